Source: an optimization exercise on an open RTL-to-GDS flow (aim: small area, a short achievable clock period and few clock cycles). Production flows keep margins and buffers that such runs may drop. At most, simulation tests tie the RTL to the original design; equivalence was not proved. Runs are listed by start time; runs that overlapped did not see each other's results, and the first one shown may already differ from the original design. Not every run is shown, and edits may drop behaviour that the tests do not exercise. Function not checked in runs 2 and 4: the RTL went through the layout flow alone.

==> flow/design.v <==
package conv_dp_pkg;
    localparam int img_w  = 8;
    localparam int img_h  = 8;
    localparam int k_size = 3;
    localparam int n_taps = k_size * k_size;
    localparam int col_w  = $clog2(img_w);
    localparam int row_w  = $clog2(img_h);
    localparam int pix_w   = 8;
    localparam int wt_w    = 2;
    localparam int scale_w = 8;
    localparam int sum_w   = 13;  
    localparam int res_w   = 21;
    localparam int n_pix = img_w * img_h;
    localparam int n_res = (img_w - k_size + 1) * (img_h - k_size + 1);
    localparam logic [wt_w-1:0] wt_pos = 2'b01;
    localparam logic [wt_w-1:0] wt_neg = 2'b11;
    typedef logic [$clog2(n_pix)-1:0] pix_addr_t;
    typedef logic [5:0]               res_addr_t;
    typedef struct packed {
        logic             valid;
        logic             win_ok;  
        logic [pix_w-1:0] data;
    } pix_t;
    typedef struct packed {
        logic                         valid;
        logic [n_taps-1:0][pix_w-1:0] taps;  
    } win_t;
    typedef struct packed {
        logic                    valid;
        logic signed [res_w-1:0] data;
    } res_t;
    typedef struct packed {
        logic             en;
        pix_addr_t        addr;
        logic [pix_w-1:0] data;
    } feat_wr_t;
endpackage
package conv_cfg_pkg;
    localparam int apb_aw = 12;
    localparam int apb_dw = 32;
    localparam logic [apb_aw-1:0] addr_ctrl    = 12'h000;  
    localparam logic [apb_aw-1:0] addr_status  = 12'h004;  
    localparam logic [apb_aw-1:0] addr_weights = 12'h008;
    localparam logic [apb_aw-1:0] addr_scale   = 12'h00C;
    localparam logic [apb_aw-1:0] feat_base = 12'h100;
    localparam logic [apb_aw-1:0] res_base  = 12'h200;
    localparam int wt_bits = 18;  
    typedef struct packed {
        logic [wt_bits-1:0]              weights;
        logic [7:0]         scale;  
    } conv_cfg_t;
endpackage
module conv_regs (
    input  logic                             clk,
    input  logic                             rst_n,
    input  logic [conv_cfg_pkg::apb_aw-1:0]  paddr,
    input  logic                             psel,
    input  logic                             penable,
    input  logic                             pwrite,
    input  logic [conv_cfg_pkg::apb_dw-1:0]  pwdata,
    output logic [conv_cfg_pkg::apb_dw-1:0]  prdata,
    output logic                             pready,
    output logic                             pslverr,
    output conv_dp_pkg::feat_wr_t            feat_wr,
    output conv_cfg_pkg::conv_cfg_t          cfg,
    output logic                             start,
    input  conv_dp_pkg::res_t                res
);
    logic access;
    logic wr;
    logic hit_ctrl;
    logic hit_status;
    logic hit_weights;
    logic hit_scale;
    logic hit_feat;
    logic hit_res;
    logic mapped;
    conv_dp_pkg::pix_addr_t word_idx;
    logic busy;
    logic done;
    conv_dp_pkg::res_addr_t res_idx;
    logic signed [conv_dp_pkg::res_w-1:0] res_mem [conv_dp_pkg::n_res];
    assign access   = psel && penable;
    assign wr       = access && pwrite;
    assign word_idx = paddr[7:2];
    assign hit_ctrl    = (paddr == conv_cfg_pkg::addr_ctrl);
    assign hit_status  = (paddr == conv_cfg_pkg::addr_status);
    assign hit_weights = (paddr == conv_cfg_pkg::addr_weights);
    assign hit_scale   = (paddr == conv_cfg_pkg::addr_scale);
    assign hit_feat    = (paddr[11:8] == conv_cfg_pkg::feat_base[11:8]) && (paddr[1:0] == 2'b00);
    assign hit_res     = (paddr[11:8] == conv_cfg_pkg::res_base[11:8]) && (paddr[1:0] == 2'b00)
                         && (word_idx < conv_dp_pkg::pix_addr_t'(conv_dp_pkg::n_res));
    assign mapped  = hit_ctrl || hit_status || hit_weights || hit_scale || hit_feat || hit_res;
    assign pready  = 1'b1;  
    assign pslverr = access && (!mapped || (hit_res && pwrite));
    assign feat_wr.en   = wr && hit_feat && !busy;
    assign feat_wr.addr = word_idx;
    assign feat_wr.data = pwdata[conv_dp_pkg::pix_w-1:0];
    always_comb
    begin
        prdata = '0;
        if (hit_status)
            prdata[1:0] = {done, busy};
        else if (hit_weights)
            prdata[conv_cfg_pkg::wt_bits-1:0] = cfg.weights;
        else if (hit_scale)
            prdata[conv_dp_pkg::scale_w-1:0] = cfg.scale;
        else if (hit_res)
            prdata = {{(conv_cfg_pkg::apb_dw - conv_dp_pkg::res_w)
                         {res_mem[word_idx][conv_dp_pkg::res_w-1]}},
                      res_mem[word_idx]};
    end
    always_ff @(posedge clk or negedge rst_n)
    begin
        if (!rst_n)
        begin
            cfg     <= '0;
            start   <= 1'b0;
            busy    <= 1'b0;
            done    <= 1'b0;
            res_idx <= '0;
        end
        else
        begin
            start <= 1'b0;
            if (wr && hit_weights)
                cfg.weights <= pwdata[conv_cfg_pkg::wt_bits-1:0];
            if (wr && hit_scale)
                cfg.scale <= pwdata[conv_dp_pkg::scale_w-1:0];
            if (wr && hit_ctrl && pwdata[0] && !busy)
            begin
                start   <= 1'b1;
                busy    <= 1'b1;
                done    <= 1'b0;
                res_idx <= '0;
            end
            else if (res.valid)
            begin
                res_idx <= res_idx + 1'b1;
                if (res_idx == conv_dp_pkg::res_addr_t'(conv_dp_pkg::n_res - 1))
                begin
                    busy <= 1'b0;  
                    done <= 1'b1;
                end
            end
        end
    end
    always_ff @(posedge clk)
    begin
        if (res.valid)
            res_mem[res_idx] <= res.data;
    end
endmodule
module feature_scan (
    input  logic                  clk,
    input  logic                  rst_n,
    input  conv_dp_pkg::feat_wr_t feat_wr,
    input  logic                  start,
    output conv_dp_pkg::pix_t     pix
);
    logic [conv_dp_pkg::pix_w-1:0] mem [conv_dp_pkg::n_pix];
    conv_dp_pkg::pix_addr_t          rd_cnt;
    logic                            running;
    logic [conv_dp_pkg::row_w-1:0]   rd_row;
    logic [conv_dp_pkg::col_w-1:0]   rd_col;
    logic                            pix_valid;
    logic                            pix_win_ok;
    logic [conv_dp_pkg::pix_w-1:0]   pix_data;
    assign rd_col = rd_cnt[conv_dp_pkg::col_w-1:0];
    assign rd_row = rd_cnt[conv_dp_pkg::col_w +: conv_dp_pkg::row_w];
    always_ff @(posedge clk)
    begin
        if (feat_wr.en)
            mem[feat_wr.addr] <= feat_wr.data;
        pix_data <= mem[rd_cnt];  
    end
    always_ff @(posedge clk or negedge rst_n)
    begin
        if (!rst_n)
        begin
            rd_cnt     <= '0;
            running    <= 1'b0;
            pix_valid  <= 1'b0;
            pix_win_ok <= 1'b0;
        end
        else if (start || running)
        begin
            rd_cnt     <= rd_cnt + 1'b1;  
            running    <= (rd_cnt != conv_dp_pkg::pix_addr_t'(conv_dp_pkg::n_pix - 1));
            pix_valid  <= 1'b1;
            pix_win_ok <= (int'(rd_row) >= conv_dp_pkg::k_size - 1)
                          && (int'(rd_col) >= conv_dp_pkg::k_size - 1);
        end
        else
        begin
            pix_valid  <= 1'b0;
            pix_win_ok <= 1'b0;
        end
    end
    assign pix.valid = pix_valid;
    assign pix.win_ok = pix_win_ok;
    assign pix.data = pix_data;
endmodule
module window_buffer (
    input  logic              clk,
    input  logic              rst_n,
    input  conv_dp_pkg::pix_t pix,
    output conv_dp_pkg::win_t win
);
    logic [conv_dp_pkg::pix_w-1:0] line_buf [2][conv_dp_pkg::img_w];
    logic [conv_dp_pkg::pix_w-1:0] row_in [conv_dp_pkg::k_size];
    logic [conv_dp_pkg::n_taps-1:0][conv_dp_pkg::pix_w-1:0] taps;
    logic win_valid;
    always_comb
    begin
        row_in[0] = line_buf[1][conv_dp_pkg::img_w-1];
        row_in[1] = line_buf[0][conv_dp_pkg::img_w-1];
        row_in[2] = pix.data;  
    end
    always_ff @(posedge clk)
    begin
        if (pix.valid)
        begin
            line_buf[0][0] <= pix.data;
            line_buf[1][0] <= line_buf[0][conv_dp_pkg::img_w-1];
            for (int b = 0; b < 2; b++)
            begin
                for (int n = 1; n < conv_dp_pkg::img_w; n++)
                    line_buf[b][n] <= line_buf[b][n-1];
            end
            for (int i = 0; i < conv_dp_pkg::k_size; i++)
            begin
                for (int j = 0; j < conv_dp_pkg::k_size - 1; j++)
                    taps[i*conv_dp_pkg::k_size + j] <= taps[i*conv_dp_pkg::k_size + j + 1];
                taps[i*conv_dp_pkg::k_size + conv_dp_pkg::k_size - 1] <= row_in[i];
            end
        end
    end
    always_ff @(posedge clk or negedge rst_n)
    begin
        if (!rst_n)
            win_valid <= 1'b0;
        else
            win_valid <= pix.valid && pix.win_ok;
    end
    assign win.valid = win_valid;
    assign win.taps = taps;
endmodule
module ternary_mac (
    input  logic                    clk,
    input  logic                    rst_n,
    input  conv_dp_pkg::win_t       win,
    input  conv_cfg_pkg::conv_cfg_t cfg,
    output conv_dp_pkg::res_t       res
);
    logic signed [conv_dp_pkg::sum_w-1:0] acc;
    logic signed [conv_dp_pkg::sum_w-1:0] s1_sum;
    logic                                 s1_valid;
    logic signed [conv_dp_pkg::res_w-1:0] res_data;
    logic                                 res_valid;
    always_comb
    begin
        acc = '0;
        for (int n = 0; n < conv_dp_pkg::n_taps; n++)
        begin
            case (cfg.weights[n*conv_dp_pkg::wt_w +: conv_dp_pkg::wt_w])
                conv_dp_pkg::wt_pos:
                    acc = acc + {{(conv_dp_pkg::sum_w - conv_dp_pkg::pix_w){1'b0}}, win.taps[n]};
                conv_dp_pkg::wt_neg:
                    acc = acc - {{(conv_dp_pkg::sum_w - conv_dp_pkg::pix_w){1'b0}}, win.taps[n]};
                default:
                    acc = acc;  
            endcase
        end
    end
    always_ff @(posedge clk)
    begin
        s1_sum <= acc;
        res_data <= s1_sum * $signed({1'b0, cfg.scale});
    end
    always_ff @(posedge clk or negedge rst_n)
    begin
        if (!rst_n)
        begin
            s1_valid  <= 1'b0;
            res_valid <= 1'b0;
        end
        else
        begin
            s1_valid  <= win.valid;
            res_valid <= s1_valid;
        end
    end
    assign res.valid = res_valid;
    assign res.data = res_data;
endmodule
module conv_top (
    input  logic                             clk,
    input  logic                             rst_n,
    input  logic [conv_cfg_pkg::apb_aw-1:0]  paddr,
    input  logic                             psel,
    input  logic                             penable,
    input  logic                             pwrite,
    input  logic [conv_cfg_pkg::apb_dw-1:0]  pwdata,
    output logic [conv_cfg_pkg::apb_dw-1:0]  prdata,
    output logic                             pready,
    output logic                             pslverr
);
    conv_dp_pkg::feat_wr_t   feat_wr;
    conv_cfg_pkg::conv_cfg_t cfg;
    logic                    start;
    conv_dp_pkg::pix_t       pix;
    conv_dp_pkg::win_t       win;
    conv_dp_pkg::res_t       res;
    conv_regs u_regs (
        .clk     (clk),
        .rst_n   (rst_n),
        .paddr   (paddr),
        .psel    (psel),
        .penable (penable),
        .pwrite  (pwrite),
        .pwdata  (pwdata),
        .prdata  (prdata),
        .pready  (pready),
        .pslverr (pslverr),
        .feat_wr (feat_wr),
        .cfg     (cfg),
        .start   (start),
        .res     (res)
    );
    feature_scan u_scan (.clk(clk), .rst_n(rst_n), .feat_wr(feat_wr), .start(start), .pix(pix));
    window_buffer u_win (.clk(clk), .rst_n(rst_n), .pix(pix), .win(win));
    ternary_mac u_mac (.clk(clk), .rst_n(rst_n), .win(win), .cfg(cfg), .res(res));
endmodule
==> flow/run.sh <==
#!/bin/bash
# synth_recipe.tcl (not shown) runs the flow's synth.tcl, then flattens the netlist and writes it again
# the make line also repeats each setting of config.mk as NAME=value (left out here)
make -C /OpenROAD-flow-scripts/flow DESIGN_CONFIG=/design/flow/config.mk WORK_HOME=/design/flow/orfs CLKGATE_MAP_FILE= SYNTH_SCRIPT=/design/flow/synth_recipe.tcl finish
==> flow/config.mk <==
export PLATFORM = sky130hd
export DESIGN_NAME = conv_top
export DESIGN_NICKNAME = conv_top
export VERILOG_FILES = /design/flow/design.v
export SDC_FILE = /design/flow/constraint.sdc
export NUM_CORES = 4
export LEC_CHECK = 0
export CAP_MARGIN = 20
export CORE_MARGIN = 2
export CORE_UTILIZATION = 40
export SLEW_MARGIN = 20
==> flow/constraint.sdc <==
create_clock -name core_clock -period 12.5 [get_ports {clk}]
set_input_delay 2.5000 -clock core_clock [delete_from_list [all_inputs] [get_ports {clk}]]
set_output_delay 2.5000 -clock core_clock [all_outputs]
set_load 0.01 [all_outputs]
==> results.yml, run 1 <==
layout:
  drive_above_1_share_pct: 20.1
  n_fill_cell: 14200
  syn_to_final_growth_pct: 12.7
  final_nets: 4336
worst_setup_path:
  arrival_ns: 12.41
  cp.required_ns: 13.18
  cpPeakStageDelay_ns: 0.47
  cp-start-kind: "register"
  crit_path_frequent_cell: "ha_1"
  slowest_stage: "xor3_1"
  critPathCaptureType: "register"
  ff2ff_setup_slack_ns: 0.77
  critical_path_class: "reg2reg"
  critPathMaxFanout: 7
  critPathTopFamily: "compound AO/OA/AOI/OAI gates"
  path_buf_inv: 4
route:
  routed_wl_mm: 155
  detail-route-antenna-nets: 0
  first_pass_iters: 5
  drt_iter0_drc: 3140
  routedWlPerCell_um: 24.3
  drc: 0
  viasPerCell: 5.42
  vias: 34600
grt:
  grt.total_usage_pct: 18.2
  grt_pass1_wl_mm: 228
  antenna_found_initial: 1
  grt_max_degree: 138
  grt_overflow: 0
  grt_pass1_vias: 34800
timing:
  worstMarginPinSlew_ns: 1.07
  min_period_ns: 11.73
  hold_violations: 0
  max_clock_freq_mhz: 85.3
  fin_tns_setup_ns: 0
  finClkSkew_ns: 0.0409
  maxSlewViolCount: 0
  finalWorstSetupSlack_ns: 0.770
  setup_viol: 0
  relSlewSlack_pct: 28.3
  min_period_over_period_pct: 93.8
  rsz0062_at_grt: "no"
yosys:
  syn_nets: 4185
  ys_ff_latch: 1509
  ys_types: 92
  ys_seq_area_share_pct: 66.6
  yosys.area.top_type_share_pct: 63.6
  ys.flop_type: "edfxtp_1"
  yosysTopAreaCell: "edfxtp_1"
  synthCells: 3900
  synthArstFlopShare_pct: 3.11
  postSynthAreaPerCell_um2: 17.2
  synth_edf_count: 1420
  synth_area_um2: 67000
  synth.area.top_cells: "edfxtp_1 (64%), mux4_2 (13%), ha_1 (2.7%)"
  yosysWarningCount: 6
cts:
  cts.path.max_buffers: 3
  cts_inserted_buffers: 155
  cts.sinks: 1509
  root_buffer: "clkbuf_16"
  htreeDepth: 4
  cts_tree: "done"
  cts_setup_buffers: 0
  path_clk_slew_ns: 0.06
  clkLatencyLatePin_ns: 0.79
run_status:
  outcome: "finished clean"
placed_design:
  place_congestion: 0.831
  io_buffers: 67
  hpwl_mm: 94.0
  place_ws_ns: 0.290
floorplanning:
  initial_utilization_pct: 40.2
  core_um2: 167000
  num_io_pins: 83
  num_rows: 150
  dieArea_um2: 171000
  die_y_um: 413
  fp.dieW_um: 413
flow_run:
  drv_cap: 0
min_path:
  hp-class: "reg2reg"
## cell usage in the layout (no fill, tap or decap), drive strengths merged, types with 28 or more instances in the layout
cell type      instances
fa                    90
clkinv                59
xor2                  56
inv                  218
a21oi                111
nor2                 240
xnor2                 87
a21o                  28
mux2i                 74
nand2                169
ha                   146
dfxtp                 42
nand2b                34
mux2                  51
buf                  109
mux4                 375
o21ai                140
and2                  89
edfxtp              1420
dfrtp                 47
nor2b                 32
clkbuf               191
clkdlybuf4s50         53
## cell usage after synthesis (7+ instances only)
master and instances:
a21boi_0 19, a21o_1 28, a21oi_1 111, a31oi_1 12
and2_1 89, and3_1 13, buf_1 49, buf_4 12
buf_6 8, clkbuf_1 96, dfrtp_1 47, dfxtp_1 42
edfxtp_1 1420, fa_1 90, ha_1 146, inv_1 203
mux2_2 51, mux2i_1 73, mux4_2 375, nand2_1 168
nand2b_1 34, nand3_1 23, nand3b_1 10, nand4_1 7
nor2_1 240, nor2b_1 32, nor3_1 25, nor4_1 11
o21a_1 20, o21ai_0 134, o22ai_1 15, o31ai_1 18
o41ai_1 14, or2_2 7, or3_1 17, xnor2_1 86
xor2_1 56
## cells by family after synthesis
group | count (synthesis) | share of synthesized area (%)
flops | 1509 | 66.6
other cells | 1 | 0.00560
xor+xnor | 145 | 1.95
compound gates | 437 | 4.14
fa+ha+maj | 236 | 5.41
simple gates | 698 | 5.01
buf+inv | 374 | 2.27
mux | 500 | 14.6
## through the flow
step                instance area [um2]  std cells  util, %  hold WS [ns]
floorplan                         67000       3900        -         0.331
global placement                  70500       6098     42.3         0.336
detailed placement                70500       6098     42.3         0.358
CTS                               75500       6373     45.2         0.365
global route                      75500       6373     45.3         0.370
finish                            75500       6374     45.3         0.363
## routing by layer
metal / global-route usage [%] / part of all wire [%]
met5: 0 / 0
met4: 4.58 / 2.1
met3: 3.21 / 5.5
met2: 29.9 / 49
met1: 25.2 / 44
## flip-flops by register name, summed over array words and instances (netlist names), 6 cells and up
name and cells:
u_regs.res_mem 756, u_scan.mem 512, u_win.line_buf 123, u_win.taps 29, u_regs.cfg 26, u_mac.res_data 21, u_mac.s1_sum 13, u_scan.pix_data 8
u_regs.res_idx 6, u_scan.rd_cnt 6
## timing repair
item                                    in CTS  in global routing
hold buffers                                 0                  0
endpoints found under the hold margin        0                  0
endpoints found under the setup margin       0                  1
resized for setup                            0                 20
## worst paths after layout
kind | endpoint | cells past startpoint | startpoint
max | u_mac.s1_sum[12]$_DFF_P_ | 53 | u_win.taps[0]$_DFFE_PP_
min | u_mac.res_valid$_DFF_PN0_ | 0 | u_mac.s1_valid$_DFF_PN0_
max reg2reg | u_mac.s1_sum[12]$_DFF_P_ | 53 | u_win.taps[0]$_DFFE_PP_
min reg2reg | u_mac.res_valid$_DFF_PN0_ | 0 | u_mac.s1_valid$_DFF_PN0_
max in group asynchronous | u_scan.rd_cnt[0]$_DFFE_PN0P_ | 2 | rst_n
min in group asynchronous | u_regs.cfg[18]$_DFFE_PN0P_ | 2 | rst_n
## cell type report
class | instances | area (um2) | area share, %
sequential | 1509 | 44700 | 59.1
multi-input combinational | 2017 | 21000 | 27.8
clock buffer | 191 | 4130 | 5.47
tap | 2204 | 2760 | 3.65
timing repair buffer | 162 | 1360 | 1.80
clock inverter | 84 | 817 | 1.08
inverter | 206 | 774 | 1.03
antenna | 1 | 2.50 | 0.00331
Testbench counts, summed over its fixed seeds: cycles 13,248.
Power of run 1 is not shown: the default activity estimate is doubtful for this run.
==> run 2, diff against run 1 <==
==> flow/design.v (replaced) <==
package conv_dp_pkg;
    localparam int img_w  = 8;
    localparam int img_h  = 8;
    localparam int k_size = 3;
    localparam int n_taps = k_size * k_size;
    localparam int col_w  = $clog2(img_w);
    localparam int row_w  = $clog2(img_h);
    localparam int pix_w   = 8;
    localparam int wt_w    = 2;
    localparam int scale_w = 8;
    localparam int sum_w   = 13;  
    localparam int res_w   = 21;
    localparam int n_pix = img_w * img_h;
    localparam int n_res = (img_w - k_size + 1) * (img_h - k_size + 1);
    localparam logic [wt_w-1:0] wt_pos = 2'b01;
    localparam logic [wt_w-1:0] wt_neg = 2'b11;
    typedef logic [$clog2(n_pix)-1:0] pix_addr_t;
    typedef logic [5:0]               res_addr_t;
    typedef struct packed {
        logic             valid;
        logic             win_ok;  
        logic [pix_w-1:0] data;
    } pix_t;
    typedef struct packed {
        logic                         valid;
        logic [n_taps-1:0][pix_w-1:0] taps;  
    } win_t;
    typedef struct packed {
        logic                    valid;
        logic signed [res_w-1:0] data;
    } res_t;
    typedef struct packed {
        logic             en;
        pix_addr_t        addr;
        logic [pix_w-1:0] data;
    } feat_wr_t;
endpackage
package conv_cfg_pkg;
    localparam int apb_aw = 12;
    localparam int apb_dw = 32;
    localparam logic [apb_aw-1:0] addr_ctrl    = 12'h000;  
    localparam logic [apb_aw-1:0] addr_status  = 12'h004;  
    localparam logic [apb_aw-1:0] addr_weights = 12'h008;
    localparam logic [apb_aw-1:0] addr_scale   = 12'h00C;
    localparam logic [apb_aw-1:0] feat_base = 12'h100;
    localparam logic [apb_aw-1:0] res_base  = 12'h200;
    localparam int wt_bits = 18;  
    typedef struct packed {
        logic [wt_bits-1:0]              weights;
        logic [7:0]         scale;  
    } conv_cfg_t;
endpackage
module conv_regs (
    input  logic        clk,
    input  logic        rst_n,
    input  logic [11:0] paddr,
    input  logic        psel,
    input  logic        penable,
    input  logic        pwrite,
    input  logic [31:0] pwdata,
    output logic [31:0] prdata,
    output logic        pready,
    output logic        pslverr,
    output logic        feat_we,
    output logic [5:0]  feat_addr,
    output logic [7:0]  feat_data,
    output logic [17:0] weights,
    output logic [3:0]  nneg,
    output logic        step,
    output logic        first,
    output logic [2:0]  bitsel,
    output logic [5:0]  rd_ptr,
    output logic [3:0]  nneg_snap,
    output logic [7:0]  scale_snap,
    input  logic [20:0] rd_prod
);
    logic [7:0]  scale;
    logic        busy;
    logic        done;
    logic        run_q;
    logic [2:0]  bitcnt;
    logic [5:0]  ptr;
    logic        w1;
    logic        w2;
    logic        acc_q;
    logic        wr_q;
    logic        ctrl_q;
    logic        wts_q;
    logic        scl_q;
    logic        feat_q;
    logic        err_q;
    logic        res_sel_q;
    logic [5:0]  idx_q;
    logic [7:0]  pw_q;
    logic [17:0] misc_q;
    logic setup;
    logic a_ctrl, a_status, a_wts, a_scl, a_feat, a_res, mapped;
    logic finishing;
    logic [17:0] misc_d;
    assign setup    = psel && !penable;
    assign a_ctrl   = (paddr == 12'h000);
    assign a_status = (paddr == 12'h004);
    assign a_wts    = (paddr == 12'h008);
    assign a_scl    = (paddr == 12'h00C);
    assign a_feat   = (paddr[11:8] == 4'h1) && (paddr[1:0] == 2'b00);
    assign a_res    = (paddr[11:8] == 4'h2) && (paddr[1:0] == 2'b00) && (paddr[7:2] < 6'd36);
    assign mapped   = a_ctrl || a_status || a_wts || a_scl || a_feat || a_res;
    assign finishing = run_q && (bitcnt == 3'd7);
    always_comb
    begin
        misc_d = '0;
        if (a_status)
            misc_d[1:0] = {done || finishing, busy && !finishing};
        else if (a_wts)
            misc_d = weights;
        else if (a_scl)
            misc_d[7:0] = scale;
    end
    always_ff @(posedge clk)
    begin
        wr_q      <= pwrite;
        ctrl_q    <= a_ctrl;
        wts_q     <= a_wts;
        scl_q     <= a_scl;
        feat_q    <= a_feat;
        err_q     <= !mapped || (a_res && pwrite);
        res_sel_q <= a_res && !pwrite;
        idx_q     <= paddr[7:2];
        pw_q      <= pwdata[7:0];
        misc_q    <= misc_d;
    end
    assign pready  = !(w1 || w2);
    assign pslverr = err_q;
    assign prdata  = res_sel_q ? {{11{rd_prod[20]}}, rd_prod} : {14'b0, misc_q};
    logic wcommit;
    logic start_now;
    assign wcommit   = acc_q && wr_q;
    assign start_now = wcommit && ctrl_q && pw_q[0] && !busy;
    assign feat_we   = wcommit && feat_q && !busy;
    assign feat_addr = idx_q;
    assign feat_data = pw_q;
    assign step   = start_now || run_q;
    assign first  = start_now;
    assign bitsel = bitcnt;
    assign rd_ptr = ptr;
    always_ff @(posedge clk)
        nneg <= 4'(weights[1] & weights[0]) + 4'(weights[3] & weights[2])
              + 4'(weights[5] & weights[4]) + 4'(weights[7] & weights[6])
              + 4'(weights[9] & weights[8]) + 4'(weights[11] & weights[10])
              + 4'(weights[13] & weights[12]) + 4'(weights[15] & weights[14])
              + 4'(weights[17] & weights[16]);
    always_ff @(posedge clk)
    begin
        if (start_now)
        begin
            nneg_snap  <= nneg;
            scale_snap <= scale;
        end
    end
    logic res_rd;
    logic hit;
    assign res_rd = setup && a_res && !pwrite;
    assign hit    = (paddr[7:2] == ptr);
    always_ff @(posedge clk or negedge rst_n)
    begin
        if (!rst_n)
        begin
            acc_q   <= 1'b0;
            weights <= '0;
            scale   <= '0;
            busy    <= 1'b0;
            done    <= 1'b0;
            run_q   <= 1'b0;
            bitcnt  <= '0;
            ptr     <= '0;
            w1      <= 1'b0;
            w2      <= 1'b0;
        end
        else
        begin
            acc_q <= setup;
            if (wcommit && wts_q)
                weights <= pwdata[17:0];
            if (wcommit && scl_q)
                scale <= pwdata[7:0];
            if (start_now)
            begin
                busy   <= 1'b1;
                done   <= 1'b0;
                run_q  <= 1'b1;
                bitcnt <= 3'd1;
            end
            else if (run_q)
            begin
                bitcnt <= bitcnt + 3'd1;
                if (bitcnt == 3'd7)
                begin
                    run_q <= 1'b0;
                    busy  <= 1'b0;
                    done  <= 1'b1;
                end
            end
            if (start_now)
                ptr <= '0;
            else if (res_rd)
                ptr <= hit ? ptr + 6'd1 : paddr[7:2];
            w1 <= res_rd && !hit;
            w2 <= w1;
        end
    end
endmodule
module feature_scan (
    input  logic        clk,
    input  logic        we,
    input  logic [5:0]  waddr,
    input  logic [7:0]  wdata,
    input  logic [2:0]  bitsel,
    output logic [63:0] pbits
);
    logic [7:0] mem [64];
    for (genvar p = 0; p < 64; p++)
    begin : g_pix
        always_ff @(posedge clk)
        begin
            if (we && (waddr == 6'(p)))
                mem[p] <= wdata;
        end
        assign pbits[p] = mem[p][bitsel];
    end
endmodule
module window_buffer (
    input  logic             clk,
    input  logic [36*12-1:0] sums,
    input  logic [5:0]       ptr,
    input  logic [3:0]       nneg_snap,
    input  logic [7:0]       scale_snap,
    output logic [20:0]      prod
);
    logic [11:0]       sel;
    logic signed [12:0] p1;
    logic signed [21:0] full;
    always_comb
    begin
        sel = '0;
        for (int k = 0; k < 36; k++)
            if (ptr == 6'(k))
                sel = sums[k*12 +: 12];
    end
    assign full = p1 * $signed({1'b0, scale_snap});
    always_ff @(posedge clk)
    begin
        p1   <= {5'({1'b0, sel[11:8]} - {1'b0, nneg_snap}), sel[7:0]};
        prod <= full[20:0];
    end
endmodule
module ternary_mac (
    input  logic            clk,
    input  logic [63:0]     pbits,
    input  logic [17:0]     weights,
    input  logic [3:0]      nneg,
    input  logic            step,
    input  logic            first,
    output logic [36*12-1:0] sums    
);
    for (genvar r = 0; r < 6; r++)
    begin : g_r
        for (genvar c = 0; c < 6; c++)
        begin : g_c
            logic [8:0] g;
            logic [3:0] cin;
            logic [4:0] t;
            logic [7:0] low;
            logic [3:0] cy;
            for (genvar i = 0; i < 3; i++)
            begin : g_i
                for (genvar j = 0; j < 3; j++)
                begin : g_j
                    assign g[3*i+j] = weights[2*(3*i+j)]
                                      & (pbits[(r+i)*8 + c + j] ^ weights[2*(3*i+j)+1]);
                end
            end
            assign cin = first ? nneg : cy;
            assign t = 5'(g[0]) + 5'(g[1]) + 5'(g[2]) + 5'(g[3]) + 5'(g[4])
                     + 5'(g[5]) + 5'(g[6]) + 5'(g[7]) + 5'(g[8]) + 5'(cin);
            always_ff @(posedge clk)
            begin
                if (step)
                begin
                    low <= {t[0], low[7:1]};
                    cy  <= t[4:1];
                end
            end
            assign sums[(6*r+c)*12 +: 12] = {cy, low};
        end
    end
endmodule
module conv_top (
    input  logic        clk,
    input  logic        rst_n,
    input  logic [11:0] paddr,
    input  logic        psel,
    input  logic        penable,
    input  logic        pwrite,
    input  logic [31:0] pwdata,
    output logic [31:0] prdata,
    output logic        pready,
    output logic        pslverr
);
    logic        feat_we;
    logic [5:0]  feat_addr;
    logic [7:0]  feat_data;
    logic [17:0] weights;
    logic [3:0]  nneg;
    logic        step;
    logic        first;
    logic [2:0]  bitsel;
    logic [5:0]  rd_ptr;
    logic [3:0]  nneg_snap;
    logic [7:0]  scale_snap;
    logic [20:0] rd_prod;
    logic [63:0] pbits;
    logic [36*12-1:0] sums;
    conv_regs u_regs (
        .clk        (clk),
        .rst_n      (rst_n),
        .paddr      (paddr),
        .psel       (psel),
        .penable    (penable),
        .pwrite     (pwrite),
        .pwdata     (pwdata),
        .prdata     (prdata),
        .pready     (pready),
        .pslverr    (pslverr),
        .feat_we    (feat_we),
        .feat_addr  (feat_addr),
        .feat_data  (feat_data),
        .weights    (weights),
        .nneg       (nneg),
        .step       (step),
        .first      (first),
        .bitsel     (bitsel),
        .rd_ptr     (rd_ptr),
        .nneg_snap  (nneg_snap),
        .scale_snap (scale_snap),
        .rd_prod    (rd_prod)
    );
    feature_scan u_scan (
        .clk    (clk),
        .we     (feat_we),
        .waddr  (feat_addr),
        .wdata  (feat_data),
        .bitsel (bitsel),
        .pbits  (pbits)
    );
    ternary_mac u_mac (
        .clk     (clk),
        .pbits   (pbits),
        .weights (weights),
        .nneg    (nneg),
        .step    (step),
        .first   (first),
        .sums    (sums)
    );
    window_buffer u_rd (
        .clk        (clk),
        .sums       (sums),
        .ptr        (rd_ptr),
        .nneg_snap  (nneg_snap),
        .scale_snap (scale_snap),
        .prod       (rd_prod)
    );
endmodule
==> run 2 against run 1 <==
Maximum frequency rose by 57%. Critical path depth fell by 36. Wire length rose by 9.3%. First-iteration DRC count rose by 13%. Non-clock buffer count fell by 6. Via count rose by 8.2%. Global-route usage rose by 3.2 points. Setup slack improved by 4.3 ns. Area after synthesis fell by 7.7%. Highest routed layer is now met5. Utilization fell by 0.65 points. Register-to-register slack improved by 4.3 ns. Clock skew rose by 0.011 ns.
==> results.yml, run 2 <==
grt:
  antenna_found_initial: 9
  grt_pass1_vias: 38000
  grt_pass1_wl_mm: 250
  grt_max_degree: 75
  grt_overflow: 0
  grt.total_usage_pct: 21.4
layout:
  drive_above_1_share_pct: 11.3
  largest_register_ffs: 512
  layout_common_cells: "edfxtp_1 (956), xnor2_1 (418), ha_1 (410), nand2_1 (294), and2_1 (281)"
  mostFrequentLayoutCell: "edfxtp_1"
  syn_to_final_growth_pct: 11.0
  largestRegisters: "u_scan.mem (512), u_mac.g_r.g_c.low (288), u_mac.g_r.g_c.cy (144)"
  final_nets: 5373
  top_register: "u_scan.mem"
  n_fill_cell: 13900
timing:
  min_period_over_period_pct: 59.7
  hold_violations: 0
  finClkSkew_ns: 0.0524
  min_period_ns: 7.47
  maxSlewViolCount: 0
  fin_tns_setup_ns: 0
  max_clock_freq_mhz: 134
  rsz0062_at_grt: "no"
  worstMarginPinSlew_ns: 1.22
  setup_viol: 0
  relSlewSlack_pct: 18.7
yosys:
  synthTopCellsByCount: "edfxtp_1 (956), xnor2_1 (418), ha_1 (413)"
  postSynthAreaPerCell_um2: 13.4
  ys.flop_type: "edfxtp_1"
  synth_edf_count: 956
  synth.area.top_cells: "edfxtp_1 (46%), fa_1 (8.7%), ha_1 (8.4%)"
  synth.most_common_cell: "edfxtp_1"
  yosysTopAreaCell: "edfxtp_1"
  yosys.area.top_type_share_pct: 46.4
  synthArstFlopShare_pct: 3.82
  syn_nets: 5344
  synth_area_um2: 61800
  ys_seq_area_share_pct: 50.6
  ys_ff_latch: 1074
  yosysWarningCount: 5
  ys_types: 90
  synthCells: 4614
route:
  drc: 0
  viasPerCell: 5.51
  drt_iter0_drc: 3557
  wl_met3_mm: 11.4
  detail-route-antenna-nets: 0
  first_pass_iters: 6
  vias: 37400
  wl_met2_mm: 79.3
  routedWlPerCell_um: 25.0
  top_layer: "met5"
  wl_met1_mm: 73.9
  routed_wl_mm: 169
flow_run:
  drv_cap: 0
worst_setup_path:
  cp.required_ns: 12.98
  arrival_ns: 7.95
  critical_path_class: "reg2reg"
  critPathMaxFanout: 38
  cp-start-kind: "register"
  ff2ff_setup_slack_ns: 5.03
  reg2regPathDepth: 17
  critPathCaptureType: "register"
cts:
  cts_tree: "done"
  cts_resized: 0
  cts_inserted_buffers: 111
  cts_setup_buffers: 0
  cts.path.max_buffers: 3
  root_buffer: "clkbuf_16"
  htreeDepth: 3
  cts_hold_buffers: 0
  cts.sinks: 1074
  clkLatencyLatePin_ns: 0.74
  path_clk_slew_ns: 0.07
run_status:
  outcome: "finished clean"
min_path:
  hp-class: "reg2reg"
  holdPathStages: 0
floorplanning:
  num_rows: 144
  num_io_pins: 83
  dieArea_um2: 158000
  initial_utilization_pct: 40.2
  core_um2: 154000
  fp.dieW_um: 397
  die_y_um: 397
placed_design:
  place_congestion: 0.856
  hpwl_mm: 112
  io_buffers: 68
run 2: cell types whose count changed after synthesis, sizes merged, moves of 178 or more:
cell	previous run	this run
edfxtp	1420	956
xnor2	87	418
ha	146	413
mux4	375	128
a21o	28	227
and2	89	282
fa	90	268
run 2: final timing paths:
| check | start | end |
|---|---|---|
| max | u_regs.bitcnt[0]$_DFFE_PN0P_ | u_mac.g_r[1].g_c[5].cy[3]$_DFFE_PP_ |
| min | u_regs.w1$_DFF_PN0_ | u_regs.w2$_DFF_PN0_ |
| max reg2reg | u_regs.bitcnt[0]$_DFFE_PN0P_ | u_mac.g_r[1].g_c[5].cy[3]$_DFFE_PP_ |
| min reg2reg | u_regs.w1$_DFF_PN0_ | u_regs.w2$_DFF_PN0_ |
| max in group asynchronous | rst_n | u_regs.weights[15]$_DFFE_PN0P_ |
| min in group asynchronous | rst_n | u_regs.w2$_DFF_PN0_ |
run 2: cell families after synthesis:
family	Yosys count	share of synthesized area, %
adders and majority gates	681	17.0
and+or+nand+nor	949	7.85
DFF	1074	50.6
muxes	242	6.92
xor gates and xnor gates	461	6.53
buffers and inverters	520	3.39
AOI/OAI and AO/OA	687	7.71
run 2: stage by stage:
step	cells	utilization [%]	area, um2	hold slack (ns)	setup slack (ns)
after floorplan	4614	-	61800	0.355	0.823
after global placement	6574	42.1	64800	0.366	4.94
after detailed placement	6574	42.1	64800	0.383	4.90
after CTS	6782	44.6	68700	0.386	4.88
after global routing	6783	44.6	68700	0.395	4.58
final	6786	44.6	68700	0.372	5.03
run 2: per-layer routing:
layer	vias to the layer above	track usage, %
met5	-	0
met4	2	6.57
met3	278	3.15
met2	1238	34.7
met1	19200	29.9
li1	16700	-
run 2: area by class of cell:
| class | instances | area, um2 | share of cell area, % |
|---|---|---|---|
| clock buffers | 141 | 3050 | 4.44 |
| flip-flops and latches | 1074 | 31300 | 45.6 |
| repair buffers | 156 | 1340 | 1.95 |
| diodes | 4 | 10.0 | 0.0146 |
| clock inverters | 67 | 836 | 1.22 |
| multi-input cells | 3020 | 28500 | 41.5 |
| well taps | 2044 | 2560 | 3.72 |
| inverters | 280 | 1050 | 1.53 |
run 2: critical path, stage by stage, from the launching register on:
cell	delay [ns]
dfrtp_4	0.77
buf_4	0.70
buf_4	0.61
mux4_2	0.59
mux2i_2	0.74
xnor2_1	0.13
and2_1	0.20
ha_1	0.33
fa_1	0.55
inv_1	0.06
fa_1	0.50
fa_1	0.55
inv_1	0.05
fa_1	0.46
fa_1	0.42
a21o_1	0.20
a21oi_1	0.17
xnor2_1	0.08
Power of run 2 is not shown: the default activity estimate is doubtful for this run.
==> run 3, diff against run 2 <==
--- a/flow/design.v
+++ b/flow/design.v
@@ -78,6 +78,7 @@
     logic        busy;
     logic        done;
     logic        run_q;
+    logic        first_q;
     logic [2:0]  bitcnt;
     logic [5:0]  ptr;
     logic        w1;
@@ -105,7 +106,7 @@
     assign a_feat   = (paddr[11:8] == 4'h1) && (paddr[1:0] == 2'b00);
     assign a_res    = (paddr[11:8] == 4'h2) && (paddr[1:0] == 2'b00) && (paddr[7:2] < 6'd36);
     assign mapped   = a_ctrl || a_status || a_wts || a_scl || a_feat || a_res;
-    assign finishing = run_q && (bitcnt == 3'd7);
+    assign finishing = run_q && (bitcnt == 3'd0);
     always_comb
     begin
         misc_d = '0;
@@ -135,12 +136,12 @@
     logic wcommit;
     logic start_now;
     assign wcommit   = acc_q && wr_q;
-    assign start_now = wcommit && ctrl_q && pw_q[0] && !busy;
+    assign start_now = setup && a_ctrl && pwrite && pwdata[0] && !(busy && !finishing);
     assign feat_we   = wcommit && feat_q && !busy;
     assign feat_addr = idx_q;
     assign feat_data = pw_q;
-    assign step   = start_now || run_q;
-    assign first  = start_now;
+    assign step   = run_q;
+    assign first  = first_q;
     assign bitsel = bitcnt;
     assign rd_ptr = ptr;
     always_ff @(posedge clk)
@@ -151,7 +152,7 @@
               + 4'(weights[17] & weights[16]);
     always_ff @(posedge clk)
     begin
-        if (start_now)
+        if (first_q)
         begin
             nneg_snap  <= nneg;
             scale_snap <= scale;
@@ -171,6 +172,7 @@
             busy    <= 1'b0;
             done    <= 1'b0;
             run_q   <= 1'b0;
+            first_q <= 1'b0;
             bitcnt  <= '0;
             ptr     <= '0;
             w1      <= 1'b0;
@@ -183,6 +185,7 @@
                 weights <= pwdata[17:0];
             if (wcommit && scl_q)
                 scale <= pwdata[7:0];
+            first_q <= start_now;
             if (start_now)
             begin
                 busy   <= 1'b1;
@@ -192,8 +195,9 @@
             end
             else if (run_q)
             begin
-                bitcnt <= bitcnt + 3'd1;
-                if (bitcnt == 3'd7)
+                if (!finishing)
+                    bitcnt <= bitcnt + 3'd1;
+                if (finishing)
                 begin
                     run_q <= 1'b0;
                     busy  <= 1'b0;
@@ -224,8 +228,8 @@
         begin
             if (we && (waddr == 6'(p)))
                 mem[p] <= wdata;
+            pbits[p] <= mem[p][bitsel];
         end
-        assign pbits[p] = mem[p][bitsel];
     end
 endmodule
 module window_buffer (
@@ -280,8 +284,22 @@
                 end
             end
             assign cin = first ? nneg : cy;
-            assign t = 5'(g[0]) + 5'(g[1]) + 5'(g[2]) + 5'(g[3]) + 5'(g[4])
-                     + 5'(g[5]) + 5'(g[6]) + 5'(g[7]) + 5'(g[8]) + 5'(cin);
+            logic s0, c0, s1, c1, s2, c2, s3, c3, c4;
+            logic s5, c5, s6, c6, c7, s8, c8, c9;
+            assign {c0, s0} = 2'(g[0]) + 2'(g[1]) + 2'(g[2]);
+            assign {c1, s1} = 2'(g[3]) + 2'(g[4]) + 2'(g[5]);
+            assign {c2, s2} = 2'(g[6]) + 2'(g[7]) + 2'(g[8]);
+            assign {c3, s3} = 2'(s0) + 2'(s1) + 2'(s2);
+            assign t[0] = s3 ^ cin[0];
+            assign c4   = s3 & cin[0];
+            assign {c5, s5} = 2'(c0) + 2'(c1) + 2'(c2);
+            assign {c6, s6} = 2'(c3) + 2'(c4) + 2'(cin[1]);
+            assign t[1] = s5 ^ s6;
+            assign c7   = s5 & s6;
+            assign {c8, s8} = 2'(c5) + 2'(c6) + 2'(c7);
+            assign t[2] = s8 ^ cin[2];
+            assign c9   = s8 & cin[2];
+            assign {t[4], t[3]} = 2'(c8) + 2'(c9) + 2'(cin[3]);
             always_ff @(posedge clk)
             begin
                 if (step)
==> run 3 against run 2 <==
Sequential cell count grew 64. Sequential share of layout area rose by 2.7 points. Still clean. Area after synthesis shrank 1.8%. Cell count decreased by 1.9%. Maximum frequency grew 42%. Critical path type unchanged. Critical endpoint is now u_rd.prod[19]$_DFF_P_.
==> results.yml, run 3 <==
run_status:
  outcome: "finished clean"
worst_setup_path:
  critical_path_class: "reg2reg"
  crit_start: "u_regs.scale_snap[2]$_DFFE_PP_"
  cp.required_ns: 13.13
  critPathTopFamily: "adder cells"
  arrival_ns: 5.88
  crit_path_cell_trace: "nand2_1, fa_1, inv_1, fa_1, ha_1, inv_1, fa_1, inv_1, ha_1, a211oi_1, nor2_1, o41ai_1, o21ai_0, o41ai_1, o2111ai_1, a21oi_1, xnor2_1"
  critPathMaxFanout: 13
  path_buf_inv: 3
  cp-start-kind: "register"
  cpPeakStageDelay_ns: 0.65
  worstReg2RegStart: "u_regs.scale_snap[2]$_DFFE_PP_"
  slowest_stage: "edfxtp_1"
  critPathCaptureType: "register"
grt:
  antenna_found_initial: 4
  grt_pass1_vias: 36600
  grt_pass1_wl_mm: 235
  grt_overflow: 0
  grt.total_usage_pct: 20.0
  grt_max_degree: 183
yosys:
  synth_area_um2: 60800
  ys_seq_area_share_pct: 53.6
  synth.area.top_cells: "edfxtp_1 (47%), fa_1 (12%), xor2_1 (4.8%)"
  synth_edf_count: 956
  syn_nets: 5128
  postSynthAreaPerCell_um2: 13.4
  yosys.area.top_type_share_pct: 47.3
  synth.most_common_cell: "edfxtp_1"
  yosysTopAreaCell: "edfxtp_1"
  synthTopCellsByCount: "edfxtp_1 (956), inv_1 (489), nand2_1 (378)"
  ys.flop_type: "edfxtp_1"
  synthCells: 4542
  yosysWarningCount: 5
  ys_types: 96
  synthArstFlopShare_pct: 3.69
  ys_ff_latch: 1138
timing:
  maxSlewViolCount: 0
  min_period_over_period_pct: 42.0
  rsz0062_at_grt: "no"
  relSlewSlack_pct: 26.4
  max_clock_freq_mhz: 191
  min_period_ns: 5.25
  finalWorstSetupSlack_ns: 7.25
  setup_viol: 0
  finClkSkew_ns: 0.0326
  fin_tns_setup_ns: 0
  worstMarginPinSlew_ns: 1.10
  hold_violations: 0
floorplanning:
  core_um2: 151000
  fp.dieW_um: 394
  initial_utilization_pct: 40.1
  die_y_um: 394
  dieArea_um2: 155000
  num_rows: 143
  num_io_pins: 83
route:
  drt_iter0_drc: 3351
  routed_wl_mm: 156
  routedWlPerCell_um: 23.4
  drc: 0
  vias: 35500
  first_pass_iters: 7
  detail-route-antenna-nets: 0
  viasPerCell: 5.34
cts:
  htreeDepth: 3
  cts.sinks: 1138
  path_clk_slew_ns: 0.06
  cts_setup_buffers: 0
  cts_tree: "done"
  clkLatencyLatePin_ns: 0.73
  cts.path.max_buffers: 3
  cts_hold_buffers: 0
  cts_resized: 0
  cts_inserted_buffers: 117
  root_buffer: "clkbuf_16"
layout:
  final_cells: 6654
  largestRegisters: "u_scan.mem (512), u_mac.g_r.g_c.low (288), u_mac.g_r.g_c.cy (144)"
  drive_above_1_share_pct: 12.2
  layout_common_cells: "edfxtp_1 (956), inv_1 (489), fa_1 (376), nand2_1 (375), xor2_1 (330)"
  largest_register_ffs: 512
  final_nets: 5108
  top_register: "u_scan.mem"
  syn_to_final_growth_pct: 11.1
  seqCellArea_um2: 32600
  mostFrequentLayoutCell: "edfxtp_1"
  n_fill_cell: 13700
  fin_util_pct: 44.6
  multi_input_area_um2: 25200
placed_design:
  placed_cells: 6433
  place_congestion: 0.840
  hpwl_mm: 102
  io_buffers: 68
  place_ws_ns: 7.01
min_path:
  min_from: "u_regs.w1$_DFF_PN0_"
  hp-class: "reg2reg"
flow_run:
  drv_cap: 0
-- run 3: final timing paths --
kind	to	depth (start not counted)	slack (ns)
max	u_rd.prod[19]$_DFF_P_	17	7.25
max in group asynchronous	u_regs.first_q$_DFF_PN0_	2	10.05
min in group asynchronous	u_regs.weights[9]$_DFFE_PN0P_	2	1.91
max reg2reg	u_rd.prod[19]$_DFF_P_	17	7.25
min reg2reg	u_regs.w2$_DFF_PN0_	0	0.38
min	u_regs.w2$_DFF_PN0_	0	0.38
-- run 3: metrics by stage --
step,hold slack (ns),cell area [um2]
2_1_floorplan,0.355,60800
3_3_place_gp,0.367,63300
3_5_place_dp,0.372,63300
4_1_cts,0.388,67500
5_1_grt,0.404,67500
6_report,0.383,67500
-- run 3: logic make-up after synthesis --
kind of cell	count (synthesis)	share of synthesized area [%]
compound gates	553	5.91
fa+ha+maj	537	15.7
buf+inv	754	4.94
mux	244	6.88
xor+xnor	353	5.09
flops	1138	53.6
simple gates	963	7.88
-- run 3: layout make-up --
class	instances	share of cell area (%)
Inverter	489	2.72
Timing Repair Buffer	126	1.68
Clock inverter	63	1.22
Antenna cell	1	0.00371
Clock buffer	157	4.94
Multi-Input combinational cell	2650	37.3
Tap cell	2030	3.76
Sequential cell	1138	48.3
-- run 3: worst register-to-register path: cells and delay by family (launching register included) --
family | cells | cell delay, ns
AO/OA/AOI/OAI | 6 | 1.73
flip-flops | 1 | 0.65
adder cells (fa/ha/maj) | 5 | 2.19
AND/OR/NAND/NOR | 2 | 0.28
buffers and inverters | 3 | 0.17
XOR/XNOR | 1 | 0.16
-- run 3: metal layers --
| layer | vias up | track usage (%) | wire length (um) |
|---|---|---|---|
| met4 | 0 | 6.49 | 4620 |
| met5 | - | 0 | 0 |
| met2 | 1186 | 31.7 | 71900 |
| met3 | 249 | 2.51 | 9340 |
| met1 | 18300 | 28.6 | 69700 |
| li1 | 15800 | - | - |
Testbench counts for the RTL of run 3, summed over its fixed seeds: cycles 10,272.
Power of run 3 is not shown: the default activity estimate is doubtful for this run.
==> run 4, diff against run 3 <==
--- a/flow/design.v
+++ b/flow/design.v
@@ -68,21 +68,24 @@
     output logic [3:0]  nneg,
     output logic        step,
     output logic        first,
-    output logic [2:0]  bitsel,
-    output logic [5:0]  rd_ptr,
+    output logic [7:0]  bsel,
+    output logic [35:0] sel_oh,
     output logic [3:0]  nneg_snap,
-    output logic [7:0]  scale_snap,
-    input  logic [20:0] rd_prod
+    output logic [14:0] booth,
+    output logic        rd_res,
+    output logic [17:0] misc,
+    input  logic [20:0] rdata,
+    input  logic [1:0]  rsign
 );
     logic [7:0]  scale;
     logic        busy;
     logic        done;
     logic        run_q;
     logic        first_q;
-    logic [2:0]  bitcnt;
+    logic [7:0]  boh;
     logic [5:0]  ptr;
     logic        w1;
-    logic        w2;
+    logic        rdy_q;
     logic        acc_q;
     logic        wr_q;
     logic        ctrl_q;
@@ -90,10 +93,8 @@
     logic        scl_q;
     logic        feat_q;
     logic        err_q;
-    logic        res_sel_q;
     logic [5:0]  idx_q;
     logic [7:0]  pw_q;
-    logic [17:0] misc_q;
     logic setup;
     logic a_ctrl, a_status, a_wts, a_scl, a_feat, a_res, mapped;
     logic finishing;
@@ -106,7 +107,7 @@
     assign a_feat   = (paddr[11:8] == 4'h1) && (paddr[1:0] == 2'b00);
     assign a_res    = (paddr[11:8] == 4'h2) && (paddr[1:0] == 2'b00) && (paddr[7:2] < 6'd36);
     assign mapped   = a_ctrl || a_status || a_wts || a_scl || a_feat || a_res;
-    assign finishing = run_q && (bitcnt == 3'd0);
+    assign finishing = run_q && boh[0];
     always_comb
     begin
         misc_d = '0;
@@ -125,14 +126,14 @@
         scl_q     <= a_scl;
         feat_q    <= a_feat;
         err_q     <= !mapped || (a_res && pwrite);
-        res_sel_q <= a_res && !pwrite;
         idx_q     <= paddr[7:2];
         pw_q      <= pwdata[7:0];
-        misc_q    <= misc_d;
     end
-    assign pready  = !(w1 || w2);
+    assign rd_res = a_res && !pwrite;
+    assign misc   = misc_d;
+    assign pready  = rdy_q;
     assign pslverr = err_q;
-    assign prdata  = res_sel_q ? {{11{rd_prod[20]}}, rd_prod} : {14'b0, misc_q};
+    assign prdata  = {{6{rsign[1]}}, {5{rsign[0]}}, rdata};
     logic wcommit;
     logic start_now;
     assign wcommit   = acc_q && wr_q;
@@ -142,20 +143,32 @@
     assign feat_data = pw_q;
     assign step   = run_q;
     assign first  = first_q;
-    assign bitsel = bitcnt;
-    assign rd_ptr = ptr;
+    assign bsel   = boh;
     always_ff @(posedge clk)
         nneg <= 4'(weights[1] & weights[0]) + 4'(weights[3] & weights[2])
               + 4'(weights[5] & weights[4]) + 4'(weights[7] & weights[6])
               + 4'(weights[9] & weights[8]) + 4'(weights[11] & weights[10])
               + 4'(weights[13] & weights[12]) + 4'(weights[15] & weights[14])
               + 4'(weights[17] & weights[16]);
+    logic [10:0] sx;
+    logic [14:0] booth_d;
+    assign sx = {2'b00, scale, 1'b0};
+    always_comb
+    begin
+        for (int i = 0; i < 5; i++)
+        begin
+            booth_d[3*i]   = sx[2*i+1] ^ sx[2*i];                                    
+            booth_d[3*i+1] = (sx[2*i+2] & !sx[2*i+1] & !sx[2*i])
+                           | (!sx[2*i+2] & sx[2*i+1] & sx[2*i]);                     
+            booth_d[3*i+2] = sx[2*i+2] & !(sx[2*i+1] & sx[2*i]);                    
+        end
+    end
     always_ff @(posedge clk)
     begin
         if (first_q)
         begin
-            nneg_snap  <= nneg;
-            scale_snap <= scale;
+            nneg_snap <= nneg;
+            booth     <= booth_d;
         end
     end
     logic res_rd;
@@ -173,10 +186,11 @@
             done    <= 1'b0;
             run_q   <= 1'b0;
             first_q <= 1'b0;
-            bitcnt  <= '0;
+            boh     <= 8'b1;
+            sel_oh  <= 36'b1;
             ptr     <= '0;
             w1      <= 1'b0;
-            w2      <= 1'b0;
+            rdy_q   <= 1'b1;
         end
         else
         begin
@@ -191,12 +205,12 @@
                 busy   <= 1'b1;
                 done   <= 1'b0;
                 run_q  <= 1'b1;
-                bitcnt <= 3'd1;
+                boh    <= 8'b10;
             end
             else if (run_q)
             begin
                 if (!finishing)
-                    bitcnt <= bitcnt + 3'd1;
+                    boh <= {boh[6:0], boh[7]};
                 if (finishing)
                 begin
                     run_q <= 1'b0;
@@ -205,11 +219,25 @@
                 end
             end
             if (start_now)
-                ptr <= '0;
+            begin
+                ptr    <= '0;
+                sel_oh <= 36'b1;
+            end
             else if (res_rd)
-                ptr <= hit ? ptr + 6'd1 : paddr[7:2];
-            w1 <= res_rd && !hit;
-            w2 <= w1;
+            begin
+                if (hit)
+                begin
+                    ptr    <= (ptr == 6'd35) ? 6'd0 : ptr + 6'd1;
+                    sel_oh <= {sel_oh[34:0], sel_oh[35]};
+                end
+                else
+                begin
+                    ptr    <= paddr[7:2];
+                    sel_oh <= 36'b1 << paddr[7:2];
+                end
+            end
+            w1    <= res_rd && !hit;
+            rdy_q <= !((res_rd && !hit) || w1);
         end
     end
 endmodule
@@ -218,7 +246,7 @@
     input  logic        we,
     input  logic [5:0]  waddr,
     input  logic [7:0]  wdata,
-    input  logic [2:0]  bitsel,
+    input  logic [7:0]  bsel,
     output logic [63:0] pbits
 );
     logic [7:0] mem [64];
@@ -228,49 +256,342 @@
         begin
             if (we && (waddr == 6'(p)))
                 mem[p] <= wdata;
-            pbits[p] <= mem[p][bitsel];
         end
+        assign pbits[p] = |(mem[p] & bsel);
     end
 endmodule
 module window_buffer (
     input  logic             clk,
     input  logic [36*12-1:0] sums,
-    input  logic [5:0]       ptr,
+    input  logic [35:0]      sel_oh,     
     input  logic [3:0]       nneg_snap,
-    input  logic [7:0]       scale_snap,
-    output logic [20:0]      prod
+    input  logic [14:0]      booth,      
+    input  logic             rd_res,     
+    input  logic [17:0]      misc,       
+    output logic [20:0]      rdata,
+    output logic [1:0]       rsign
 );
-    logic [11:0]       sel;
+    logic [11:0]        sel;
     logic signed [12:0] p1;
-    logic signed [21:0] full;
     always_comb
     begin
         sel = '0;
         for (int k = 0; k < 36; k++)
-            if (ptr == 6'(k))
-                sel = sums[k*12 +: 12];
+            sel = sel | (sums[k*12 +: 12] & {12{sel_oh[k]}});
     end
-    assign full = p1 * $signed({1'b0, scale_snap});
+    always_ff @(posedge clk)
+        p1 <= {5'({1'b0, sel[11:8]} - {1'b0, nneg_snap}), sel[7:0]};
+    logic [14:0] pp0;
+    logic [14:0] pp1;
+    logic [14:0] pp2;
+    logic [14:0] pp3;
+    logic [14:0] pp4;
+    assign pp0 = (({15{booth[0]}} & {{2{p1[12]}}, p1})
+                 | ({15{booth[1]}} & {p1[12], p1, 1'b0})) ^ {15{booth[2]}};
+    assign pp1 = (({15{booth[3]}} & {{2{p1[12]}}, p1})
+                 | ({15{booth[4]}} & {p1[12], p1, 1'b0})) ^ {15{booth[5]}};
+    assign pp2 = (({15{booth[6]}} & {{2{p1[12]}}, p1})
+                 | ({15{booth[7]}} & {p1[12], p1, 1'b0})) ^ {15{booth[8]}};
+    assign pp3 = (({15{booth[9]}} & {{2{p1[12]}}, p1})
+                 | ({15{booth[10]}} & {p1[12], p1, 1'b0})) ^ {15{booth[11]}};
+    assign pp4 = (({15{booth[12]}} & {{2{p1[12]}}, p1})
+                 | ({15{booth[13]}} & {p1[12], p1, 1'b0})) ^ {15{booth[14]}};
+    logic s1;
+    logic c2;
+    logic s3;
+    logic c4;
+    logic s5;
+    logic c6;
+    logic s7;
+    logic c8;
+    logic s9;
+    logic c10;
+    logic s11;
+    logic c12;
+    logic s13;
+    logic c14;
+    logic s15;
+    logic c16;
+    logic s17;
+    logic c18;
+    logic s19;
+    logic c20;
+    logic s21;
+    logic c22;
+    logic s23;
+    logic c24;
+    logic s25;
+    logic c26;
+    logic s27;
+    logic c28;
+    logic s29;
+    logic c30;
+    logic s31;
+    logic c32;
+    logic s33;
+    logic c34;
+    logic s35;
+    logic c36;
+    logic s37;
+    logic c38;
+    logic s39;
+    logic c40;
+    logic s41;
+    logic c42;
+    logic s43;
+    logic c44;
+    logic s45;
+    logic c46;
+    logic s47;
+    logic c48;
+    logic s49;
+    logic c50;
+    logic s51;
+    logic c52;
+    logic s53;
+    logic c54;
+    logic s55;
+    logic c56;
+    logic s57;
+    logic c58;
+    logic s59;
+    logic c60;
+    logic s61;
+    logic c62;
+    logic s63;
+    logic c64;
+    logic s65;
+    logic c66;
+    logic s67;
+    logic c68;
+    logic s69;
+    logic c70;
+    logic s71;
+    logic c72;
+    logic s73;
+    logic c74;
+    logic s75;
+    logic c76;
+    logic s77;
+    logic c78;
+    logic s79;
+    logic c80;
+    logic s81;
+    logic c82;
+    logic s83;
+    logic c84;
+    logic s85;
+    logic c86;
+    logic s87;
+    logic c88;
+    logic s89;
+    logic c90;
+    logic s91;
+    logic c92;
+    logic s93;
+    logic c94;
+    logic s95;
+    logic c96;
+    logic s97;
+    logic c98;
+    assign s1 = booth[5] ^ pp0[2] ^ pp1[0];
+    assign c2 = (booth[5] & pp0[2]) | (booth[5] & pp1[0]) | (pp0[2] & pp1[0]);
+    assign s3 = booth[8] ^ pp0[4] ^ pp1[2];
+    assign c4 = (booth[8] & pp0[4]) | (booth[8] & pp1[2]) | (pp0[4] & pp1[2]);
+    assign s5 = pp0[5] ^ pp1[3] ^ pp2[1];
+    assign c6 = (pp0[5] & pp1[3]) | (pp0[5] & pp2[1]) | (pp1[3] & pp2[1]);
+    assign s7 = booth[11] ^ pp0[6] ^ pp1[4];
+    assign c8 = (booth[11] & pp0[6]) | (booth[11] & pp1[4]) | (pp0[6] & pp1[4]);
+    assign s9 = pp0[7] ^ pp1[5] ^ pp2[3];
+    assign c10 = (pp0[7] & pp1[5]) | (pp0[7] & pp2[3]) | (pp1[5] & pp2[3]);
+    assign s11 = pp0[8] ^ pp1[6] ^ pp2[4];
+    assign c12 = (pp0[8] & pp1[6]) | (pp0[8] & pp2[4]) | (pp1[6] & pp2[4]);
+    assign s13 = pp0[9] ^ pp1[7] ^ pp2[5];
+    assign c14 = (pp0[9] & pp1[7]) | (pp0[9] & pp2[5]) | (pp1[7] & pp2[5]);
+    assign s15 = pp0[10] ^ pp1[8] ^ pp2[6];
+    assign c16 = (pp0[10] & pp1[8]) | (pp0[10] & pp2[6]) | (pp1[8] & pp2[6]);
+    assign s17 = pp0[11] ^ pp1[9] ^ pp2[7];
+    assign c18 = (pp0[11] & pp1[9]) | (pp0[11] & pp2[7]) | (pp1[9] & pp2[7]);
+    assign s19 = pp0[12] ^ pp1[10] ^ pp2[8];
+    assign c20 = (pp0[12] & pp1[10]) | (pp0[12] & pp2[8]) | (pp1[10] & pp2[8]);
+    assign s21 = pp0[13] ^ pp1[11] ^ pp2[9];
+    assign c22 = (pp0[13] & pp1[11]) | (pp0[13] & pp2[9]) | (pp1[11] & pp2[9]);
+    assign s23 = 1'b1 ^ ~pp0[14] ^ pp1[12];
+    assign c24 = (1'b1 & ~pp0[14]) | (1'b1 & pp1[12]) | (~pp0[14] & pp1[12]);
+    assign s25 = pp2[10] ^ pp3[8] ^ pp4[6];
+    assign c26 = (pp2[10] & pp3[8]) | (pp2[10] & pp4[6]) | (pp3[8] & pp4[6]);
+    assign s27 = 1'b1 ^ pp1[13] ^ pp2[11];
+    assign c28 = (1'b1 & pp1[13]) | (1'b1 & pp2[11]) | (pp1[13] & pp2[11]);
+    assign s29 = ~pp1[14] ^ pp2[12] ^ pp3[10];
+    assign c30 = (~pp1[14] & pp2[12]) | (~pp1[14] & pp3[10]) | (pp2[12] & pp3[10]);
+    assign s31 = 1'b1 ^ pp2[13] ^ pp3[11];
+    assign c32 = (1'b1 & pp2[13]) | (1'b1 & pp3[11]) | (pp2[13] & pp3[11]);
+    assign s33 = ~pp2[14] ^ pp3[12] ^ pp4[10];
+    assign c34 = (~pp2[14] & pp3[12]) | (~pp2[14] & pp4[10]) | (pp3[12] & pp4[10]);
+    assign s35 = 1'b1 ^ pp3[13] ^ pp4[11];
+    assign c36 = (1'b1 & pp3[13]) | (1'b1 & pp4[11]) | (pp3[13] & pp4[11]);
+    assign s37 = pp0[3] ^ pp1[1] ^ c2;
+    assign c38 = (pp0[3] & pp1[1]) | (pp0[3] & c2) | (pp1[1] & c2);
+    assign s39 = pp2[2] ^ pp3[0] ^ c6;
+    assign c40 = (pp2[2] & pp3[0]) | (pp2[2] & c6) | (pp3[0] & c6);
+    assign s41 = pp3[1] ^ c8 ^ s9;
+    assign c42 = (pp3[1] & c8) | (pp3[1] & s9) | (c8 & s9);
+    assign s43 = pp3[2] ^ pp4[0] ^ c10;
+    assign c44 = (pp3[2] & pp4[0]) | (pp3[2] & c10) | (pp4[0] & c10);
+    assign s45 = pp3[3] ^ pp4[1] ^ c12;
+    assign c46 = (pp3[3] & pp4[1]) | (pp3[3] & c12) | (pp4[1] & c12);
+    assign s47 = pp3[4] ^ pp4[2] ^ c14;
+    assign c48 = (pp3[4] & pp4[2]) | (pp3[4] & c14) | (pp4[2] & c14);
+    assign s49 = pp3[5] ^ pp4[3] ^ c16;
+    assign c50 = (pp3[5] & pp4[3]) | (pp3[5] & c16) | (pp4[3] & c16);
+    assign s51 = pp3[6] ^ pp4[4] ^ c18;
+    assign c52 = (pp3[6] & pp4[4]) | (pp3[6] & c18) | (pp4[4] & c18);
+    assign s53 = pp3[7] ^ pp4[5] ^ c20;
+    assign c54 = (pp3[7] & pp4[5]) | (pp3[7] & c20) | (pp4[5] & c20);
+    assign s55 = c22 ^ s23 ^ s25;
+    assign c56 = (c22 & s23) | (c22 & s25) | (s23 & s25);
+    assign s57 = pp3[9] ^ pp4[7] ^ c24;
+    assign c58 = (pp3[9] & pp4[7]) | (pp3[9] & c24) | (pp4[7] & c24);
+    assign s59 = pp4[8] ^ c28 ^ s29;
+    assign c60 = (pp4[8] & c28) | (pp4[8] & s29) | (c28 & s29);
+    assign s61 = pp4[9] ^ c30 ^ s31;
+    assign c62 = (pp4[9] & c30) | (pp4[9] & s31) | (c30 & s31);
+    assign s63 = ~pp3[14] ^ pp4[12] ^ c36;
+    assign c64 = (~pp3[14] & pp4[12]) | (~pp3[14] & c36) | (pp4[12] & c36);
+    assign s65 = pp2[0] ^ s3 ^ c38;
+    assign c66 = (pp2[0] & s3) | (pp2[0] & c38) | (s3 & c38);
+    assign s67 = s11 ^ c42 ^ s43;
+    assign c68 = (s11 & c42) | (s11 & s43) | (c42 & s43);
+    assign s69 = s13 ^ c44 ^ s45;
+    assign c70 = (s13 & c44) | (s13 & s45) | (c44 & s45);
+    assign s71 = s15 ^ c46 ^ s47;
+    assign c72 = (s15 & c46) | (s15 & s47) | (c46 & s47);
+    assign s73 = s17 ^ c48 ^ s49;
+    assign c74 = (s17 & c48) | (s17 & s49) | (c48 & s49);
+    assign s75 = s19 ^ c50 ^ s51;
+    assign c76 = (s19 & c50) | (s19 & s51) | (c50 & s51);
+    assign s77 = s21 ^ c52 ^ s53;
+    assign c78 = (s21 & c52) | (s21 & s53) | (c52 & s53);
+    assign s79 = c26 ^ s27 ^ c56;
+    assign c80 = (c26 & s27) | (c26 & c56) | (s27 & c56);
+    assign s81 = c32 ^ s33 ^ c62;
+    assign c82 = (c32 & s33) | (c32 & c62) | (s33 & c62);
+    assign s83 = c4 ^ s5 ^ c66;
+    assign c84 = (c4 & s5) | (c4 & c66) | (s5 & c66);
+    assign s85 = c54 ^ s55 ^ c78;
+    assign c86 = (c54 & s55) | (c54 & c78) | (s55 & c78);
+    assign s87 = c58 ^ s59 ^ c80;
+    assign c88 = (c58 & s59) | (c58 & c80) | (s59 & c80);
+    assign s89 = c34 ^ s35 ^ c82;
+    assign c90 = (c34 & s35) | (c34 & c82) | (s35 & c82);
+    assign s91 = s7 ^ s39 ^ c84;
+    assign c92 = (s7 & s39) | (s7 & c84) | (s39 & c84);
+    assign s93 = s57 ^ s79 ^ c86;
+    assign c94 = (s57 & s79) | (s57 & c86) | (s79 & c86);
+    assign s95 = c60 ^ s61 ^ c88;
+    assign c96 = (c60 & s61) | (c60 & c88) | (s61 & c88);
+    assign s97 = c40 ^ s41 ^ c92;
+    assign c98 = (c40 & s41) | (c40 & c92) | (s41 & c92);
+    logic [20:0] ra, rb;
+    assign ra = {s63, s89, s81, s95, s87, s93, s85, c76, c74, c72, c70, c68, c98, s97, s91, s83, s65, s37, s1, pp0[1], booth[2]};
+    assign rb = {c90, 1'b0, c96, 1'b0, c94, 1'b0, 1'b0, s77, s75, s73, s71, s69, s67, 1'b0, 1'b0, 1'b0, 1'b0, 1'b0, 1'b0, 1'b0, pp0[0]};
+    logic [20:0] kg0, kp0;
+    assign kg0 = ra & rb;
+    assign kp0 = ra ^ rb;
+    logic [20:0] kg1, kp1;
+    for (genvar b = 0; b < 21; b++)
+    begin : g_ks0
+        if (b >= 1)
+        begin : g_op
+            assign kg1[b] = kg0[b] | (kp0[b] & kg0[b-1]);
+            assign kp1[b] = kp0[b] & kp0[b-1];
+        end
+        else
+        begin : g_pass
+            assign kg1[b] = kg0[b];
+            assign kp1[b] = kp0[b];
+        end
+    end
+    logic [20:0] kg2, kp2;
+    for (genvar b = 0; b < 21; b++)
+    begin : g_ks1
+        if (b >= 2)
+        begin : g_op
+            assign kg2[b] = kg1[b] | (kp1[b] & kg1[b-2]);
+            assign kp2[b] = kp1[b] & kp1[b-2];
+        end
+        else
+        begin : g_pass
+            assign kg2[b] = kg1[b];
+            assign kp2[b] = kp1[b];
+        end
+    end
+    logic [20:0] kg3, kp3;
+    for (genvar b = 0; b < 21; b++)
+    begin : g_ks2
+        if (b >= 4)
+        begin : g_op
+            assign kg3[b] = kg2[b] | (kp2[b] & kg2[b-4]);
+            assign kp3[b] = kp2[b] & kp2[b-4];
+        end
+        else
+        begin : g_pass
+            assign kg3[b] = kg2[b];
+            assign kp3[b] = kp2[b];
+        end
+    end
+    logic [20:0] kg4, kp4;
+    for (genvar b = 0; b < 21; b++)
+    begin : g_ks3
+        if (b >= 8)
+        begin : g_op
+            assign kg4[b] = kg3[b] | (kp3[b] & kg3[b-8]);
+            assign kp4[b] = kp3[b] & kp3[b-8];
+        end
+        else
+        begin : g_pass
+            assign kg4[b] = kg3[b];
+            assign kp4[b] = kp3[b];
+        end
+    end
+    logic [20:0] kg5, kp5;
+    for (genvar b = 0; b < 21; b++)
+    begin : g_ks4
+        if (b >= 16)
+        begin : g_op
+            assign kg5[b] = kg4[b] | (kp4[b] & kg4[b-16]);
+            assign kp5[b] = kp4[b] & kp4[b-16];
+        end
+        else
+        begin : g_pass
+            assign kg5[b] = kg4[b];
+            assign kp5[b] = kp4[b];
+        end
+    end
+    logic [20:0] prod;
+    assign prod = kp0 ^ {kg5[19:0], 1'b0};
     always_ff @(posedge clk)
     begin
-        p1   <= {5'({1'b0, sel[11:8]} - {1'b0, nneg_snap}), sel[7:0]};
-        prod <= full[20:0];
+        rdata <= rd_res ? prod : {3'b0, misc};
+        rsign <= rd_res ? {2{prod[20]}} : 2'b00;
     end
 endmodule
 module ternary_mac (
-    input  logic            clk,
-    input  logic [63:0]     pbits,
-    input  logic [17:0]     weights,
-    input  logic [3:0]      nneg,
-    input  logic            step,
-    input  logic            first,
-    output logic [36*12-1:0] sums    
+    input  logic             clk,
+    input  logic [63:0]      pbits,
+    input  logic [17:0]      weights,
+    input  logic [3:0]       nneg,
+    input  logic             step,
+    input  logic             first,
+    output logic [36*12-1:0] sums     
 );
     for (genvar r = 0; r < 6; r++)
     begin : g_r
         for (genvar c = 0; c < 6; c++)
         begin : g_c
             logic [8:0] g;
+            logic [3:0] pc;
+            logic [3:0] pc_q;
             logic [3:0] cin;
             logic [4:0] t;
             logic [7:0] low;
@@ -283,25 +604,26 @@
                                       & (pbits[(r+i)*8 + c + j] ^ weights[2*(3*i+j)+1]);
                 end
             end
+            logic sa, ca, sb, cb, sc, cc, cd, se, ce, cf;
+            assign sa = g[0] ^ g[1] ^ g[2];
+            assign ca = (g[0] & g[1]) | (g[0] & g[2]) | (g[1] & g[2]);
+            assign sb = g[3] ^ g[4] ^ g[5];
+            assign cb = (g[3] & g[4]) | (g[3] & g[5]) | (g[4] & g[5]);
+            assign sc = g[6] ^ g[7] ^ g[8];
+            assign cc = (g[6] & g[7]) | (g[6] & g[8]) | (g[7] & g[8]);
+            assign pc[0] = sa ^ sb ^ sc;
+            assign cd    = (sa & sb) | (sa & sc) | (sb & sc);
+            assign se    = ca ^ cb ^ cc;
+            assign ce    = (ca & cb) | (ca & cc) | (cb & cc);
+            assign pc[1] = se ^ cd;
+            assign cf    = se & cd;
+            assign pc[2] = ce ^ cf;
+            assign pc[3] = ce & cf;
             assign cin = first ? nneg : cy;
-            logic s0, c0, s1, c1, s2, c2, s3, c3, c4;
-            logic s5, c5, s6, c6, c7, s8, c8, c9;
-            assign {c0, s0} = 2'(g[0]) + 2'(g[1]) + 2'(g[2]);
-            assign {c1, s1} = 2'(g[3]) + 2'(g[4]) + 2'(g[5]);
-            assign {c2, s2} = 2'(g[6]) + 2'(g[7]) + 2'(g[8]);
-            assign {c3, s3} = 2'(s0) + 2'(s1) + 2'(s2);
-            assign t[0] = s3 ^ cin[0];
-            assign c4   = s3 & cin[0];
-            assign {c5, s5} = 2'(c0) + 2'(c1) + 2'(c2);
-            assign {c6, s6} = 2'(c3) + 2'(c4) + 2'(cin[1]);
-            assign t[1] = s5 ^ s6;
-            assign c7   = s5 & s6;
-            assign {c8, s8} = 2'(c5) + 2'(c6) + 2'(c7);
-            assign t[2] = s8 ^ cin[2];
-            assign c9   = s8 & cin[2];
-            assign {t[4], t[3]} = 2'(c8) + 2'(c9) + 2'(cin[3]);
+            assign t   = 5'(pc_q) + 5'(cin);
             always_ff @(posedge clk)
             begin
+                pc_q <= pc;
                 if (step)
                 begin
                     low <= {t[0], low[7:1]};
@@ -331,11 +653,14 @@
     logic [3:0]  nneg;
     logic        step;
     logic        first;
-    logic [2:0]  bitsel;
-    logic [5:0]  rd_ptr;
+    logic [7:0]  bsel;
+    logic [35:0] sel_oh;
     logic [3:0]  nneg_snap;
-    logic [7:0]  scale_snap;
-    logic [20:0] rd_prod;
+    logic [14:0] booth;
+    logic        rd_res;
+    logic [17:0] misc;
+    logic [20:0] rdata;
+    logic [1:0]  rsign;
     logic [63:0] pbits;
     logic [36*12-1:0] sums;
     conv_regs u_regs (
@@ -356,18 +681,21 @@
         .nneg       (nneg),
         .step       (step),
         .first      (first),
-        .bitsel     (bitsel),
-        .rd_ptr     (rd_ptr),
+        .bsel       (bsel),
+        .sel_oh     (sel_oh),
         .nneg_snap  (nneg_snap),
-        .scale_snap (scale_snap),
-        .rd_prod    (rd_prod)
+        .booth      (booth),
+        .rd_res     (rd_res),
+        .misc       (misc),
+        .rdata      (rdata),
+        .rsign      (rsign)
     );
     feature_scan u_scan (
         .clk    (clk),
         .we     (feat_we),
         .waddr  (feat_addr),
         .wdata  (feat_data),
-        .bitsel (bitsel),
+        .bsel   (bsel),
         .pbits  (pbits)
     );
     ternary_mac u_mac (
@@ -382,9 +710,12 @@
     window_buffer u_rd (
         .clk        (clk),
         .sums       (sums),
-        .ptr        (rd_ptr),
+        .sel_oh     (sel_oh),
         .nneg_snap  (nneg_snap),
-        .scale_snap (scale_snap),
-        .prod       (rd_prod)
+        .booth      (booth),
+        .rd_res     (rd_res),
+        .misc       (misc),
+        .rdata      (rdata),
+        .rsign      (rsign)
     );
 endmodule
==> flow/flow/run.sh (new file) <==
#!/bin/bash
# The standard layout, with timing repair asked to keep SETUP_MARGIN ns of
# setup slack at the design's clock period (the constraints are unchanged),
# so that the resizer works on the paths that set the achieved period.
set -euo pipefail
SETUP_MARGIN=8.7
bash standard.sh SETUP_SLACK_MARGIN=$SETUP_MARGIN finish > orfs_make.log 2>&1
==> flow/standard.sh (new file) <==
#!/bin/bash
# synth_recipe.tcl (not shown) runs the flow's synth.tcl, then flattens the netlist and writes it again
# the make line also repeats each setting of config.mk as NAME=value (left out here)
make -C /OpenROAD-flow-scripts/flow DESIGN_CONFIG=/design/flow/config.mk WORK_HOME=/design/flow/orfs CLKGATE_MAP_FILE= SYNTH_SCRIPT=/design/flow/synth_recipe.tcl "${@:-finish}"
--- a/flow/config.mk
+++ b/flow/config.mk
@@ -7,5 +7,5 @@
 export LEC_CHECK = 0
 export CAP_MARGIN = 20
 export CORE_MARGIN = 2
-export CORE_UTILIZATION = 40
+export CORE_UTILIZATION = 65
 export SLEW_MARGIN = 20
removed: flow/run.sh
==> run 4 against run 3 <==
Maximum frequency is 20% higher. Clock skew about the same. Non-clock buffer count rose by 139. Sequential share of layout area rose by 2.2 points. Critical endpoint is now u_rd.rdata[11]$_DFF_P_.
==> results.yml, run 4 <==
grt:
  grt_overflow: 0
  grt_pass1_vias: 39200
  antenna_found_initial: 7
  grt_pass1_wl_mm: 259
  grt_max_degree: 100
  grt.total_usage_pct: 36.5
min_path:
  holdPathStages: 1
  min_to: "u_regs.rdy_q$_DFF_PN1_"
  min_from: "u_regs.w1$_DFF_PN0_"
  hp-class: "reg2reg"
placed_design:
  io_buffers: 68
  place_congestion: 0.984
  hpwl_mm: 112
yosys:
  postSynthAreaPerCell_um2: 12.8
  synthTopCellsByCount: "edfxtp_1 (961), inv_1 (486), a22oi_1 (453)"
  yosysWarningCount: 5
  yosysTopAreaCell: "edfxtp_1"
  syn_nets: 5388
  synth_edf_count: 961
  yosys.area.top_type_share_pct: 46.8
  synthArstFlopShare_pct: 6.67
  synthSimpleGateAreaFrac_pct: 7.32
  synth.area.top_cells: "edfxtp_1 (47%), fa_1 (8.6%), dfxtp_1 (6.5%)"
  ys_types: 66
  synthCells: 4835
  synth.most_common_cell: "edfxtp_1"
  synth_xor_area_share_pct: 6.87
  synth_compound_area_share_pct: 10.2
  synthMuxAreaShare_pct: 0.588
  synth_area_um2: 61700
  synthAdderAreaFrac_pct: 13.5
  ys.flop_type: "edfxtp_1"
  ys_seq_area_share_pct: 56.7
  synth_comb_area_leader: "adder cells"
  ys_ff_latch: 1245
cts:
  htreeDepth: 4
  path_clk_slew_ns: 0.06
  cts_inserted_buffers: 131
  root_buffer: "clkbuf_16"
  clkLatencyLatePin_ns: 0.77
  cts_hold_buffers: 0
  cts_tree: "done"
  cts.sinks: 1245
  cts.path.max_buffers: 3
worst_setup_path:
  cp.required_ns: 13.20
  critPathTopFamily: "adder cells"
  slowest_stage: "fa_2"
  path_buf_inv: 7
  critPathMaxFanout: 6
  worstReg2RegStart: "u_regs.booth[0]$_DFFE_PP_"
  ff2ff_setup_slack_ns: 8.13
  cpPeakStageDelay_ns: 0.52
  reg2regPathDepth: 20
  cp-start-kind: "register"
  crit_path_frequent_cell: "fa_2"
  critPathCaptureType: "register"
  regToRegEndpoint: "u_rd.rdata[11]$_DFF_P_"
  arrival_ns: 5.07
  crit_path_cell_trace: "buf_6, a22oi_2, xnor2_1, fa_1, fa_2, inv_2, fa_2, inv_2, fa_2, inv_2, fa_2, and4bb_2, buf_6, o2111ai_4, buf_4, buf_6, o21ai_4, a31oi_1, xnor2_1, a22o_1"
  critical_path_class: "reg2reg"
layout:
  top_register: "u_scan.mem"
  fin_util_pct: 74.1
  syn_to_final_growth_pct: 12.5
  largest_register_ffs: 512
  mostFrequentLayoutCell: "edfxtp_1"
  n_fill_cell: 6195
  final_nets: 5496
  drive_above_1_share_pct: 12.1
  largestRegisters: "u_scan.mem (512), u_mac.g_r.g_c.low (288)"
  layout_common_cells: "edfxtp_1 (961), inv_1 (473), a22oi_1 (443), xor2_1 (342), fa_1 (250)"
route:
  drt_iter0_drc: 4593
  routedWlPerCell_um: 28.0
  drc: 0
  detail-route-antenna-nets: 0
  vias: 39700
  first_pass_iters: 7
  routed_wl_mm: 176
  viasPerCell: 6.29
timing:
  min_period_ns: 4.37
  hold_violations: 0
  relSlewSlack_pct: 19.5
  fin_tns_setup_ns: 0
  max_clock_freq_mhz: 229
  rsz0062_at_grt: "yes"
  setup_viol: 0
  min_period_over_period_pct: 34.9
  maxSlewViolCount: 0
  worstMarginPinSlew_ns: 1.20
  finClkSkew_ns: 0.0323
floorplanning:
  num_io_pins: 83
  dieArea_um2: 97400
  num_rows: 112
  fp.dieW_um: 312
  die_y_um: 312
  core_um2: 93600
  initial_utilization_pct: 65.9
run_status:
  outcome: "finished clean"
flow_run:
  drv_cap: 0
==> run 4: what timing repair did <==
action	in CTS	in global routing
gates cloned	3	3
pin swaps	73	61
setup buffers	95	25
setup endpoints to repair	256	171
gates resized for setup	293	71
==> run 4: worst register-to-register path: stages (launching register included) <==
cell	delay, ns
edfxtp_1	0.39
buf_6	0.16
a22oi_2	0.20
xnor2_1	0.12
fa_1	0.51
fa_2	0.20
inv_2	0.04
fa_2	0.33
inv_2	0.06
fa_2	0.18
inv_2	0.04
fa_2	0.52
and4bb_2	0.25
buf_6	0.11
o2111ai_4	0.10
buf_4	0.17
buf_6	0.11
o21ai_4	0.17
a31oi_1	0.13
xnor2_1	0.34
a22o_1	0.19
==> run 4: logic make-up after synthesis <==
group,count (synthesis)
flops,1245
compound gates,937
simple gates,850
buf+inv,784
fa+ha+maj,504
xor+xnor,482
mux,33
==> run 4: area by class of cell <==
type | count | area (um2) | area share, %
inverters | 489 | 1840 | 2.65
repair buffers | 265 | 2380 | 3.43
clock buffers | 166 | 3470 | 5.01
clock inverters | 71 | 742 | 1.07
flip-flops and latches | 1245 | 35000 | 50.5
diodes | 1 | 2.50 | 0.00361
well taps | 1254 | 1570 | 2.26
multi-input cells | 2811 | 24400 | 35.1
==> run 4: stage by stage <==
step	instances	cell area (um2)	hold slack, ns	setup WS (ns)
6_report	6302	69400	0.373	8.13
5_1_grt	6301	69400	0.388	8.02
4_1_cts	6273	69000	0.374	8.24
3_5_place_dp	5938	63500	0.351	6.20
3_3_place_gp	5937	63500	0.353	6.18
2_1_floorplan	4835	61900	0.344	8.25
==> run 4: metal layers <==
metal,GRT usage (%),vias to the layer above,wire length [um]
met5,0,-,13
met4,20.6,2,11400
met3,7.47,496,16500
met2,55.8,2088,80400
met1,49.3,19800,67900
li1,-,17300,-
==> run 4: worst max path at each step <==
stage | start | end | slack [ns] | cells after the start
finish | u_regs.booth[0]$_DFFE_PP_ | u_rd.rdata[11]$_DFF_P_ | 8.13 | 20
CTS | u_regs.booth[0]$_DFFE_PP_ | u_rd.rdata[15]$_DFF_P_ | 8.24 | 21
global placement | paddr[4] | u_regs.ptr[3]$_DFFE_PN0P_ | 6.18 | 7
global route | u_regs.booth[0]$_DFFE_PP_ | u_rd.rdata[17]$_DFF_P_ | 8.02 | 18
detailed placement | paddr[4] | u_regs.ptr[3]$_DFFE_PN0P_ | 6.20 | 7
floorplan | paddr[4] | u_regs.ptr[2]$_DFFE_PN0P_ | 8.25 | 9
Power of run 4 is not shown: the default activity estimate is doubtful for this run.
==> run 5, diff against run 4 <==
--- a/flow/design.v
+++ b/flow/design.v
@@ -75,7 +75,7 @@
     output logic        rd_res,
     output logic [17:0] misc,
     input  logic [20:0] rdata,
-    input  logic [1:0]  rsign
+    input  logic        rsign
 );
     logic [7:0]  scale;
     logic        busy;
@@ -133,7 +133,7 @@
     assign misc   = misc_d;
     assign pready  = rdy_q;
     assign pslverr = err_q;
-    assign prdata  = {{6{rsign[1]}}, {5{rsign[0]}}, rdata};
+    assign prdata  = {{6{rsign}}, {5{rdata[20]}}, rdata};
     logic wcommit;
     logic start_now;
     assign wcommit   = acc_q && wr_q;
@@ -155,12 +155,19 @@
     assign sx = {2'b00, scale, 1'b0};
     always_comb
     begin
-        for (int i = 0; i < 5; i++)
+        for (int i = 0; i < 3; i++)
         begin
-            booth_d[3*i]   = sx[2*i+1] ^ sx[2*i];                                    
-            booth_d[3*i+1] = (sx[2*i+2] & !sx[2*i+1] & !sx[2*i])
-                           | (!sx[2*i+2] & sx[2*i+1] & sx[2*i]);                     
-            booth_d[3*i+2] = sx[2*i+2] & !(sx[2*i+1] & sx[2*i]);                    
+            case (sx[3*i +: 4])
+                4'b0001, 4'b0010: booth_d[5*i +: 5] = 5'b00001;
+                4'b0011, 4'b0100: booth_d[5*i +: 5] = 5'b00010;
+                4'b0101, 4'b0110: booth_d[5*i +: 5] = 5'b00100;
+                4'b0111:          booth_d[5*i +: 5] = 5'b01000;
+                4'b1000:          booth_d[5*i +: 5] = 5'b11000;
+                4'b1001, 4'b1010: booth_d[5*i +: 5] = 5'b10100;
+                4'b1011, 4'b1100: booth_d[5*i +: 5] = 5'b10010;
+                4'b1101, 4'b1110: booth_d[5*i +: 5] = 5'b10001;
+                default:          booth_d[5*i +: 5] = 5'b00000;
+            endcase
         end
     end
     always_ff @(posedge clk)
@@ -269,33 +276,37 @@
     input  logic             rd_res,     
     input  logic [17:0]      misc,       
     output logic [20:0]      rdata,
-    output logic [1:0]       rsign
+    output logic             rsign       
 );
     logic [11:0]        sel;
     logic signed [12:0] p1;
+    logic [14:0]        p3;      
+    logic signed [12:0] v;
     always_comb
     begin
         sel = '0;
         for (int k = 0; k < 36; k++)
             sel = sel | (sums[k*12 +: 12] & {12{sel_oh[k]}});
     end
+    assign v = {5'({1'b0, sel[11:8]} - {1'b0, nneg_snap}), sel[7:0]};
     always_ff @(posedge clk)
-        p1 <= {5'({1'b0, sel[11:8]} - {1'b0, nneg_snap}), sel[7:0]};
+    begin
+        p1 <= v;
+        p3 <= {{2{v[12]}}, v} + {v[12], v, 1'b0};
+    end
     logic [14:0] pp0;
     logic [14:0] pp1;
     logic [14:0] pp2;
-    logic [14:0] pp3;
-    logic [14:0] pp4;
-    assign pp0 = (({15{booth[0]}} & {{2{p1[12]}}, p1})
-                 | ({15{booth[1]}} & {p1[12], p1, 1'b0})) ^ {15{booth[2]}};
-    assign pp1 = (({15{booth[3]}} & {{2{p1[12]}}, p1})
-                 | ({15{booth[4]}} & {p1[12], p1, 1'b0})) ^ {15{booth[5]}};
-    assign pp2 = (({15{booth[6]}} & {{2{p1[12]}}, p1})
-                 | ({15{booth[7]}} & {p1[12], p1, 1'b0})) ^ {15{booth[8]}};
-    assign pp3 = (({15{booth[9]}} & {{2{p1[12]}}, p1})
-                 | ({15{booth[10]}} & {p1[12], p1, 1'b0})) ^ {15{booth[11]}};
-    assign pp4 = (({15{booth[12]}} & {{2{p1[12]}}, p1})
-                 | ({15{booth[13]}} & {p1[12], p1, 1'b0})) ^ {15{booth[14]}};
+    logic [14:0] m1, m2, m4;
+    assign m1 = {{2{p1[12]}}, p1};
+    assign m2 = {p1[12], p1, 1'b0};
+    assign m4 = {p1, 2'b0};
+    assign pp0 = (({15{booth[0]}} & m1) | ({15{booth[1]}} & m2)
+                 | ({15{booth[2]}} & p3) | ({15{booth[3]}} & m4)) ^ {15{booth[4]}};
+    assign pp1 = (({15{booth[5]}} & m1) | ({15{booth[6]}} & m2)
+                 | ({15{booth[7]}} & p3) | ({15{booth[8]}} & m4)) ^ {15{booth[9]}};
+    assign pp2 = (({15{booth[10]}} & m1) | ({15{booth[11]}} & m2)
+                 | ({15{booth[12]}} & p3) | ({15{booth[13]}} & m4)) ^ {15{booth[14]}};
     logic s1;
     logic c2;
     logic s3;
@@ -326,175 +337,39 @@
     logic c28;
     logic s29;
     logic c30;
-    logic s31;
-    logic c32;
-    logic s33;
-    logic c34;
-    logic s35;
-    logic c36;
-    logic s37;
-    logic c38;
-    logic s39;
-    logic c40;
-    logic s41;
-    logic c42;
-    logic s43;
-    logic c44;
-    logic s45;
-    logic c46;
-    logic s47;
-    logic c48;
-    logic s49;
-    logic c50;
-    logic s51;
-    logic c52;
-    logic s53;
-    logic c54;
-    logic s55;
-    logic c56;
-    logic s57;
-    logic c58;
-    logic s59;
-    logic c60;
-    logic s61;
-    logic c62;
-    logic s63;
-    logic c64;
-    logic s65;
-    logic c66;
-    logic s67;
-    logic c68;
-    logic s69;
-    logic c70;
-    logic s71;
-    logic c72;
-    logic s73;
-    logic c74;
-    logic s75;
-    logic c76;
-    logic s77;
-    logic c78;
-    logic s79;
-    logic c80;
-    logic s81;
-    logic c82;
-    logic s83;
-    logic c84;
-    logic s85;
-    logic c86;
-    logic s87;
-    logic c88;
-    logic s89;
-    logic c90;
-    logic s91;
-    logic c92;
-    logic s93;
-    logic c94;
-    logic s95;
-    logic c96;
-    logic s97;
-    logic c98;
-    assign s1 = booth[5] ^ pp0[2] ^ pp1[0];
-    assign c2 = (booth[5] & pp0[2]) | (booth[5] & pp1[0]) | (pp0[2] & pp1[0]);
-    assign s3 = booth[8] ^ pp0[4] ^ pp1[2];
-    assign c4 = (booth[8] & pp0[4]) | (booth[8] & pp1[2]) | (pp0[4] & pp1[2]);
-    assign s5 = pp0[5] ^ pp1[3] ^ pp2[1];
-    assign c6 = (pp0[5] & pp1[3]) | (pp0[5] & pp2[1]) | (pp1[3] & pp2[1]);
-    assign s7 = booth[11] ^ pp0[6] ^ pp1[4];
-    assign c8 = (booth[11] & pp0[6]) | (booth[11] & pp1[4]) | (pp0[6] & pp1[4]);
-    assign s9 = pp0[7] ^ pp1[5] ^ pp2[3];
-    assign c10 = (pp0[7] & pp1[5]) | (pp0[7] & pp2[3]) | (pp1[5] & pp2[3]);
-    assign s11 = pp0[8] ^ pp1[6] ^ pp2[4];
-    assign c12 = (pp0[8] & pp1[6]) | (pp0[8] & pp2[4]) | (pp1[6] & pp2[4]);
-    assign s13 = pp0[9] ^ pp1[7] ^ pp2[5];
-    assign c14 = (pp0[9] & pp1[7]) | (pp0[9] & pp2[5]) | (pp1[7] & pp2[5]);
-    assign s15 = pp0[10] ^ pp1[8] ^ pp2[6];
-    assign c16 = (pp0[10] & pp1[8]) | (pp0[10] & pp2[6]) | (pp1[8] & pp2[6]);
-    assign s17 = pp0[11] ^ pp1[9] ^ pp2[7];
-    assign c18 = (pp0[11] & pp1[9]) | (pp0[11] & pp2[7]) | (pp1[9] & pp2[7]);
-    assign s19 = pp0[12] ^ pp1[10] ^ pp2[8];
-    assign c20 = (pp0[12] & pp1[10]) | (pp0[12] & pp2[8]) | (pp1[10] & pp2[8]);
-    assign s21 = pp0[13] ^ pp1[11] ^ pp2[9];
-    assign c22 = (pp0[13] & pp1[11]) | (pp0[13] & pp2[9]) | (pp1[11] & pp2[9]);
-    assign s23 = 1'b1 ^ ~pp0[14] ^ pp1[12];
-    assign c24 = (1'b1 & ~pp0[14]) | (1'b1 & pp1[12]) | (~pp0[14] & pp1[12]);
-    assign s25 = pp2[10] ^ pp3[8] ^ pp4[6];
-    assign c26 = (pp2[10] & pp3[8]) | (pp2[10] & pp4[6]) | (pp3[8] & pp4[6]);
-    assign s27 = 1'b1 ^ pp1[13] ^ pp2[11];
-    assign c28 = (1'b1 & pp1[13]) | (1'b1 & pp2[11]) | (pp1[13] & pp2[11]);
-    assign s29 = ~pp1[14] ^ pp2[12] ^ pp3[10];
-    assign c30 = (~pp1[14] & pp2[12]) | (~pp1[14] & pp3[10]) | (pp2[12] & pp3[10]);
-    assign s31 = 1'b1 ^ pp2[13] ^ pp3[11];
-    assign c32 = (1'b1 & pp2[13]) | (1'b1 & pp3[11]) | (pp2[13] & pp3[11]);
-    assign s33 = ~pp2[14] ^ pp3[12] ^ pp4[10];
-    assign c34 = (~pp2[14] & pp3[12]) | (~pp2[14] & pp4[10]) | (pp3[12] & pp4[10]);
-    assign s35 = 1'b1 ^ pp3[13] ^ pp4[11];
-    assign c36 = (1'b1 & pp3[13]) | (1'b1 & pp4[11]) | (pp3[13] & pp4[11]);
-    assign s37 = pp0[3] ^ pp1[1] ^ c2;
-    assign c38 = (pp0[3] & pp1[1]) | (pp0[3] & c2) | (pp1[1] & c2);
-    assign s39 = pp2[2] ^ pp3[0] ^ c6;
-    assign c40 = (pp2[2] & pp3[0]) | (pp2[2] & c6) | (pp3[0] & c6);
-    assign s41 = pp3[1] ^ c8 ^ s9;
-    assign c42 = (pp3[1] & c8) | (pp3[1] & s9) | (c8 & s9);
-    assign s43 = pp3[2] ^ pp4[0] ^ c10;
-    assign c44 = (pp3[2] & pp4[0]) | (pp3[2] & c10) | (pp4[0] & c10);
-    assign s45 = pp3[3] ^ pp4[1] ^ c12;
-    assign c46 = (pp3[3] & pp4[1]) | (pp3[3] & c12) | (pp4[1] & c12);
-    assign s47 = pp3[4] ^ pp4[2] ^ c14;
-    assign c48 = (pp3[4] & pp4[2]) | (pp3[4] & c14) | (pp4[2] & c14);
-    assign s49 = pp3[5] ^ pp4[3] ^ c16;
-    assign c50 = (pp3[5] & pp4[3]) | (pp3[5] & c16) | (pp4[3] & c16);
-    assign s51 = pp3[6] ^ pp4[4] ^ c18;
-    assign c52 = (pp3[6] & pp4[4]) | (pp3[6] & c18) | (pp4[4] & c18);
-    assign s53 = pp3[7] ^ pp4[5] ^ c20;
-    assign c54 = (pp3[7] & pp4[5]) | (pp3[7] & c20) | (pp4[5] & c20);
-    assign s55 = c22 ^ s23 ^ s25;
-    assign c56 = (c22 & s23) | (c22 & s25) | (s23 & s25);
-    assign s57 = pp3[9] ^ pp4[7] ^ c24;
-    assign c58 = (pp3[9] & pp4[7]) | (pp3[9] & c24) | (pp4[7] & c24);
-    assign s59 = pp4[8] ^ c28 ^ s29;
-    assign c60 = (pp4[8] & c28) | (pp4[8] & s29) | (c28 & s29);
-    assign s61 = pp4[9] ^ c30 ^ s31;
-    assign c62 = (pp4[9] & c30) | (pp4[9] & s31) | (c30 & s31);
-    assign s63 = ~pp3[14] ^ pp4[12] ^ c36;
-    assign c64 = (~pp3[14] & pp4[12]) | (~pp3[14] & c36) | (pp4[12] & c36);
-    assign s65 = pp2[0] ^ s3 ^ c38;
-    assign c66 = (pp2[0] & s3) | (pp2[0] & c38) | (s3 & c38);
-    assign s67 = s11 ^ c42 ^ s43;
-    assign c68 = (s11 & c42) | (s11 & s43) | (c42 & s43);
-    assign s69 = s13 ^ c44 ^ s45;
-    assign c70 = (s13 & c44) | (s13 & s45) | (c44 & s45);
-    assign s71 = s15 ^ c46 ^ s47;
-    assign c72 = (s15 & c46) | (s15 & s47) | (c46 & s47);
-    assign s73 = s17 ^ c48 ^ s49;
-    assign c74 = (s17 & c48) | (s17 & s49) | (c48 & s49);
-    assign s75 = s19 ^ c50 ^ s51;
-    assign c76 = (s19 & c50) | (s19 & s51) | (c50 & s51);
-    assign s77 = s21 ^ c52 ^ s53;
-    assign c78 = (s21 & c52) | (s21 & s53) | (c52 & s53);
-    assign s79 = c26 ^ s27 ^ c56;
-    assign c80 = (c26 & s27) | (c26 & c56) | (s27 & c56);
-    assign s81 = c32 ^ s33 ^ c62;
-    assign c82 = (c32 & s33) | (c32 & c62) | (s33 & c62);
-    assign s83 = c4 ^ s5 ^ c66;
-    assign c84 = (c4 & s5) | (c4 & c66) | (s5 & c66);
-    assign s85 = c54 ^ s55 ^ c78;
-    assign c86 = (c54 & s55) | (c54 & c78) | (s55 & c78);
-    assign s87 = c58 ^ s59 ^ c80;
-    assign c88 = (c58 & s59) | (c58 & c80) | (s59 & c80);
-    assign s89 = c34 ^ s35 ^ c82;
-    assign c90 = (c34 & s35) | (c34 & c82) | (s35 & c82);
-    assign s91 = s7 ^ s39 ^ c84;
-    assign c92 = (s7 & s39) | (s7 & c84) | (s39 & c84);
-    assign s93 = s57 ^ s79 ^ c86;
-    assign c94 = (s57 & s79) | (s57 & c86) | (s79 & c86);
-    assign s95 = c60 ^ s61 ^ c88;
-    assign c96 = (c60 & s61) | (c60 & c88) | (s61 & c88);
-    assign s97 = c40 ^ s41 ^ c92;
-    assign c98 = (c40 & s41) | (c40 & c92) | (s41 & c92);
+    assign s1 = booth[9] ^ pp0[3];
+    assign c2 = booth[9] & pp0[3];
+    assign s3 = pp0[4] ^ pp1[1];
+    assign c4 = pp0[4] & pp1[1];
+    assign s5 = pp0[5] ^ pp1[2];
+    assign c6 = pp0[5] & pp1[2];
+    assign s7 = pp0[6] ^ pp1[3] ^ pp2[0];
+    assign c8 = (pp0[6] & pp1[3]) | (pp0[6] & pp2[0]) | (pp1[3] & pp2[0]);
+    assign s9 = pp0[7] ^ pp1[4] ^ pp2[1];
+    assign c10 = (pp0[7] & pp1[4]) | (pp0[7] & pp2[1]) | (pp1[4] & pp2[1]);
+    assign s11 = pp0[8] ^ pp1[5] ^ pp2[2];
+    assign c12 = (pp0[8] & pp1[5]) | (pp0[8] & pp2[2]) | (pp1[5] & pp2[2]);
+    assign s13 = pp0[9] ^ pp1[6] ^ pp2[3];
+    assign c14 = (pp0[9] & pp1[6]) | (pp0[9] & pp2[3]) | (pp1[6] & pp2[3]);
+    assign s15 = pp0[10] ^ pp1[7] ^ pp2[4];
+    assign c16 = (pp0[10] & pp1[7]) | (pp0[10] & pp2[4]) | (pp1[7] & pp2[4]);
+    assign s17 = pp0[11] ^ pp1[8] ^ pp2[5];
+    assign c18 = (pp0[11] & pp1[8]) | (pp0[11] & pp2[5]) | (pp1[8] & pp2[5]);
+    assign s19 = pp0[12] ^ pp1[9] ^ pp2[6];
+    assign c20 = (pp0[12] & pp1[9]) | (pp0[12] & pp2[6]) | (pp1[9] & pp2[6]);
+    assign s21 = pp0[13] ^ pp1[10] ^ pp2[7];
+    assign c22 = (pp0[13] & pp1[10]) | (pp0[13] & pp2[7]) | (pp1[10] & pp2[7]);
+    assign s23 = ~(~pp0[14]) ^ pp1[11] ^ pp2[8];
+    assign c24 = (~(~pp0[14]) & pp1[11]) | (~(~pp0[14]) & pp2[8]) | (pp1[11] & pp2[8]);
+    assign s25 = ~(pp1[12]) ^ pp2[9] ^ ~pp0[14];
+    assign c26 = (~(pp1[12]) & pp2[9]) | (~(pp1[12]) & ~pp0[14]) | (pp2[9] & ~pp0[14]);
+    assign s27 = ~(pp1[13]) ^ pp2[10] ^ pp1[12];
+    assign c28 = (~(pp1[13]) & pp2[10]) | (~(pp1[13]) & pp1[12]) | (pp2[10] & pp1[12]);
+    assign s29 = ~pp1[14] ^ pp2[11] ^ pp1[13];
+    assign c30 = (~pp1[14] & pp2[11]) | (~pp1[14] & pp1[13]) | (pp2[11] & pp1[13]);
     logic [20:0] ra, rb;
-    assign ra = {s63, s89, s81, s95, s87, s93, s85, c76, c74, c72, c70, c68, c98, s97, s91, s83, s65, s37, s1, pp0[1], booth[2]};
-    assign rb = {c90, 1'b0, c96, 1'b0, c94, 1'b0, 1'b0, s77, s75, s73, s71, s69, s67, 1'b0, 1'b0, 1'b0, 1'b0, 1'b0, 1'b0, 1'b0, pp0[0]};
+    assign ra = {~pp2[14], ~(pp2[13]), ~(pp2[12]), s29, s27, s25, s23, s21, s19, s17, s15, s13, s11, s9, s7, s5, s3, pp1[0], pp0[2], pp0[1], booth[4]};
+    assign rb = {pp2[13], pp2[12], c30, c28, c26, c24, c22, c20, c18, c16, c14, c12, c10, c8, c6, c4, c2, s1, 1'b0, 1'b0, pp0[0]};
     logic [20:0] kg0, kp0;
     assign kg0 = ra & rb;
     assign kp0 = ra ^ rb;
@@ -573,7 +448,7 @@
     always_ff @(posedge clk)
     begin
         rdata <= rd_res ? prod : {3'b0, misc};
-        rsign <= rd_res ? {2{prod[20]}} : 2'b00;
+        rsign <= rd_res & p1[12] & (|{booth[13:10], booth[8:5], booth[3:0]});
     end
 endmodule
 module ternary_mac (
@@ -660,7 +535,7 @@
     logic        rd_res;
     logic [17:0] misc;
     logic [20:0] rdata;
-    logic [1:0]  rsign;
+    logic        rsign;
     logic [63:0] pbits;
     logic [36*12-1:0] sums;
     conv_regs u_regs (
==> flow/flow/run.sh (replaced) <==
#!/bin/bash
set -euo pipefail
SETUP_MARGIN=8.7
bash standard.sh SETUP_SLACK_MARGIN=$SETUP_MARGIN MATCH_CELL_FOOTPRINT=0 \
    "BUFFER_PORTS_ARGS=-buffer_cell sky130_fd_sc_hd__buf_4" finish > orfs_make.log 2>&1
==> run 5 against run 4 <==
Synthesized cell count is 1.6% higher. Die area is 0.74% higher. Clock skew hardly changed. Register-to-register slack better by 0.54 ns. Via count is 2.0% higher. Global-route usage is 0.15 points lower. Clock-buffer cell count is 10 higher. Utilization is 0.61 points lower. Critical path depth is 19 lower. Non-clock buffer count is 18 lower. Sequential share of layout area is 0.18 points higher. Worst hold slack worse by 0.0031 ns. Critical path type is now reg2out. Highest routed layer unchanged.
==> results.yml, run 5 <==
run_status:
  outcome: "finished clean"
layout:
  mostFrequentLayoutCell: "edfxtp_1"
  drive_above_1_share_pct: 12.0
  final_cell_area_um2: 69800
  largest_register_ffs: 512
  syn_to_final_growth_pct: 12.3
  layout_common_cells: "edfxtp_1 (962), inv_1 (482), a22oi_1 (413), xor2_1 (354), ha_1 (251)"
  largestRegisters: "u_scan.mem (512), u_mac.g_r.g_c.low (288)"
  top_register: "u_scan.mem"
  final_nets: 5539
timing:
  finClkSkew_ns: 0.0322
  min_period_ns: 3.90
  worstMarginPinSlew_ns: 1.10
  rsz0062_at_grt: "yes"
  max_clock_freq_mhz: 256
  hold_violations: 0
  relSlewSlack_pct: 26.4
  maxSlewViolCount: 0
  fin_tns_setup_ns: 0
  min_period_over_period_pct: 31.2
  setup_viol: 0
  fin_hold_ws_ns: 0.370
  finalWorstSetupSlack_ns: 8.60
worst_setup_path:
  slowest_stage: "dfstp_2"
  critPathTopFamily: "flip-flops"
  arrival_ns: 1.40
  critPathCaptureType: "output pin"
  reg2regPathDepth: 14
  cp.depth: 1
  path_buf_inv: 1
  critPathMaxFanout: 1
  cpPeakStageDelay_ns: 0.54
  critical_path_class: "reg2out"
  crit_path_cell_trace: "buf_6"
  cp.required_ns: 10.00
  cp-start-kind: "register"
min_path:
  hp-class: "reg2reg"
  holdPathStages: 1
route:
  vias: 40400
  wl_met2_mm: 81.8
  top_layer: "met5"
  drc: 0
  routedWlPerCell_um: 27.9
  wl_met1_mm: 70.7
  wl_met3_mm: 16.1
  detail-route-antenna-nets: 0
  first_pass_iters: 9
  viasPerCell: 6.35
  routed_wl_mm: 178
  drt_iter0_drc: 4608
yosys:
  syn_nets: 5456
  ys.flop_type: "edfxtp_1"
  ys_types: 63
  ys_ff_latch: 1260
  synth.area.top_cells: "edfxtp_1 (46%), fa_1 (7.6%), dfxtp_1 (6.9%)"
  synthArstFlopShare_pct: 6.59
  yosysWarningCount: 5
  postSynthAreaPerCell_um2: 12.7
  synth.most_common_cell: "edfxtp_1"
  ys_seq_area_share_pct: 56.8
  yosysTopAreaCell: "edfxtp_1"
  synth_area_um2: 62100
  yosys.area.top_type_share_pct: 46.5
  synthTopCellsByCount: "edfxtp_1 (962), inv_1 (483), a22oi_1 (415)"
  synth_edf_count: 962
  synthCells: 4911
grt:
  grt_pass1_vias: 39200
  grt_overflow: 0
  grt.total_usage_pct: 36.3
  antenna_found_initial: 3
  grt_pass1_wl_mm: 260
  grt_max_degree: 192
cts:
  clkLatencyLatePin_ns: 0.78
  cts_inserted_buffers: 132
  cts_tree: "done"
  cts.sinks: 1260
  cts.path.max_buffers: 3
  cts_hold_buffers: 0
  path_clk_slew_ns: 0.06
  root_buffer: "clkbuf_16"
  htreeDepth: 4
flow_run:
  drv_cap: 0
floorplanning:
  initial_utilization_pct: 65.5
  die_y_um: 313
  num_rows: 113
  core_um2: 94900
  dieArea_um2: 98100
  fp.dieW_um: 313
  num_io_pins: 83
placed_design:
  place_congestion: 0.911
  dpl_cell_area_um2: 63800
  io_buffers: 68
  place_ws_ns: 7.36
  hpwl_mm: 116
==> run 5: changes by cell type in the layout (fill, tap and decap cells not counted), moves of 22 or more <==
cell | before | now
buf_4 | 150 | 205
buf_2 | 22 | 0
o21ai_0 | 160 | 205
clkdlybuf4s50_1 | 25 | 0
o21ai_1 | 54 | 17
buf_6 | 42 | 13
a22o_1 | 36 | 63
a22oi_1 | 443 | 413
==> run 5: repair_timing <==
action / CTS / global route
pin swaps: 33 / 19
endpoints found under the hold margin: 0 / 0
setup endpoints to repair: 215 / 102
gates resized for setup: 59 / 83
setup buffers: 70 / 25
==> run 5: worst register-to-register path: cells and delay by family (launching register included) <==
family                     cells  cell delay (ns)
AOI/OAI and AO/OA              6             1.48
xor gates and xnor gates       2             0.49
adders and majority gates      2             0.67
buffers and inverters          2             0.31
DFF                            1             0.53
and+or+nand+nor                2             0.21
==> run 5: final timing paths <==
path / from / to / slack [ns]
worst max-delay path: u_regs.rdy_q$_DFF_PN1_ / pready / 8.60
worst min-delay path: u_regs.w1$_DFF_PN0_ / u_regs.rdy_q$_DFF_PN1_ / 0.37
worst max register to register: u_regs.booth[8]$_DFFE_PP_ / u_rd.rdata[18]$_SDFF_PN0_ / 8.67
worst min register to register: u_regs.w1$_DFF_PN0_ / u_regs.rdy_q$_DFF_PN1_ / 0.37
max in group asynchronous: rst_n / u_regs.sel_oh[9]$_DFFE_PN0P_ / 9.56
min in group asynchronous: rst_n / u_regs.boh[6]$_DFFE_PN0P_ / 1.62
==> run 5: through the flow <==
step,util [%],instances
after global routing,73.5,6370
after detailed placement,67.2,6030
after global placement,67.2,6030
after CTS,72.9,6345
after floorplan,-,4911
final,73.5,6372
==> run 5: layout make-up <==
| cell class | count | area, um2 |
|---|---|---|
| diodes | 2 | 5.00 |
| clock buffers | 176 | 3620 |
| clock inverters | 69 | 777 |
| fillers | 6325 | 25100 |
| inverters | 484 | 1820 |
| multi-input cells | 2869 | 24400 |
| flip-flops and latches | 1260 | 35300 |
| well taps | 1265 | 1580 |
| repair buffers | 247 | 2240 |
==> run 5: per-layer routing <==
metal / up-vias / global-route usage (%)
li1: 17600 / -
met1: 20300 / 50.3
met2: 2113 / 55.9
met3: 430 / 6.68
met4: 2 / 18.0
met5: - / 0
==> run 5: kinds of logic after synthesis <==
| logic type | share of synthesized area, % |
|---|---|
| adders and majority gates | 12.8 |
| AOI/OAI and AO/OA | 11.0 |
| DFF | 56.8 |
| xor gates and xnor gates | 6.61 |
| buffers and inverters | 4.82 |
| and+or+nand+nor | 7.33 |
| muxes | 0.620 |
Testbench counts for the RTL of run 5, summed over its fixed seeds: cycles 10,272.
Power of run 5 is not shown: the default activity estimate is doubtful for this run.
==> run 6, diff against run 5 <==
--- a/flow/design.v
+++ b/flow/design.v
@@ -64,7 +64,8 @@
     output logic        feat_we,
     output logic [5:0]  feat_addr,
     output logic [7:0]  feat_data,
-    output logic [17:0] weights,
+    output logic [8:0]  pos,
+    output logic [8:0]  neg,
     output logic [3:0]  nneg,
     output logic        step,
     output logic        first,
@@ -78,6 +79,8 @@
     input  logic        rsign
 );
     logic [7:0]  scale;
+    logic [8:0]  wsgn;       
+    logic [17:0] weights;    
     logic        busy;
     logic        done;
     logic        run_q;
@@ -108,6 +111,11 @@
     assign a_res    = (paddr[11:8] == 4'h2) && (paddr[1:0] == 2'b00) && (paddr[7:2] < 6'd36);
     assign mapped   = a_ctrl || a_status || a_wts || a_scl || a_feat || a_res;
     assign finishing = run_q && boh[0];
+    for (genvar n = 0; n < 9; n++)
+    begin : g_wr
+        assign weights[2*n]   = pos[n] | neg[n];
+        assign weights[2*n+1] = wsgn[n];
+    end
     always_comb
     begin
         misc_d = '0;
@@ -145,11 +153,8 @@
     assign first  = first_q;
     assign bsel   = boh;
     always_ff @(posedge clk)
-        nneg <= 4'(weights[1] & weights[0]) + 4'(weights[3] & weights[2])
-              + 4'(weights[5] & weights[4]) + 4'(weights[7] & weights[6])
-              + 4'(weights[9] & weights[8]) + 4'(weights[11] & weights[10])
-              + 4'(weights[13] & weights[12]) + 4'(weights[15] & weights[14])
-              + 4'(weights[17] & weights[16]);
+        nneg <= 4'(neg[0]) + 4'(neg[1]) + 4'(neg[2]) + 4'(neg[3]) + 4'(neg[4])
+              + 4'(neg[5]) + 4'(neg[6]) + 4'(neg[7]) + 4'(neg[8]);
     logic [10:0] sx;
     logic [14:0] booth_d;
     assign sx = {2'b00, scale, 1'b0};
@@ -186,24 +191,27 @@
     begin
         if (!rst_n)
         begin
-            acc_q   <= 1'b0;
-            weights <= '0;
+            wsgn    <= '0;
+            pos     <= '0;
+            neg     <= '0;
             scale   <= '0;
             busy    <= 1'b0;
             done    <= 1'b0;
             run_q   <= 1'b0;
             first_q <= 1'b0;
             boh     <= 8'b1;
-            sel_oh  <= 36'b1;
-            ptr     <= '0;
-            w1      <= 1'b0;
-            rdy_q   <= 1'b1;
         end
         else
         begin
-            acc_q <= setup;
             if (wcommit && wts_q)
-                weights <= pwdata[17:0];
+            begin
+                for (int n = 0; n < 9; n++)
+                begin
+                    wsgn[n] <= pwdata[2*n+1];
+                    pos[n]  <= pwdata[2*n] && !pwdata[2*n+1];
+                    neg[n]  <= pwdata[2*n] && pwdata[2*n+1];
+                end
+            end
             if (wcommit && scl_q)
                 scale <= pwdata[7:0];
             first_q <= start_now;
@@ -225,27 +233,31 @@
                     done  <= 1'b1;
                 end
             end
-            if (start_now)
+        end
+    end
+    always_ff @(posedge clk)
+    begin
+        acc_q <= setup;
+        if (start_now)
+        begin
+            ptr    <= '0;
+            sel_oh <= 36'b1;
+        end
+        else if (res_rd)
+        begin
+            if (hit)
             begin
-                ptr    <= '0;
-                sel_oh <= 36'b1;
+                ptr    <= (ptr == 6'd35) ? 6'd0 : ptr + 6'd1;
+                sel_oh <= {sel_oh[34:0], sel_oh[35]};
             end
-            else if (res_rd)
+            else
             begin
-                if (hit)
-                begin
-                    ptr    <= (ptr == 6'd35) ? 6'd0 : ptr + 6'd1;
-                    sel_oh <= {sel_oh[34:0], sel_oh[35]};
-                end
-                else
-                begin
-                    ptr    <= paddr[7:2];
-                    sel_oh <= 36'b1 << paddr[7:2];
-                end
+                ptr    <= paddr[7:2];
+                sel_oh <= 36'b1 << paddr[7:2];
             end
-            w1    <= res_rd && !hit;
-            rdy_q <= !((res_rd && !hit) || w1);
         end
+        w1    <= res_rd && !hit;
+        rdy_q <= !((res_rd && !hit) || w1);
     end
 endmodule
 module feature_scan (
@@ -454,7 +466,8 @@
 module ternary_mac (
     input  logic             clk,
     input  logic [63:0]      pbits,
-    input  logic [17:0]      weights,
+    input  logic [8:0]       pos,     
+    input  logic [8:0]       neg,     
     input  logic [3:0]       nneg,
     input  logic             step,
     input  logic             first,
@@ -475,8 +488,7 @@
             begin : g_i
                 for (genvar j = 0; j < 3; j++)
                 begin : g_j
-                    assign g[3*i+j] = weights[2*(3*i+j)]
-                                      & (pbits[(r+i)*8 + c + j] ^ weights[2*(3*i+j)+1]);
+                    assign g[3*i+j] = pbits[(r+i)*8 + c + j] ? pos[3*i+j] : neg[3*i+j];
                 end
             end
             logic sa, ca, sb, cb, sc, cc, cd, se, ce, cf;
@@ -495,7 +507,15 @@
             assign pc[2] = ce ^ cf;
             assign pc[3] = ce & cf;
             assign cin = first ? nneg : cy;
-            assign t   = 5'(pc_q) + 5'(cin);
+            logic k1, k2, k3;
+            assign t[0] = pc_q[0] ^ cin[0];
+            assign k1   = pc_q[0] & cin[0];
+            assign t[1] = pc_q[1] ^ cin[1] ^ k1;
+            assign k2   = (pc_q[1] & cin[1]) | (pc_q[1] & k1) | (cin[1] & k1);
+            assign t[2] = pc_q[2] ^ cin[2] ^ k2;
+            assign k3   = (pc_q[2] & cin[2]) | (pc_q[2] & k2) | (cin[2] & k2);
+            assign t[3] = pc_q[3] ^ cin[3] ^ k3;
+            assign t[4] = (pc_q[3] & cin[3]) | (pc_q[3] & k3) | (cin[3] & k3);
             always_ff @(posedge clk)
             begin
                 pc_q <= pc;
@@ -524,7 +544,8 @@
     logic        feat_we;
     logic [5:0]  feat_addr;
     logic [7:0]  feat_data;
-    logic [17:0] weights;
+    logic [8:0]  pos;
+    logic [8:0]  neg;
     logic [3:0]  nneg;
     logic        step;
     logic        first;
@@ -552,7 +573,8 @@
         .feat_we    (feat_we),
         .feat_addr  (feat_addr),
         .feat_data  (feat_data),
-        .weights    (weights),
+        .pos        (pos),
+        .neg        (neg),
         .nneg       (nneg),
         .step       (step),
         .first      (first),
@@ -576,7 +598,8 @@
     ternary_mac u_mac (
         .clk     (clk),
         .pbits   (pbits),
-        .weights (weights),
+        .pos     (pos),
+        .neg     (neg),
         .nneg    (nneg),
         .step    (step),
         .first   (first),
--- a/flow/config.mk
+++ b/flow/config.mk
@@ -7,5 +7,5 @@
 export LEC_CHECK = 0
 export CAP_MARGIN = 20
 export CORE_MARGIN = 2
-export CORE_UTILIZATION = 65
+export CORE_UTILIZATION = 70
 export SLEW_MARGIN = 20
==> run 6 against run 5 <==
Still clean on timing, DRC and antenna. First-iteration DRC count grew 15%. Critical path depth rose by 6. Area after synthesis is 4.6% lower. Non-clock buffer count down 3. Final area fell by 4.1%. Critical path type is now in2reg.
==> results.yml, run 6 <==
worst_setup_path:
  regToRegEndpoint: "u_rd.rdata[11]$_DFF_P_"
  critPathTopFamily: "simple AND/OR/NAND/NOR gates"
  critPathMaxFanout: 10
  cp-start-kind: "primary input"
  slowest_stage: "nor2_1"
  critPathCaptureType: "register"
  arrival_ns: 4.49
  path_buf_inv: 3
  reg2regPathDepth: 13
  ff2ff_setup_slack_ns: 8.77
  cpPeakStageDelay_ns: 0.73
  worstReg2RegStart: "u_regs.booth[2]$_DFFE_PP_"
  crit_path_cell_trace: "buf_4, nor2_1, nand4_1, nor3_4, buf_12, clkbuf_16, nand2b_4"
  cp.required_ns: 13.17
  critical_path_class: "in2reg"
placed_design:
  placed_cells: 5570
  io_buffers: 68
  place_congestion: 0.980
  hpwl_mm: 104
grt:
  antenna_found_initial: 2
  grt_util_met3_pct: 8.03
  grt_max_degree: 95
  met1_usage_pct: 52.4
  grt.total_usage_pct: 38.7
  grt_overflow: 0
  grt_busiest_layer: "met2"
  grt_pass1_vias: 38900
  grt_use_met2_pct: 59.1
  grt_pass1_wl_mm: 245
route:
  routed_wl_mm: 168
  vias: 39800
  routedWlPerCell_um: 28.4
  drt_iter0_drc: 5322
  detail-route-antenna-nets: 0
  viasPerCell: 6.73
  first_pass_iters: 10
  drc: 0
timing:
  fin_hold_ws_ns: 0.411
  maxSlewViolCount: 0
  max_clock_freq_mhz: 262
  min_period_over_period_pct: 30.5
  min_period_ns: 3.82
  setup_viol: 0
  hold_violations: 0
  fin_tns_setup_ns: 0
  worstMarginPinSlew_ns: 1.08
  relSlewSlack_pct: 28.2
  rsz0062_at_grt: "yes"
  finClkSkew_ns: 0.0359
yosys:
  ys_ff_latch: 1269
  ys_seq_area_share_pct: 59.5
  synth_area_um2: 59300
  syn_nets: 5099
  synth.area.top_cells: "edfxtp_1 (49%), fa_1 (10%), dfxtp_1 (8.8%)"
  synthArstFlopShare_pct: 3.70
  yosysTopAreaCell: "edfxtp_1"
  postSynthAreaPerCell_um2: 12.9
  yosys.area.top_type_share_pct: 48.7
  ys.flop_type: "edfxtp_1"
  synth.most_common_cell: "edfxtp_1"
  synthTopCellsByCount: "edfxtp_1 (962), inv_1 (488), a22oi_1 (430)"
  ys_types: 71
  synthCells: 4587
  yosysWarningCount: 5
  synth_edf_count: 962
floorplanning:
  initial_utilization_pct: 70.7
  dieArea_um2: 87000
  num_rows: 106
  fp.dieW_um: 295
  num_io_pins: 83
  core_um2: 83800
  die_y_um: 295
layout:
  antennaDiodeCount: 0
  largestRegisters: "u_scan.mem (512), u_mac.g_r.g_c.low (288)"
  drive_above_1_share_pct: 12.3
  fin_util_pct: 79.8
  seqCellArea_um2: 35300
  final_cells: 5910
  top_register: "u_scan.mem"
  multi_input_area_um2: 21500
  largest_register_ffs: 512
  mostFrequentLayoutCell: "edfxtp_1"
  layout_common_cells: "edfxtp_1 (962), inv_1 (487), a22oi_1 (429), nor2_1 (346), fa_1 (306)"
  final_nets: 5182
  n_fill_cell: 4902
  syn_to_final_growth_pct: 12.8
cts:
  clkLatencyLatePin_ns: 0.75
  cts_inserted_buffers: 130
  root_buffer: "clkbuf_16"
  cts.sinks: 1269
  htreeDepth: 4
  cts.path.max_buffers: 3
  cts_tree: "done"
  path_clk_slew_ns: 0.06
run_status:
  outcome: "finished clean"
min_path:
  min_from: "u_regs.w1$_DFF_P_"
  min_to: "u_regs.rdy_q$_DFF_P_"
  holdPathStages: 1
  hp-class: "reg2reg"
flow_run:
  drv_cap: 0
==> run 6: cell count changes in the layout (fill, tap and decap cells not counted), moves of 34 or more <==
cell,previous run,this run
xor2_1,354,34
nor2_1,92,346
and2_1,229,9
a21oi_1,139,297
nand2_1,218,105
mux2i_1,7,116
ha_1,251,148
xnor2_1,106,30
fa_1,235,306
o21ai_0,205,148
dfxtp_1,205,239
==> run 6: metrics by stage <==
step | cell area [um2] | worst slack (ns)
2_1_floorplan | 59400 | 7.78
3_3_place_gp | 60700 | 7.06
3_5_place_dp | 60700 | 7.00
4_1_cts | 66000 | 8.60
5_1_grt | 66900 | 8.62
6_report | 66900 | 8.68
==> run 6: what timing repair did <==
item,CTS,global route
pin swaps,32,27
setup buffers,56,38
cloned,2,6
gates resized for setup,50,76
hold buffers,0,0
setup endpoints to repair,300,196
endpoints found under the hold margin,0,0
==> run 6: worst max path at each step <==
stage	startpoint	endpoint	slack (ns)	cells past startpoint
3_3_place_gp	paddr[4]	u_regs.sel_oh[5]$_SDFFE_PP0P_	7.06	9
3_5_place_dp	paddr[4]	u_regs.sel_oh[5]$_SDFFE_PP0P_	7.00	9
6_report	paddr[2]	u_regs.run_q$_DFF_PN0_	8.68	7
5_1_grt	u_regs.sel_oh[17]$_SDFFE_PP0P_	u_rd.p3[9]$_DFF_P_	8.62	16
4_1_cts	u_regs.sel_oh[23]$_SDFFE_PP0P_	u_rd.p3[9]$_DFF_P_	8.60	15
2_1_floorplan	u_regs.run_q$_DFF_PN0_	u_regs.sel_oh[24]$_SDFFE_PP0P_	7.78	4
==> run 6: area by class of cell <==
| cell class | instances | area share, % |
|---|---|---|
| clock buffers | 170 | 5.40 |
| clock inverters | 68 | 1.14 |
| multi-input cells | 2530 | 32.1 |
| flip-flops and latches | 1269 | 52.8 |
| repair buffers | 244 | 3.64 |
| well taps | 1134 | 2.12 |
| inverters | 495 | 2.78 |
==> run 6: kinds of logic after synthesis <==
group | share of synthesized area (%)
flip-flops | 59.5
AO/OA/AOI/OAI | 12.8
buffers and inverters | 5.09
AND/OR/NAND/NOR | 5.71
adder cells (fa/ha/maj) | 13.7
multiplexers | 2.32
XOR/XNOR | 0.975
==> run 6: layer usage <==
layer	routed length, um	vias up
met3	19000	556
met4	10700	2
li1	-	16800
met5	16	-
met1	60300	19500
met2	77600	2854
Testbench counts for the RTL of run 6, summed over its fixed seeds: cycles 10,272.
Power of run 6 is not shown: the default activity estimate is doubtful for this run.
==> run 7, diff against run 6 <==
==> flow/flow/run.sh (replaced) <==
#!/bin/bash
set -euo pipefail
SETUP_MARGIN=9.0
bash standard.sh SETUP_SLACK_MARGIN=$SETUP_MARGIN MATCH_CELL_FOOTPRINT=0 \
    "BUFFER_PORTS_ARGS=-buffer_cell sky130_fd_sc_hd__buf_4" finish > orfs_make.log 2>&1
--- a/flow/config.mk
+++ b/flow/config.mk
@@ -7,5 +7,5 @@
 export LEC_CHECK = 0
 export CAP_MARGIN = 20
 export CORE_MARGIN = 2
-export CORE_UTILIZATION = 70
+export CORE_UTILIZATION = 75
 export SLEW_MARGIN = 20
==> run 7 against run 6 <==
Sequential cell count is the same. Maximum frequency shrank 15%. Critical path depth grew 2. Area after synthesis is the same. Clock skew grew 0.024 ns. Clock-buffer cell count shrank 7. Utilization grew 7.2 points. Highest routed layer unchanged.
==> results.yml, run 7 <==
route:
  drc: 0
  drt_iter0_drc: 6886
  vias: 42000
  routedWlPerCell_um: 30.5
  routed_wl_mm: 180
  viasPerCell: 7.14
  first_pass_iters: 7
  detail-route-antenna-nets: 0
floorplanning:
  die_y_um: 285
  core_um2: 78600
  num_io_pins: 83
  dieArea_um2: 81300
  initial_utilization_pct: 75.4
  num_rows: 103
  fp.dieW_um: 285
worst_setup_path:
  ff2ff_setup_slack_ns: 8.60
  regToRegEndpoint: "u_rd.rdata[17]$_DFF_P_"
  arrival_ns: 5.04
  worstReg2RegStart: "u_regs.booth[3]$_SDFFCE_PP0P_"
  cp.required_ns: 13.03
  slowest_stage: "a221oi_1"
  critical_path_class: "in2reg"
  reg2regPathDepth: 14
  critPathTopFamily: "simple AND/OR/NAND/NOR gates"
  path_buf_inv: 2
  critPathMaxFanout: 22
  crit_path_cell_trace: "buf_4, xnor2_1, nand4_1, nor3_4, buf_12, nand2b_2, nor3_2, a221oi_1, nor3_1"
  cp-start-kind: "primary input"
  critPathCaptureType: "register"
  cpPeakStageDelay_ns: 0.77
cts:
  path_clk_slew_ns: 0.06
  htreeDepth: 3
  cts_inserted_buffers: 119
  cts.sinks: 1269
  root_buffer: "clkbuf_16"
  clkLatencyLatePin_ns: 0.75
  cts_tree: "done"
  cts.path.max_buffers: 3
  cts_hold_buffers: 0
yosys:
  ys_types: 71
  synthTopCellsByCount: "edfxtp_1 (962), inv_1 (488), a22oi_1 (430)"
  ys_seq_area_share_pct: 59.5
  synth.most_common_cell: "edfxtp_1"
  ys_ff_latch: 1269
  synth.area.top_cells: "edfxtp_1 (49%), fa_1 (10%), dfxtp_1 (8.8%)"
  yosysWarningCount: 5
  yosys.area.top_type_share_pct: 48.7
  synth_edf_count: 962
  postSynthAreaPerCell_um2: 12.9
  syn_nets: 5099
  ys.flop_type: "edfxtp_1"
  synth_area_um2: 59300
  yosysTopAreaCell: "edfxtp_1"
  synthCells: 4587
  synthArstFlopShare_pct: 3.70
timing:
  finClkSkew_ns: 0.0599
  setup_viol: 0
  max_clock_freq_mhz: 221
  min_period_ns: 4.52
  rsz0062_at_grt: "yes"
  min_period_over_period_pct: 36.1
  fin_tns_setup_ns: 0
  maxSlewViolCount: 0
  hold_violations: 0
  relSlewSlack_pct: 27.8
  worstMarginPinSlew_ns: 1.08
layout:
  largest_register_ffs: 512
  drive_above_1_share_pct: 16.1
  final_nets: 5240
  mostFrequentLayoutCell: "edfxtp_1"
  top_register: "u_scan.mem"
  largestRegisters: "u_scan.mem (512), u_mac.g_r.g_c.low (288)"
  syn_to_final_growth_pct: 15.3
  final_cell_area_um2: 68400
  n_fill_cell: 3481
  layout_common_cells: "edfxtp_1 (962), inv_1 (487), a22oi_1 (416), nor2_1 (341), fa_1 (304)"
min_path:
  min_from: "u_regs.w1$_DFF_P_"
  holdPathStages: 1
  hp-class: "reg2reg"
  min_to: "u_regs.rdy_q$_DFF_P_"
grt:
  grt.total_usage_pct: 42.2
  antenna_found_initial: 3
  grt_max_degree: 103
  grt_pass1_vias: 40500
  grt_overflow: 0
  grt_pass1_wl_mm: 253
placed_design:
  dpl_cell_area_um2: 60600
  io_buffers: 68
  place_congestion: 0.976
  hpwl_mm: 102
run_status:
  outcome: "finished clean"
flow_run:
  drv_cap: 0
==> run 7: changes by cell type in the layout (fill, tap and decap cells not counted), moves of 11 or more <==
cell | before | now
buf_12 | 37 | 50
a22oi_2 | 1 | 14
a22oi_1 | 429 | 416
a221oi_2 | 14 | 25
buf_6 | 15 | 62
a221oi_1 | 56 | 45
dfxtp_1 | 239 | 215
dfxtp_2 | 21 | 39
==> run 7: kinds of logic after synthesis <==
logic type,after synthesis,synth area share [%]
compound gates,1134,12.8
xor+xnor,66,0.975
fa+ha+maj,463,13.7
buf+inv,789,5.09
flops,1269,59.5
mux,135,2.32
simple gates,731,5.71
==> run 7: through the flow <==
stage          std cells  worst slack (ns)  hold slack (ns)  util [%]
3_5_place_dp        5483              7.03            0.382      77.1
4_1_cts             5820              8.75            0.391      85.2
6_report            5883              7.98            0.388      87.0
5_1_grt             5882              8.10            0.410      87.0
3_3_place_gp        5483              7.12            0.373      77.1
2_1_floorplan       4587              7.78            0.368         -
==> run 7: how the worst max path moves through the flow <==
stage	startpoint	to	slack (ns)	depth (start not counted)
floorplan	u_regs.run_q$_DFF_PN0_	u_regs.sel_oh[21]$_SDFFE_PP0P_	7.78	4
global route	paddr[2]	u_regs.sel_oh[22]$_SDFFE_PP0P_	8.10	9
detailed placement	paddr[4]	u_regs.sel_oh[12]$_SDFFE_PP0P_	7.03	9
finish	paddr[2]	u_regs.sel_oh[22]$_SDFFE_PP0P_	7.98	9
CTS	paddr[10]	u_regs.run_q$_DFF_PN0_	8.75	7
global placement	paddr[4]	u_regs.sel_oh[13]$_SDFFE_PP0P_	7.12	9
==> run 7: final cells by class <==
| cell class | count | area [um2] | area share [%] |
|---|---|---|---|
| Sequential cell | 1269 | 35400 | 51.7 |
| Multi-Input combinational cell | 2531 | 22300 | 32.6 |
| Clock inverter | 62 | 669 | 0.979 |
| Clock buffer | 163 | 3360 | 4.92 |
| Timing Repair Buffer | 312 | 3530 | 5.16 |
| Antenna cell | 1 | 2.50 | 0.00366 |
| Tap cell | 1050 | 1310 | 1.92 |
| Inverter | 495 | 1870 | 2.73 |
==> run 7: layer usage <==
metal / GRT usage (%) / part of all wire [%] / vias up
met5: 0 / 0.0072 / -
met4: 24.5 / 7.6 / 2
met3: 9.32 / 13 / 908
met2: 66.2 / 46 / 3794
met1: 55.3 / 33 / 20400
li1: - / - / 16900
==> run 7: worst reg2reg max path, cell delays in order, from the launching register on <==
cell and delay, ns:
edfxtp_1 0.52, buf_6 0.20, a22o_1 0.26, a221oi_2 0.26, xor2_1 0.14, fa_1 0.56
inv_1 0.08, ha_4 0.19, nor3_4 0.25, nand2_1 0.13, o311ai_4 0.41, buf_4 0.18
o221ai_1 0.13, mux2i_1 0.29, o211ai_1 0.17
==> run 7: repair_timing <==
| item | CTS | global route |
|---|---|---|
| setup endpoints to repair | 408 | 243 |
| setup buffers | 102 | 57 |
| pin swaps | 83 | 76 |
| hold endpoints to repair | 0 | 0 |
| gates cloned | 10 | 5 |
| gates resized for setup | 263 | 169 |
Power of run 7 is not shown: the default activity estimate is doubtful for this run.
==> run 8, diff against run 7 <==
--- a/flow/design.v
+++ b/flow/design.v
@@ -88,6 +88,7 @@
     logic [7:0]  boh;
     logic [5:0]  ptr;
     logic        w1;
+    logic        w2;
     logic        rdy_q;
     logic        acc_q;
     logic        wr_q;
@@ -97,7 +98,6 @@
     logic        feat_q;
     logic        err_q;
     logic [5:0]  idx_q;
-    logic [7:0]  pw_q;
     logic setup;
     logic a_ctrl, a_status, a_wts, a_scl, a_feat, a_res, mapped;
     logic finishing;
@@ -135,7 +135,6 @@
         feat_q    <= a_feat;
         err_q     <= !mapped || (a_res && pwrite);
         idx_q     <= paddr[7:2];
-        pw_q      <= pwdata[7:0];
     end
     assign rd_res = a_res && !pwrite;
     assign misc   = misc_d;
@@ -148,7 +147,7 @@
     assign start_now = setup && a_ctrl && pwrite && pwdata[0] && !(busy && !finishing);
     assign feat_we   = wcommit && feat_q && !busy;
     assign feat_addr = idx_q;
-    assign feat_data = pw_q;
+    assign feat_data = pwdata[7:0];    
     assign step   = run_q;
     assign first  = first_q;
     assign bsel   = boh;
@@ -238,26 +237,24 @@
     always_ff @(posedge clk)
     begin
         acc_q <= setup;
-        if (start_now)
+        if (first_q)
         begin
             ptr    <= '0;
             sel_oh <= 36'b1;
         end
+        else if (w1)
+        begin
+            ptr    <= idx_q;
+            sel_oh <= 36'b1 << idx_q;
+        end
         else if (res_rd)
         begin
-            if (hit)
-            begin
-                ptr    <= (ptr == 6'd35) ? 6'd0 : ptr + 6'd1;
-                sel_oh <= {sel_oh[34:0], sel_oh[35]};
-            end
-            else
-            begin
-                ptr    <= paddr[7:2];
-                sel_oh <= 36'b1 << paddr[7:2];
-            end
+            ptr    <= (ptr == 6'd35) ? 6'd0 : ptr + 6'd1;
+            sel_oh <= {sel_oh[34:0], sel_oh[35]};
         end
         w1    <= res_rd && !hit;
-        rdy_q <= !((res_rd && !hit) || w1);
+        w2    <= w1;
+        rdy_q <= !((res_rd && !hit) || w1 || w2);
     end
 endmodule
 module feature_scan (
@@ -301,10 +298,73 @@
             sel = sel | (sums[k*12 +: 12] & {12{sel_oh[k]}});
     end
     assign v = {5'({1'b0, sel[11:8]} - {1'b0, nneg_snap}), sel[7:0]};
+    logic [14:0] v1, v2;
+    assign v1 = {{2{v[12]}}, v};
+    assign v2 = {v[12], v, 1'b0};
+    logic [14:0] t3g0, t3p0, v3;
+    assign t3g0 = v1 & v2;
+    assign t3p0 = v1 ^ v2;
+    logic [14:0] t3g1, t3p1;
+    for (genvar b = 0; b < 15; b++)
+    begin : g_t30
+        if (b >= 1)
+        begin : g_op
+            assign t3g1[b] = t3g0[b] | (t3p0[b] & t3g0[b-1]);
+            assign t3p1[b] = t3p0[b] & t3p0[b-1];
+        end
+        else
+        begin : g_pass
+            assign t3g1[b] = t3g0[b];
+            assign t3p1[b] = t3p0[b];
+        end
+    end
+    logic [14:0] t3g2, t3p2;
+    for (genvar b = 0; b < 15; b++)
+    begin : g_t31
+        if (b >= 2)
+        begin : g_op
+            assign t3g2[b] = t3g1[b] | (t3p1[b] & t3g1[b-2]);
+            assign t3p2[b] = t3p1[b] & t3p1[b-2];
+        end
+        else
+        begin : g_pass
+            assign t3g2[b] = t3g1[b];
+            assign t3p2[b] = t3p1[b];
+        end
+    end
+    logic [14:0] t3g3, t3p3;
+    for (genvar b = 0; b < 15; b++)
+    begin : g_t32
+        if (b >= 4)
+        begin : g_op
+            assign t3g3[b] = t3g2[b] | (t3p2[b] & t3g2[b-4]);
+            assign t3p3[b] = t3p2[b] & t3p2[b-4];
+        end
+        else
+        begin : g_pass
+            assign t3g3[b] = t3g2[b];
+            assign t3p3[b] = t3p2[b];
+        end
+    end
+    logic [14:0] t3g4, t3p4;
+    for (genvar b = 0; b < 15; b++)
+    begin : g_t33
+        if (b >= 8)
+        begin : g_op
+            assign t3g4[b] = t3g3[b] | (t3p3[b] & t3g3[b-8]);
+            assign t3p4[b] = t3p3[b] & t3p3[b-8];
+        end
+        else
+        begin : g_pass
+            assign t3g4[b] = t3g3[b];
+            assign t3p4[b] = t3p3[b];
+        end
+    end
+    assign v3 = t3p0 ^ {t3g4[13:0], 1'b0};
     always_ff @(posedge clk)
     begin
         p1 <= v;
-        p3 <= {{2{v[12]}}, v} + {v[12], v, 1'b0};
+        p3 <= v3;
     end
     logic [14:0] pp0;
     logic [14:0] pp1;
==> flow/flow/run.sh (replaced) <==
#!/bin/bash
set -euo pipefail
SETUP_MARGIN=8.7
bash standard.sh SETUP_SLACK_MARGIN=$SETUP_MARGIN MATCH_CELL_FOOTPRINT=0 \
    "BUFFER_PORTS_ARGS=-buffer_cell sky130_fd_sc_hd__buf_4" finish > orfs_make.log 2>&1
--- a/flow/config.mk
+++ b/flow/config.mk
@@ -7,5 +7,5 @@
 export LEC_CHECK = 0
 export CAP_MARGIN = 20
 export CORE_MARGIN = 2
-export CORE_UTILIZATION = 75
+export CORE_UTILIZATION = 70
 export SLEW_MARGIN = 20
==> run 8 against run 7 <==
Sequential cell count decreased by 7. Utilization shrank 7.8 points. Still clean on timing, DRC and antenna. Final area down 3.1%. First-iteration DRC count fell by 27%. Register-to-register slack better by 0.15 ns. Global-route usage down 3.3 points. Setup slack better by 0.75 ns.
==> results.yml, run 8 <==
timing:
  rsz0062_at_grt: "yes"
  relSlewSlack_pct: 19.5
  fin_tns_setup_ns: 0
  setup_viol: 0
  maxSlewViolCount: 0
  max_clock_freq_mhz: 265
  min_period_over_period_pct: 30.2
  hold_violations: 0
  finClkSkew_ns: 0.0310
  worstMarginPinSlew_ns: 1.21
  min_period_ns: 3.77
placed_design:
  place_congestion: 1.01
  hpwl_mm: 105
  dpl_cell_area_um2: 60600
  io_buffers: 68
grt:
  grt_pass1_vias: 38100
  grt_pass1_wl_mm: 245
  antenna_found_initial: 3
  grt_overflow: 0
  grt.total_usage_pct: 38.9
  grt_max_degree: 225
cts:
  path_clk_slew_ns: 0.06
  cts_inserted_buffers: 121
  cts.sinks: 1262
  htreeDepth: 3
  cts_hold_buffers: 0
  cts.path.max_buffers: 3
  root_buffer: "clkbuf_16"
  clkLatencyLatePin_ns: 0.72
  cts_tree: "done"
worst_setup_path:
  slowest_stage: "a211o_1"
  crit_path_cell_trace: "buf_4, or4_4, a211o_1, or4_4, nand3_2"
  critPathMaxFanout: 21
  critPathTopFamily: "simple AND/OR/NAND/NOR gates"
  critical_path_class: "in2reg"
  path_buf_inv: 1
  arrival_ns: 4.44
  cp.required_ns: 13.16
  critPathCaptureType: "register"
  cp.depth: 5
  reg2regPathDepth: 12
  cp-start-kind: "primary input"
  crit_path_frequent_cell: "or4_4"
  cpPeakStageDelay_ns: 0.62
yosys:
  ys_types: 70
  ys.flop_type: "edfxtp_1"
  synthTopCellsByCount: "edfxtp_1 (962), inv_1 (493), a22oi_1 (414)"
  yosysWarningCount: 5
  synthCells: 4586
  ys_ff_latch: 1262
  syn_nets: 5098
  yosys.area.top_type_share_pct: 48.8
  synth_area_um2: 59200
  yosysTopAreaCell: "edfxtp_1"
  synth.most_common_cell: "edfxtp_1"
  postSynthAreaPerCell_um2: 12.9
  synth_edf_count: 962
  ys_seq_area_share_pct: 59.3
  synthArstFlopShare_pct: 3.72
  synth.area.top_cells: "edfxtp_1 (49%), fa_1 (10%), dfxtp_1 (8.6%)"
layout:
  syn_to_final_growth_pct: 11.9
  final_cell_area_um2: 66300
  largestRegisters: "u_scan.mem (512), u_mac.g_r.g_c.low (288)"
  mostFrequentLayoutCell: "edfxtp_1"
  top_register: "u_scan.mem"
  layout_common_cells: "edfxtp_1 (962), inv_1 (492), a22oi_1 (412), nor2_1 (361), fa_1 (306)"
  final_nets: 5153
  largest_register_ffs: 512
  drive_above_1_share_pct: 11.5
  n_fill_cell: 4958
route:
  drc: 0
  detail-route-antenna-nets: 0
  first_pass_iters: 8
  viasPerCell: 6.73
  routed_wl_mm: 168
  routedWlPerCell_um: 28.5
  vias: 39600
  drt_iter0_drc: 5046
run_status:
  outcome: "finished clean"
flow_run:
  drv_cap: 0
floorplanning:
  fp.dieW_um: 295
  initial_utilization_pct: 70.8
  core_um2: 83700
  dieArea_um2: 87000
  die_y_um: 295
  num_rows: 106
  num_io_pins: 83
min_path:
  holdPathStages: 1
  hp-class: "reg2reg"
==> run 8: final timing paths <==
| path | start | end | slack [ns] |
|---|---|---|---|
| max | paddr[10] | u_rd.rdata[18]$_SDFF_PN0_ | 8.73 |
| min in group asynchronous | rst_n | u_regs.boh[5]$_DFFE_PN0P_ | 1.78 |
| max reg2reg | u_regs.sel_oh[8]$_SDFFE_PP0P_ | u_rd.p3[12]$_DFF_P_ | 8.75 |
| min reg2reg | u_regs.w2$_DFF_P_ | u_regs.rdy_q$_DFF_P_ | 0.39 |
| min | u_regs.w2$_DFF_P_ | u_regs.rdy_q$_DFF_P_ | 0.39 |
| max in group asynchronous | rst_n | u_regs.first_q$_DFF_PN0_ | 10.24 |
==> run 8: repair_timing <==
item | 4_1_cts | 5_1_grt
gates cloned | 2 | 1
setup buffers | 55 | 40
gates resized for setup | 66 | 59
setup endpoints to repair | 235 | 74
pin swaps | 38 | 43
==> run 8: final cells by class <==
cell class | count | area (um2) | share of cell area (%)
Clock buffer | 169 | 3350 | 5.06
Timing Repair Buffer | 228 | 2270 | 3.43
Sequential cell | 1262 | 35200 | 53.1
Multi-Input combinational cell | 2528 | 21600 | 32.6
Tap cell | 1134 | 1420 | 2.14
Inverter | 500 | 1880 | 2.83
Clock inverter | 61 | 588 | 0.887
Antenna cell | 4 | 10.0 | 0.0151
==> run 8: cell families (layout without fill, tap and decap cells) <==
| kind of cell | after synthesis | count (layout) | synth area share (%) |
|---|---|---|---|
| AOI/OAI and AO/OA | 1147 | 1147 | 13.0 |
| xor gates and xnor gates | 64 | 64 | 0.946 |
| adders and majority gates | 464 | 464 | 13.7 |
| buffers and inverters | 798 | 958 | 5.18 |
| DFF | 1262 | 1262 | 59.3 |
| muxes | 140 | 140 | 2.41 |
| other | 0 | 4 | 0 |
| and+or+nand+nor | 711 | 713 | 5.51 |
==> run 8: per-layer routing <==
layer  GRT usage (%)  wire, um
met1            51.5     60400
met2            60.1     77500
met5               0         0
met4            21.9     11100
met3            8.73     18900
==> run 8: through the flow <==
stage	hold slack, ns	utilization (%)	instances	setup WS [ns]
6_report	0.388	79.2	5886	8.73
5_1_grt	0.405	79.2	5882	8.67
4_1_cts	0.395	78.3	5840	8.70
3_5_place_dp	0.387	72.4	5553	6.96
3_3_place_gp	0.382	72.3	5552	6.98
2_1_floorplan	0.366	-	4586	8.04
Testbench counts for the RTL of run 8, summed over its fixed seeds: cycles 10,272.
Power of run 8 is not shown: the default activity estimate is doubtful for this run.
==> run 9, diff against run 8 <==
--- a/flow/config.mk
+++ b/flow/config.mk
@@ -8,4 +8,6 @@
 export CAP_MARGIN = 20
 export CORE_MARGIN = 2
 export CORE_UTILIZATION = 70
+export CTS_CLUSTER_DIAMETER = 70
+export CTS_CLUSTER_SIZE = 25
 export SLEW_MARGIN = 20
==> run 9 against run 8 <==
Still clean on timing, DRC and antenna. Via count fell by 1.6%. Sequential share of layout area grew 1.3 points. Sequential cell count is the same. Critical path depth up 5. Maximum frequency decreased by 1.2%. Utilization shrank 1.8 points. Wire length is 1.5% lower. Global-route usage down 0.76 points. Critical endpoint is now u_regs.sel_oh[19]$_SDFFE_PP0P_.
==> results.yml, run 9 <==
layout:
  drive_above_1_share_pct: 11.1
  seqCellArea_um2: 35200
  syn_to_final_growth_pct: 9.33
  largestRegisters: "u_scan.mem (512), u_mac.g_r.g_c.low (288)"
  antennaDiodeCount: 0
  top_register: "u_scan.mem"
  n_fill_cell: 5189
  mostFrequentLayoutCell: "edfxtp_1"
  layout_common_cells: "edfxtp_1 (962), inv_1 (492), a22oi_1 (410), nor2_1 (348), fa_1 (306)"
  largest_register_ffs: 512
  multi_input_area_um2: 21800
  final_nets: 5114
run_status:
  outcome: "finished clean"
route:
  drc: 0
  first_pass_iters: 8
  routedWlPerCell_um: 28.6
  vias: 39000
  viasPerCell: 6.75
  routed_wl_mm: 165
  detail-route-antenna-nets: 0
  drt_iter0_drc: 5253
yosys:
  synthTopCellsByCount: "edfxtp_1 (962), inv_1 (493), a22oi_1 (414)"
  synth_compound_area_share_pct: 13.0
  synth_edf_count: 962
  synth.most_common_cell: "edfxtp_1"
  synthCells: 4586
  ys_types: 70
  yosys.area.top_type_share_pct: 48.8
  synthMuxAreaShare_pct: 2.41
  yosysWarningCount: 5
  synth.area.top_cells: "edfxtp_1 (49%), fa_1 (10%), dfxtp_1 (8.6%)"
  ys_ff_latch: 1262
  syn_nets: 5098
  synth_comb_area_leader: "adder cells"
  synthArstFlopShare_pct: 3.72
  synthAdderAreaFrac_pct: 13.7
  ys_seq_area_share_pct: 59.3
  synth_area_um2: 59200
  synth_xor_area_share_pct: 0.946
  yosysTopAreaCell: "edfxtp_1"
  synthSimpleGateAreaFrac_pct: 5.51
  postSynthAreaPerCell_um2: 12.9
  ys.flop_type: "edfxtp_1"
worst_setup_path:
  cp.required_ns: 13.05
  crit_path_frequent_cell: "buf_4"
  cpPeakStageDelay_ns: 0.58
  critPathCaptureType: "register"
  cp.depth: 10
  arrival_ns: 4.36
  critical_path_class: "in2reg"
  crit_path_cell_trace: "buf_4, or4_4, a211oi_4, buf_12, buf_4, buf_6, nand2_8, nor2_2, o22ai_1, o211a_1"
  slowest_stage: "or4_4"
  cp-start-kind: "primary input"
  critPathTopFamily: "simple AND/OR/NAND/NOR gates"
  reg2regPathDepth: 13
  critPathMaxFanout: 10
  path_buf_inv: 4
timing:
  rsz0062_at_grt: "yes"
  finClkSkew_ns: 0.0288
  min_period_over_period_pct: 30.5
  min_period_ns: 3.82
  maxSlewViolCount: 0
  worstMarginPinSlew_ns: 1.25
  max_clock_freq_mhz: 262
  fin_tns_setup_ns: 0
  relSlewSlack_pct: 16.4
  hold_violations: 0
  setup_viol: 0
floorplanning:
  die_y_um: 295
  core_um2: 83700
  initial_utilization_pct: 70.8
  fp.dieW_um: 295
  num_io_pins: 83
  num_rows: 106
  dieArea_um2: 87000
flow_run:
  drv_cap: 0
cts:
  htreeDepth: 3
  clkLatencyLatePin_ns: 0.66
  cts_tree: "done"
  root_buffer: "clkbuf_16"
  cts.sinks: 1262
  path_clk_slew_ns: 0.10
  cts.path.max_buffers: 3
  cts_inserted_buffers: 67
min_path:
  holdPathStages: 1
  hp-class: "reg2reg"
placed_design:
  place_congestion: 1.01
  hpwl_mm: 105
  io_buffers: 68
grt:
  grt_max_degree: 225
  grt_pass1_wl_mm: 241
  grt_pass1_vias: 37400
  grt.total_usage_pct: 38.1
  grt_overflow: 0
  antenna_found_initial: 3
[run 9: cell families after synthesis]
group,Yosys count
and+or+nand+nor,711
muxes,140
xor gates and xnor gates,64
buffers and inverters,798
adders and majority gates,464
DFF,1262
AOI/OAI and AO/OA,1147
[run 9: metrics by stage]
step           utilization, %  hold WS [ns]  std cells  instance area, um2  setup slack (ns)
3_5_place_dp             72.4         0.387       5553               60600              6.96
4_1_cts                  76.3         0.399       5732               63900              8.62
5_1_grt                  77.4         0.409       5777               64800              8.60
2_1_floorplan               -         0.366       4586               59400              8.04
3_3_place_gp             72.3         0.382       5552               60500              6.98
6_report                 77.4         0.392       5777               64800              8.68
[run 9: worst reg2reg max path: stages, from the launching register on]
cell,delay [ns]
dfxtp_1,0.36
buf_4,0.22
a22o_1,0.26
a221oi_1,0.65
nand4_1,0.21
buf_6,0.19
ha_1,0.33
o21ai_1,0.16
o21bai_2,0.13
a2111oi_4,0.45
o31ai_2,0.13
maj3_1,0.38
a21oi_2,0.15
xnor2_1,0.12
[run 9: per-layer routing]
metal,vias up,GRT usage [%],wire [um]
met2,2481,59.4,76900
met4,0,20.0,10300
met5,-,0,0
met1,19400,51.6,60600
li1,16600,-,-
met3,494,7.33,17600
[run 9: path summary, 6_finish.rpt]
path / from / to / slack, ns
max: paddr[10] / u_regs.sel_oh[19]$_SDFFE_PP0P_ / 8.68
min: u_regs.w2$_DFF_P_ / u_regs.rdy_q$_DFF_P_ / 0.39
max reg2reg: u_regs.sel_oh[18]$_SDFFE_PP0P_ / u_rd.p3[12]$_DFF_P_ / 8.68
min reg2reg: u_regs.w2$_DFF_P_ / u_regs.rdy_q$_DFF_P_ / 0.39
max in group asynchronous: rst_n / u_regs.first_q$_DFF_PN0_ / 10.20
min in group asynchronous: rst_n / u_regs.boh[5]$_DFFE_PN0P_ / 1.83
[run 9: final cells by class]
type                       count  share of cell area [%]
sequential                  1262                    54.3
timing repair buffer         241                    3.69
inverter                     500                    2.90
clock inverter                27                   0.558
clock buffer                  83                    2.71
tap                         1134                    2.19
multi-input combinational   2530                    33.6
[run 9: timing repair]
item | CTS | global route
setup buffers | 64 | 44
pin swaps | 43 | 42
setup endpoints to repair | 224 | 144
gates cloned | 5 | 0
resized for setup | 77 | 92
hold buffers | 0 | 0
Power of run 9 is not shown: the default activity estimate is doubtful for this run.
==> run 10, diff against run 9 <==
--- a/flow/design.v
+++ b/flow/design.v
@@ -71,6 +71,7 @@
     output logic        first,
     output logic [7:0]  bsel,
     output logic [35:0] sel_oh,
+    output logic [7:0]  ph,
     output logic [3:0]  nneg_snap,
     output logic [14:0] booth,
     output logic        rd_res,
@@ -86,14 +87,18 @@
     logic        run_q;
     logic        first_q;
     logic [7:0]  boh;
-    logic [5:0]  ptr;
-    logic        w1;
-    logic        w2;
+    logic [5:0]  sel;        
+    logic [5:0]  selm1;      
+    logic [5:0]  t1, t2;     
+    logic        v1, v2;     
+    logic        inacc;      
+    logic        gapf;       
     logic        rdy_q;
     logic        acc_q;
     logic        wr_q;
     logic        ctrl_q;
     logic        wts_q;
+    logic        st_q;
     logic        scl_q;
     logic        feat_q;
     logic        err_q;
@@ -131,6 +136,7 @@
         wr_q      <= pwrite;
         ctrl_q    <= a_ctrl;
         wts_q     <= a_wts;
+        st_q      <= a_status;
         scl_q     <= a_scl;
         feat_q    <= a_feat;
         err_q     <= !mapped || (a_res && pwrite);
@@ -182,10 +188,16 @@
             booth     <= booth_d;
         end
     end
-    logic res_rd;
-    logic hit;
-    assign res_rd = setup && a_res && !pwrite;
-    assign hit    = (paddr[7:2] == ptr);
+    logic       res_rd;
+    logic [5:0] ri;
+    logic       ready_now;
+    logic       inflight;
+    logic       cmpl;
+    assign res_rd    = setup && a_res && !pwrite;
+    assign ri        = paddr[7:2];
+    assign ready_now = v2 && (t2 == ri);
+    assign inflight  = (v1 && (t1 == idx_q)) || (v2 && (t2 == idx_q)) || (sel == idx_q);
+    assign cmpl      = inacc && rdy_q;
     always_ff @(posedge clk or negedge rst_n)
     begin
         if (!rst_n)
@@ -236,25 +248,49 @@
     end
     always_ff @(posedge clk)
     begin
+        ph <= run_q ? 8'b1 : {ph[6:0], ph[7]};
         acc_q <= setup;
+        t1 <= sel;
+        v1 <= !busy;
+        t2 <= t1;
+        v2 <= v1;
         if (first_q)
         begin
-            ptr    <= '0;
+            sel    <= '0;
+            selm1  <= '1;
             sel_oh <= 36'b1;
+            gapf   <= 1'b1;
         end
-        else if (w1)
+        else if (acc_q && st_q && !wr_q && done && gapf)
         begin
-            ptr    <= idx_q;
-            sel_oh <= 36'b1 << idx_q;
+            sel    <= sel + 6'd1;
+            selm1  <= sel;
+            sel_oh <= sel_oh << 1;
+            gapf   <= 1'b0;
         end
-        else if (res_rd)
+        else if (inacc && !rdy_q && !inflight)
         begin
-            ptr    <= (ptr == 6'd35) ? 6'd0 : ptr + 6'd1;
-            sel_oh <= {sel_oh[34:0], sel_oh[35]};
+            sel    <= idx_q;
+            selm1  <= idx_q - 6'd1;
+            sel_oh <= 36'b1 << idx_q;
+            gapf   <= 1'b0;
         end
-        w1    <= res_rd && !hit;
-        w2    <= w1;
-        rdy_q <= !((res_rd && !hit) || w1 || w2);
+        else if (cmpl && selm1 == idx_q)
+        begin
+            sel    <= sel + 6'd1;
+            selm1  <= sel;
+            sel_oh <= sel_oh << 1;
+        end
+        if (setup)
+            inacc <= res_rd;
+        else if (cmpl)
+            inacc <= 1'b0;
+        if (setup)
+            rdy_q <= !(res_rd && !ready_now);
+        else if (inacc && !rdy_q)
+            rdy_q <= v2 && (t2 == idx_q);
+        else
+            rdy_q <= 1'b1;
     end
 endmodule
 module feature_scan (
@@ -280,6 +316,7 @@
     input  logic             clk,
     input  logic [36*12-1:0] sums,
     input  logic [35:0]      sel_oh,     
+    input  logic [7:0]       ph,         
     input  logic [3:0]       nneg_snap,
     input  logic [14:0]      booth,      
     input  logic             rd_res,     
@@ -288,8 +325,6 @@
     output logic             rsign       
 );
     logic [11:0]        sel;
-    logic signed [12:0] p1;
-    logic [14:0]        p3;      
     logic signed [12:0] v;
     always_comb
     begin
@@ -297,10 +332,20 @@
         for (int k = 0; k < 36; k++)
             sel = sel | (sums[k*12 +: 12] & {12{sel_oh[k]}});
     end
-    assign v = {5'({1'b0, sel[11:8]} - {1'b0, nneg_snap}), sel[7:0]};
+    logic [7:0] low;
+    always_comb
+    begin
+        low = '0;
+        for (int m = 0; m < 8; m++)
+            low = low | ({8{ph[m]}} & ((sel[7:0] << m) | (sel[7:0] >> (8 - m))));
+    end
+    assign v = {5'({1'b0, sel[11:8]} - {1'b0, nneg_snap}), low};
+    logic signed [12:0] q1;
+    always_ff @(posedge clk)
+        q1 <= v;
     logic [14:0] v1, v2;
-    assign v1 = {{2{v[12]}}, v};
-    assign v2 = {v[12], v, 1'b0};
+    assign v1 = {{2{q1[12]}}, q1};
+    assign v2 = {q1[12], q1, 1'b0};
     logic [14:0] t3g0, t3p0, v3;
     assign t3g0 = v1 & v2;
     assign t3p0 = v1 ^ v2;
@@ -361,24 +406,25 @@
         end
     end
     assign v3 = t3p0 ^ {t3g4[13:0], 1'b0};
-    always_ff @(posedge clk)
-    begin
-        p1 <= v;
-        p3 <= v3;
-    end
+    logic [14:0] m1, m2, m3, m4;
+    assign m1 = v1;
+    assign m2 = v2;
+    assign m3 = v3;
+    assign m4 = {q1, 2'b0};
     logic [14:0] pp0;
     logic [14:0] pp1;
     logic [14:0] pp2;
-    logic [14:0] m1, m2, m4;
-    assign m1 = {{2{p1[12]}}, p1};
-    assign m2 = {p1[12], p1, 1'b0};
-    assign m4 = {p1, 2'b0};
-    assign pp0 = (({15{booth[0]}} & m1) | ({15{booth[1]}} & m2)
-                 | ({15{booth[2]}} & p3) | ({15{booth[3]}} & m4)) ^ {15{booth[4]}};
-    assign pp1 = (({15{booth[5]}} & m1) | ({15{booth[6]}} & m2)
-                 | ({15{booth[7]}} & p3) | ({15{booth[8]}} & m4)) ^ {15{booth[9]}};
-    assign pp2 = (({15{booth[10]}} & m1) | ({15{booth[11]}} & m2)
-                 | ({15{booth[12]}} & p3) | ({15{booth[13]}} & m4)) ^ {15{booth[14]}};
+    logic        p1s;      
+    always_ff @(posedge clk)
+    begin
+        p1s <= q1[12];
+        pp0 <= (({15{booth[0]}} & m1) | ({15{booth[1]}} & m2)
+               | ({15{booth[2]}} & m3) | ({15{booth[3]}} & m4)) ^ {15{booth[4]}};
+        pp1 <= (({15{booth[5]}} & m1) | ({15{booth[6]}} & m2)
+               | ({15{booth[7]}} & m3) | ({15{booth[8]}} & m4)) ^ {15{booth[9]}};
+        pp2 <= (({15{booth[10]}} & m1) | ({15{booth[11]}} & m2)
+               | ({15{booth[12]}} & m3) | ({15{booth[13]}} & m4)) ^ {15{booth[14]}};
+    end
     logic s1;
     logic c2;
     logic s3;
@@ -520,7 +566,7 @@
     always_ff @(posedge clk)
     begin
         rdata <= rd_res ? prod : {3'b0, misc};
-        rsign <= rd_res & p1[12] & (|{booth[13:10], booth[8:5], booth[3:0]});
+        rsign <= rd_res & p1s & (|{booth[13:10], booth[8:5], booth[3:0]});
     end
 endmodule
 module ternary_mac (
@@ -579,11 +625,9 @@
             always_ff @(posedge clk)
             begin
                 pc_q <= pc;
+                low  <= {step ? t[0] : low[0], low[7:1]};
                 if (step)
-                begin
-                    low <= {t[0], low[7:1]};
-                    cy  <= t[4:1];
-                end
+                    cy <= t[4:1];
             end
             assign sums[(6*r+c)*12 +: 12] = {cy, low};
         end
@@ -611,6 +655,7 @@
     logic        first;
     logic [7:0]  bsel;
     logic [35:0] sel_oh;
+    logic [7:0]  ph;
     logic [3:0]  nneg_snap;
     logic [14:0] booth;
     logic        rd_res;
@@ -640,6 +685,7 @@
         .first      (first),
         .bsel       (bsel),
         .sel_oh     (sel_oh),
+        .ph         (ph),
         .nneg_snap  (nneg_snap),
         .booth      (booth),
         .rd_res     (rd_res),
@@ -669,6 +715,7 @@
         .clk        (clk),
         .sums       (sums),
         .sel_oh     (sel_oh),
+        .ph         (ph),
         .nneg_snap  (nneg_snap),
         .booth      (booth),
         .rd_res     (rd_res),
==> run 10 against run 9 <==
Sequential share of layout area down 0.82 points. Still clean on timing, DRC and antenna. Register-to-register slack better by 0.098 ns. Setup slack better by 0.078 ns. Synthesized cell count up 4.5%. Non-clock buffer count down 70. First-iteration DRC count up 0.27%. Global-route usage up 1.0 points. Utilization down 2.2 points. Area after synthesis down 0.87%. Die area down 0.85%. Maximum frequency up 2.1%. Sequential cell count up 62. Critical path type is now reg2out.
==> results.yml, run 10 <==
run_status:
  outcome: "finished clean"
yosys:
  yosys.area.top_type_share_pct: 34.5
  ys.flop_type: "edfxtp_1"
  yosysWarningCount: 5
  synth_area_um2: 58700
  yosysTopAreaCell: "edfxtp_1"
  synth_edf_count: 675
  synthTopCellsByCount: "edfxtp_1 (675), dfxtp_1 (602), inv_1 (476)"
  synth.area.top_cells: "edfxtp_1 (35%), dfxtp_1 (21%), fa_1 (10%)"
  synth.most_common_cell: "edfxtp_1"
  synthArstFlopShare_pct: 3.55
  ys_ff_latch: 1324
  syn_nets: 5309
  synthCells: 4791
  postSynthAreaPerCell_um2: 12.3
  ys_seq_area_share_pct: 57.0
  ys_types: 73
worst_setup_path:
  critPathTopFamily: "flip-flops"
  path_buf_inv: 1
  critPathCaptureType: "output pin"
  ff2ff_setup_slack_ns: 8.78
  cp-start-kind: "register"
  arrival_ns: 1.24
  cpPeakStageDelay_ns: 0.43
  slowest_stage: "dfxtp_2"
  cp.required_ns: 10.00
  crit_path_cell_trace: "buf_4"
  critical_path_class: "reg2out"
  critPathMaxFanout: 6
timing:
  max_clock_freq_mhz: 267
  setup_viol: 0
  maxSlewViolCount: 0
  worstMarginPinSlew_ns: 1.14
  relSlewSlack_pct: 23.6
  rsz0062_at_grt: "yes"
  finClkSkew_ns: 0.0451
  min_period_over_period_pct: 29.9
  min_period_ns: 3.74
  fin_tns_setup_ns: 0
  hold_violations: 0
floorplanning:
  core_um2: 83300
  dieArea_um2: 86200
  die_y_um: 294
  fp.dieW_um: 294
  initial_utilization_pct: 70.5
  num_rows: 106
  num_io_pins: 83
placed_design:
  hpwl_mm: 109
  io_buffers: 68
  place_congestion: 1.00
  placed_cells: 5679
cts:
  cts_inserted_buffers: 69
  cts.sinks: 1324
  cts.path.max_buffers: 3
  path_clk_slew_ns: 0.10
  htreeDepth: 3
  root_buffer: "clkbuf_16"
  clkLatencyLatePin_ns: 0.67
  cts_hold_buffers: 0
  cts_tree: "done"
grt:
  grt_max_degree: 75
  antenna_found_initial: 10
  grt_pass1_vias: 37900
  grt_pass1_wl_mm: 247
  grt_overflow: 0
  grt.total_usage_pct: 39.1
route:
  first_pass_iters: 10
  vias: 39400
  drt_iter0_drc: 5267
  drc: 0
  routedWlPerCell_um: 28.8
  detail-route-antenna-nets: 0
  viasPerCell: 6.75
  routed_wl_mm: 168
flow_run:
  drv_cap: 0
min_path:
  hp-class: "reg2reg"
layout:
  largest_register_ffs: 512
  top_register: "u_scan.mem"
  final_cells: 5834
  drive_above_1_share_pct: 7.58
  mostFrequentLayoutCell: "edfxtp_1"
  final_nets: 5235
  layout_common_cells: "edfxtp_1 (675), dfxtp_1 (601), inv_1 (476), a22oi_1 (432), nor2_1 (347)"
  syn_to_final_growth_pct: 6.69
  largestRegisters: "u_scan.mem (512), u_mac.g_r.g_c.low (288)"
## run 10: changes by cell type after synthesis, moves of 36 or more
cell | before | now
mux2_2 | 20 | 56
nand2_1 | 95 | 169
edfxtp_1 | 962 | 675
dfxtp_1 | 253 | 602
or3_1 | 5 | 41
a311oi_1 | 0 | 37
## run 10: final timing paths
| path | startpoint | to | cells past startpoint |
|---|---|---|---|
| max | u_rd.rdata[20]$_SDFF_PN0_ | prdata[20] | 1 |
| min | u_mac.g_r[2].g_c[5].low[7]$_DFF_P_ | u_mac.g_r[2].g_c[5].low[6]$_DFF_P_ | 0 |
| max reg2reg | u_regs.boh[2]$_DFFE_PN0P_ | u_mac.g_r[2].g_c[4].pc_q[2]$_DFF_P_ | 11 |
| min reg2reg | u_mac.g_r[2].g_c[5].low[7]$_DFF_P_ | u_mac.g_r[2].g_c[5].low[6]$_DFF_P_ | 0 |
| max in group asynchronous | rst_n | u_regs.first_q$_DFF_PN0_ | 1 |
| min in group asynchronous | rst_n | u_regs.boh[7]$_DFFE_PN0P_ | 1 |
## run 10: routing by layer
layer	share of wire, %	vias up	GRT usage [%]
li1	-	16900	-
met1	37	19300	53.6
met2	45	2641	59.6
met3	12	542	8.16
met4	6.4	12	20.6
met5	0.042	-	0
## run 10: final cells by class
cell class	count	area, um2
Antenna cell	2	5.00
Clock buffer	85	1830
Clock inverter	21	325
Fill cell	5446	20600
Inverter	483	1810
Multi-Input combinational cell	2668	22200
Sequential cell	1324	33500
Tap cell	1080	1350
Timing Repair Buffer	171	1640
## run 10: logic make-up (layout without fill, tap and decap cells)
kind of cell / after synthesis / count (layout) / share of synthesized area (%)
adder cells (fa/ha/maj): 469 / 469 / 13.9
other: 0 / 2 / 0
AND/OR/NAND/NOR: 823 / 823 / 6.55
multiplexers: 168 / 168 / 2.98
AO/OA/AOI/OAI: 1114 / 1114 / 12.8
buffers and inverters: 799 / 760 / 5.27
flip-flops: 1324 / 1324 / 57.0
XOR/XNOR: 94 / 94 / 1.40
## run 10: what timing repair did
| item | CTS | global route |
|---|---|---|
| setup endpoints to repair | 157 | 54 |
| cloned | 0 | 0 |
| pin swaps | 19 | 7 |
| resized for setup | 17 | 7 |
| setup buffers | 31 | 15 |
## run 10: per-stage QoR
step / setup WS (ns) / utilization, % / instance area [um2] / hold slack (ns)
floorplan: 8.54 / - / 58800 / 0.330
global placement: 7.76 / 71.7 / 59700 / 0.333
detailed placement: 7.73 / 71.8 / 59800 / 0.337
CTS: 8.70 / 75.0 / 62500 / 0.340
global route: 8.70 / 75.2 / 62600 / 0.357
finish: 8.76 / 75.2 / 62700 / 0.334
Testbench counts for the RTL of run 10, summed over its fixed seeds: cycles 10,320.
Power of run 10 is not shown: the default activity estimate is doubtful for this run.
==> run 11, diff against run 10 <==
--- a/flow/design.v
+++ b/flow/design.v
@@ -72,6 +72,7 @@
     output logic [7:0]  bsel,
     output logic [35:0] sel_oh,
     output logic [7:0]  ph,
+    output logic        fin,        
     output logic [3:0]  nneg_snap,
     output logic [14:0] booth,
     output logic        rd_res,
@@ -116,6 +117,7 @@
     assign a_res    = (paddr[11:8] == 4'h2) && (paddr[1:0] == 2'b00) && (paddr[7:2] < 6'd36);
     assign mapped   = a_ctrl || a_status || a_wts || a_scl || a_feat || a_res;
     assign finishing = run_q && boh[0];
+    assign fin       = finishing;
     for (genvar n = 0; n < 9; n++)
     begin : g_wr
         assign weights[2*n]   = pos[n] | neg[n];
@@ -250,8 +252,8 @@
     begin
         ph <= run_q ? 8'b1 : {ph[6:0], ph[7]};
         acc_q <= setup;
-        t1 <= sel;
-        v1 <= !busy;
+        t1 <= finishing ? 6'd0 : sel;    
+        v1 <= !busy || finishing;    
         t2 <= t1;
         v2 <= v1;
         if (first_q)
@@ -317,6 +319,8 @@
     input  logic [36*12-1:0] sums,
     input  logic [35:0]      sel_oh,     
     input  logic [7:0]       ph,         
+    input  logic             fin,        
+    input  logic [11:0]      sum0_next,  
     input  logic [3:0]       nneg_snap,
     input  logic [14:0]      booth,      
     input  logic             rd_res,     
@@ -341,8 +345,10 @@
     end
     assign v = {5'({1'b0, sel[11:8]} - {1'b0, nneg_snap}), low};
     logic signed [12:0] q1;
+    logic signed [12:0] vfin;
+    assign vfin = {5'({1'b0, sum0_next[11:8]} - {1'b0, nneg_snap}), sum0_next[7:0]};
     always_ff @(posedge clk)
-        q1 <= v;
+        q1 <= fin ? vfin : v;
     logic [14:0] v1, v2;
     assign v1 = {{2{q1[12]}}, q1};
     assign v2 = {q1[12], q1, 1'b0};
@@ -577,7 +583,8 @@
     input  logic [3:0]       nneg,
     input  logic             step,
     input  logic             first,
-    output logic [36*12-1:0] sums     
+    output logic [36*12-1:0] sums,    
+    output logic [11:0]      sum0_next   
 );
     for (genvar r = 0; r < 6; r++)
     begin : g_r
@@ -630,6 +637,20 @@
                     cy <= t[4:1];
             end
             assign sums[(6*r+c)*12 +: 12] = {cy, low};
+            if (r == 0 && c == 0)
+            begin : g_next
+                logic [4:0] tl;
+                logic l1, l2, l3;
+                assign tl[0] = pc_q[0] ^ cy[0];
+                assign l1    = pc_q[0] & cy[0];
+                assign tl[1] = pc_q[1] ^ cy[1] ^ l1;
+                assign l2    = (pc_q[1] & cy[1]) | (pc_q[1] & l1) | (cy[1] & l1);
+                assign tl[2] = pc_q[2] ^ cy[2] ^ l2;
+                assign l3    = (pc_q[2] & cy[2]) | (pc_q[2] & l2) | (cy[2] & l2);
+                assign tl[3] = pc_q[3] ^ cy[3] ^ l3;
+                assign tl[4] = (pc_q[3] & cy[3]) | (pc_q[3] & l3) | (cy[3] & l3);
+                assign sum0_next = {tl[4:1], tl[0], low[7:1]};
+            end
         end
     end
 endmodule
@@ -664,6 +685,8 @@
     logic        rsign;
     logic [63:0] pbits;
     logic [36*12-1:0] sums;
+    logic [11:0] sum0_next;
+    logic        fin;
     conv_regs u_regs (
         .clk        (clk),
         .rst_n      (rst_n),
@@ -686,6 +709,7 @@
         .bsel       (bsel),
         .sel_oh     (sel_oh),
         .ph         (ph),
+        .fin        (fin),
         .nneg_snap  (nneg_snap),
         .booth      (booth),
         .rd_res     (rd_res),
@@ -709,13 +733,16 @@
         .nneg    (nneg),
         .step    (step),
         .first   (first),
-        .sums    (sums)
+        .sums      (sums),
+        .sum0_next (sum0_next)
     );
     window_buffer u_rd (
         .clk        (clk),
         .sums       (sums),
         .sel_oh     (sel_oh),
         .ph         (ph),
+        .fin        (fin),
+        .sum0_next  (sum0_next),
         .nneg_snap  (nneg_snap),
         .booth      (booth),
         .rd_res     (rd_res),
==> run 11 against run 10 <==
Largest cell class unchanged. Worst hold slack better by 0.0095 ns. Non-clock buffer count is 11 higher. Sequential cell count is the same. Setup slack worse by 0.0044 ns. Critical endpoint is now u_rd.rdata[17]$_DFF_P_. Die area rose by 0.58%. Final area up 0.68%. Utilization up 0.27 points. Clock-buffer cell count down 3. Via count increased by 0.35%.
==> results.yml, run 11 <==
yosys:
  synthCells: 4836
  ys_seq_area_share_pct: 56.7
  yosysWarningCount: 5
  synth.most_common_cell: "edfxtp_1"
  synth_area_um2: 59100
  synthTopCellsByCount: "edfxtp_1 (675), dfxtp_1 (602), inv_1 (484)"
  syn_nets: 5358
  postSynthAreaPerCell_um2: 12.2
  ys.flop_type: "edfxtp_1"
  synthArstFlopShare_pct: 3.55
  synth_edf_count: 675
  yosysTopAreaCell: "edfxtp_1"
  yosys.area.top_type_share_pct: 34.3
  ys_ff_latch: 1324
  ys_types: 78
  synth.area.top_cells: "edfxtp_1 (34%), dfxtp_1 (20%), fa_1 (11%)"
min_path:
  min_from: "u_mac.g_r[2].g_c[3].low[6]$_DFF_P_"
  hp-class: "reg2reg"
  holdPathStages: 0
layout:
  mostFrequentLayoutCell: "edfxtp_1"
  largest_register_ffs: 512
  drive_above_1_share_pct: 7.91
  largestRegisters: "u_scan.mem (512), u_mac.g_r.g_c.low (288)"
  top_register: "u_scan.mem"
  layout_common_cells: "edfxtp_1 (675), dfxtp_1 (602), inv_1 (483), a22oi_1 (404), nor2_1 (355)"
  antennaDiodeCount: 0
  final_nets: 5286
  syn_to_final_growth_pct: 6.79
  n_fill_cell: 5512
placed_design:
  hpwl_mm: 111
  place_congestion: 0.991
  io_buffers: 68
route:
  routedWlPerCell_um: 28.7
  first_pass_iters: 10
  vias: 39500
  detail-route-antenna-nets: 0
  drt_iter0_drc: 4999
  drc: 0
  routed_wl_mm: 169
  viasPerCell: 6.72
cts:
  htreeDepth: 3
  cts.sinks: 1324
  clkLatencyLatePin_ns: 0.68
  cts_hold_buffers: 0
  root_buffer: "clkbuf_16"
  cts.path.max_buffers: 3
  path_clk_slew_ns: 0.10
  cts_tree: "done"
  cts_inserted_buffers: 68
grt:
  antenna_found_initial: 9
  grt_pass1_wl_mm: 249
  grt_pass1_vias: 37800
  grt_max_degree: 106
  grt.total_usage_pct: 39.4
  grt_overflow: 0
floorplanning:
  num_io_pins: 83
  dieArea_um2: 86700
  die_y_um: 294
  core_um2: 83600
  initial_utilization_pct: 70.7
  fp.dieW_um: 294
  num_rows: 106
timing:
  min_period_ns: 3.74
  finClkSkew_ns: 0.0324
  fin_tns_setup_ns: 0
  rsz0062_at_grt: "no"
  max_clock_freq_mhz: 267
  maxSlewViolCount: 0
  relSlewSlack_pct: 17.6
  worstMarginPinSlew_ns: 1.23
  setup_viol: 0
  hold_violations: 0
  min_period_over_period_pct: 30.0
worst_setup_path:
  cp.required_ns: 13.09
  critPathCaptureType: "register"
  regToRegEndpoint: "u_mac.g_r[5].g_c[5].pc_q[2]$_DFF_P_"
  ff2ff_setup_slack_ns: 8.84
  worstReg2RegStart: "u_regs.boh[0]$_DFFE_PN1P_"
  critPathMaxFanout: 9
  critical_path_class: "in2reg"
  cp-start-kind: "primary input"
  critPathCapture: "u_rd.rdata[17]$_DFF_P_"
  reg2regPathDepth: 11
  arrival_ns: 4.33
  crit_start: "paddr[10]"
flow_run:
  drv_cap: 0
run_status:
  outcome: "finished clean"
## run 11: logic make-up after synthesis
family | Yosys count | share of synthesized area (%)
compound gates | 1139 | 13.1
simple gates | 824 | 6.48
flops | 1324 | 56.7
fa+ha+maj | 473 | 14.0
xor+xnor | 94 | 1.41
mux | 167 | 2.95
buf+inv | 815 | 5.38
## run 11: metrics by stage
step                      utilization [%]  hold WS (ns)  instances  cell area (um2)  setup slack (ns)
after floorplan                         -         0.330       4836            59100              8.40
after global placement               71.9         0.333       5723            60100              7.54
after detailed placement             71.9         0.336       5723            60100              7.54
after CTS                            75.2         0.346       5864            62800              8.68
after global routing                 75.5         0.351       5884            63100              8.66
final                                75.5         0.344       5884            63100              8.76
## run 11: worst min-delay path by stage
stage                                    endpoint  slack [ns]
5_1_grt        u_mac.g_r[4].g_c[3].low[5]$_DFF_P_        0.35
3_5_place_dp   u_mac.g_r[2].g_c[1].low[3]$_DFF_P_        0.34
6_report       u_mac.g_r[2].g_c[3].low[5]$_DFF_P_        0.34
4_1_cts        u_mac.g_r[1].g_c[2].low[3]$_DFF_P_        0.35
3_3_place_gp   u_mac.g_r[4].g_c[3].low[1]$_DFF_P_        0.33
2_1_floorplan                   u_regs.v2$_DFF_P_        0.33
## run 11: what timing repair did
action	4_1_cts	5_1_grt
endpoints found under the hold margin	0	0
pin swaps	23	6
endpoints found under the setup margin	199	96
resized for setup	16	14
setup buffers	31	20
## run 11: critical path, cell delays in order
cell      delay (ns)
buf_4           0.11
or4_4           0.55
nor2_4          0.14
nor4b_4         0.19
buf_4           0.19
nand2_4         0.11
nor2_4          0.20
clkbuf_2        0.19
nand2_1         0.08
o21ai_1         0.07
## run 11: routing by layer
metal	part of all wire (%)	up-vias	global-route usage, %
li1	-	17000	-
met5	0.058	-	0
met1	37	19400	54.3
met4	6.5	14	21.9
met2	45	2554	59.7
met3	11	528	7.34
## run 11: layout make-up
| class | instances | area [um2] | share of cell area [%] |
|---|---|---|---|
| flip-flops and latches | 1324 | 33500 | 53.1 |
| multi-input cells | 2697 | 22400 | 35.6 |
| inverters | 491 | 1840 | 2.92 |
| repair buffers | 182 | 1810 | 2.87 |
| clock buffers | 82 | 1800 | 2.85 |
| well taps | 1080 | 1350 | 2.14 |
| clock inverters | 28 | 317 | 0.502 |
Testbench counts for the RTL of run 11, summed over its fixed seeds: cycles 10,272.
Power of run 11 is not shown: the default activity estimate is doubtful for this run.
==> run 12, diff against run 11 <==
==> flow/design.v: back to that of run 10 <==
==> flow/flow/run.sh (replaced) <==
#!/bin/bash
set -euo pipefail
SETUP_MARGIN=8.85
bash standard.sh SETUP_SLACK_MARGIN=$SETUP_MARGIN MATCH_CELL_FOOTPRINT=0 \
    "BUFFER_PORTS_ARGS=-buffer_cell sky130_fd_sc_hd__buf_4" finish > orfs_make.log 2>&1
==> run 12 against run 11 <==
Utilization down 0.078 points. Sequential cell count unchanged. Die area fell by 0.58%. Global-route usage shrank 0.40 points. Cell count decreased by 0.78%. Setup slack improved by 0.028 ns. Clock-buffer cell count increased by 6. Final area fell by 0.42%. Register-to-register slack better by 0.06 ns. Largest cell class unchanged. Highest routed layer unchanged.
==> results.yml, run 12 <==
timing:
  max_clock_freq_mhz: 269
  min_period_over_period_pct: 29.7
  setup_viol: 0
  fin_tns_setup_ns: 0
  finalWorstSetupSlack_ns: 8.78
  min_period_ns: 3.72
  maxSlewViolCount: 0
  rsz0062_at_grt: "yes"
  hold_violations: 0
  relSlewSlack_pct: 21.9
  worstMarginPinSlew_ns: 1.17
  finClkSkew_ns: 0.0355
route:
  first_pass_iters: 9
  routedWlPerCell_um: 28.8
  routed_wl_mm: 168
  drc: 0
  viasPerCell: 6.71
  detail-route-antenna-nets: 0
  drt_iter0_drc: 5290
  vias: 39200
flow_run:
  drv_cap: 0
layout:
  largestRegisters: "u_scan.mem (512), u_mac.g_r.g_c.low (288)"
  mostFrequentLayoutCell: "edfxtp_1"
  largest_register_ffs: 512
  layout_common_cells: "edfxtp_1 (675), dfxtp_1 (598), inv_1 (477), a22oi_1 (432), nor2_1 (347)"
  final_cell_area_um2: 62800
  syn_to_final_growth_pct: 6.97
  final_nets: 5229
  fin_util_pct: 75.4
  top_register: "u_scan.mem"
  drive_above_1_share_pct: 7.64
cts:
  cts.sinks: 1324
  cts_inserted_buffers: 69
  cts_hold_buffers: 0
  cts_tree: "done"
  root_buffer: "clkbuf_16"
  clkLatencyLatePin_ns: 0.66
  htreeDepth: 3
  cts.path.max_buffers: 3
  path_clk_slew_ns: 0.10
floorplanning:
  initial_utilization_pct: 70.5
  num_io_pins: 83
  num_rows: 106
  dieArea_um2: 86200
  core_um2: 83300
  die_y_um: 294
  fp.dieW_um: 294
grt:
  grt_pass1_wl_mm: 246
  grt_max_degree: 166
  grt.total_usage_pct: 39.0
  grt_overflow: 0
  grt_pass1_vias: 37600
  antenna_found_initial: 5
placed_design:
  place_congestion: 0.974
  dpl_cell_area_um2: 59800
  place_ws_ns: 7.73
  io_buffers: 68
  hpwl_mm: 108
worst_setup_path:
  critPathTopFamily: "flip-flops"
  arrival_ns: 1.22
  ff2ff_setup_slack_ns: 8.90
  critPathCaptureType: "output pin"
  slowest_stage: "dfxtp_4"
  cpPeakStageDelay_ns: 0.43
  critical_path_class: "reg2out"
  crit_path_cell_trace: "buf_6"
  path_buf_inv: 1
  cp-start-kind: "register"
  cp.required_ns: 10.00
  critPathMaxFanout: 6
yosys:
  ys.flop_type: "edfxtp_1"
  yosysWarningCount: 5
  synthTopCellsByCount: "edfxtp_1 (675), dfxtp_1 (602), inv_1 (476)"
  synth.most_common_cell: "edfxtp_1"
  yosysTopAreaCell: "edfxtp_1"
  postSynthAreaPerCell_um2: 12.3
  ys_types: 73
  ys_ff_latch: 1324
  syn_nets: 5309
  synthArstFlopShare_pct: 3.55
  synthCells: 4791
  synth_edf_count: 675
  synth_area_um2: 58700
  ys_seq_area_share_pct: 57.0
  yosys.area.top_type_share_pct: 34.5
  synth.area.top_cells: "edfxtp_1 (35%), dfxtp_1 (21%), fa_1 (10%)"
run_status:
  outcome: "finished clean"
min_path:
  hp-class: "reg2reg"
-- run 12: what timing repair did --
item / in CTS / in global routing
endpoints found under the setup margin: 217 / 60
resized for setup: 37 / 24
pin swaps: 28 / 4
gates cloned: 1 / 2
setup buffers: 34 / 4
endpoints found under the hold margin: 0 / 0
-- run 12: per-stage QoR --
stage                     hold slack (ns)  instances
final                               0.344       5838
after floorplan                     0.330       4791
after global routing                0.345       5835
after CTS                           0.342       5827
after detailed placement            0.337       5679
after global placement              0.334       5679
-- run 12: final timing paths --
kind	start	endpoint	cells past startpoint
worst max-delay path	u_rd.rdata[20]$_SDFF_PN0_	prdata[23]	1
worst min-delay path	u_mac.g_r[3].g_c[4].low[4]$_DFF_P_	u_mac.g_r[3].g_c[4].low[3]$_DFF_P_	0
worst max register to register	u_regs.boh[4]$_DFFE_PN0P_	u_mac.g_r[1].g_c[0].pc_q[2]$_DFF_P_	11
worst min register to register	u_mac.g_r[3].g_c[4].low[4]$_DFF_P_	u_mac.g_r[3].g_c[4].low[3]$_DFF_P_	0
max in group asynchronous	rst_n	u_regs.first_q$_DFF_PN0_	1
min in group asynchronous	rst_n	u_regs.boh[7]$_DFFE_PN0P_	1
-- run 12: cells by family after synthesis --
kind of cell	count (synthesis)	share of synthesized area, %
buffers and inverters	799	5.27
adder cells (fa/ha/maj)	469	13.9
AO/OA/AOI/OAI	1114	12.8
flip-flops	1324	57.0
XOR/XNOR	94	1.40
AND/OR/NAND/NOR	823	6.55
multiplexers	168	2.98
-- run 12: area by class of cell --
class	instances	area, um2
inverters	483	1810
clock buffers	88	1850
clock inverters	25	289
repair buffers	163	1770
well taps	1080	1350
fillers	5453	20500
diodes	5	12.5
flip-flops and latches	1324	33500
multi-input cells	2670	22200
-- run 12: per-layer routing --
layer | up-vias | wire (um) | track usage (%)
li1 | 16900 | - | -
met1 | 19400 | 63400 | 54.2
met5 | - | 23 | 0
met2 | 2442 | 77000 | 59.9
met3 | 515 | 18100 | 7.60
met4 | 4 | 9560 | 18.5
Testbench counts for the RTL of run 12, summed over its fixed seeds: cycles 10,320.
Power of run 12 is not shown: the default activity estimate is doubtful for this run.
==> run 13, diff against run 12 <==
==> flow/design.v: back to that of run 11 <==
==> run 13 against run 12 <==
Register-to-register slack barely moved. Critical path depth increased by 9. Synthesized cell count increased by 0.94%. Largest cell class unchanged.
==> results.yml, run 13 <==
run_status:
  outcome: "finished clean"
layout:
  seqCellArea_um2: 33500
  syn_to_final_growth_pct: 7.42
  final_nets: 5304
  layout_common_cells: "edfxtp_1 (675), dfxtp_1 (593), inv_1 (483), a22oi_1 (404), nor2_1 (353)"
  largest_register_ffs: 512
  multi_input_area_um2: 22500
  n_fill_cell: 5385
  largestRegisters: "u_scan.mem (512), u_mac.g_r.g_c.low (288)"
  drive_above_1_share_pct: 8.61
  top_register: "u_scan.mem"
  mostFrequentLayoutCell: "edfxtp_1"
yosys:
  ys_ff_latch: 1324
  postSynthAreaPerCell_um2: 12.2
  synthCells: 4836
  yosysWarningCount: 5
  synthTopCellsByCount: "edfxtp_1 (675), dfxtp_1 (602), inv_1 (484)"
  synth_area_um2: 59100
  synth_edf_count: 675
  synth.area.top_cells: "edfxtp_1 (34%), dfxtp_1 (20%), fa_1 (11%)"
  ys_seq_area_share_pct: 56.7
  ys_types: 78
  synth.most_common_cell: "edfxtp_1"
  yosysTopAreaCell: "edfxtp_1"
  ys.flop_type: "edfxtp_1"
  synthArstFlopShare_pct: 3.55
  syn_nets: 5358
  yosys.area.top_type_share_pct: 34.3
placed_design:
  io_buffers: 68
  place_congestion: 0.995
  place_ws_ns: 7.54
  hpwl_mm: 110
timing:
  worstMarginPinSlew_ns: 1.15
  maxSlewViolCount: 0
  rsz0062_at_grt: "yes"
  hold_violations: 0
  fin_tns_setup_ns: 0
  relSlewSlack_pct: 23.0
  max_clock_freq_mhz: 266
  finClkSkew_ns: 0.0389
  min_period_ns: 3.76
  finalWorstSetupSlack_ns: 8.74
  min_period_over_period_pct: 30.1
  setup_viol: 0
grt:
  antenna_found_initial: 7
  grt.total_usage_pct: 39.4
  grt_pass1_wl_mm: 250
  grt_overflow: 0
  grt_max_degree: 93
  grt_pass1_vias: 38000
flow_run:
  drv_cap: 0
route:
  detail-route-antenna-nets: 0
  vias: 39500
  first_pass_iters: 10
  viasPerCell: 6.69
  routedWlPerCell_um: 28.6
  drt_iter0_drc: 5313
  drc: 0
  routed_wl_mm: 169
worst_setup_path:
  critPathTopFamily: "simple AND/OR/NAND/NOR gates"
  worstReg2RegStart: "u_regs.boh[0]$_DFFE_PN1P_"
  critical_path_class: "in2reg"
  cp.required_ns: 13.08
  crit_path_cell_trace: "buf_6, or4_4, nor2_4, nor4b_4, buf_4, and2_4, nor3b_4, buf_4, buf_12, nand2b_1"
  cpPeakStageDelay_ns: 0.54
  critPathMaxFanout: 6
  critPathCaptureType: "register"
  crit_start: "paddr[1]"
  arrival_ns: 4.34
  cp-start-kind: "primary input"
  slowest_stage: "or4_4"
  crit_path_frequent_cell: "buf_4"
  path_buf_inv: 4
cts:
  root_buffer: "clkbuf_16"
  cts.path.max_buffers: 3
  path_clk_slew_ns: 0.09
  cts_tree: "done"
  htreeDepth: 3
  cts.sinks: 1324
  clkLatencyLatePin_ns: 0.67
  cts_inserted_buffers: 68
  cts_hold_buffers: 0
floorplanning:
  num_io_pins: 83
  dieArea_um2: 86700
  core_um2: 83600
  fp.dieW_um: 294
  num_rows: 106
  die_y_um: 294
  initial_utilization_pct: 70.7
min_path:
  hp-class: "reg2reg"
  min_from: "u_mac.g_r[0].g_c[5].low[1]$_DFF_P_"
[run 13: changes by cell type in the layout (fill, tap and decap cells not counted), sizes merged, moves of 6 or more]
cell	delta
buf	+36
a22oi	-28
nand4	-20
a21oi	+10
a22o	+10
a221oi	+9
nor4	+9
and2	+8
nand3	+8
nor2	+8
inv	+7
nor3	-6
[run 13: cells by family (layout without fill, tap and decap cells)]
group	after synthesis	count (layout)	share of synthesized area (%)
AND/OR/NAND/NOR	824	825	6.48
buffers and inverters	815	798	5.38
other	0	2	0
multiplexers	167	167	2.95
adder cells (fa/ha/maj)	473	473	14.0
XOR/XNOR	94	94	1.41
AO/OA/AOI/OAI	1139	1139	13.1
flip-flops	1324	1324	56.7
[run 13: per-stage QoR]
step           instance area, um2  std cells  hold WS (ns)  util, %
6_report                    63500       5902         0.340     75.9
5_1_grt                     63400       5900         0.354     75.9
4_1_cts                     63200       5886         0.350     75.6
3_5_place_dp                60100       5721         0.337     71.9
3_3_place_gp                60100       5720         0.333     71.9
2_1_floorplan               59100       4836         0.330        -
[run 13: final cells by class]
type                            count  share of cell area, %
Tap cell                         1080                   2.13
Clock inverter                     23                  0.493
Sequential cell                  1324                   52.9
Timing Repair Buffer              199                   3.32
Antenna cell                        2                0.00789
Inverter                          491                   2.91
Clock buffer                       85                   2.85
Multi-Input combinational cell   2698                   35.4
[run 13: repair_timing]
item | in CTS | in global routing
cloned | 2 | 0
resized for setup | 55 | 39
pin swaps | 34 | 4
setup endpoints to repair | 224 | 68
setup buffers | 55 | 14
[run 13: final timing paths]
path / slack [ns] / end / depth (start not counted)
min in group asynchronous: 1.85 / u_regs.boh[1]$_DFFE_PN0P_ / 1
setup / recovery: 8.74 / u_regs.run_q$_DFF_PN0_ / 10
hold / removal: 0.34 / u_mac.g_r[0].g_c[5].low[0]$_DFF_P_ / 0
max in group asynchronous: 10.18 / u_regs.first_q$_DFF_PN0_ / 1
hold reg to reg: 0.34 / u_mac.g_r[0].g_c[5].low[0]$_DFF_P_ / 0
setup reg to reg: 8.90 / u_mac.g_r[5].g_c[5].pc_q[2]$_DFF_P_ / 10
[run 13: layer usage]
| metal | share of wire, % | up-vias | track usage [%] |
|---|---|---|---|
| met3 | 12 | 572 | 9.21 |
| met2 | 44 | 2612 | 59.0 |
| met1 | 37 | 19200 | 53.9 |
| met5 | 0.021 | - | 0 |
| li1 | - | 17100 | - |
| met4 | 6.7 | 6 | 21.6 |
Testbench counts for the RTL of run 13, summed over its fixed seeds: cycles 10,272.
Power of run 13 is not shown: the default activity estimate is doubtful for this run.
==> run 14, diff against run 13 <==
==> flow/design.v: back to that of run 10 <==
==> flow/flow/run.sh (replaced) <==
#!/bin/bash
set -euo pipefail
SETUP_MARGIN=9.0
bash standard.sh SETUP_SLACK_MARGIN=$SETUP_MARGIN MATCH_CELL_FOOTPRINT=0 \
    "BUFFER_PORTS_ARGS=-buffer_cell sky130_fd_sc_hd__buf_4" finish > orfs_make.log 2>&1
==> run 14 against run 13 <==
Global-route usage is 0.59 points lower. Setup slack better by 0.059 ns. Sequential cell count stayed put. Still clean on timing, DRC and antenna. Clock-buffer cell count is 5 higher. Via count hardly changed. Maximum frequency is 1.6% higher. Register-to-register slack better by 0.16 ns. Die area is 0.58% lower. First-iteration DRC count is 6.3% lower.
==> results.yml, run 14 <==
yosys:
  synth_comb_area_leader: "adder cells"
  yosysWarningCount: 5
  yosysTopAreaCell: "edfxtp_1"
  synthSimpleGateAreaFrac_pct: 6.55
  ys.flop_type: "edfxtp_1"
  postSynthAreaPerCell_um2: 12.3
  syn_nets: 5309
  ys_ff_latch: 1324
  synthTopCellsByCount: "edfxtp_1 (675), dfxtp_1 (602), inv_1 (476)"
  synth_compound_area_share_pct: 12.8
  synth.area.top_cells: "edfxtp_1 (35%), dfxtp_1 (21%), fa_1 (10%)"
  synthArstFlopShare_pct: 3.55
  synth.most_common_cell: "edfxtp_1"
  synthCells: 4791
  synth_xor_area_share_pct: 1.40
  synthAdderAreaFrac_pct: 13.9
  ys_types: 73
  synth_area_um2: 58700
  synth_edf_count: 675
  synthMuxAreaShare_pct: 2.98
  ys_seq_area_share_pct: 57.0
  yosys.area.top_type_share_pct: 34.5
placed_design:
  place_congestion: 0.941
  io_buffers: 68
  hpwl_mm: 108
  dpl_cell_area_um2: 59700
worst_setup_path:
  cpPeakStageDelay_ns: 0.42
  critPathMaxFanout: 6
  path_buf_inv: 1
  slowest_stage: "dfxtp_4"
  arrival_ns: 1.20
  worstReg2RegStart: "u_regs.boh[0]$_DFFE_PN1P_"
  cp-start-kind: "register"
  critical_path_class: "reg2out"
  crit_path_cell_trace: "buf_6"
  regToRegEndpoint: "u_mac.g_r[2].g_c[2].pc_q[2]$_DFF_P_"
  critPathTopFamily: "flip-flops"
  cp.required_ns: 10.00
  reg2regPathDepth: 11
  critPathCaptureType: "output pin"
  ff2ff_setup_slack_ns: 9.06
min_path:
  min_from: "u_mac.g_r[5].g_c[1].low[3]$_DFF_P_"
  hp-class: "reg2reg"
  min_to: "u_mac.g_r[5].g_c[1].low[2]$_DFF_P_"
  holdPathStages: 0
grt:
  grt_max_degree: 83
  grt_util_met3_pct: 7.18
  grt_use_met2_pct: 59.6
  grt.total_usage_pct: 38.9
  grt_overflow: 0
  met1_usage_pct: 53.8
  grt_busiest_layer: "met2"
  antenna_found_initial: 12
  grt_pass1_vias: 37500
  grt_pass1_wl_mm: 245
timing:
  max_clock_freq_mhz: 270
  hold_violations: 0
  fin_tns_setup_ns: 0
  worstMarginPinSlew_ns: 1.10
  relSlewSlack_pct: 26.7
  min_period_over_period_pct: 29.6
  setup_viol: 0
  rsz0062_at_grt: "yes"
  min_period_ns: 3.70
  maxSlewViolCount: 0
  finClkSkew_ns: 0.0355
run_status:
  outcome: "finished clean"
layout:
  final_nets: 5273
  syn_to_final_growth_pct: 8.13
  drive_above_1_share_pct: 9.11
  n_fill_cell: 5326
  top_register: "u_scan.mem"
  final_cell_area_um2: 63500
  layout_common_cells: "edfxtp_1 (675), dfxtp_1 (579), inv_1 (476), a22oi_1 (431), nor2_1 (347)"
  largest_register_ffs: 512
  largestRegisters: "u_scan.mem (512), u_mac.g_r.g_c.low (288)"
  mostFrequentLayoutCell: "edfxtp_1"
cts:
  htreeDepth: 3
  cts.path.max_buffers: 3
  cts_inserted_buffers: 68
  path_clk_slew_ns: 0.09
  cts.sinks: 1324
  root_buffer: "clkbuf_16"
  cts_tree: "done"
  clkLatencyLatePin_ns: 0.68
  cts_hold_buffers: 0
route:
  drc: 0
  first_pass_iters: 12
  routed_wl_mm: 168
  vias: 39500
  detail-route-antenna-nets: 0
  viasPerCell: 6.71
  drt_iter0_drc: 4976
  routedWlPerCell_um: 28.6
floorplanning:
  fp.dieW_um: 294
  num_io_pins: 83
  num_rows: 106
  dieArea_um2: 86200
  initial_utilization_pct: 70.5
  core_um2: 83300
  die_y_um: 294
flow_run:
  drv_cap: 0
-- run 14: cell count changes in the layout (fill, tap and decap cells not counted), moves of 10 or more --
cell,previous run,this run
buf_6,29,45
a22o_1,50,40
buf_4,129,117
dfxtp_1,593,579
dfxtp_2,7,21
nor4_1,14,4
a22oi_1,404,431
nand4_1,106,126
-- run 14: worst max path at each step --
stage                               from  depth (start not counted)                         to
2_1_floorplan                   paddr[1]                          6  u_rd.rdata[19]$_SDFF_PN0_
3_3_place_gp                    paddr[6]                          8     u_rd.rdata[10]$_DFF_P_
3_5_place_dp                    paddr[6]                          8     u_rd.rdata[10]$_DFF_P_
4_1_cts        u_rd.rdata[20]$_SDFF_PN0_                          1                 prdata[20]
5_1_grt        u_rd.rdata[20]$_SDFF_PN0_                          1                 prdata[23]
6_report       u_rd.rdata[20]$_SDFF_PN0_                          1                 prdata[23]
-- run 14: cell families after synthesis --
family / after synthesis
compound gates: 1114
xor+xnor: 94
fa+ha+maj: 469
buf+inv: 799
flops: 1324
mux: 168
simple gates: 823
-- run 14: area by class of cell --
class	count	area, um2	area share (%)
Tap cell	1080	1350	2.13
Clock inverter	23	320	0.504
Inverter	483	1820	2.86
Timing Repair Buffer	209	2300	3.62
Sequential cell	1324	33600	52.9
Antenna cell	3	7.51	0.0118
Multi-Input combinational cell	2669	22200	35.0
Clock buffer	90	1890	2.98
-- run 14: per-layer routing --
layer,routed length [um],up-vias
met5,43,-
li1,-,17000
met2,77200,2507
met4,9840,8
met1,63300,19500
met3,18100,482
-- run 14: metrics by stage --
step / utilization [%] / setup slack, ns / cells / hold slack [ns]
finish: 76.2 / 8.80 / 5881 / 0.346
global route: 76.2 / 8.76 / 5878 / 0.352
CTS: 75.8 / 8.78 / 5844 / 0.350
detailed placement: 71.7 / 7.59 / 5670 / 0.337
global placement: 71.7 / 7.62 / 5670 / 0.334
floorplan: - / 8.54 / 4791 / 0.330
-- run 14: what timing repair did --
action,CTS,global route
cloned,1,1
endpoints found under the setup margin,262,141
gates resized for setup,103,38
setup buffers,60,33
pin swaps,37,10
Testbench counts for the RTL of run 14, summed over its fixed seeds: cycles 10,320.
Power of run 14 is not shown: the default activity estimate is doubtful for this run.

## what the ideal ports hide
Ports are ideal in the flow. The routed layouts listed here were re-timed in OpenROAD. Step 1 (the two cells are an assumption about what drives the block):
set clk [get_ports {clk}]
set_driving_cell -lib_cell sky130_fd_sc_hd__clkbuf_16 $clk
set_driving_cell -lib_cell sky130_fd_sc_hd__buf_2 [delete_from_list [all_inputs] $clk]
Step 2 moves the port delays by t, midway between the first and last clock arrival at a register: inputs arrive t later, outputs are due t later. That takes back most of the time a late clock gives input paths. Three values: no drivers, after step 1, after step 2; two values: the first two.
| run | shift t [ns] | setup slack, ns | worst setup path at the end |
|---|---|---|---|
| run 1 | 0.855 | 0.770 / 0.770 / 0.770 | register to register |
| run 2 | 0.793 | 5.032 / 5.032 / 5.032 | register to register |
| run 3 | 0.796 | 7.251 / 7.251 / 7.003 | input to register |
| run 4 | 0.832 | 8.132 / 8.132 / 7.855 | input to register |
| run 5 | 0.835 | 8.600 / 8.530 / 8.050 | input to register |
| run 6 | 0.808 | 8.682 / 8.684 / 7.916 | input to register |
| run 7 | 0.786 | 7.983 / 8.017 / 7.230 | input to register |
| run 8 | 0.774 | 8.730 / 8.687 / 7.999 | input to register |
| run 9 | 0.712 | 8.682 / 8.684 / 8.013 | input to register |
| run 10 | 0.724 | 8.760 / 8.686 / 8.085 | input to register |
| run 11 | 0.734 | 8.756 / 8.685 / 8.067 | input to register |
| run 12 | 0.721 | 8.783 / 8.710 / 8.149 | input to register |
| run 13 | 0.725 | 8.743 / 8.750 / 8.055 | input to register |
| run 14 | 0.734 | 8.802 / 8.728 / 8.199 | input to register |
After both steps every run listed still meets setup and hold. The setup slack of run 6, which loses most, moves by +0.002 ns with the drivers and by -0.766 ns with both steps.
